Background: an optimization exercise with open tools, aiming at small area, a short achievable clock period and few clock cycles per item. Do not read the settings as production practice.
Only simulation tests tie the RTL to the original design; equivalence was not proved.
Order is by start time. A run may have started before the one above it ended, and the first run may already hold edits.
Not every run is shown, and edits may drop behaviour that the tests do not exercise.

<file path="design/flow/design.v">
`timescale 1ns / 1ps
`default_nettype none
package rcpg_pkg;
  localparam int MAX_ANGULAR_DEF = 8;
  localparam int MAX_AXIAL_DEF   = 8;
  localparam int CFG_AW = 4;
  localparam int DATA_W = 32;
  localparam logic [1:0] REG_ANGULAR = 2'd0;
  localparam logic [1:0] REG_AXIAL   = 2'd1;
  localparam logic [1:0] REG_LIMIT   = 2'd2;
  localparam logic [3:0]  ANGULAR_RESET = 4'd4;
  localparam logic [3:0]  AXIAL_RESET   = 4'd3;
  localparam logic [15:0] LIMIT_RESET   = 16'hFFFF;
  localparam int DIV_W   = 21;
  localparam int DEN_W   = 5;
  localparam int DCNT_W  = 5;
  localparam int MUL_W   = 33;
  localparam int PROD_W  = 66;
  localparam int ACC_W   = 36;
  localparam int TRIG_W  = 17;
  localparam int COORD_W = 17;
  localparam logic [63:0] ONE_Q32     = 64'd4294967296;
  localparam logic [18:0] TURN_TO_Q32 = 19'd411775;
  localparam logic [14:0] QUARTER     = 15'd16384;
  localparam logic [13:0] EIGHTH      = 14'd8192;
  localparam int         NUM_TERMS = 6;
  localparam logic [2:0] LAST_TERM = 3'(NUM_TERMS - 1);
  localparam logic [31:0] RECIP_6     = 32'(ONE_Q32 / 6);
  localparam logic [31:0] RECIP_120   = 32'(ONE_Q32 / 120);
  localparam logic [31:0] RECIP_5040  = 32'(ONE_Q32 / 5040);
  localparam logic [31:0] RECIP_24    = 32'(ONE_Q32 / 24);
  localparam logic [31:0] RECIP_720   = 32'(ONE_Q32 / 720);
  localparam logic [31:0] RECIP_40320 = 32'(ONE_Q32 / 40320);
endpackage
`default_nettype wire
`timescale 1ns / 1ps
`default_nettype none
import rcpg_pkg::*;
module range_cone_point_generator #(
  parameter int MAX_ANGULAR = MAX_ANGULAR_DEF,
  parameter int MAX_AXIAL   = MAX_AXIAL_DEF
) (
  input  wire logic                      clk,
  input  wire logic                      rst,
  input  wire logic                      psel,
  input  wire logic                      penable,
  input  wire logic                      pwrite,
  input  wire logic [CFG_AW-1:0]         paddr,
  input  wire logic [DATA_W-1:0]         pwdata,
  output logic      [DATA_W-1:0]         prdata,
  output logic                           pready,
  input  wire logic                      in_valid,
  output logic                           in_stall,
  input  wire logic [15:0]               distance,
  input  wire logic [15:0]               lower_bound,
  input  wire logic [15:0]               upper_bound,
  input  wire logic [15:0]               cone_width,
  output logic                           out_valid,
  input  wire logic                      out_stall,
  output logic signed [COORD_W-1:0]      point_x,
  output logic signed [COORD_W-1:0]      point_y,
  output logic signed [COORD_W-1:0]      point_z,
  output logic                           last_point
);
  localparam int AN_W = $clog2(MAX_ANGULAR + 1);
  localparam int AX_W = $clog2(MAX_AXIAL + 1);
  function automatic logic [31:0] term_recip(input logic [2:0] k);
    logic [31:0] m;
    case (k)
      3'd0:    m = RECIP_6;
      3'd1:    m = RECIP_120;
      3'd2:    m = RECIP_5040;
      3'd3:    m = RECIP_24;
      3'd4:    m = RECIP_720;
      3'd5:    m = RECIP_40320;
      default: m = RECIP_40320;
    endcase
    term_recip = m;
  endfunction
  function automatic logic [15:0] term_div(input logic [2:0] k);
    logic [15:0] d;
    case (k)
      3'd0:    d = 16'd6;
      3'd1:    d = 16'd120;
      3'd2:    d = 16'd5040;
      3'd3:    d = 16'd24;
      3'd4:    d = 16'd720;
      3'd5:    d = 16'd40320;
      default: d = 16'd40320;
    endcase
    term_div = d;
  endfunction
  function automatic logic term_sub(input logic [2:0] k);
    term_sub = (k == 3'd0) || (k == 3'd2) || (k == 3'd4);
  endfunction
  function automatic logic term_cos(input logic [2:0] k);
    term_cos = (k == 3'd3) || (k == 3'd4) || (k == 3'd5);
  endfunction
  logic [3:0]  angular_count;
  logic [3:0]  axial_count;
  logic [15:0] range_limit;
  logic [1:0]  reg_idx;
  logic        cfg_wr;
  assign pready  = 1'b1;
  assign reg_idx = paddr[CFG_AW-1:2];
  assign cfg_wr  = psel && penable && pwrite;
  always_ff @(posedge clk) begin
    if (rst) begin
      angular_count <= ANGULAR_RESET;
      axial_count   <= AXIAL_RESET;
      range_limit   <= LIMIT_RESET;
    end else if (cfg_wr) begin
      case (reg_idx)
        REG_ANGULAR: angular_count <= pwdata[3:0];
        REG_AXIAL:   axial_count   <= pwdata[3:0];
        REG_LIMIT:   range_limit   <= pwdata[15:0];
        default: ;
      endcase
    end
  end
  always_comb begin
    case (reg_idx)
      REG_ANGULAR: prdata = DATA_W'(angular_count);
      REG_AXIAL:   prdata = DATA_W'(axial_count);
      REG_LIMIT:   prdata = DATA_W'(range_limit);
      default:     prdata = '0;
    endcase
  end
  logic [3:0] na_clamp;
  logic [3:0] nx_clamp;
  always_comb begin
    if (angular_count == 4'd0) begin
      na_clamp = 4'd1;
    end else if (angular_count > 4'(MAX_ANGULAR)) begin
      na_clamp = 4'(MAX_ANGULAR);
    end else begin
      na_clamp = angular_count;
    end
    if (axial_count == 4'd0) begin
      nx_clamp = 4'd1;
    end else if (axial_count > 4'(MAX_AXIAL)) begin
      nx_clamp = 4'(MAX_AXIAL);
    end else begin
      nx_clamp = axial_count;
    end
  end
  typedef enum logic [4:0] {
    S_IDLE,
    S_AX_START,
    S_AN_START,
    S_DIV,
    S_DIV_END,
    S_SC_X,
    S_SC_P2,
    S_SC_P3,
    S_SC_P4,
    S_SC_P5,
    S_SC_P6,
    S_SC_P7,
    S_SC_P8,
    S_SC_P9,
    S_DV_Q,
    S_DV_R,
    S_DV_C,
    S_SC_END,
    S_PT_X,
    S_PT_T,
    S_PT_Y,
    S_PT_Z,
    S_PT_DONE,
    S_EMIT
  } state_t;
  state_t state;
  state_t state_next;
  logic in_acc;
  logic reject;
  assign in_acc = in_valid && !in_stall;
  assign reject = (distance < lower_bound) || (distance > upper_bound) ||
                  (distance > range_limit);
  logic [15:0]     r;
  logic [15:0]     fov;
  logic [AN_W-1:0] na_m1;
  logic [AX_W-1:0] nx_m1;
  logic [AN_W-1:0] j;
  logic [AX_W-1:0] i;
  logic            phase_ax;
  logic [DIV_W-1:0]  div_num;
  logic [DEN_W-1:0]  div_den;
  logic [DEN_W-1:0]  div_rem;
  logic [DCNT_W-1:0] div_cnt;
  logic              ang_neg;
  logic [DEN_W:0]    div_trial;
  logic              div_ge;
  assign div_trial = {div_rem, div_num[DIV_W-1]};
  assign div_ge    = div_trial >= {1'b0, div_den};
  logic [DIV_W-1:0] ax_num;
  logic [DEN_W-1:0] ax_den;
  logic [DIV_W-1:0] an_num;
  logic [DEN_W-1:0] an_den;
  logic             an_neg;
  logic             an_skip;
  logic [19:0]      fov_k;
  always_comb begin
    int k_int;
    logic [3:0] k_mag;
    k_int   = 2 * int'(j) - int'(na_m1);
    an_neg  = k_int < 0;
    k_mag   = 4'(an_neg ? -k_int : k_int);
    fov_k   = 20'(fov) * 20'(k_mag);
    an_num  = DIV_W'({fov_k, 1'b0}) + (DIV_W'(na_m1) << 1);
    an_den  = DEN_W'(DEN_W'(na_m1) << 2);
    ax_num  = (DIV_W'(i) << 16) + DIV_W'(nx_m1) + DIV_W'(1);
    ax_den  = DEN_W'((DEN_W'(nx_m1) + DEN_W'(1)) << 1);
    an_skip = !na_m1[0] && (j == (na_m1 >> 1)) && (i != '0);
  end
  logic [15:0]       ang;
  logic [13:0]       ang_low;
  logic              swap;
  logic [14:0]       t;
  logic [PROD_W-1:0] prod;
  logic [MUL_W-1:0]  mul_a;
  logic [MUL_W-1:0]  mul_b;
  logic [31:0]       xr, x2, x3, x4, x5, x6, x7, x8;
  logic [31:0]       q0;
  logic [2:0]        term;
  logic [31:0]       term_n;
  logic [32:0]       term_rem;
  logic [32:0]       term_q;
  logic signed [ACC_W-1:0] term_ext;
  logic signed [ACC_W-1:0] sin_acc;
  logic signed [ACC_W-1:0] cos_acc;
  assign ang_low = ang[13:0];
  assign swap    = ang_low > EIGHTH;
  assign t       = swap ? (QUARTER - {1'b0, ang_low}) : {1'b0, ang_low};
  always_comb begin
    case (term)
      3'd0:    term_n = x3;
      3'd1:    term_n = x5;
      3'd2:    term_n = x7;
      3'd3:    term_n = x4;
      3'd4:    term_n = x6;
      3'd5:    term_n = x8;
      default: term_n = '0;
    endcase
  end
  assign term_rem = {1'b0, term_n} - prod[32:0];
  assign term_q   = {1'b0, q0} + ((term_rem >= 33'(term_div(term))) ? 33'd1 : 33'd0);
  assign term_ext = $signed({3'b000, term_q});
  logic [ACC_W-1:0]  sin_sum;
  logic [ACC_W-1:0]  cos_sum;
  logic [TRIG_W-1:0] sin_poly;
  logic [TRIG_W-1:0] cos_poly;
  logic [TRIG_W-1:0] ps, pc;
  logic [TRIG_W-1:0] s_mag, c_mag;
  logic              s_neg, c_neg;
  always_comb begin
    sin_sum  = (sin_acc < 0) ? ACC_W'(32768) : ACC_W'(sin_acc) + ACC_W'(32768);
    cos_sum  = (cos_acc < 0) ? ACC_W'(32768) : ACC_W'(cos_acc) + ACC_W'(32768);
    sin_poly = sin_sum[32:16];
    cos_poly = cos_sum[32:16];
    ps       = swap ? cos_poly : sin_poly;
    pc       = swap ? sin_poly : cos_poly;
    case (ang[15:14])
      2'd0: begin
        s_mag = ps; s_neg = 1'b0; c_mag = pc; c_neg = 1'b0;
      end
      2'd1: begin
        s_mag = pc; s_neg = 1'b0; c_mag = ps; c_neg = 1'b1;
      end
      2'd2: begin
        s_mag = ps; s_neg = 1'b1; c_mag = pc; c_neg = 1'b1;
      end
      default: begin
        s_mag = pc; s_neg = 1'b1; c_mag = ps; c_neg = 1'b0;
      end
    endcase
  end
  logic [TRIG_W-1:0]  sa_mag, ca_mag, sb_mag, cb_mag;
  logic               sa_neg, ca_neg, sb_neg, cb_neg;
  logic [32:0]        rs;
  logic [COORD_W-1:0] xm, ym;
  logic [PROD_W-1:0]  rnd16;
  logic [PROD_W-1:0]  rnd32;
  assign rnd16 = prod + PROD_W'(32768);
  assign rnd32 = prod + PROD_W'(32'h8000_0000);
  always_ff @(posedge clk) begin
    prod <= mul_a * mul_b;
  end
  always_ff @(posedge clk) begin
    if (rst) begin
      state <= S_IDLE;
    end else begin
      state <= state_next;
    end
  end
  always_comb begin
    state_next = state;
    mul_a      = '0;
    mul_b      = '0;
    in_stall   = state != S_IDLE;
    out_valid  = state == S_EMIT;
    case (state)
      S_IDLE: begin
        if (in_acc && !reject) begin
          state_next = (na_clamp == 4'd1) ? S_EMIT : S_AX_START;
        end
      end
      S_AX_START: state_next = S_DIV;
      S_AN_START: begin
        if (!an_skip) begin
          state_next = S_DIV;
        end
      end
      S_DIV: begin
        if (div_cnt == '0) begin
          state_next = S_DIV_END;
        end
      end
      S_DIV_END: state_next = S_SC_X;
      S_SC_X: begin
        mul_a      = MUL_W'(t);
        mul_b      = MUL_W'(TURN_TO_Q32);
        state_next = S_SC_P2;
      end
      S_SC_P2: begin
        mul_a      = MUL_W'(prod[31:0]);
        mul_b      = MUL_W'(prod[31:0]);
        state_next = S_SC_P3;
      end
      S_SC_P3: begin
        mul_a      = MUL_W'(prod[63:32]);
        mul_b      = MUL_W'(xr);
        state_next = S_SC_P4;
      end
      S_SC_P4: begin
        mul_a      = MUL_W'(x2);
        mul_b      = MUL_W'(x2);
        state_next = S_SC_P5;
      end
      S_SC_P5: begin
        mul_a      = MUL_W'(x3);
        mul_b      = MUL_W'(x2);
        state_next = S_SC_P6;
      end
      S_SC_P6: begin
        mul_a      = MUL_W'(x4);
        mul_b      = MUL_W'(x2);
        state_next = S_SC_P7;
      end
      S_SC_P7: begin
        mul_a      = MUL_W'(x5);
        mul_b      = MUL_W'(x2);
        state_next = S_SC_P8;
      end
      S_SC_P8: begin
        mul_a      = MUL_W'(x4);
        mul_b      = MUL_W'(x4);
        state_next = S_SC_P9;
      end
      S_SC_P9: state_next = S_DV_Q;
      S_DV_Q: begin
        mul_a      = MUL_W'(term_n);
        mul_b      = MUL_W'(term_recip(term));
        state_next = S_DV_R;
      end
      S_DV_R: begin
        mul_a      = MUL_W'(prod[63:32]);
        mul_b      = MUL_W'(term_div(term));
        state_next = S_DV_C;
      end
      S_DV_C: state_next = (term == LAST_TERM) ? S_SC_END : S_DV_Q;
      S_SC_END: state_next = phase_ax ? S_AN_START : S_PT_X;
      S_PT_X: begin
        mul_a      = MUL_W'(r);
        mul_b      = MUL_W'(ca_mag);
        state_next = S_PT_T;
      end
      S_PT_T: begin
        mul_a      = MUL_W'(r);
        mul_b      = MUL_W'(sa_mag);
        state_next = S_PT_Y;
      end
      S_PT_Y: begin
        mul_a      = prod[32:0];
        mul_b      = MUL_W'(cb_mag);
        state_next = S_PT_Z;
      end
      S_PT_Z: begin
        mul_a      = rs;
        mul_b      = MUL_W'(sb_mag);
        state_next = S_PT_DONE;
      end
      S_PT_DONE: state_next = S_EMIT;
      S_EMIT: begin
        if (!out_stall) begin
          if (last_point) begin
            state_next = S_IDLE;
          end else if (j == na_m1) begin
            state_next = S_AX_START;
          end else begin
            state_next = S_AN_START;
          end
        end
      end
      default: state_next = S_IDLE;
    endcase
  end
  always_ff @(posedge clk) begin
    case (state)
      S_IDLE: begin
        r     <= distance;
        fov   <= cone_width;
        na_m1 <= AN_W'(na_clamp - 4'd1);
        nx_m1 <= AX_W'(nx_clamp - 4'd1);
        i     <= '0;
        j     <= '0;
        point_x    <= $signed({1'b0, distance});
        point_y    <= '0;
        point_z    <= '0;
        last_point <= 1'b1;
      end
      S_AX_START: begin
        div_num  <= ax_num;
        div_den  <= ax_den;
        div_rem  <= '0;
        div_cnt  <= DCNT_W'(DIV_W - 1);
        ang_neg  <= 1'b0;
        phase_ax <= 1'b1;
      end
      S_AN_START: begin
        if (an_skip) begin
          j <= j + AN_W'(1);
        end
        div_num  <= an_num;
        div_den  <= an_den;
        div_rem  <= '0;
        div_cnt  <= DCNT_W'(DIV_W - 1);
        ang_neg  <= an_neg;
        phase_ax <= 1'b0;
      end
      S_DIV: begin
        div_rem <= div_ge ? DEN_W'(div_trial - {1'b0, div_den}) : DEN_W'(div_trial);
        div_num <= {div_num[DIV_W-2:0], div_ge};
        div_cnt <= div_cnt - DCNT_W'(1);
      end
      S_DIV_END: begin
        ang <= ang_neg ? (16'd0 - div_num[15:0]) : div_num[15:0];
      end
      S_SC_P2: xr <= prod[31:0];
      S_SC_P3: x2 <= prod[63:32];
      S_SC_P4: x3 <= prod[63:32];
      S_SC_P5: x4 <= prod[63:32];
      S_SC_P6: x5 <= prod[63:32];
      S_SC_P7: x6 <= prod[63:32];
      S_SC_P8: x7 <= prod[63:32];
      S_SC_P9: begin
        x8      <= prod[63:32];
        sin_acc <= $signed(ACC_W'(xr));
        cos_acc <= $signed(ACC_W'(ONE_Q32)) - $signed(ACC_W'(x2 >> 1));
        term    <= '0;
      end
      S_DV_R: q0 <= prod[63:32];
      S_DV_C: begin
        if (term_cos(term)) begin
          cos_acc <= term_sub(term) ? cos_acc - term_ext : cos_acc + term_ext;
        end else begin
          sin_acc <= term_sub(term) ? sin_acc - term_ext : sin_acc + term_ext;
        end
        term <= term + 3'd1;
      end
      S_SC_END: begin
        if (phase_ax) begin
          sb_mag <= s_mag;
          sb_neg <= s_neg;
          cb_mag <= c_mag;
          cb_neg <= c_neg;
        end else begin
          sa_mag <= s_mag;
          sa_neg <= s_neg;
          ca_mag <= c_mag;
          ca_neg <= c_neg;
        end
      end
      S_PT_T: xm <= rnd16[32:16];
      S_PT_Y: rs <= prod[32:0];
      S_PT_Z: ym <= rnd32[48:32];
      S_PT_DONE: begin
        point_x    <= ca_neg ? $signed(COORD_W'(0) - xm) : $signed(xm);
        point_y    <= (sa_neg ^ cb_neg) ? $signed(COORD_W'(0) - ym) : $signed(ym);
        point_z    <= (sa_neg ^ sb_neg) ? $signed(COORD_W'(0) - rnd32[48:32])
                                        : $signed(rnd32[48:32]);
        last_point <= (i == nx_m1) && (j == na_m1);
      end
      S_EMIT: begin
        if (!out_stall && !last_point) begin
          if (j == na_m1) begin
            j <= '0;
            i <= i + AX_W'(1);
          end else begin
            j <= j + AN_W'(1);
          end
        end
      end
      default: ;
    endcase
  end
endmodule
`default_nettype wire
</file>
<file path="design/flow/run.sh">
#!/bin/bash
# synth_recipe.tcl (not shown) runs the flow's synth.tcl, then flattens the netlist and writes it again
# the make line also repeats each setting of config.mk as NAME=value (left out here)
make -C /OpenROAD-flow-scripts/flow DESIGN_CONFIG=/design/flow/config.mk WORK_HOME=/design/flow/orfs CLKGATE_MAP_FILE= SYNTH_SCRIPT=/design/flow/synth_recipe.tcl finish
</file>
<file path="design/flow/config.mk">
export PLATFORM = sky130hd
export DESIGN_NAME = range_cone_point_generator
export DESIGN_NICKNAME = range_cone_point_generator
export VERILOG_FILES = /design/flow/design.v
export SDC_FILE = /design/flow/constraint.sdc
export NUM_CORES = 4
export LEC_CHECK = 0
export CAP_MARGIN = 20
export CORE_MARGIN = 2
export CORE_UTILIZATION = 30
export SLEW_MARGIN = 20
</file>
<file path="design/flow/constraint.sdc">
create_clock -name core_clock -period 13.0 [get_ports {clk}]
set_input_delay 2.6000 -clock core_clock [delete_from_list [all_inputs] [get_ports {clk}]]
set_output_delay 2.6000 -clock core_clock [all_outputs]
set_load 0.01 [all_outputs]
</file>
==> results.py, run 1 <==
metrics = {
    "status": {
        "outcome": "no timing/DRC/antenna violations",
    },
    "drt": {
        "drtIter0Drc": 6295,
        "avgViaCountPerCell": 5.18,
        "firstDrtPassIters": 11,
        "vias": 60000,
        "drc": 0,
        "wire_per_inst_um": 22.1,
        "ant_nets": 0,
        "totalWireLength_um": 256000,
    },
    "timing": {
        "tightest_slew_ns": 1.09,
        "timing.final.crit_share_pct": 95.2,
        "rsz0062_at_grt": "no",
        "maxSlewViolCount": 0,
        "setup_tns_ns": 0,
        "slew_headroom_pct": 27.6,
        "fmax_mhz": 80.8,
        "setup_viol": 0,
        "period_needed_ns": 12.38,
        "finalHoldViolations": 0,
        "skew_ns": 0.0435,
    },
    "finish": {
        "largest_reg_flops": 64,
        "largest-register": "prod",
        "layout_common_cells": "inv_1, nand2_1, fa_1, edfxtp_1, ha_1",
        "final_common_cell": "inv_1",
        "n_fill_cell": 25800,
        "synthToLayoutAreaGrowth_pct": 12.8,
        "final_nets": 9674,
        "drive_above_1_share_pct": 6.83,
    },
    "yosys": {
        "ys_types": 95,
        "synth-edff-count": 655,
        "ys_async_sr_fraction_pct": 0,
        "syn-instance-count": 7980,
        "synth_warnings": 1,
        "synth_ff_type": "edfxtp_1",
        "synth_seq_area_share_pct": 28.2,
        "syn_area_um2": 76500,
        "avgSynthCellArea_um2": 9.58,
        "ys_ff_latch": 748,
    },
    "floorplan": {
        "ios": 194,
        "initial_core_util_pct": 30.1,
        "num_rows": 185,
        "core_um2": 254000,
        "fp.dieW_um": 509,
        "fp.dieH_um": 509,
        "die_area_um2": 259000,
    },
    "global_routing": {
        "grt_antenna_before_repair": 12,
        "use_met3_pct": 4.35,
        "grt_use_total_pct": 19.6,
        "grt_use_met1_pct": 25.5,
        "first_global_vias": 61600,
        "grtUsageMet2_pct": 31.6,
        "overflow": 0,
        "grt_max_degree": 69,
        "grt_pass1_wl_um": 385000,
        "busiest_layer": "met2",
    },
    "clocking": {
        "clock_latency_ns": 0.71,
        "cts_made_buffers": 83,
        "ctsHoldBuffers": 0,
        "path_clk_slew_ns": 0.06,
        "ctsHtreeMaxLevel": 3,
        "clockBufferDepth": 3,
        "root_buffer": "clkbuf_16",
        "cts_tree": "built",
        "cts_sinks": 748,
    },
    "worst_setup_path": {
        "path_class": "flip-flop to flip-flop",
        "cp_max_fo": 10,
        "cp-end-kind": "flip-flop",
        "cp_common_cell": "fa_1",
        "crit_path_max_incr_delay_ns": 0.69,
        "crit_arrival_ns": 12.98,
        "critPathTopFamily": "adder cells",
        "cp.required_ns": 13.61,
        "crit_buf_inv": 8,
        "cp-start-kind": "flip-flop",
        "cp_slowest_cell": "nand4_1",
        "rrSetupSlack_ns": 0.62,
    },
    "run": {
        "drv_cap": 0,
    },
    "place": {
        "gp_congestion": 0.972,
        "io_buffer_count": 158,
        "hpwl_um": 206000,
    },
    "worst_hold_path": {
        "min_path_type": "flip-flop to flip-flop",
    },
}
layout make-up:
type | count | area, µm² | area share [%]
clock inverter | 46 | 609 | 0.706
clock buffer | 106 | 2220 | 2.58
tap | 3366 | 4210 | 4.88
sequential | 748 | 21500 | 25.0
antenna | 6 | 15.0 | 0.0174
inverter | 1332 | 5000 | 5.80
timing repair buffer | 434 | 3730 | 4.33
multi-input combinational | 5547 | 48900 | 56.7
kinds of logic (layout without fill, tap and decap cells):
group / Yosys count / after routing / share of synthesized area [%]
buf+inv: 1716 / 1918 / 8.54
mux: 85 / 85 / 1.21
flops: 748 / 748 / 28.2
simple gates: 2392 / 2392 / 13.9
other cells: 2 / 39 / 0.00982
compound gates: 1193 / 1193 / 10.6
xor+xnor: 414 / 414 / 4.75
fa+ha+maj: 1430 / 1430 / 32.8
through the flow:
step | setup WS (ns) | utilization [%] | instances | cell area (µm²) | hold slack, ns
5_1_grt | 0.00314 | 34.0 | 11600 | 86200 | 0.546
6_report | 0.623 | 34.0 | 11600 | 86300 | 0.511
3_3_place_gp | 0.588 | 32.8 | 11400 | 83300 | 0.491
2_1_floorplan | 1.86 | - | 8011 | 76600 | 0.424
4_1_cts | 0.436 | 34.0 | 11600 | 86100 | 0.506
3_5_place_dp | 0.542 | 32.8 | 11400 | 83300 | 0.492
synth_stat cells, types with 26 or more instances:
cell / instances / area, µm²
a211oi_1: 31 / 233
a21o_1: 98 / 736
a21oi_1: 275 / 1380
a221o_1: 27 / 270
a221oi_1: 36 / 315
a222oi_1: 62 / 621
a22o_1: 36 / 315
a22oi_1: 98 / 736
a31oi_1: 34 / 213
and2_1: 112 / 701
and3_1: 46 / 288
buf_1: 33 / 124
clkbuf_1: 321 / 1200
dfxtp_1: 93 / 1860
edfxtp_1: 655 / 19700
fa_1: 959 / 19200
ha_1: 462 / 5780
inv_1: 1328 / 4980
mux2_2: 58 / 653
mux2i_1: 27 / 270
nand2_1: 1295 / 4860
nand2b_1: 79 / 494
nand3_1: 140 / 701
nand4_1: 54 / 338
nor2_1: 391 / 1470
nor2b_1: 59 / 369
nor3_1: 63 / 315
o21a_1: 27 / 203
o21ai_0: 238 / 1190
o21bai_1: 26 / 195
o31ai_1: 39 / 293
or3_1: 44 / 275
xnor2_1: 272 / 2380
xor2_1: 141 / 1230
worst paths after layout:
| path | to | startpoint | cells past startpoint |
|---|---|---|---|
| worst min register to register | axial_count[0]$_SDFFE_PP1P_ | axial_count[0]$_SDFFE_PP1P_ | 1 |
| worst min-delay path | axial_count[0]$_SDFFE_PP1P_ | axial_count[0]$_SDFFE_PP1P_ | 1 |
| worst max-delay path | prod[62]$_DFF_P_ | ang[0]$_DFFE_PP_ | 42 |
| worst max register to register | prod[62]$_DFF_P_ | ang[0]$_DFFE_PP_ | 42 |
per-layer routing:
| layer | up-vias | part of all wire (%) |
|---|---|---|
| met1 | 30300 | 40 |
| met4 | 8 | 4.7 |
| met2 | 2697 | 46 |
| met3 | 511 | 9.6 |
| li1 | 26500 | - |
| met5 | - | 0.021 |
repair_timing:
action                                  in CTS  in global routing
setup buffers                                0                  2
endpoints found under the setup margin       0                 23
endpoints found under the hold margin        0                  0
resized for setup                            0                 14
Testbench counts, summed over its fixed seeds: cycles 457,109, points 6,594.
Power of run 1 is not shown: the default activity estimate is doubtful for this run.
==> inputs of run 2 (changes only) <==
==> design/flow/design.v (replaced) <==
`timescale 1ns / 1ps
`default_nettype none
package rcpg_pkg;
  localparam int CFG_AW = 4;
  localparam int DATA_W = 32;
  localparam logic [1:0] REG_ANGULAR = 2'd0;
  localparam logic [1:0] REG_AXIAL   = 2'd1;
  localparam logic [1:0] REG_LIMIT   = 2'd2;
  localparam logic [3:0]  ANGULAR_RESET = 4'd4;
  localparam logic [3:0]  AXIAL_RESET   = 4'd3;
  localparam logic [15:0] LIMIT_RESET   = 16'hFFFF;
  localparam int COORD_W = 17;
endpackage
`default_nettype wire
`timescale 1ns / 1ps
`default_nettype none
import rcpg_pkg::*;
module range_cone_point_generator #(
  parameter int MAX_ANGULAR = 8,
  parameter int MAX_AXIAL   = 8
) (
  input  wire logic                      clk,
  input  wire logic                      rst,
  input  wire logic                      psel,
  input  wire logic                      penable,
  input  wire logic                      pwrite,
  input  wire logic [CFG_AW-1:0]         paddr,
  input  wire logic [DATA_W-1:0]         pwdata,
  output logic      [DATA_W-1:0]         prdata,
  output logic                           pready,
  input  wire logic                      in_valid,
  output logic                           in_stall,
  input  wire logic [15:0]               distance,
  input  wire logic [15:0]               lower_bound,
  input  wire logic [15:0]               upper_bound,
  input  wire logic [15:0]               cone_width,
  output logic                           out_valid,
  input  wire logic                      out_stall,
  output logic signed [COORD_W-1:0]      point_x,
  output logic signed [COORD_W-1:0]      point_y,
  output logic signed [COORD_W-1:0]      point_z,
  output logic                           last_point
);
  logic [3:0]  angular_count;
  logic [3:0]  axial_count;
  logic [15:0] range_limit;
  logic [1:0]  reg_idx;
  assign pready  = 1'b1;
  assign reg_idx = paddr[CFG_AW-1:2];
  always_ff @(posedge clk) begin
    if (rst) begin
      angular_count <= ANGULAR_RESET;
      axial_count   <= AXIAL_RESET;
      range_limit   <= LIMIT_RESET;
    end else if (psel && penable && pwrite) begin
      case (reg_idx)
        REG_ANGULAR: angular_count <= pwdata[3:0];
        REG_AXIAL:   axial_count   <= pwdata[3:0];
        REG_LIMIT:   range_limit   <= pwdata[15:0];
        default: ;
      endcase
    end
  end
  always_comb begin
    case (reg_idx)
      REG_ANGULAR: prdata = DATA_W'(angular_count);
      REG_AXIAL:   prdata = DATA_W'(axial_count);
      REG_LIMIT:   prdata = DATA_W'(range_limit);
      default:     prdata = '0;
    endcase
  end
  logic [2:0] m1_cfg;
  logic [2:0] nxm1_cfg;
  always_comb begin
    m1_cfg   = (angular_count == 4'd0) ? 3'd0 : angular_count[3] ? 3'd7 : 3'(angular_count - 4'd1);
    nxm1_cfg = (axial_count == 4'd0)   ? 3'd0 : axial_count[3]   ? 3'd7 : 3'(axial_count - 4'd1);
  end
  localparam logic [1:0] ST_IDLE = 2'd0;
  localparam logic [1:0] ST_ONE  = 2'd1;
  localparam logic [1:0] ST_PAIR = 2'd2;
  localparam logic [1:0] ST_PTS  = 2'd3;
  logic [1:0] st;
  logic       adv;        
  logic       acc;        
  logic       reject;
  logic [15:0] r;
  logic [15:0] fov;
  logic [2:0]  m1;         
  logic [2:0]  nxm1;       
  assign in_stall = (st != ST_IDLE);
  assign acc      = in_valid && (st == ST_IDLE);
  assign reject   = (distance < lower_bound) || (distance > upper_bound) ||
                    (distance > range_limit);
  logic [4:0]  slot;       
  logic [1:0]  pidx;       
  logic [15:0] ang_cur;    
  logic [1:0]  npairs_m1;
  assign npairs_m1 = 2'(((4'(m1) + 4'd1) >> 1) - 4'd1);
  logic [2:0] pi, pj;      
  logic       sub;         
  logic       d1v, d2v;
  logic [1:0] d1p, d2p;
  logic       d1sn, d2sn;      
  logic       d1ct, d2ct;      
  logic [1:0] d1ty, d2ty;      
  logic       d1cn, d2cn;      
  logic       d1l, d2l;        
  logic [16:0] xmag [0:3];
  logic        xneg [0:3];
  logic [31:0] rstab [0:3];
  logic [31:0] a_reg, a_nx;
  logic [15:0] b_reg, b_nx;
  logic [47:0] p_reg;
  logic [1:0]  ka_reg, ka_nx, kp_reg;    
  logic [1:0]  pa_reg, pa_nx, pp_reg;
  always_ff @(posedge clk) begin
    if (adv) begin
      a_reg  <= a_nx;
      b_reg  <= b_nx;
      ka_reg <= ka_nx;
      pa_reg <= pa_nx;
      p_reg  <= a_reg * b_reg;
      kp_reg <= ka_reg;
      pp_reg <= pa_reg;
    end
  end
  logic [13:0] am;
  logic        aswap;
  logic [13:0] tval;
  logic [1:0]  aq;
  assign am    = ang_cur[13:0];
  assign aq    = ang_cur[15:14];
  assign aswap = am > 14'd8192;
  assign tval  = aswap ? 14'(15'd16384 - {1'b0, am}) : am;
  logic        hc_has;
  logic [31:0] hc_c;
  logic [4:0]  hc_sh;
  always_comb begin
    hc_has = 1'b1;
    hc_c   = '0;
    hc_sh  = 5'd13;
    case (slot)
      5'd0:  begin hc_c = 32'd4042962617; end
      5'd1:  begin hc_c = 32'd2573828893; end
      5'd2:  begin hc_has = 1'b0; hc_sh = 5'd13; end
      5'd3:  begin hc_has = 1'b0; hc_sh = 5'd13; end
      5'd4:  begin hc_c = 32'd2867461969; hc_sh = 5'd20; end
      5'd5:  begin hc_c = 32'd2738223363; hc_sh = 5'd19; end
      5'd6:  begin hc_has = 1'b0; hc_sh = 5'd13; end
      5'd7:  begin hc_has = 1'b0; hc_sh = 5'd13; end
      5'd8:  begin hc_c = 32'd2179008030; hc_sh = 5'd19; end
      5'd9:  begin hc_c = 32'd2774398063; hc_sh = 5'd18; end
      5'd10: begin hc_has = 1'b0; hc_sh = 5'd13; end
      5'd11: begin hc_has = 1'b0; hc_sh = 5'd13; end
      5'd12: begin hc_c = 32'd2649353916; hc_sh = 5'd17; end
      5'd13: begin hc_c = 32'd3373260800; hc_sh = 5'd16; end
      default: begin hc_has = 1'b0; hc_sh = 5'd13; end
    endcase
  end
  logic [31:0] hprev;
  always_comb begin
    case (hc_sh)
      5'd16:   hprev = 32'(p_reg >> 16);
      5'd17:   hprev = 32'(p_reg >> 17);
      5'd18:   hprev = 32'(p_reg >> 18);
      5'd19:   hprev = 32'(p_reg >> 19);
      5'd20:   hprev = 32'(p_reg >> 20);
      default: hprev = 32'(p_reg >> 13);
    endcase
    if (slot < 5'd2) hprev = '0;
  end
  logic [16:0] s_res;
  logic [16:0] c_res;
  logic [47:0] c_full;
  logic [16:0] ps, pc, s_mag, c_mag;
  logic        c_neg;
  logic [16:0] s_hold;
  assign c_full = 48'h4000_2000_0000 - p_reg;    
  assign c_res  = c_full[46:30];
  always_comb begin
    ps    = aswap ? c_res : s_res;
    pc    = aswap ? s_res : c_res;
    s_mag = (aq == 2'd1) ? pc : ps;
    c_mag = (aq == 2'd1) ? ps : pc;
    c_neg = (aq != 2'd0);
  end
  logic [3:0]  drem;
  logic [15:0] dnum;
  logic [2:0]  dk;
  logic [18:0] dn;
  logic [4:0]  dtrial;
  logic        dge;
  assign dk     = m1 - {pidx + 2'd1, 1'b0};
  assign dn     = (dk[0] ? 19'(fov) : 19'd0) + (dk[1] ? 19'({fov, 1'b0}) : 19'd0) +
                  (dk[2] ? 19'({fov, 2'b00}) : 19'd0) + 19'(m1);
  assign dtrial = {drem, dnum[15]};
  assign dge    = dtrial >= {m1, 1'b0};
  logic [3:0] nx;
  logic [3:0] two_i;
  logic [3:0] two_j;
  logic       c_sn, c_ct, c_cn, c_last;
  logic [1:0] c_p, c_ty;
  logic [2:0] ieff;
  logic [15:0] cbm, sbm;
  logic [2:0] ni, nj;
  assign nx    = {1'b0, nxm1} + 4'd1;
  assign two_i = {pi, 1'b0};
  assign two_j = {pj, 1'b0};
  always_comb begin
    c_sn   = two_j < {1'b0, m1};
    c_ct   = two_j == {1'b0, m1};
    c_p    = c_ct ? 2'd3 : c_sn ? 2'(pj) : 2'(m1 - pj);
    c_ty   = (pi == 3'd0) ? 2'd0 : (two_i == nx) ? 2'd1 : 2'd2;
    if (c_ct) c_ty = 2'd0;
    c_cn   = two_i > nx;
    ieff   = (two_i < nx) ? pi : 3'(nx - {1'b0, pi});
    c_last = (pi == nxm1) && (pj == m1);
    if (pj == m1) begin
      ni = pi + 3'd1;
      nj = 3'd0;
    end else begin
      ni = pi;
      nj = pj + 3'd1;
      if ((pi != 3'd0) && ({nj, 1'b0} == {1'b0, m1})) nj = nj + 3'd1;
    end
  end
  always_comb begin
    cbm = 16'd0;
    sbm = 16'd0;
    case ({nxm1, ieff[1:0]})
      {3'd2, 2'd1}: begin sbm = 16'd56757; cbm = 16'd32766; end
      {3'd3, 2'd1}: begin sbm = 16'd46341; cbm = 16'd46341; end
      {3'd4, 2'd1}: begin sbm = 16'd38523; cbm = 16'd53018; end
      {3'd4, 2'd2}: begin sbm = 16'd62328; cbm = 16'd20253; end
      {3'd5, 2'd1}: begin sbm = 16'd32766; cbm = 16'd56757; end
      {3'd5, 2'd2}: begin sbm = 16'd56757; cbm = 16'd32766; end
      {3'd6, 2'd1}: begin sbm = 16'd28434; cbm = 16'd59046; end
      {3'd6, 2'd2}: begin sbm = 16'd51237; cbm = 16'd40862; end
      {3'd6, 2'd3}: begin sbm = 16'd63892; cbm = 16'd14586; end
      {3'd7, 2'd1}: begin sbm = 16'd25080; cbm = 16'd60547; end
      {3'd7, 2'd2}: begin sbm = 16'd46341; cbm = 16'd46341; end
      {3'd7, 2'd3}: begin sbm = 16'd60547; cbm = 16'd25080; end
      default: ;
    endcase
  end
  logic push;      
  always_comb begin
    a_nx  = '0;
    b_nx  = '0;
    ka_nx = 2'd0;
    pa_nx = pidx;
    push  = 1'b0;
    if (st == ST_PAIR) begin
      if (slot <= 5'd14) begin
        a_nx = hc_has ? (hc_c - hprev) : hprev;
        b_nx = 16'(tval);
      end else if (slot == 5'd16) begin
        a_nx  = 32'(c_mag);
        b_nx  = r;
        ka_nx = 2'd1;
      end else if (slot == 5'd17) begin
        a_nx  = 32'(s_hold);
        b_nx  = r;
        ka_nx = 2'd2;
      end
    end else if (st == ST_PTS) begin
      a_nx = rstab[c_p];
      b_nx = sub ? sbm : cbm;
      push = (c_ty != 2'd2) || sub;
    end
  end
  logic [16:0] out_x, out_y, out_z;
  logic        out_l;
  logic        out_v;
  logic [16:0] y_hold;
  assign adv = !(out_v && out_stall);
  always_ff @(posedge clk) begin
    if (rst) begin
      st  <= ST_IDLE;
      d1v <= 1'b0;
      d2v <= 1'b0;
    end else begin
      if (st == ST_IDLE) begin
        if (acc && !reject) begin
          st <= (m1_cfg == 3'd0) ? ST_ONE : ST_PAIR;
        end
      end else if (st == ST_ONE) begin
        if (adv && !d1v && !d2v) st <= ST_IDLE;
      end else if (adv) begin
        if (st == ST_PAIR) begin
          if (slot == 5'd17 && pidx == npairs_m1) st <= ST_PTS;
        end else begin
          if (push && c_last) st <= ST_IDLE;
        end
      end
      if (adv) begin
        d1v <= push;
        d2v <= d1v;
      end
    end
  end
  always_ff @(posedge clk) begin
    if (st == ST_IDLE) begin
      r       <= distance;
      fov     <= cone_width;
      m1      <= m1_cfg;
      nxm1    <= nxm1_cfg;
      slot    <= '0;
      pidx    <= '0;
      ang_cur <= 16'(({1'b0, cone_width} + 17'd1) >> 1);
    end else if (adv) begin
      if (st == ST_PAIR) begin
        if (slot == 5'd17) begin
          slot    <= '0;
          pidx    <= pidx + 2'd1;
          ang_cur <= dnum;
          if (pidx == npairs_m1) begin
            pi  <= '0;
            pj  <= '0;
            sub <= 1'b0;
          end
        end else begin
          slot <= slot + 5'd1;
        end
        if (slot == 5'd0) begin
          drem <= 4'(dn[18:16]);
          dnum <= dn[15:0];
        end else begin
          drem <= dge ? 4'(dtrial - {1'b0, m1, 1'b0}) : 4'(dtrial);
          dnum <= {dnum[14:0], dge};
        end
        if (slot == 5'd15) s_res  <= 17'((p_reg + 48'h1000_0000) >> 29);
        if (slot == 5'd16) s_hold <= s_mag;
      end else if (st == ST_PTS) begin
        if (c_ty == 2'd2 && !sub) begin
          sub <= 1'b1;
        end else begin
          sub <= 1'b0;
          pi  <= ni;
          pj  <= nj;
        end
      end
    end
  end
  logic c_neg_hold;
  always_ff @(posedge clk) begin
    if (adv) begin
      if (st == ST_PAIR && slot == 5'd16) c_neg_hold <= c_neg;
      if (kp_reg == 2'd1) begin
        xmag[pp_reg] <= 17'(p_reg[32:16] + 17'(p_reg[15]));
        xneg[pp_reg] <= c_neg_hold;
      end else if (st == ST_PAIR && slot == 5'd17 && pidx == npairs_m1 && !m1[0]) begin
        xmag[3] <= {1'b0, r};
        xneg[3] <= 1'b0;
      end
      if (kp_reg == 2'd2) begin
        rstab[pp_reg] <= p_reg[31:0];
      end
    end
  end
  always_ff @(posedge clk) begin
    if (adv) begin
      d1p  <= c_p;
      d1sn <= c_sn;
      d1ct <= c_ct;
      d1ty <= c_ty;
      d1cn <= c_cn;
      d1l  <= c_last;
      d2p  <= d1p;
      d2sn <= d1sn;
      d2ct <= d1ct;
      d2ty <= d1ty;
      d2cn <= d1cn;
      d2l  <= d1l;
      if (d1v && d1ty == 2'd2) y_hold <= 17'(p_reg[47:32] + 17'(p_reg[31]));
    end
  end
  logic [16:0] o_r16;      
  logic [16:0] o_r32;      
  logic [16:0] o_x, o_y, o_z;
  logic [31:0] o_rs;
  assign o_rs  = rstab[d2p];
  assign o_r16 = 17'(o_rs[31:16] + 16'(o_rs[15]));
  assign o_r32 = 17'(p_reg[47:32] + 17'(p_reg[31]));
  always_comb begin
    o_x = xneg[d2p] ? 17'(17'd0 - xmag[d2p]) : xmag[d2p];
    o_y = '0;
    o_z = '0;
    if (!d2ct) begin
      case (d2ty)
        2'd0: o_y = d2sn ? 17'(17'd0 - o_r16) : o_r16;
        2'd1: o_z = d2sn ? 17'(17'd0 - o_r16) : o_r16;
        default: begin
          o_y = (d2sn ^ d2cn) ? 17'(17'd0 - y_hold) : y_hold;
          o_z = d2sn ? 17'(17'd0 - o_r32) : o_r32;
        end
      endcase
    end
  end
  always_ff @(posedge clk) begin
    if (rst) begin
      out_v <= 1'b0;
    end else if (adv) begin
      if (d2v) begin
        out_v <= 1'b1;
        out_x <= o_x;
        out_y <= o_y;
        out_z <= o_z;
        out_l <= d2l;
      end else if (st == ST_ONE && !d1v) begin
        out_v <= 1'b1;
        out_x <= {1'b0, r};
        out_y <= '0;
        out_z <= '0;
        out_l <= 1'b1;
      end else begin
        out_v <= 1'b0;
      end
    end
  end
  assign out_valid  = out_v;
  assign point_x    = out_x;
  assign point_y    = out_y;
  assign point_z    = out_z;
  assign last_point = out_l;
endmodule
`default_nettype wire
==> run 2 against run 1 <==
Effect of this change: still clean on timing, DRC and antenna; synthesized cell count down 39%; final area down 36%; hold slack worse by 0.089 ns; critical endpoint is now p_reg[46]$_DFFE_PN_; highest routed layer is now met4.
==> results.py, run 2 <==
metrics = {
    "floorplan": {
        "die_area_um2": 167000,
        "num_rows": 148,
        "core_um2": 162000,
        "ios": 194,
        "initial_core_util_pct": 30.2,
        "fp.dieH_um": 408,
        "fp.dieW_um": 408,
    },
    "yosys": {
        "synth_ff_type": "edfxtp_1",
        "synth_common_cells": "nand2_1, inv_1, edfxtp_1, fa_1, nor2_1",
        "yosysTopAreaCell": "edfxtp_1",
        "avgSynthCellArea_um2": 10.0,
        "synth_warnings": 1,
        "synth.area.top_cells": "edfxtp_1, fa_1, ha_1",
        "synth_seq_area_share_pct": 33.9,
        "ys_async_sr_fraction_pct": 0,
        "ys_ff_latch": 576,
        "ys_types": 83,
        "syn-instance-count": 4891,
        "yosysMostFrequentCell": "nand2_1",
        "synth_top_area_share_pct": 31.0,
        "synth-edff-count": 505,
        "syn_area_um2": 49000,
    },
    "clocking": {
        "cts_setup_buffers": 0,
        "ctsHtreeMaxLevel": 2,
        "root_buffer": "clkbuf_16",
        "ctsResizeCount": 0,
        "clockBufferDepth": 3,
        "cts_sinks": 576,
        "path_clk_slew_ns": 0.06,
        "clock_latency_ns": 0.68,
        "ctsHoldBuffers": 0,
        "cts_tree": "built",
        "cts_made_buffers": 61,
    },
    "finish": {
        "largest_reg_flops": 128,
        "layout_common_cells": "nand2_1, inv_1, edfxtp_1, fa_1, ha_1",
        "final_nets": 5741,
        "drive_above_1_share_pct": 6.17,
        "design_area_um2": 55000,
        "synthToLayoutAreaGrowth_pct": 12.2,
        "final_core_util_pct": 33.8,
        "final_common_cell": "nand2_1",
    },
    "timing": {
        "timing.final.crit_share_pct": 60.5,
        "period_needed_ns": 7.86,
        "maxSlewViolCount": 0,
        "setup_tns_ns": 0,
        "finalHoldViolations": 0,
        "rsz0062_at_grt": "no",
        "tightest_slew_ns": 1.20,
        "setup_viol": 0,
        "skew_ns": 0.0715,
        "slew_headroom_pct": 19.5,
        "postLayoutSetupSlackWorst_ns": 5.14,
        "fmax_mhz": 127,
    },
    "worst_hold_path": {
        "min_path_type": "flip-flop to flip-flop",
    },
    "global_routing": {
        "grtUsageMet2_pct": 27.2,
        "overflow": 0,
        "grt_use_total_pct": 16.1,
        "first_global_vias": 36700,
        "grt_pass1_wl_um": 214000,
        "use_met3_pct": 2.00,
        "busiest_layer": "met2",
        "grt_use_met1_pct": 21.7,
        "grt_max_degree": 71,
        "grt_antenna_before_repair": 0,
    },
    "worst_setup_path": {
        "crit_arrival_ns": 8.28,
        "crit_path_max_incr_delay_ns": 0.95,
        "cp-start-kind": "flip-flop",
        "cp_slowest_cell": "edfxtp_1",
        "cp_common_cell": "fa_1",
        "cp_max_fo": 16,
        "cp-end-kind": "flip-flop",
        "crit_chain": "nand2_1, fa_1, inv_1, fa_1, fa_1, fa_1, fa_1, inv_1, fa_1, inv_1, ha_1, a21oi_1, o211ai_1, a311o_1, o221ai_1, nor4_1, or3_1, a221oi_1, o21ai_0, xor2_1",
        "path_class": "flip-flop to flip-flop",
        "crit_buf_inv": 3,
        "cp.required_ns": 13.42,
        "critPathTopFamily": "adder cells",
    },
    "place": {
        "io_buffer_count": 158,
        "dpl_worst_slack_ns": 5.11,
        "placed_area_um2": 52900,
        "gp_congestion": 0.924,
        "hpwl_um": 103000,
    },
    "drt": {
        "firstDrtPassIters": 11,
        "ant_nets": 0,
        "wire_per_inst_um": 19.1,
        "totalWireLength_um": 137000,
        "drc": 0,
        "avgViaCountPerCell": 5.09,
        "vias": 36400,
        "drtIter0Drc": 3144,
    },
    "status": {
        "outcome": "no timing/DRC/antenna violations",
    },
    "run": {
        "drv_cap": 0,
    },
}
==> run 2: changes by cell type after synthesis, moves of 127 or more <==
cell      previous run  this run
inv_1             1328       608
ha_1               462       273
edfxtp_1           655       505
and2_1             112       239
fa_1               959       437
nand2_1           1295       644
==> run 2: metrics by stage <==
step                hold slack, ns  cells
finish                       0.421   7151
global route                 0.427   7150
CTS                          0.421   7150
detailed placement           0.406   7036
global placement             0.403   7036
floorplan                    0.400   4906
==> run 2: logic make-up (layout without fill, tap and decap cells) <==
family	after synthesis	count (layout)	share of synthesized area, %
AND/OR/NAND/NOR	1543	1543	14.8
buffers and inverters	892	961	7.03
AO/OA/AOI/OAI	792	792	10.7
adder cells (fa/ha/maj)	710	710	24.8
flip-flops	576	576	33.9
XOR/XNOR	264	264	4.72
multiplexers	112	112	4.03
other	2	18	0.0153
==> run 2: routing by layer <==
layer  part of all wire (%)  up-vias  wire, µm
met5                      0        -         0
met4                    2.8        0      3880
met3                    6.1      232      8340
met2                     48     1263     65500
met1                     43    18300     59200
li1                       -    16600         -
==> run 2: path summary, 6_finish.rpt <==
| kind | start | endpoint | cells after the start | slack (ns) |
|---|---|---|---|---|
| max | a_reg[8]$_DFFE_PN_ | p_reg[46]$_DFFE_PN_ | 20 | 5.14 |
| min | ka_reg[1]$_SDFFCE_PP0N_ | kp_reg[1]$_DFFE_PN_ | 0 | 0.42 |
| max reg2reg | a_reg[8]$_DFFE_PN_ | p_reg[46]$_DFFE_PN_ | 20 | 5.14 |
| min reg2reg | ka_reg[1]$_SDFFCE_PP0N_ | kp_reg[1]$_DFFE_PN_ | 0 | 0.42 |
==> run 2: worst register-to-register path: stages (launching register included) <==
cell	delay, ns
edfxtp_1	0.95
nand2_1	0.23
fa_1	0.58
inv_1	0.05
fa_1	0.48
fa_1	0.54
fa_1	0.55
fa_1	0.57
inv_1	0.06
fa_1	0.53
inv_1	0.06
ha_1	0.37
a21oi_1	0.34
o211ai_1	0.21
a311o_1	0.38
o221ai_1	0.41
nor4_1	0.10
or3_1	0.45
a221oi_1	0.47
o21ai_0	0.18
xor2_1	0.16
==> run 2: area by class of cell <==
| class | instances | area (µm²) |
|---|---|---|
| diodes | 1 | 2.50 |
| repair buffers | 232 | 2140 |
| well taps | 2175 | 2720 |
| clock inverters | 44 | 502 |
| multi-input cells | 3438 | 29100 |
| fillers | 16400 | 107000 |
| clock buffers | 70 | 1600 |
| inverters | 615 | 2310 |
| flip-flops and latches | 576 | 16600 |
Testbench counts for the RTL of run 2, summed over its fixed seeds: cycles 26,928, points 6,594.
Power of run 2 is not shown: the default activity estimate is doubtful for this run.
==> inputs of run 3 (changes only) <==
--- a/design/flow/design.v
+++ b/design/flow/design.v
@@ -83,15 +83,17 @@
   logic       adv;        
   logic       acc;        
   logic       reject;
+  logic       idle;
   logic [15:0] r;
   logic [15:0] fov;
   logic [2:0]  m1;         
   logic [2:0]  nxm1;       
-  assign in_stall = (st != ST_IDLE);
-  assign acc      = in_valid && (st == ST_IDLE);
+  assign idle     = (st == ST_IDLE);
+  assign in_stall = !idle;
+  assign acc      = in_valid && idle;
   assign reject   = (distance < lower_bound) || (distance > upper_bound) ||
                     (distance > range_limit);
-  logic [4:0]  slot;       
+  logic [2:0]  slot;       
   logic [1:0]  pidx;       
   logic [15:0] ang_cur;    
   logic [1:0]  npairs_m1;
@@ -108,93 +110,164 @@
   logic [16:0] xmag [0:3];
   logic        xneg [0:3];
   logic [31:0] rstab [0:3];
+  assign adv = !(d2v && out_stall);
   logic [31:0] a_reg, a_nx;
   logic [15:0] b_reg, b_nx;
   logic [47:0] p_reg;
   logic [1:0]  ka_reg, ka_nx, kp_reg;    
-  logic [1:0]  pa_reg, pa_nx, pp_reg;
+  logic [1:0]  pa_reg, pp_reg;
+  logic        na_reg, na_nx, np_reg;    
   always_ff @(posedge clk) begin
     if (adv) begin
       a_reg  <= a_nx;
       b_reg  <= b_nx;
       ka_reg <= ka_nx;
-      pa_reg <= pa_nx;
+      pa_reg <= pidx;
+      na_reg <= na_nx;
       p_reg  <= a_reg * b_reg;
       kp_reg <= ka_reg;
       pp_reg <= pa_reg;
+      np_reg <= na_reg;
     end
   end
+  logic [15:0] ang_src;
   logic [13:0] am;
   logic        aswap;
   logic [13:0] tval;
   logic [1:0]  aq;
-  assign am    = ang_cur[13:0];
-  assign aq    = ang_cur[15:14];
-  assign aswap = am > 14'd8192;
-  assign tval  = aswap ? 14'(15'd16384 - {1'b0, am}) : am;
-  logic        hc_has;
-  logic [31:0] hc_c;
-  logic [4:0]  hc_sh;
+  logic [2:0]  tseg;       
+  logic [10:0] td;
+  assign ang_src = idle ? 16'(({1'b0, cone_width} + 17'd1) >> 1) : ang_cur;
+  assign am      = ang_src[13:0];
+  assign aq      = ang_src[15:14];
+  assign aswap   = am > 14'd8192;
+  assign tval    = aswap ? 14'(15'd16384 - {1'b0, am}) : am;
+  assign tseg    = tval[13] ? 3'd7 : tval[12:10];
+  assign td      = tval[13] ? 11'd1024 : {1'b0, tval[9:0]};
+  logic [2:0]  slot_i;
+  logic [32:0] hc_c;
+  logic [31:0] hprev;
+  logic [33:0] apre;
+  assign slot_i = idle ? 3'd0 : slot;
   always_comb begin
-    hc_has = 1'b1;
-    hc_c   = '0;
-    hc_sh  = 5'd13;
-    case (slot)
-      5'd0:  begin hc_c = 32'd4042962617; end
-      5'd1:  begin hc_c = 32'd2573828893; end
-      5'd2:  begin hc_has = 1'b0; hc_sh = 5'd13; end
-      5'd3:  begin hc_has = 1'b0; hc_sh = 5'd13; end
-      5'd4:  begin hc_c = 32'd2867461969; hc_sh = 5'd20; end
-      5'd5:  begin hc_c = 32'd2738223363; hc_sh = 5'd19; end
-      5'd6:  begin hc_has = 1'b0; hc_sh = 5'd13; end
-      5'd7:  begin hc_has = 1'b0; hc_sh = 5'd13; end
-      5'd8:  begin hc_c = 32'd2179008030; hc_sh = 5'd19; end
-      5'd9:  begin hc_c = 32'd2774398063; hc_sh = 5'd18; end
-      5'd10: begin hc_has = 1'b0; hc_sh = 5'd13; end
-      5'd11: begin hc_has = 1'b0; hc_sh = 5'd13; end
-      5'd12: begin hc_c = 32'd2649353916; hc_sh = 5'd17; end
-      5'd13: begin hc_c = 32'd3373260800; hc_sh = 5'd16; end
-      default: begin hc_has = 1'b0; hc_sh = 5'd13; end
+    case ({slot_i, tseg})
+      6'd0: hc_c = 33'd1386134092;
+      6'd8: hc_c = 33'd68041226;
+      6'd16: hc_c = 33'd0;
+      6'd24: hc_c = 33'd1324739172;
+      6'd32: hc_c = 33'd1686629847;
+      6'd40: hc_c = 33'd10121;
+      6'd48: hc_c = 33'd32768;
+      6'd56: hc_c = 33'd4295000040;
+      6'd1: hc_c = 33'd1364159263;
+      6'd9: hc_c = 33'd417687187;
+      6'd17: hc_c = 33'd260990625;
+      6'd25: hc_c = 33'd1319914278;
+      6'd33: hc_c = 33'd1678528357;
+      6'd41: hc_c = 33'd330587577;
+      6'd49: hc_c = 33'd421012776;
+      6'd57: hc_c = 33'd4274318280;
+      6'd2: hc_c = 33'd1362052771;
+      6'd10: hc_c = 33'd708381218;
+      6'd18: hc_c = 33'd515977881;
+      6'd26: hc_c = 33'd1301467506;
+      6'd34: hc_c = 33'd1654205400;
+      6'd42: hc_c = 33'd658002426;
+      6'd50: hc_c = 33'd837940457;
+      6'd58: hc_c = 33'd4212472444;
+      6'd3: hc_c = 33'd1306419575;
+      6'd11: hc_c = 33'd910480113;
+      6'd19: hc_c = 33'd769749153;
+      6'd27: hc_c = 33'd1268337708;
+      6'd35: hc_c = 33'd1614007815;
+      6'd43: hc_c = 33'd979205882;
+      6'd51: hc_c = 33'd1246796336;
+      6'd59: hc_c = 33'd4110060353;
+      6'd4: hc_c = 33'd1249571932;
+      6'd12: hc_c = 33'd1197491579;
+      6'd20: hc_c = 33'd1015606912;
+      6'd28: hc_c = 33'd1225442098;
+      6'd36: hc_c = 33'd1558262975;
+      6'd44: hc_c = 33'd1290828905;
+      6'd52: hc_c = 33'd1643645727;
+      6'd60: hc_c = 33'd3968063811;
+      6'd5: hc_c = 33'd1177922052;
+      6'd13: hc_c = 33'd1414962917;
+      6'd21: hc_c = 33'd1251662505;
+      6'd29: hc_c = 33'd1169445318;
+      6'd37: hc_c = 33'd1487506765;
+      6'd45: hc_c = 33'd1590092810;
+      6'd53: hc_c = 33'd2024666303;
+      6'd61: hc_c = 33'd3787854553;
+      6'd6: hc_c = 33'd1111053014;
+      6'd14: hc_c = 33'd1615736195;
+      6'd22: hc_c = 33'd1473910112;
+      6'd30: hc_c = 33'd1101798369;
+      6'd38: hc_c = 33'd1402399748;
+      6'd46: hc_c = 33'd1874076254;
+      6'd54: hc_c = 33'd2386189015;
+      6'd62: hc_c = 33'd3571166750;
+      6'd7: hc_c = 33'd1037977206;
+      6'd15: hc_c = 33'd1820439145;
+      6'd23: hc_c = 33'd1681555711;
+      6'd31: hc_c = 33'd1024252471;
+      6'd39: hc_c = 33'd1303780342;
+      6'd47: hc_c = 33'd2139973468;
+      6'd55: hc_c = 33'd2724731733;
+      6'd63: hc_c = 33'd3320086712;
+      default: hc_c = 33'd0;
     endcase
   end
-  logic [31:0] hprev;
   always_comb begin
-    case (hc_sh)
-      5'd16:   hprev = 32'(p_reg >> 16);
-      5'd17:   hprev = 32'(p_reg >> 17);
-      5'd18:   hprev = 32'(p_reg >> 18);
-      5'd19:   hprev = 32'(p_reg >> 19);
-      5'd20:   hprev = 32'(p_reg >> 20);
-      default: hprev = 32'(p_reg >> 13);
+    case (slot_i)
+      3'd2:    hprev = 32'(p_reg >> 14);
+      3'd3:    hprev = 32'(p_reg >> 16);
+      3'd4:    hprev = 32'(p_reg >> 15);
+      3'd5:    hprev = 32'(p_reg >> 13);
+      3'd6:    hprev = 32'(p_reg >> 12);
+      3'd7:    hprev = 32'(p_reg >> 13);
+      default: hprev = '0;
     endcase
-    if (slot < 5'd2) hprev = '0;
+    if (slot_i == 3'd3 || slot_i == 3'd4 || slot_i == 3'd7) begin
+      apre = 34'(hc_c) - 34'(hprev);
+    end else begin
+      apre = 34'(hc_c) + 34'(hprev);
+    end
   end
-  logic [16:0] s_res;
-  logic [16:0] c_res;
-  logic [47:0] c_full;
-  logic [16:0] ps, pc, s_mag, c_mag;
-  logic        c_neg;
-  logic [16:0] s_hold;
-  assign c_full = 48'h4000_2000_0000 - p_reg;    
-  assign c_res  = c_full[46:30];
-  always_comb begin
-    ps    = aswap ? c_res : s_res;
-    pc    = aswap ? s_res : c_res;
-    s_mag = (aq == 2'd1) ? pc : ps;
-    c_mag = (aq == 2'd1) ? ps : pc;
-    c_neg = (aq != 2'd0);
-  end
-  logic [3:0]  drem;
-  logic [15:0] dnum;
-  logic [2:0]  dk;
-  logic [18:0] dn;
+  logic s_is_c;     
+  assign s_is_c = aswap ^ (aq == 2'd1);
+  logic [2:0]  drem;       
+  logic [15:0] dnum;       
   logic [4:0]  dtrial;
-  logic        dge;
-  assign dk     = m1 - {pidx + 2'd1, 1'b0};
-  assign dn     = (dk[0] ? 19'(fov) : 19'd0) + (dk[1] ? 19'({fov, 1'b0}) : 19'd0) +
-                  (dk[2] ? 19'({fov, 2'b00}) : 19'd0) + 19'(m1);
-  assign dtrial = {drem, dnum[15]};
-  assign dge    = dtrial >= {m1, 1'b0};
+  logic [4:0]  dd1, dd2, dd3;
+  logic [1:0]  dq;
+  logic [4:0]  dsub;
+  logic [2:0]  m1_src;
+  logic [3:0]  arem;       
+  logic [15:0] qv;
+  logic [2:0]  rv;
+  logic [3:0]  rstep;
+  logic        aborrow;
+  assign m1_src = idle ? m1_cfg : m1;
+  assign dtrial = idle ? {3'b000, cone_width[15:14]} : {drem, dnum[15:14]};
+  assign dd1    = {2'b00, m1_src};
+  assign dd2    = {1'b0, m1_src, 1'b0};
+  assign dd3    = 5'(dd1 + dd2);
+  always_comb begin
+    if (dtrial >= dd3) begin
+      dq = 2'd3; dsub = dd3;
+    end else if (dtrial >= dd2) begin
+      dq = 2'd2; dsub = dd2;
+    end else if (dtrial >= dd1) begin
+      dq = 2'd1; dsub = dd1;
+    end else begin
+      dq = 2'd0; dsub = '0;
+    end
+    qv      = (pidx == 2'd0) ? {dnum[13:0], dq} : dnum;
+    rv      = (pidx == 2'd0) ? 3'(dtrial - dsub) : drem;
+    rstep   = {rv, 1'b0};
+    aborrow = arem < rstep;
+  end
   logic [3:0] nx;
   logic [3:0] two_i;
   logic [3:0] two_j;
@@ -244,53 +317,56 @@
     endcase
   end
   logic push;      
+  logic one;       
   always_comb begin
     a_nx  = '0;
     b_nx  = '0;
     ka_nx = 2'd0;
-    pa_nx = pidx;
+    na_nx = 1'b0;
     push  = 1'b0;
-    if (st == ST_PAIR) begin
-      if (slot <= 5'd14) begin
-        a_nx = hc_has ? (hc_c - hprev) : hprev;
-        b_nx = 16'(tval);
-      end else if (slot == 5'd16) begin
-        a_nx  = 32'(c_mag);
+    one   = 1'b0;
+    if (idle || st == ST_PAIR) begin
+      if (slot_i <= 3'd5) begin
+        a_nx = apre[31:0];
+        b_nx = 16'(td);
+      end else if (slot_i == 3'd6) begin
+        a_nx  = 32'(apre[32:16]);
         b_nx  = r;
-        ka_nx = 2'd1;
-      end else if (slot == 5'd17) begin
-        a_nx  = 32'(s_hold);
+        ka_nx = s_is_c ? 2'd1 : 2'd2;
+      end else begin
+        a_nx  = 32'(apre[32:16]);
         b_nx  = r;
-        ka_nx = 2'd2;
+        ka_nx = s_is_c ? 2'd2 : 2'd1;
       end
+      na_nx = (aq != 2'd0);
+      push = (st == ST_PAIR) && c_sn && (pidx > 2'(pj));
     end else if (st == ST_PTS) begin
       a_nx = rstab[c_p];
       b_nx = sub ? sbm : cbm;
       push = (c_ty != 2'd2) || sub;
+    end else begin
+      one  = !d1v;
+      push = !d1v;
     end
   end
-  logic [16:0] out_x, out_y, out_z;
-  logic        out_l;
-  logic        out_v;
   logic [16:0] y_hold;
-  assign adv = !(out_v && out_stall);
   always_ff @(posedge clk) begin
     if (rst) begin
       st  <= ST_IDLE;
       d1v <= 1'b0;
       d2v <= 1'b0;
     end else begin
-      if (st == ST_IDLE) begin
+      if (idle) begin
         if (acc && !reject) begin
           st <= (m1_cfg == 3'd0) ? ST_ONE : ST_PAIR;
         end
-      end else if (st == ST_ONE) begin
-        if (adv && !d1v && !d2v) st <= ST_IDLE;
       end else if (adv) begin
         if (st == ST_PAIR) begin
-          if (slot == 5'd17 && pidx == npairs_m1) st <= ST_PTS;
-        end else begin
+          if (slot == 3'd7 && pidx == npairs_m1) st <= ST_PTS;
+        end else if (st == ST_PTS) begin
           if (push && c_last) st <= ST_IDLE;
+        end else begin
+          if (one) st <= ST_IDLE;
         end
       end
       if (adv) begin
@@ -300,38 +376,34 @@
     end
   end
   always_ff @(posedge clk) begin
-    if (st == ST_IDLE) begin
+    if (idle) begin
       r       <= distance;
       fov     <= cone_width;
       m1      <= m1_cfg;
       nxm1    <= nxm1_cfg;
-      slot    <= '0;
+      slot    <= adv ? 3'd1 : 3'd0;    
       pidx    <= '0;
-      ang_cur <= 16'(({1'b0, cone_width} + 17'd1) >> 1);
+      ang_cur <= ang_src;
+      pi      <= '0;
+      pj      <= '0;
+      sub     <= 1'b0;
+      drem    <= 3'(dtrial - dsub);
+      dnum    <= {cone_width[13:0], dq};
+      arem    <= cone_width[0] ? 4'd0 : {1'b0, m1_cfg};
     end else if (adv) begin
       if (st == ST_PAIR) begin
-        if (slot == 5'd17) begin
-          slot    <= '0;
+        slot <= slot + 3'd1;
+        if (slot == 3'd7) begin
           pidx    <= pidx + 2'd1;
-          ang_cur <= dnum;
-          if (pidx == npairs_m1) begin
-            pi  <= '0;
-            pj  <= '0;
-            sub <= 1'b0;
-          end
-        end else begin
-          slot <= slot + 5'd1;
+          ang_cur <= ang_cur - qv - 16'(aborrow);
+          arem    <= 4'(arem - rstep + (aborrow ? {m1, 1'b0} : 4'd0));
         end
-        if (slot == 5'd0) begin
-          drem <= 4'(dn[18:16]);
-          dnum <= dn[15:0];
-        end else begin
-          drem <= dge ? 4'(dtrial - {1'b0, m1, 1'b0}) : 4'(dtrial);
-          dnum <= {dnum[14:0], dge};
+        if (pidx == 2'd0 && slot != 3'd0) begin
+          drem <= 3'(dtrial - dsub);
+          dnum <= {dnum[13:0], dq};
         end
-        if (slot == 5'd15) s_res  <= 17'((p_reg + 48'h1000_0000) >> 29);
-        if (slot == 5'd16) s_hold <= s_mag;
-      end else if (st == ST_PTS) begin
+      end
+      if (push) begin
         if (c_ty == 2'd2 && !sub) begin
           sub <= 1'b1;
         end else begin
@@ -339,33 +411,55 @@
           pi  <= ni;
           pj  <= nj;
         end
+      end else if (st == ST_PTS && c_ty == 2'd2) begin
+        sub <= 1'b1;
       end
     end
   end
-  logic c_neg_hold;
   always_ff @(posedge clk) begin
     if (adv) begin
-      if (st == ST_PAIR && slot == 5'd16) c_neg_hold <= c_neg;
       if (kp_reg == 2'd1) begin
         xmag[pp_reg] <= 17'(p_reg[32:16] + 17'(p_reg[15]));
-        xneg[pp_reg] <= c_neg_hold;
-      end else if (st == ST_PAIR && slot == 5'd17 && pidx == npairs_m1 && !m1[0]) begin
+        xneg[pp_reg] <= np_reg;
+      end else if (st == ST_PAIR && slot == 3'd7 && pidx == npairs_m1 && !m1[0]) begin
         xmag[3] <= {1'b0, r};
         xneg[3] <= 1'b0;
+      end else if (one) begin
+        xmag[0] <= {1'b0, r};
+        xneg[0] <= 1'b0;
       end
       if (kp_reg == 2'd2) begin
         rstab[pp_reg] <= p_reg[31:0];
+      end else if (one) begin
+        rstab[0] <= '0;
       end
     end
   end
+  logic       e_sn, e_ct, e_cn, e_l;
+  logic [1:0] e_p, e_ty;
+  always_comb begin
+    e_p  = c_p;
+    e_sn = c_sn;
+    e_ct = c_ct;
+    e_ty = c_ty;
+    e_cn = c_cn;
+    e_l  = c_last;
+    if (st == ST_ONE) begin
+      e_p  = 2'd0;
+      e_sn = 1'b0;
+      e_ct = 1'b0;
+      e_ty = 2'd0;
+      e_l  = 1'b1;
+    end
+  end
   always_ff @(posedge clk) begin
     if (adv) begin
-      d1p  <= c_p;
-      d1sn <= c_sn;
-      d1ct <= c_ct;
-      d1ty <= c_ty;
-      d1cn <= c_cn;
-      d1l  <= c_last;
+      d1p  <= e_p;
+      d1sn <= e_sn;
+      d1ct <= e_ct;
+      d1ty <= e_ty;
+      d1cn <= e_cn;
+      d1l  <= e_l;
       d2p  <= d1p;
       d2sn <= d1sn;
       d2ct <= d1ct;
@@ -397,31 +491,10 @@
       endcase
     end
   end
-  always_ff @(posedge clk) begin
-    if (rst) begin
-      out_v <= 1'b0;
-    end else if (adv) begin
-      if (d2v) begin
-        out_v <= 1'b1;
-        out_x <= o_x;
-        out_y <= o_y;
-        out_z <= o_z;
-        out_l <= d2l;
-      end else if (st == ST_ONE && !d1v) begin
-        out_v <= 1'b1;
-        out_x <= {1'b0, r};
-        out_y <= '0;
-        out_z <= '0;
-        out_l <= 1'b1;
-      end else begin
-        out_v <= 1'b0;
-      end
-    end
-  end
-  assign out_valid  = out_v;
-  assign point_x    = out_x;
-  assign point_y    = out_y;
-  assign point_z    = out_z;
-  assign last_point = out_l;
+  assign out_valid  = d2v;
+  assign point_x    = o_x;
+  assign point_y    = o_y;
+  assign point_z    = o_z;
+  assign last_point = d2l;
 endmodule
 `default_nettype wire
==> run 3 against run 2 <==
Effect of this change: sequential share of layout area down 5.5 points; final area down 5.3%; clock skew down 0.043 ns; register-to-register slack worse by 1.4 ns; still clean on timing, DRC and antenna; count of clock-buffer cells in the layout down 6; critical path type is now input pin to flip-flop; fmax down 27%.
==> results.py, run 3 <==
metrics = {
    "status": {
        "outcome": "no timing/DRC/antenna violations",
    },
    "clocking": {
        "cts_sinks": 441,
        "ctsResizeCount": 0,
        "root_buffer": "clkbuf_16",
        "ctsHtreeMaxLevel": 2,
        "cts_setup_buffers": 0,
        "cts_tree": "built",
        "clock_latency_ns": 0.62,
        "clockBufferDepth": 3,
        "cts_made_buffers": 52,
        "path_clk_slew_ns": 0.06,
        "ctsHoldBuffers": 0,
    },
    "global_routing": {
        "overflow": 0,
        "grt_antenna_before_repair": 1,
        "first_global_vias": 37400,
        "grt_pass1_wl_um": 229000,
        "grt_use_total_pct": 18.5,
        "grt_max_degree": 72,
    },
    "finish": {
        "diodes": 0,
        "synthToLayoutAreaGrowth_pct": 11.5,
        "drive_above_1_share_pct": 5.59,
        "final_common_cell": "nand2_1",
        "largest_reg_flops": 128,
        "layout_common_cells": "nand2_1, inv_1, fa_1, edfxtp_1, ha_1",
        "final_nets": 5886,
    },
    "worst_setup_path": {
        "r2r_start": "st[1]$_SDFFE_PP0P_",
        "crit_arrival_ns": 11.15,
        "cp-start-kind": "input pin",
        "crit_path_max_incr_delay_ns": 0.68,
        "path_class": "input pin to flip-flop",
        "cp.required_ns": 13.32,
        "cp_slowest_cell": "clkdlybuf4s50_1",
        "cp-end-kind": "flip-flop",
        "r2r_cells": 36,
        "startpoint": "cone_width[0]",
        "cp_max_fo": 12,
    },
    "timing": {
        "timing.final.crit_share_pct": 83.2,
        "setup_tns_ns": 0,
        "rsz0062_at_grt": "no",
        "finalHoldViolations": 0,
        "skew_ns": 0.0283,
        "fmax_mhz": 92.4,
        "slew_headroom_pct": 26.3,
        "maxSlewViolCount": 0,
        "setup_viol": 0,
        "period_needed_ns": 10.82,
        "holdWs_ns": 0.420,
        "tightest_slew_ns": 1.11,
        "postLayoutSetupSlackWorst_ns": 2.18,
    },
    "yosys": {
        "avgSynthCellArea_um2": 9.24,
        "syn_area_um2": 46700,
        "synth_top_area_share_pct": 25.7,
        "yosysTopAreaCell": "edfxtp_1",
        "synth_seq_area_share_pct": 27.5,
        "synth-edff-count": 399,
        "ys_ff_latch": 441,
        "synth_common_cells": "nand2_1, inv_1, fa_1, edfxtp_1",
        "ys_types": 94,
        "ys_async_sr_fraction_pct": 0,
        "syn-instance-count": 5053,
        "synth_warnings": 1,
        "yosysMostFrequentCell": "nand2_1",
        "synth.area.top_cells": "edfxtp_1, fa_1, ha_1",
        "synth_ff_type": "edfxtp_1",
    },
    "worst_hold_path": {
        "min_path_type": "flip-flop to flip-flop",
        "hold_path_depth": 0,
        "worstHoldStart": "na_reg$_SDFFCE_PP0N_",
    },
    "run": {
        "drv_cap": 0,
    },
    "place": {
        "hpwl_um": 115000,
        "gp_congestion": 0.946,
        "dpl_worst_slack_ns": 1.84,
        "io_buffer_count": 158,
    },
    "drt": {
        "wire_per_inst_um": 20.8,
        "avgViaCountPerCell": 5.26,
        "firstDrtPassIters": 6,
        "vias": 37600,
        "ant_nets": 0,
        "drc": 0,
        "totalWireLength_um": 149000,
        "drtIter0Drc": 3260,
    },
    "floorplan": {
        "fp.dieW_um": 398,
        "die_area_um2": 159000,
        "ios": 194,
        "num_rows": 144,
        "initial_core_util_pct": 30.3,
        "fp.dieH_um": 398,
        "core_um2": 154000,
    },
}
## run 3: worst max-delay path, delay by kind of cell
kind,cells,cell delay [ns]
adder cells (fa/ha/maj),5,1.65
AO/OA/AOI/OAI,14,3.54
buffers and inverters,3,1.10
AND/OR/NAND/NOR,7,1.61
XOR/XNOR,3,0.63
## run 3: worst paths after layout
kind / end / slack, ns
max: a_reg[16]$_DFFE_PN_ / 2.18
max reg2reg: ang_cur[14]$_DFFE_PP_ / 3.77
min reg2reg: np_reg$_DFFE_PN_ / 0.42
min: np_reg$_DFFE_PN_ / 0.42
## run 3: kinds of logic after synthesis
logic type	Yosys count	synth area share, %
AND/OR/NAND/NOR	1586	15.8
AO/OA/AOI/OAI	1027	14.2
buffers and inverters	871	7.29
adder cells (fa/ha/maj)	721	26.2
flip-flops	441	27.5
XOR/XNOR	256	4.80
multiplexers	149	4.20
other	2	0.0161
## run 3: metal layers
| metal | global-route usage [%] | wire length [µm] | vias to the layer above | share of wire, % |
|---|---|---|---|---|
| met4 | 6.25 | 5640 | 0 | 3.8 |
| met5 | 0 | 0 | - | 0 |
| li1 | - | - | 17200 | - |
| met3 | 2.59 | 9350 | 243 | 6.3 |
| met1 | 24.8 | 64500 | 18800 | 43 |
| met2 | 30.4 | 69100 | 1325 | 47 |
## run 3: final cells by class
cell class              count  area (µm²)
repair buffers            236        2170
inverters                 571        2150
clock inverters            33         315
well taps                2044        2560
multi-input cells        3756       30600
clock buffers              64        1390
flip-flops and latches    441       12800
fillers                 15900      102000
## run 3: through the flow
stage	cells	instance area, µm²	util (%)
after floorplan	5068	46700	-
after global placement	7046	50300	32.6
after detailed placement	7046	50300	32.6
after CTS	7143	52000	33.7
after global routing	7145	52000	33.7
final	7145	52000	33.7
Testbench counts for the RTL of run 3, summed over its fixed seeds: cycles 17,207, points 6,594.
Power of run 3 is left out: the tool's default activity adds up to more than one toggle a clock period on the data nets, which glitch-free logic cannot reach.
==> inputs of run 4 (changes only) <==
--- a/design/flow/design.v
+++ b/design/flow/design.v
@@ -85,7 +85,6 @@
   logic       reject;
   logic       idle;
   logic [15:0] r;
-  logic [15:0] fov;
   logic [2:0]  m1;         
   logic [2:0]  nxm1;       
   assign idle     = (st == ST_IDLE);
@@ -100,20 +99,23 @@
   assign npairs_m1 = 2'(((4'(m1) + 4'd1) >> 1) - 4'd1);
   logic [2:0] pi, pj;      
   logic       sub;         
-  logic       d1v, d2v;
-  logic [1:0] d1p, d2p;
-  logic       d1sn, d2sn;      
-  logic       d1ct, d2ct;      
-  logic [1:0] d1ty, d2ty;      
-  logic       d1cn, d2cn;      
-  logic       d1l, d2l;        
-  logic [16:0] xmag [0:3];
-  logic        xneg [0:3];
+  logic       d1v, d2v, d3v;
+  logic [1:0] d1p, d2p, d3p;
+  logic       d1sn, d2sn, d3sn;      
+  logic       d1ct, d2ct, d3ct;      
+  logic [1:0] d1ty, d2ty, d3ty;      
+  logic       d1cn, d2cn;            
+  logic       d1l, d2l, d3l;         
+  logic [16:0] xtab [0:3];     
   logic [31:0] rstab [0:3];
-  assign adv = !(d2v && out_stall);
+  assign adv = !(d3v && out_stall);
   logic [31:0] a_reg, a_nx;
   logic [15:0] b_reg, b_nx;
-  logic [47:0] p_reg;
+  logic [47:0] ps_reg, pc_reg;   
+  logic [47:0] mul_s, mul_c;
+  logic [47:0] p_reg;            
+  rcpg_mul u_mul (.a(a_reg), .b(b_reg), .s(mul_s), .c(mul_c));
+  assign p_reg = ps_reg + pc_reg;
   logic [1:0]  ka_reg, ka_nx, kp_reg;    
   logic [1:0]  pa_reg, pp_reg;
   logic        na_reg, na_nx, np_reg;    
@@ -124,7 +126,8 @@
       ka_reg <= ka_nx;
       pa_reg <= pidx;
       na_reg <= na_nx;
-      p_reg  <= a_reg * b_reg;
+      ps_reg <= mul_s;
+      pc_reg <= mul_c;
       kp_reg <= ka_reg;
       pp_reg <= pa_reg;
       np_reg <= na_reg;
@@ -137,7 +140,7 @@
   logic [1:0]  aq;
   logic [2:0]  tseg;       
   logic [10:0] td;
-  assign ang_src = idle ? 16'(({1'b0, cone_width} + 17'd1) >> 1) : ang_cur;
+  assign ang_src = ang_cur;
   assign am      = ang_src[13:0];
   assign aq      = ang_src[15:14];
   assign aswap   = am > 14'd8192;
@@ -148,7 +151,7 @@
   logic [32:0] hc_c;
   logic [31:0] hprev;
   logic [33:0] apre;
-  assign slot_i = idle ? 3'd0 : slot;
+  assign slot_i = slot;
   always_comb begin
     case ({slot_i, tseg})
       6'd0: hc_c = 33'd1386134092;
@@ -263,8 +266,8 @@
     end else begin
       dq = 2'd0; dsub = '0;
     end
-    qv      = (pidx == 2'd0) ? {dnum[13:0], dq} : dnum;
-    rv      = (pidx == 2'd0) ? 3'(dtrial - dsub) : drem;
+    qv      = dnum;
+    rv      = drem;
     rstep   = {rv, 1'b0};
     aborrow = arem < rstep;
   end
@@ -325,7 +328,7 @@
     na_nx = 1'b0;
     push  = 1'b0;
     one   = 1'b0;
-    if (idle || st == ST_PAIR) begin
+    if (st == ST_PAIR) begin
       if (slot_i <= 3'd5) begin
         a_nx = apre[31:0];
         b_nx = 16'(td);
@@ -344,17 +347,19 @@
       a_nx = rstab[c_p];
       b_nx = sub ? sbm : cbm;
       push = (c_ty != 2'd2) || sub;
-    end else begin
-      one  = !d1v;
-      push = !d1v;
+    end else if (st == ST_ONE) begin
+      one  = !d1v && !d2v;
+      push = one;
     end
   end
   logic [16:0] y_hold;
+  logic [16:0] z_hold;
   always_ff @(posedge clk) begin
     if (rst) begin
       st  <= ST_IDLE;
       d1v <= 1'b0;
       d2v <= 1'b0;
+      d3v <= 1'b0;
     end else begin
       if (idle) begin
         if (acc && !reject) begin
@@ -372,18 +377,18 @@
       if (adv) begin
         d1v <= push;
         d2v <= d1v;
+        d3v <= d2v;
       end
     end
   end
   always_ff @(posedge clk) begin
     if (idle) begin
       r       <= distance;
-      fov     <= cone_width;
       m1      <= m1_cfg;
       nxm1    <= nxm1_cfg;
-      slot    <= adv ? 3'd1 : 3'd0;    
+      slot    <= 3'd0;
       pidx    <= '0;
-      ang_cur <= ang_src;
+      ang_cur <= 16'(({1'b0, cone_width} + 17'd1) >> 1);
       pi      <= '0;
       pj      <= '0;
       sub     <= 1'b0;
@@ -398,7 +403,7 @@
           ang_cur <= ang_cur - qv - 16'(aborrow);
           arem    <= 4'(arem - rstep + (aborrow ? {m1, 1'b0} : 4'd0));
         end
-        if (pidx == 2'd0 && slot != 3'd0) begin
+        if (pidx == 2'd0 && slot != 3'd7) begin
           drem <= 3'(dtrial - dsub);
           dnum <= {dnum[13:0], dq};
         end
@@ -419,14 +424,11 @@
   always_ff @(posedge clk) begin
     if (adv) begin
       if (kp_reg == 2'd1) begin
-        xmag[pp_reg] <= 17'(p_reg[32:16] + 17'(p_reg[15]));
-        xneg[pp_reg] <= np_reg;
+        xtab[pp_reg] <= 17'((p_reg[32:16] ^ {17{np_reg}}) + 17'(p_reg[15] ^ np_reg));
       end else if (st == ST_PAIR && slot == 3'd7 && pidx == npairs_m1 && !m1[0]) begin
-        xmag[3] <= {1'b0, r};
-        xneg[3] <= 1'b0;
+        xtab[3] <= {1'b0, r};
       end else if (one) begin
-        xmag[0] <= {1'b0, r};
-        xneg[0] <= 1'b0;
+        xtab[0] <= {1'b0, r};
       end
       if (kp_reg == 2'd2) begin
         rstab[pp_reg] <= p_reg[31:0];
@@ -466,35 +468,908 @@
       d2ty <= d1ty;
       d2cn <= d1cn;
       d2l  <= d1l;
-      if (d1v && d1ty == 2'd2) y_hold <= 17'(p_reg[47:32] + 17'(p_reg[31]));
+      d3p  <= d2p;
+      d3sn <= d2sn;
+      d3ct <= d2ct;
+      d3ty <= d2ty;
+      d3l  <= d2l;
+      if (d1v && d1ty == 2'd2) begin
+        y_hold <= 17'(({1'b0, p_reg[47:32]} ^ {17{d1sn ^ d1cn}}) + 17'(p_reg[31] ^ d1sn ^ d1cn));
+      end
+      if (d2v && d2ty == 2'd2) begin
+        z_hold <= 17'(({1'b0, p_reg[47:32]} ^ {17{d2sn}}) + 17'(p_reg[31] ^ d2sn));
+      end
     end
   end
-  logic [16:0] o_r16;      
-  logic [16:0] o_r32;      
-  logic [16:0] o_x, o_y, o_z;
   logic [31:0] o_rs;
-  assign o_rs  = rstab[d2p];
-  assign o_r16 = 17'(o_rs[31:16] + 16'(o_rs[15]));
-  assign o_r32 = 17'(p_reg[47:32] + 17'(p_reg[31]));
+  logic [16:0] o_v;        
+  logic [16:0] o_y, o_z;
+  assign o_rs = rstab[d3p];
+  assign o_v  = 17'(({1'b0, o_rs[31:16]} ^ {17{d3sn}}) + 17'(o_rs[15] ^ d3sn));
   always_comb begin
-    o_x = xneg[d2p] ? 17'(17'd0 - xmag[d2p]) : xmag[d2p];
     o_y = '0;
     o_z = '0;
-    if (!d2ct) begin
-      case (d2ty)
-        2'd0: o_y = d2sn ? 17'(17'd0 - o_r16) : o_r16;
-        2'd1: o_z = d2sn ? 17'(17'd0 - o_r16) : o_r16;
+    if (!d3ct) begin
+      case (d3ty)
+        2'd0:    o_y = o_v;
+        2'd1:    o_z = o_v;
         default: begin
-          o_y = (d2sn ^ d2cn) ? 17'(17'd0 - y_hold) : y_hold;
-          o_z = d2sn ? 17'(17'd0 - o_r32) : o_r32;
+          o_y = y_hold;
+          o_z = z_hold;
         end
       endcase
     end
   end
-  assign out_valid  = d2v;
-  assign point_x    = o_x;
+  assign out_valid  = d3v;
+  assign point_x    = xtab[d3p];
   assign point_y    = o_y;
   assign point_z    = o_z;
-  assign last_point = d2l;
+  assign last_point = d3l;
+endmodule
+module rcpg_mul (
+  input  wire [31:0] a,
+  input  wire [15:0] b,
+  output wire [47:0] s,
+  output wire [47:0] c
+);
+  wire one0 = b[0] ^ 1'b0;
+  wire two0 = (b[1] & ~b[0] & ~1'b0) | (~b[1] & b[0] & 1'b0);
+  wire neg0 = b[1] & ~(b[0] & 1'b0);
+  wire q0_0 = ((one0 & a[0])) ^ neg0;
+  wire q0_1 = ((one0 & a[1]) | (two0 & a[0])) ^ neg0;
+  wire q0_2 = ((one0 & a[2]) | (two0 & a[1])) ^ neg0;
+  wire q0_3 = ((one0 & a[3]) | (two0 & a[2])) ^ neg0;
+  wire q0_4 = ((one0 & a[4]) | (two0 & a[3])) ^ neg0;
+  wire q0_5 = ((one0 & a[5]) | (two0 & a[4])) ^ neg0;
+  wire q0_6 = ((one0 & a[6]) | (two0 & a[5])) ^ neg0;
+  wire q0_7 = ((one0 & a[7]) | (two0 & a[6])) ^ neg0;
+  wire q0_8 = ((one0 & a[8]) | (two0 & a[7])) ^ neg0;
+  wire q0_9 = ((one0 & a[9]) | (two0 & a[8])) ^ neg0;
+  wire q0_10 = ((one0 & a[10]) | (two0 & a[9])) ^ neg0;
+  wire q0_11 = ((one0 & a[11]) | (two0 & a[10])) ^ neg0;
+  wire q0_12 = ((one0 & a[12]) | (two0 & a[11])) ^ neg0;
+  wire q0_13 = ((one0 & a[13]) | (two0 & a[12])) ^ neg0;
+  wire q0_14 = ((one0 & a[14]) | (two0 & a[13])) ^ neg0;
+  wire q0_15 = ((one0 & a[15]) | (two0 & a[14])) ^ neg0;
+  wire q0_16 = ((one0 & a[16]) | (two0 & a[15])) ^ neg0;
+  wire q0_17 = ((one0 & a[17]) | (two0 & a[16])) ^ neg0;
+  wire q0_18 = ((one0 & a[18]) | (two0 & a[17])) ^ neg0;
+  wire q0_19 = ((one0 & a[19]) | (two0 & a[18])) ^ neg0;
+  wire q0_20 = ((one0 & a[20]) | (two0 & a[19])) ^ neg0;
+  wire q0_21 = ((one0 & a[21]) | (two0 & a[20])) ^ neg0;
+  wire q0_22 = ((one0 & a[22]) | (two0 & a[21])) ^ neg0;
+  wire q0_23 = ((one0 & a[23]) | (two0 & a[22])) ^ neg0;
+  wire q0_24 = ((one0 & a[24]) | (two0 & a[23])) ^ neg0;
+  wire q0_25 = ((one0 & a[25]) | (two0 & a[24])) ^ neg0;
+  wire q0_26 = ((one0 & a[26]) | (two0 & a[25])) ^ neg0;
+  wire q0_27 = ((one0 & a[27]) | (two0 & a[26])) ^ neg0;
+  wire q0_28 = ((one0 & a[28]) | (two0 & a[27])) ^ neg0;
+  wire q0_29 = ((one0 & a[29]) | (two0 & a[28])) ^ neg0;
+  wire q0_30 = ((one0 & a[30]) | (two0 & a[29])) ^ neg0;
+  wire q0_31 = ((one0 & a[31]) | (two0 & a[30])) ^ neg0;
+  wire q0_32 = ((two0 & a[31])) ^ neg0;
+  wire q0_s = ~neg0;
+  wire one1 = b[2] ^ b[1];
+  wire two1 = (b[3] & ~b[2] & ~b[1]) | (~b[3] & b[2] & b[1]);
+  wire neg1 = b[3] & ~(b[2] & b[1]);
+  wire q1_0 = ((one1 & a[0])) ^ neg1;
+  wire q1_1 = ((one1 & a[1]) | (two1 & a[0])) ^ neg1;
+  wire q1_2 = ((one1 & a[2]) | (two1 & a[1])) ^ neg1;
+  wire q1_3 = ((one1 & a[3]) | (two1 & a[2])) ^ neg1;
+  wire q1_4 = ((one1 & a[4]) | (two1 & a[3])) ^ neg1;
+  wire q1_5 = ((one1 & a[5]) | (two1 & a[4])) ^ neg1;
+  wire q1_6 = ((one1 & a[6]) | (two1 & a[5])) ^ neg1;
+  wire q1_7 = ((one1 & a[7]) | (two1 & a[6])) ^ neg1;
+  wire q1_8 = ((one1 & a[8]) | (two1 & a[7])) ^ neg1;
+  wire q1_9 = ((one1 & a[9]) | (two1 & a[8])) ^ neg1;
+  wire q1_10 = ((one1 & a[10]) | (two1 & a[9])) ^ neg1;
+  wire q1_11 = ((one1 & a[11]) | (two1 & a[10])) ^ neg1;
+  wire q1_12 = ((one1 & a[12]) | (two1 & a[11])) ^ neg1;
+  wire q1_13 = ((one1 & a[13]) | (two1 & a[12])) ^ neg1;
+  wire q1_14 = ((one1 & a[14]) | (two1 & a[13])) ^ neg1;
+  wire q1_15 = ((one1 & a[15]) | (two1 & a[14])) ^ neg1;
+  wire q1_16 = ((one1 & a[16]) | (two1 & a[15])) ^ neg1;
+  wire q1_17 = ((one1 & a[17]) | (two1 & a[16])) ^ neg1;
+  wire q1_18 = ((one1 & a[18]) | (two1 & a[17])) ^ neg1;
+  wire q1_19 = ((one1 & a[19]) | (two1 & a[18])) ^ neg1;
+  wire q1_20 = ((one1 & a[20]) | (two1 & a[19])) ^ neg1;
+  wire q1_21 = ((one1 & a[21]) | (two1 & a[20])) ^ neg1;
+  wire q1_22 = ((one1 & a[22]) | (two1 & a[21])) ^ neg1;
+  wire q1_23 = ((one1 & a[23]) | (two1 & a[22])) ^ neg1;
+  wire q1_24 = ((one1 & a[24]) | (two1 & a[23])) ^ neg1;
+  wire q1_25 = ((one1 & a[25]) | (two1 & a[24])) ^ neg1;
+  wire q1_26 = ((one1 & a[26]) | (two1 & a[25])) ^ neg1;
+  wire q1_27 = ((one1 & a[27]) | (two1 & a[26])) ^ neg1;
+  wire q1_28 = ((one1 & a[28]) | (two1 & a[27])) ^ neg1;
+  wire q1_29 = ((one1 & a[29]) | (two1 & a[28])) ^ neg1;
+  wire q1_30 = ((one1 & a[30]) | (two1 & a[29])) ^ neg1;
+  wire q1_31 = ((one1 & a[31]) | (two1 & a[30])) ^ neg1;
+  wire q1_32 = ((two1 & a[31])) ^ neg1;
+  wire q1_s = ~neg1;
+  wire one2 = b[4] ^ b[3];
+  wire two2 = (b[5] & ~b[4] & ~b[3]) | (~b[5] & b[4] & b[3]);
+  wire neg2 = b[5] & ~(b[4] & b[3]);
+  wire q2_0 = ((one2 & a[0])) ^ neg2;
+  wire q2_1 = ((one2 & a[1]) | (two2 & a[0])) ^ neg2;
+  wire q2_2 = ((one2 & a[2]) | (two2 & a[1])) ^ neg2;
+  wire q2_3 = ((one2 & a[3]) | (two2 & a[2])) ^ neg2;
+  wire q2_4 = ((one2 & a[4]) | (two2 & a[3])) ^ neg2;
+  wire q2_5 = ((one2 & a[5]) | (two2 & a[4])) ^ neg2;
+  wire q2_6 = ((one2 & a[6]) | (two2 & a[5])) ^ neg2;
+  wire q2_7 = ((one2 & a[7]) | (two2 & a[6])) ^ neg2;
+  wire q2_8 = ((one2 & a[8]) | (two2 & a[7])) ^ neg2;
+  wire q2_9 = ((one2 & a[9]) | (two2 & a[8])) ^ neg2;
+  wire q2_10 = ((one2 & a[10]) | (two2 & a[9])) ^ neg2;
+  wire q2_11 = ((one2 & a[11]) | (two2 & a[10])) ^ neg2;
+  wire q2_12 = ((one2 & a[12]) | (two2 & a[11])) ^ neg2;
+  wire q2_13 = ((one2 & a[13]) | (two2 & a[12])) ^ neg2;
+  wire q2_14 = ((one2 & a[14]) | (two2 & a[13])) ^ neg2;
+  wire q2_15 = ((one2 & a[15]) | (two2 & a[14])) ^ neg2;
+  wire q2_16 = ((one2 & a[16]) | (two2 & a[15])) ^ neg2;
+  wire q2_17 = ((one2 & a[17]) | (two2 & a[16])) ^ neg2;
+  wire q2_18 = ((one2 & a[18]) | (two2 & a[17])) ^ neg2;
+  wire q2_19 = ((one2 & a[19]) | (two2 & a[18])) ^ neg2;
+  wire q2_20 = ((one2 & a[20]) | (two2 & a[19])) ^ neg2;
+  wire q2_21 = ((one2 & a[21]) | (two2 & a[20])) ^ neg2;
+  wire q2_22 = ((one2 & a[22]) | (two2 & a[21])) ^ neg2;
+  wire q2_23 = ((one2 & a[23]) | (two2 & a[22])) ^ neg2;
+  wire q2_24 = ((one2 & a[24]) | (two2 & a[23])) ^ neg2;
+  wire q2_25 = ((one2 & a[25]) | (two2 & a[24])) ^ neg2;
+  wire q2_26 = ((one2 & a[26]) | (two2 & a[25])) ^ neg2;
+  wire q2_27 = ((one2 & a[27]) | (two2 & a[26])) ^ neg2;
+  wire q2_28 = ((one2 & a[28]) | (two2 & a[27])) ^ neg2;
+  wire q2_29 = ((one2 & a[29]) | (two2 & a[28])) ^ neg2;
+  wire q2_30 = ((one2 & a[30]) | (two2 & a[29])) ^ neg2;
+  wire q2_31 = ((one2 & a[31]) | (two2 & a[30])) ^ neg2;
+  wire q2_32 = ((two2 & a[31])) ^ neg2;
+  wire q2_s = ~neg2;
+  wire one3 = b[6] ^ b[5];
+  wire two3 = (b[7] & ~b[6] & ~b[5]) | (~b[7] & b[6] & b[5]);
+  wire neg3 = b[7] & ~(b[6] & b[5]);
+  wire q3_0 = ((one3 & a[0])) ^ neg3;
+  wire q3_1 = ((one3 & a[1]) | (two3 & a[0])) ^ neg3;
+  wire q3_2 = ((one3 & a[2]) | (two3 & a[1])) ^ neg3;
+  wire q3_3 = ((one3 & a[3]) | (two3 & a[2])) ^ neg3;
+  wire q3_4 = ((one3 & a[4]) | (two3 & a[3])) ^ neg3;
+  wire q3_5 = ((one3 & a[5]) | (two3 & a[4])) ^ neg3;
+  wire q3_6 = ((one3 & a[6]) | (two3 & a[5])) ^ neg3;
+  wire q3_7 = ((one3 & a[7]) | (two3 & a[6])) ^ neg3;
+  wire q3_8 = ((one3 & a[8]) | (two3 & a[7])) ^ neg3;
+  wire q3_9 = ((one3 & a[9]) | (two3 & a[8])) ^ neg3;
+  wire q3_10 = ((one3 & a[10]) | (two3 & a[9])) ^ neg3;
+  wire q3_11 = ((one3 & a[11]) | (two3 & a[10])) ^ neg3;
+  wire q3_12 = ((one3 & a[12]) | (two3 & a[11])) ^ neg3;
+  wire q3_13 = ((one3 & a[13]) | (two3 & a[12])) ^ neg3;
+  wire q3_14 = ((one3 & a[14]) | (two3 & a[13])) ^ neg3;
+  wire q3_15 = ((one3 & a[15]) | (two3 & a[14])) ^ neg3;
+  wire q3_16 = ((one3 & a[16]) | (two3 & a[15])) ^ neg3;
+  wire q3_17 = ((one3 & a[17]) | (two3 & a[16])) ^ neg3;
+  wire q3_18 = ((one3 & a[18]) | (two3 & a[17])) ^ neg3;
+  wire q3_19 = ((one3 & a[19]) | (two3 & a[18])) ^ neg3;
+  wire q3_20 = ((one3 & a[20]) | (two3 & a[19])) ^ neg3;
+  wire q3_21 = ((one3 & a[21]) | (two3 & a[20])) ^ neg3;
+  wire q3_22 = ((one3 & a[22]) | (two3 & a[21])) ^ neg3;
+  wire q3_23 = ((one3 & a[23]) | (two3 & a[22])) ^ neg3;
+  wire q3_24 = ((one3 & a[24]) | (two3 & a[23])) ^ neg3;
+  wire q3_25 = ((one3 & a[25]) | (two3 & a[24])) ^ neg3;
+  wire q3_26 = ((one3 & a[26]) | (two3 & a[25])) ^ neg3;
+  wire q3_27 = ((one3 & a[27]) | (two3 & a[26])) ^ neg3;
+  wire q3_28 = ((one3 & a[28]) | (two3 & a[27])) ^ neg3;
+  wire q3_29 = ((one3 & a[29]) | (two3 & a[28])) ^ neg3;
+  wire q3_30 = ((one3 & a[30]) | (two3 & a[29])) ^ neg3;
+  wire q3_31 = ((one3 & a[31]) | (two3 & a[30])) ^ neg3;
+  wire q3_32 = ((two3 & a[31])) ^ neg3;
+  wire q3_s = ~neg3;
+  wire one4 = b[8] ^ b[7];
+  wire two4 = (b[9] & ~b[8] & ~b[7]) | (~b[9] & b[8] & b[7]);
+  wire neg4 = b[9] & ~(b[8] & b[7]);
+  wire q4_0 = ((one4 & a[0])) ^ neg4;
+  wire q4_1 = ((one4 & a[1]) | (two4 & a[0])) ^ neg4;
+  wire q4_2 = ((one4 & a[2]) | (two4 & a[1])) ^ neg4;
+  wire q4_3 = ((one4 & a[3]) | (two4 & a[2])) ^ neg4;
+  wire q4_4 = ((one4 & a[4]) | (two4 & a[3])) ^ neg4;
+  wire q4_5 = ((one4 & a[5]) | (two4 & a[4])) ^ neg4;
+  wire q4_6 = ((one4 & a[6]) | (two4 & a[5])) ^ neg4;
+  wire q4_7 = ((one4 & a[7]) | (two4 & a[6])) ^ neg4;
+  wire q4_8 = ((one4 & a[8]) | (two4 & a[7])) ^ neg4;
+  wire q4_9 = ((one4 & a[9]) | (two4 & a[8])) ^ neg4;
+  wire q4_10 = ((one4 & a[10]) | (two4 & a[9])) ^ neg4;
+  wire q4_11 = ((one4 & a[11]) | (two4 & a[10])) ^ neg4;
+  wire q4_12 = ((one4 & a[12]) | (two4 & a[11])) ^ neg4;
+  wire q4_13 = ((one4 & a[13]) | (two4 & a[12])) ^ neg4;
+  wire q4_14 = ((one4 & a[14]) | (two4 & a[13])) ^ neg4;
+  wire q4_15 = ((one4 & a[15]) | (two4 & a[14])) ^ neg4;
+  wire q4_16 = ((one4 & a[16]) | (two4 & a[15])) ^ neg4;
+  wire q4_17 = ((one4 & a[17]) | (two4 & a[16])) ^ neg4;
+  wire q4_18 = ((one4 & a[18]) | (two4 & a[17])) ^ neg4;
+  wire q4_19 = ((one4 & a[19]) | (two4 & a[18])) ^ neg4;
+  wire q4_20 = ((one4 & a[20]) | (two4 & a[19])) ^ neg4;
+  wire q4_21 = ((one4 & a[21]) | (two4 & a[20])) ^ neg4;
+  wire q4_22 = ((one4 & a[22]) | (two4 & a[21])) ^ neg4;
+  wire q4_23 = ((one4 & a[23]) | (two4 & a[22])) ^ neg4;
+  wire q4_24 = ((one4 & a[24]) | (two4 & a[23])) ^ neg4;
+  wire q4_25 = ((one4 & a[25]) | (two4 & a[24])) ^ neg4;
+  wire q4_26 = ((one4 & a[26]) | (two4 & a[25])) ^ neg4;
+  wire q4_27 = ((one4 & a[27]) | (two4 & a[26])) ^ neg4;
+  wire q4_28 = ((one4 & a[28]) | (two4 & a[27])) ^ neg4;
+  wire q4_29 = ((one4 & a[29]) | (two4 & a[28])) ^ neg4;
+  wire q4_30 = ((one4 & a[30]) | (two4 & a[29])) ^ neg4;
+  wire q4_31 = ((one4 & a[31]) | (two4 & a[30])) ^ neg4;
+  wire q4_32 = ((two4 & a[31])) ^ neg4;
+  wire q4_s = ~neg4;
+  wire one5 = b[10] ^ b[9];
+  wire two5 = (b[11] & ~b[10] & ~b[9]) | (~b[11] & b[10] & b[9]);
+  wire neg5 = b[11] & ~(b[10] & b[9]);
+  wire q5_0 = ((one5 & a[0])) ^ neg5;
+  wire q5_1 = ((one5 & a[1]) | (two5 & a[0])) ^ neg5;
+  wire q5_2 = ((one5 & a[2]) | (two5 & a[1])) ^ neg5;
+  wire q5_3 = ((one5 & a[3]) | (two5 & a[2])) ^ neg5;
+  wire q5_4 = ((one5 & a[4]) | (two5 & a[3])) ^ neg5;
+  wire q5_5 = ((one5 & a[5]) | (two5 & a[4])) ^ neg5;
+  wire q5_6 = ((one5 & a[6]) | (two5 & a[5])) ^ neg5;
+  wire q5_7 = ((one5 & a[7]) | (two5 & a[6])) ^ neg5;
+  wire q5_8 = ((one5 & a[8]) | (two5 & a[7])) ^ neg5;
+  wire q5_9 = ((one5 & a[9]) | (two5 & a[8])) ^ neg5;
+  wire q5_10 = ((one5 & a[10]) | (two5 & a[9])) ^ neg5;
+  wire q5_11 = ((one5 & a[11]) | (two5 & a[10])) ^ neg5;
+  wire q5_12 = ((one5 & a[12]) | (two5 & a[11])) ^ neg5;
+  wire q5_13 = ((one5 & a[13]) | (two5 & a[12])) ^ neg5;
+  wire q5_14 = ((one5 & a[14]) | (two5 & a[13])) ^ neg5;
+  wire q5_15 = ((one5 & a[15]) | (two5 & a[14])) ^ neg5;
+  wire q5_16 = ((one5 & a[16]) | (two5 & a[15])) ^ neg5;
+  wire q5_17 = ((one5 & a[17]) | (two5 & a[16])) ^ neg5;
+  wire q5_18 = ((one5 & a[18]) | (two5 & a[17])) ^ neg5;
+  wire q5_19 = ((one5 & a[19]) | (two5 & a[18])) ^ neg5;
+  wire q5_20 = ((one5 & a[20]) | (two5 & a[19])) ^ neg5;
+  wire q5_21 = ((one5 & a[21]) | (two5 & a[20])) ^ neg5;
+  wire q5_22 = ((one5 & a[22]) | (two5 & a[21])) ^ neg5;
+  wire q5_23 = ((one5 & a[23]) | (two5 & a[22])) ^ neg5;
+  wire q5_24 = ((one5 & a[24]) | (two5 & a[23])) ^ neg5;
+  wire q5_25 = ((one5 & a[25]) | (two5 & a[24])) ^ neg5;
+  wire q5_26 = ((one5 & a[26]) | (two5 & a[25])) ^ neg5;
+  wire q5_27 = ((one5 & a[27]) | (two5 & a[26])) ^ neg5;
+  wire q5_28 = ((one5 & a[28]) | (two5 & a[27])) ^ neg5;
+  wire q5_29 = ((one5 & a[29]) | (two5 & a[28])) ^ neg5;
+  wire q5_30 = ((one5 & a[30]) | (two5 & a[29])) ^ neg5;
+  wire q5_31 = ((one5 & a[31]) | (two5 & a[30])) ^ neg5;
+  wire q5_32 = ((two5 & a[31])) ^ neg5;
+  wire q5_s = ~neg5;
+  wire one6 = b[12] ^ b[11];
+  wire two6 = (b[13] & ~b[12] & ~b[11]) | (~b[13] & b[12] & b[11]);
+  wire neg6 = b[13] & ~(b[12] & b[11]);
+  wire q6_0 = ((one6 & a[0])) ^ neg6;
+  wire q6_1 = ((one6 & a[1]) | (two6 & a[0])) ^ neg6;
+  wire q6_2 = ((one6 & a[2]) | (two6 & a[1])) ^ neg6;
+  wire q6_3 = ((one6 & a[3]) | (two6 & a[2])) ^ neg6;
+  wire q6_4 = ((one6 & a[4]) | (two6 & a[3])) ^ neg6;
+  wire q6_5 = ((one6 & a[5]) | (two6 & a[4])) ^ neg6;
+  wire q6_6 = ((one6 & a[6]) | (two6 & a[5])) ^ neg6;
+  wire q6_7 = ((one6 & a[7]) | (two6 & a[6])) ^ neg6;
+  wire q6_8 = ((one6 & a[8]) | (two6 & a[7])) ^ neg6;
+  wire q6_9 = ((one6 & a[9]) | (two6 & a[8])) ^ neg6;
+  wire q6_10 = ((one6 & a[10]) | (two6 & a[9])) ^ neg6;
+  wire q6_11 = ((one6 & a[11]) | (two6 & a[10])) ^ neg6;
+  wire q6_12 = ((one6 & a[12]) | (two6 & a[11])) ^ neg6;
+  wire q6_13 = ((one6 & a[13]) | (two6 & a[12])) ^ neg6;
+  wire q6_14 = ((one6 & a[14]) | (two6 & a[13])) ^ neg6;
+  wire q6_15 = ((one6 & a[15]) | (two6 & a[14])) ^ neg6;
+  wire q6_16 = ((one6 & a[16]) | (two6 & a[15])) ^ neg6;
+  wire q6_17 = ((one6 & a[17]) | (two6 & a[16])) ^ neg6;
+  wire q6_18 = ((one6 & a[18]) | (two6 & a[17])) ^ neg6;
+  wire q6_19 = ((one6 & a[19]) | (two6 & a[18])) ^ neg6;
+  wire q6_20 = ((one6 & a[20]) | (two6 & a[19])) ^ neg6;
+  wire q6_21 = ((one6 & a[21]) | (two6 & a[20])) ^ neg6;
+  wire q6_22 = ((one6 & a[22]) | (two6 & a[21])) ^ neg6;
+  wire q6_23 = ((one6 & a[23]) | (two6 & a[22])) ^ neg6;
+  wire q6_24 = ((one6 & a[24]) | (two6 & a[23])) ^ neg6;
+  wire q6_25 = ((one6 & a[25]) | (two6 & a[24])) ^ neg6;
+  wire q6_26 = ((one6 & a[26]) | (two6 & a[25])) ^ neg6;
+  wire q6_27 = ((one6 & a[27]) | (two6 & a[26])) ^ neg6;
+  wire q6_28 = ((one6 & a[28]) | (two6 & a[27])) ^ neg6;
+  wire q6_29 = ((one6 & a[29]) | (two6 & a[28])) ^ neg6;
+  wire q6_30 = ((one6 & a[30]) | (two6 & a[29])) ^ neg6;
+  wire q6_31 = ((one6 & a[31]) | (two6 & a[30])) ^ neg6;
+  wire q6_32 = ((two6 & a[31])) ^ neg6;
+  wire q6_s = ~neg6;
+  wire one7 = b[14] ^ b[13];
+  wire two7 = (b[15] & ~b[14] & ~b[13]) | (~b[15] & b[14] & b[13]);
+  wire neg7 = b[15] & ~(b[14] & b[13]);
+  wire q7_0 = ((one7 & a[0])) ^ neg7;
+  wire q7_1 = ((one7 & a[1]) | (two7 & a[0])) ^ neg7;
+  wire q7_2 = ((one7 & a[2]) | (two7 & a[1])) ^ neg7;
+  wire q7_3 = ((one7 & a[3]) | (two7 & a[2])) ^ neg7;
+  wire q7_4 = ((one7 & a[4]) | (two7 & a[3])) ^ neg7;
+  wire q7_5 = ((one7 & a[5]) | (two7 & a[4])) ^ neg7;
+  wire q7_6 = ((one7 & a[6]) | (two7 & a[5])) ^ neg7;
+  wire q7_7 = ((one7 & a[7]) | (two7 & a[6])) ^ neg7;
+  wire q7_8 = ((one7 & a[8]) | (two7 & a[7])) ^ neg7;
+  wire q7_9 = ((one7 & a[9]) | (two7 & a[8])) ^ neg7;
+  wire q7_10 = ((one7 & a[10]) | (two7 & a[9])) ^ neg7;
+  wire q7_11 = ((one7 & a[11]) | (two7 & a[10])) ^ neg7;
+  wire q7_12 = ((one7 & a[12]) | (two7 & a[11])) ^ neg7;
+  wire q7_13 = ((one7 & a[13]) | (two7 & a[12])) ^ neg7;
+  wire q7_14 = ((one7 & a[14]) | (two7 & a[13])) ^ neg7;
+  wire q7_15 = ((one7 & a[15]) | (two7 & a[14])) ^ neg7;
+  wire q7_16 = ((one7 & a[16]) | (two7 & a[15])) ^ neg7;
+  wire q7_17 = ((one7 & a[17]) | (two7 & a[16])) ^ neg7;
+  wire q7_18 = ((one7 & a[18]) | (two7 & a[17])) ^ neg7;
+  wire q7_19 = ((one7 & a[19]) | (two7 & a[18])) ^ neg7;
+  wire q7_20 = ((one7 & a[20]) | (two7 & a[19])) ^ neg7;
+  wire q7_21 = ((one7 & a[21]) | (two7 & a[20])) ^ neg7;
+  wire q7_22 = ((one7 & a[22]) | (two7 & a[21])) ^ neg7;
+  wire q7_23 = ((one7 & a[23]) | (two7 & a[22])) ^ neg7;
+  wire q7_24 = ((one7 & a[24]) | (two7 & a[23])) ^ neg7;
+  wire q7_25 = ((one7 & a[25]) | (two7 & a[24])) ^ neg7;
+  wire q7_26 = ((one7 & a[26]) | (two7 & a[25])) ^ neg7;
+  wire q7_27 = ((one7 & a[27]) | (two7 & a[26])) ^ neg7;
+  wire q7_28 = ((one7 & a[28]) | (two7 & a[27])) ^ neg7;
+  wire q7_29 = ((one7 & a[29]) | (two7 & a[28])) ^ neg7;
+  wire q7_30 = ((one7 & a[30]) | (two7 & a[29])) ^ neg7;
+  wire q7_31 = ((one7 & a[31]) | (two7 & a[30])) ^ neg7;
+  wire q7_32 = ((two7 & a[31])) ^ neg7;
+  wire q7_s = ~neg7;
+  wire one8 = 1'b0 ^ b[15];
+  wire two8 = (1'b0 & ~1'b0 & ~b[15]) | (~1'b0 & 1'b0 & b[15]);
+  wire neg8 = 1'b0 & ~(1'b0 & b[15]);
+  wire q8_0 = ((one8 & a[0])) ^ neg8;
+  wire q8_1 = ((one8 & a[1]) | (two8 & a[0])) ^ neg8;
+  wire q8_2 = ((one8 & a[2]) | (two8 & a[1])) ^ neg8;
+  wire q8_3 = ((one8 & a[3]) | (two8 & a[2])) ^ neg8;
+  wire q8_4 = ((one8 & a[4]) | (two8 & a[3])) ^ neg8;
+  wire q8_5 = ((one8 & a[5]) | (two8 & a[4])) ^ neg8;
+  wire q8_6 = ((one8 & a[6]) | (two8 & a[5])) ^ neg8;
+  wire q8_7 = ((one8 & a[7]) | (two8 & a[6])) ^ neg8;
+  wire q8_8 = ((one8 & a[8]) | (two8 & a[7])) ^ neg8;
+  wire q8_9 = ((one8 & a[9]) | (two8 & a[8])) ^ neg8;
+  wire q8_10 = ((one8 & a[10]) | (two8 & a[9])) ^ neg8;
+  wire q8_11 = ((one8 & a[11]) | (two8 & a[10])) ^ neg8;
+  wire q8_12 = ((one8 & a[12]) | (two8 & a[11])) ^ neg8;
+  wire q8_13 = ((one8 & a[13]) | (two8 & a[12])) ^ neg8;
+  wire q8_14 = ((one8 & a[14]) | (two8 & a[13])) ^ neg8;
+  wire q8_15 = ((one8 & a[15]) | (two8 & a[14])) ^ neg8;
+  wire q8_16 = ((one8 & a[16]) | (two8 & a[15])) ^ neg8;
+  wire q8_17 = ((one8 & a[17]) | (two8 & a[16])) ^ neg8;
+  wire q8_18 = ((one8 & a[18]) | (two8 & a[17])) ^ neg8;
+  wire q8_19 = ((one8 & a[19]) | (two8 & a[18])) ^ neg8;
+  wire q8_20 = ((one8 & a[20]) | (two8 & a[19])) ^ neg8;
+  wire q8_21 = ((one8 & a[21]) | (two8 & a[20])) ^ neg8;
+  wire q8_22 = ((one8 & a[22]) | (two8 & a[21])) ^ neg8;
+  wire q8_23 = ((one8 & a[23]) | (two8 & a[22])) ^ neg8;
+  wire q8_24 = ((one8 & a[24]) | (two8 & a[23])) ^ neg8;
+  wire q8_25 = ((one8 & a[25]) | (two8 & a[24])) ^ neg8;
+  wire q8_26 = ((one8 & a[26]) | (two8 & a[25])) ^ neg8;
+  wire q8_27 = ((one8 & a[27]) | (two8 & a[26])) ^ neg8;
+  wire q8_28 = ((one8 & a[28]) | (two8 & a[27])) ^ neg8;
+  wire q8_29 = ((one8 & a[29]) | (two8 & a[28])) ^ neg8;
+  wire q8_30 = ((one8 & a[30]) | (two8 & a[29])) ^ neg8;
+  wire q8_31 = ((one8 & a[31]) | (two8 & a[30])) ^ neg8;
+  wire w1 = q0_16 ^ q1_14;
+  wire w2 = q0_16 & q1_14;
+  wire w3 = q0_17 ^ q1_15;
+  wire w4 = q0_17 & q1_15;
+  wire w5 = q0_18 ^ q1_16;
+  wire w6 = q0_18 & q1_16;
+  wire w7 = q0_19 ^ q1_17;
+  wire w8 = q0_19 & q1_17;
+  wire w9 = q0_20 ^ q1_18;
+  wire w10 = q0_20 & q1_18;
+  wire w11 = q0_21 ^ q1_19;
+  wire w12 = q0_21 & q1_19;
+  wire w13 = q0_22 ^ q1_20;
+  wire w14 = q0_22 & q1_20;
+  wire w15 = q0_23 ^ q1_21;
+  wire w16 = q0_23 & q1_21;
+  wire w17 = q0_24 ^ q1_22;
+  wire w18 = q0_24 & q1_22;
+  wire w19 = q0_25 ^ q1_23;
+  wire w20 = q0_25 & q1_23;
+  wire w21 = q0_26 ^ q1_24;
+  wire w22 = q0_26 & q1_24;
+  wire w23 = q0_27 ^ q1_25;
+  wire w24 = q0_27 & q1_25;
+  wire w25 = q0_28 ^ q1_26;
+  wire w26 = q0_28 & q1_26;
+  wire w27 = q0_29 ^ q1_27;
+  wire w28 = q0_29 & q1_27;
+  wire w29 = q0_30 ^ q1_28;
+  wire w30 = q0_30 & q1_28;
+  wire w31 = q0_31 ^ q1_29;
+  wire w32 = q0_31 & q1_29;
+  wire w33 = q0_32 ^ q1_30;
+  wire w34 = q0_32 & q1_30;
+  wire w35 = q0_s ^ q1_31 ^ q2_29;
+  wire w36 = (q0_s & q1_31) | (q0_s & q2_29) | (q1_31 & q2_29);
+  wire w37 = q1_32 ^ q2_30;
+  wire w38 = q1_32 & q2_30;
+  wire w39 = q0_10 ^ q1_8;
+  wire w40 = q0_10 & q1_8;
+  wire w41 = q0_11 ^ q1_9;
+  wire w42 = q0_11 & q1_9;
+  wire w43 = q0_12 ^ q1_10 ^ q2_8;
+  wire w44 = (q0_12 & q1_10) | (q0_12 & q2_8) | (q1_10 & q2_8);
+  wire w45 = q3_6 ^ q4_4;
+  wire w46 = q3_6 & q4_4;
+  wire w47 = q0_13 ^ q1_11 ^ q2_9;
+  wire w48 = (q0_13 & q1_11) | (q0_13 & q2_9) | (q1_11 & q2_9);
+  wire w49 = q3_7 ^ q4_5;
+  wire w50 = q3_7 & q4_5;
+  wire w51 = q0_14 ^ q1_12 ^ q2_10;
+  wire w52 = (q0_14 & q1_12) | (q0_14 & q2_10) | (q1_12 & q2_10);
+  wire w53 = q3_8 ^ q4_6 ^ q5_4;
+  wire w54 = (q3_8 & q4_6) | (q3_8 & q5_4) | (q4_6 & q5_4);
+  wire w55 = q6_2 ^ q7_0;
+  wire w56 = q6_2 & q7_0;
+  wire w57 = q0_15 ^ q1_13 ^ q2_11;
+  wire w58 = (q0_15 & q1_13) | (q0_15 & q2_11) | (q1_13 & q2_11);
+  wire w59 = q3_9 ^ q4_7 ^ q5_5;
+  wire w60 = (q3_9 & q4_7) | (q3_9 & q5_5) | (q4_7 & q5_5);
+  wire w61 = q6_3 ^ q7_1;
+  wire w62 = q6_3 & q7_1;
+  wire w63 = w1 ^ q2_12 ^ q3_10;
+  wire w64 = (w1 & q2_12) | (w1 & q3_10) | (q2_12 & q3_10);
+  wire w65 = q4_8 ^ q5_6 ^ q6_4;
+  wire w66 = (q4_8 & q5_6) | (q4_8 & q6_4) | (q5_6 & q6_4);
+  wire w67 = q7_2 ^ q8_0 ^ neg8;
+  wire w68 = (q7_2 & q8_0) | (q7_2 & neg8) | (q8_0 & neg8);
+  wire w69 = w3 ^ q2_13 ^ q3_11;
+  wire w70 = (w3 & q2_13) | (w3 & q3_11) | (q2_13 & q3_11);
+  wire w71 = q4_9 ^ q5_7 ^ q6_5;
+  wire w72 = (q4_9 & q5_7) | (q4_9 & q6_5) | (q5_7 & q6_5);
+  wire w73 = q7_3 ^ q8_1 ^ w2;
+  wire w74 = (q7_3 & q8_1) | (q7_3 & w2) | (q8_1 & w2);
+  wire w75 = w5 ^ q2_14 ^ q3_12;
+  wire w76 = (w5 & q2_14) | (w5 & q3_12) | (q2_14 & q3_12);
+  wire w77 = q4_10 ^ q5_8 ^ q6_6;
+  wire w78 = (q4_10 & q5_8) | (q4_10 & q6_6) | (q5_8 & q6_6);
+  wire w79 = q7_4 ^ q8_2 ^ w4;
+  wire w80 = (q7_4 & q8_2) | (q7_4 & w4) | (q8_2 & w4);
+  wire w81 = w7 ^ q2_15 ^ q3_13;
+  wire w82 = (w7 & q2_15) | (w7 & q3_13) | (q2_15 & q3_13);
+  wire w83 = q4_11 ^ q5_9 ^ q6_7;
+  wire w84 = (q4_11 & q5_9) | (q4_11 & q6_7) | (q5_9 & q6_7);
+  wire w85 = q7_5 ^ q8_3 ^ w6;
+  wire w86 = (q7_5 & q8_3) | (q7_5 & w6) | (q8_3 & w6);
+  wire w87 = w9 ^ q2_16 ^ q3_14;
+  wire w88 = (w9 & q2_16) | (w9 & q3_14) | (q2_16 & q3_14);
+  wire w89 = q4_12 ^ q5_10 ^ q6_8;
+  wire w90 = (q4_12 & q5_10) | (q4_12 & q6_8) | (q5_10 & q6_8);
+  wire w91 = q7_6 ^ q8_4 ^ w8;
+  wire w92 = (q7_6 & q8_4) | (q7_6 & w8) | (q8_4 & w8);
+  wire w93 = w11 ^ q2_17 ^ q3_15;
+  wire w94 = (w11 & q2_17) | (w11 & q3_15) | (q2_17 & q3_15);
+  wire w95 = q4_13 ^ q5_11 ^ q6_9;
+  wire w96 = (q4_13 & q5_11) | (q4_13 & q6_9) | (q5_11 & q6_9);
+  wire w97 = q7_7 ^ q8_5 ^ w10;
+  wire w98 = (q7_7 & q8_5) | (q7_7 & w10) | (q8_5 & w10);
+  wire w99 = w13 ^ q2_18 ^ q3_16;
+  wire w100 = (w13 & q2_18) | (w13 & q3_16) | (q2_18 & q3_16);
+  wire w101 = q4_14 ^ q5_12 ^ q6_10;
+  wire w102 = (q4_14 & q5_12) | (q4_14 & q6_10) | (q5_12 & q6_10);
+  wire w103 = q7_8 ^ q8_6 ^ w12;
+  wire w104 = (q7_8 & q8_6) | (q7_8 & w12) | (q8_6 & w12);
+  wire w105 = w15 ^ q2_19 ^ q3_17;
+  wire w106 = (w15 & q2_19) | (w15 & q3_17) | (q2_19 & q3_17);
+  wire w107 = q4_15 ^ q5_13 ^ q6_11;
+  wire w108 = (q4_15 & q5_13) | (q4_15 & q6_11) | (q5_13 & q6_11);
+  wire w109 = q7_9 ^ q8_7 ^ w14;
+  wire w110 = (q7_9 & q8_7) | (q7_9 & w14) | (q8_7 & w14);
+  wire w111 = w17 ^ q2_20 ^ q3_18;
+  wire w112 = (w17 & q2_20) | (w17 & q3_18) | (q2_20 & q3_18);
+  wire w113 = q4_16 ^ q5_14 ^ q6_12;
+  wire w114 = (q4_16 & q5_14) | (q4_16 & q6_12) | (q5_14 & q6_12);
+  wire w115 = q7_10 ^ q8_8 ^ w16;
+  wire w116 = (q7_10 & q8_8) | (q7_10 & w16) | (q8_8 & w16);
+  wire w117 = w19 ^ q2_21 ^ q3_19;
+  wire w118 = (w19 & q2_21) | (w19 & q3_19) | (q2_21 & q3_19);
+  wire w119 = q4_17 ^ q5_15 ^ q6_13;
+  wire w120 = (q4_17 & q5_15) | (q4_17 & q6_13) | (q5_15 & q6_13);
+  wire w121 = q7_11 ^ q8_9 ^ w18;
+  wire w122 = (q7_11 & q8_9) | (q7_11 & w18) | (q8_9 & w18);
+  wire w123 = w21 ^ q2_22 ^ q3_20;
+  wire w124 = (w21 & q2_22) | (w21 & q3_20) | (q2_22 & q3_20);
+  wire w125 = q4_18 ^ q5_16 ^ q6_14;
+  wire w126 = (q4_18 & q5_16) | (q4_18 & q6_14) | (q5_16 & q6_14);
+  wire w127 = q7_12 ^ q8_10 ^ w20;
+  wire w128 = (q7_12 & q8_10) | (q7_12 & w20) | (q8_10 & w20);
+  wire w129 = w23 ^ q2_23 ^ q3_21;
+  wire w130 = (w23 & q2_23) | (w23 & q3_21) | (q2_23 & q3_21);
+  wire w131 = q4_19 ^ q5_17 ^ q6_15;
+  wire w132 = (q4_19 & q5_17) | (q4_19 & q6_15) | (q5_17 & q6_15);
+  wire w133 = q7_13 ^ q8_11 ^ w22;
+  wire w134 = (q7_13 & q8_11) | (q7_13 & w22) | (q8_11 & w22);
+  wire w135 = w25 ^ q2_24 ^ q3_22;
+  wire w136 = (w25 & q2_24) | (w25 & q3_22) | (q2_24 & q3_22);
+  wire w137 = q4_20 ^ q5_18 ^ q6_16;
+  wire w138 = (q4_20 & q5_18) | (q4_20 & q6_16) | (q5_18 & q6_16);
+  wire w139 = q7_14 ^ q8_12 ^ w24;
+  wire w140 = (q7_14 & q8_12) | (q7_14 & w24) | (q8_12 & w24);
+  wire w141 = w27 ^ q2_25 ^ q3_23;
+  wire w142 = (w27 & q2_25) | (w27 & q3_23) | (q2_25 & q3_23);
+  wire w143 = q4_21 ^ q5_19 ^ q6_17;
+  wire w144 = (q4_21 & q5_19) | (q4_21 & q6_17) | (q5_19 & q6_17);
+  wire w145 = q7_15 ^ q8_13 ^ w26;
+  wire w146 = (q7_15 & q8_13) | (q7_15 & w26) | (q8_13 & w26);
+  wire w147 = w29 ^ q2_26 ^ q3_24;
+  wire w148 = (w29 & q2_26) | (w29 & q3_24) | (q2_26 & q3_24);
+  wire w149 = q4_22 ^ q5_20 ^ q6_18;
+  wire w150 = (q4_22 & q5_20) | (q4_22 & q6_18) | (q5_20 & q6_18);
+  wire w151 = q7_16 ^ q8_14 ^ w28;
+  wire w152 = (q7_16 & q8_14) | (q7_16 & w28) | (q8_14 & w28);
+  wire w153 = w31 ^ q2_27 ^ q3_25;
+  wire w154 = (w31 & q2_27) | (w31 & q3_25) | (q2_27 & q3_25);
+  wire w155 = q4_23 ^ q5_21 ^ q6_19;
+  wire w156 = (q4_23 & q5_21) | (q4_23 & q6_19) | (q5_21 & q6_19);
+  wire w157 = q7_17 ^ q8_15 ^ w30;
+  wire w158 = (q7_17 & q8_15) | (q7_17 & w30) | (q8_15 & w30);
+  wire w159 = w33 ^ q2_28 ^ q3_26;
+  wire w160 = (w33 & q2_28) | (w33 & q3_26) | (q2_28 & q3_26);
+  wire w161 = q4_24 ^ q5_22 ^ q6_20;
+  wire w162 = (q4_24 & q5_22) | (q4_24 & q6_20) | (q5_22 & q6_20);
+  wire w163 = q7_18 ^ q8_16 ^ w32;
+  wire w164 = (q7_18 & q8_16) | (q7_18 & w32) | (q8_16 & w32);
+  wire w165 = w35 ^ q3_27 ^ q4_25;
+  wire w166 = (w35 & q3_27) | (w35 & q4_25) | (q3_27 & q4_25);
+  wire w167 = q5_23 ^ q6_21 ^ q7_19;
+  wire w168 = (q5_23 & q6_21) | (q5_23 & q7_19) | (q6_21 & q7_19);
+  wire w169 = q8_17 ^ 1'b1 ^ w34;
+  wire w170 = (q8_17 & 1'b1) | (q8_17 & w34) | (1'b1 & w34);
+  wire w171 = w37 ^ q3_28 ^ q4_26;
+  wire w172 = (w37 & q3_28) | (w37 & q4_26) | (q3_28 & q4_26);
+  wire w173 = q5_24 ^ q6_22 ^ q7_20;
+  wire w174 = (q5_24 & q6_22) | (q5_24 & q7_20) | (q6_22 & q7_20);
+  wire w175 = q8_18 ^ 1'b1 ^ w36;
+  wire w176 = (q8_18 & 1'b1) | (q8_18 & w36) | (1'b1 & w36);
+  wire w177 = q1_s ^ q2_31 ^ q3_29;
+  wire w178 = (q1_s & q2_31) | (q1_s & q3_29) | (q2_31 & q3_29);
+  wire w179 = q4_27 ^ q5_25 ^ q6_23;
+  wire w180 = (q4_27 & q5_25) | (q4_27 & q6_23) | (q5_25 & q6_23);
+  wire w181 = q7_21 ^ q8_19 ^ w38;
+  wire w182 = (q7_21 & q8_19) | (q7_21 & w38) | (q8_19 & w38);
+  wire w183 = q2_32 ^ q3_30 ^ q4_28;
+  wire w184 = (q2_32 & q3_30) | (q2_32 & q4_28) | (q3_30 & q4_28);
+  wire w185 = q5_26 ^ q6_24 ^ q7_22;
+  wire w186 = (q5_26 & q6_24) | (q5_26 & q7_22) | (q6_24 & q7_22);
+  wire w187 = q8_20 ^ 1'b1;
+  wire w188 = q8_20 & 1'b1;
+  wire w189 = q2_s ^ q3_31 ^ q4_29;
+  wire w190 = (q2_s & q3_31) | (q2_s & q4_29) | (q3_31 & q4_29);
+  wire w191 = q5_27 ^ q6_25 ^ q7_23;
+  wire w192 = (q5_27 & q6_25) | (q5_27 & q7_23) | (q6_25 & q7_23);
+  wire w193 = q3_32 ^ q4_30 ^ q5_28;
+  wire w194 = (q3_32 & q4_30) | (q3_32 & q5_28) | (q4_30 & q5_28);
+  wire w195 = q6_26 ^ q7_24;
+  wire w196 = q6_26 & q7_24;
+  wire w197 = q3_s ^ q4_31 ^ q5_29;
+  wire w198 = (q3_s & q4_31) | (q3_s & q5_29) | (q4_31 & q5_29);
+  wire w199 = q4_32 ^ q5_30;
+  wire w200 = q4_32 & q5_30;
+  wire w201 = q0_6 ^ q1_4;
+  wire w202 = q0_6 & q1_4;
+  wire w203 = q0_7 ^ q1_5;
+  wire w204 = q0_7 & q1_5;
+  wire w205 = q0_8 ^ q1_6 ^ q2_4;
+  wire w206 = (q0_8 & q1_6) | (q0_8 & q2_4) | (q1_6 & q2_4);
+  wire w207 = q3_2 ^ q4_0;
+  wire w208 = q3_2 & q4_0;
+  wire w209 = q0_9 ^ q1_7 ^ q2_5;
+  wire w210 = (q0_9 & q1_7) | (q0_9 & q2_5) | (q1_7 & q2_5);
+  wire w211 = q3_3 ^ q4_1;
+  wire w212 = q3_3 & q4_1;
+  wire w213 = w39 ^ q2_6 ^ q3_4;
+  wire w214 = (w39 & q2_6) | (w39 & q3_4) | (q2_6 & q3_4);
+  wire w215 = q4_2 ^ q5_0 ^ neg5;
+  wire w216 = (q4_2 & q5_0) | (q4_2 & neg5) | (q5_0 & neg5);
+  wire w217 = w41 ^ q2_7 ^ q3_5;
+  wire w218 = (w41 & q2_7) | (w41 & q3_5) | (q2_7 & q3_5);
+  wire w219 = q4_3 ^ q5_1 ^ w40;
+  wire w220 = (q4_3 & q5_1) | (q4_3 & w40) | (q5_1 & w40);
+  wire w221 = w43 ^ w45 ^ q5_2;
+  wire w222 = (w43 & w45) | (w43 & q5_2) | (w45 & q5_2);
+  wire w223 = q6_0 ^ neg6 ^ w42;
+  wire w224 = (q6_0 & neg6) | (q6_0 & w42) | (neg6 & w42);
+  wire w225 = w47 ^ w49 ^ q5_3;
+  wire w226 = (w47 & w49) | (w47 & q5_3) | (w49 & q5_3);
+  wire w227 = q6_1 ^ w44 ^ w46;
+  wire w228 = (q6_1 & w44) | (q6_1 & w46) | (w44 & w46);
+  wire w229 = w51 ^ w53 ^ w55;
+  wire w230 = (w51 & w53) | (w51 & w55) | (w53 & w55);
+  wire w231 = neg7 ^ w48 ^ w50;
+  wire w232 = (neg7 & w48) | (neg7 & w50) | (w48 & w50);
+  wire w233 = w57 ^ w59 ^ w61;
+  wire w234 = (w57 & w59) | (w57 & w61) | (w59 & w61);
+  wire w235 = w52 ^ w54 ^ w56;
+  wire w236 = (w52 & w54) | (w52 & w56) | (w54 & w56);
+  wire w237 = w63 ^ w65 ^ w67;
+  wire w238 = (w63 & w65) | (w63 & w67) | (w65 & w67);
+  wire w239 = w58 ^ w60 ^ w62;
+  wire w240 = (w58 & w60) | (w58 & w62) | (w60 & w62);
+  wire w241 = w69 ^ w71 ^ w73;
+  wire w242 = (w69 & w71) | (w69 & w73) | (w71 & w73);
+  wire w243 = w64 ^ w66 ^ w68;
+  wire w244 = (w64 & w66) | (w64 & w68) | (w66 & w68);
+  wire w245 = w75 ^ w77 ^ w79;
+  wire w246 = (w75 & w77) | (w75 & w79) | (w77 & w79);
+  wire w247 = w70 ^ w72 ^ w74;
+  wire w248 = (w70 & w72) | (w70 & w74) | (w72 & w74);
+  wire w249 = w81 ^ w83 ^ w85;
+  wire w250 = (w81 & w83) | (w81 & w85) | (w83 & w85);
+  wire w251 = w76 ^ w78 ^ w80;
+  wire w252 = (w76 & w78) | (w76 & w80) | (w78 & w80);
+  wire w253 = w87 ^ w89 ^ w91;
+  wire w254 = (w87 & w89) | (w87 & w91) | (w89 & w91);
+  wire w255 = w82 ^ w84 ^ w86;
+  wire w256 = (w82 & w84) | (w82 & w86) | (w84 & w86);
+  wire w257 = w93 ^ w95 ^ w97;
+  wire w258 = (w93 & w95) | (w93 & w97) | (w95 & w97);
+  wire w259 = w88 ^ w90 ^ w92;
+  wire w260 = (w88 & w90) | (w88 & w92) | (w90 & w92);
+  wire w261 = w99 ^ w101 ^ w103;
+  wire w262 = (w99 & w101) | (w99 & w103) | (w101 & w103);
+  wire w263 = w94 ^ w96 ^ w98;
+  wire w264 = (w94 & w96) | (w94 & w98) | (w96 & w98);
+  wire w265 = w105 ^ w107 ^ w109;
+  wire w266 = (w105 & w107) | (w105 & w109) | (w107 & w109);
+  wire w267 = w100 ^ w102 ^ w104;
+  wire w268 = (w100 & w102) | (w100 & w104) | (w102 & w104);
+  wire w269 = w111 ^ w113 ^ w115;
+  wire w270 = (w111 & w113) | (w111 & w115) | (w113 & w115);
+  wire w271 = w106 ^ w108 ^ w110;
+  wire w272 = (w106 & w108) | (w106 & w110) | (w108 & w110);
+  wire w273 = w117 ^ w119 ^ w121;
+  wire w274 = (w117 & w119) | (w117 & w121) | (w119 & w121);
+  wire w275 = w112 ^ w114 ^ w116;
+  wire w276 = (w112 & w114) | (w112 & w116) | (w114 & w116);
+  wire w277 = w123 ^ w125 ^ w127;
+  wire w278 = (w123 & w125) | (w123 & w127) | (w125 & w127);
+  wire w279 = w118 ^ w120 ^ w122;
+  wire w280 = (w118 & w120) | (w118 & w122) | (w120 & w122);
+  wire w281 = w129 ^ w131 ^ w133;
+  wire w282 = (w129 & w131) | (w129 & w133) | (w131 & w133);
+  wire w283 = w124 ^ w126 ^ w128;
+  wire w284 = (w124 & w126) | (w124 & w128) | (w126 & w128);
+  wire w285 = w135 ^ w137 ^ w139;
+  wire w286 = (w135 & w137) | (w135 & w139) | (w137 & w139);
+  wire w287 = w130 ^ w132 ^ w134;
+  wire w288 = (w130 & w132) | (w130 & w134) | (w132 & w134);
+  wire w289 = w141 ^ w143 ^ w145;
+  wire w290 = (w141 & w143) | (w141 & w145) | (w143 & w145);
+  wire w291 = w136 ^ w138 ^ w140;
+  wire w292 = (w136 & w138) | (w136 & w140) | (w138 & w140);
+  wire w293 = w147 ^ w149 ^ w151;
+  wire w294 = (w147 & w149) | (w147 & w151) | (w149 & w151);
+  wire w295 = w142 ^ w144 ^ w146;
+  wire w296 = (w142 & w144) | (w142 & w146) | (w144 & w146);
+  wire w297 = w153 ^ w155 ^ w157;
+  wire w298 = (w153 & w155) | (w153 & w157) | (w155 & w157);
+  wire w299 = w148 ^ w150 ^ w152;
+  wire w300 = (w148 & w150) | (w148 & w152) | (w150 & w152);
+  wire w301 = w159 ^ w161 ^ w163;
+  wire w302 = (w159 & w161) | (w159 & w163) | (w161 & w163);
+  wire w303 = w154 ^ w156 ^ w158;
+  wire w304 = (w154 & w156) | (w154 & w158) | (w156 & w158);
+  wire w305 = w165 ^ w167 ^ w169;
+  wire w306 = (w165 & w167) | (w165 & w169) | (w167 & w169);
+  wire w307 = w160 ^ w162 ^ w164;
+  wire w308 = (w160 & w162) | (w160 & w164) | (w162 & w164);
+  wire w309 = w171 ^ w173 ^ w175;
+  wire w310 = (w171 & w173) | (w171 & w175) | (w173 & w175);
+  wire w311 = w166 ^ w168 ^ w170;
+  wire w312 = (w166 & w168) | (w166 & w170) | (w168 & w170);
+  wire w313 = w177 ^ w179 ^ w181;
+  wire w314 = (w177 & w179) | (w177 & w181) | (w179 & w181);
+  wire w315 = w172 ^ w174 ^ w176;
+  wire w316 = (w172 & w174) | (w172 & w176) | (w174 & w176);
+  wire w317 = w183 ^ w185 ^ w187;
+  wire w318 = (w183 & w185) | (w183 & w187) | (w185 & w187);
+  wire w319 = w178 ^ w180 ^ w182;
+  wire w320 = (w178 & w180) | (w178 & w182) | (w180 & w182);
+  wire w321 = w189 ^ w191 ^ q8_21;
+  wire w322 = (w189 & w191) | (w189 & q8_21) | (w191 & q8_21);
+  wire w323 = w184 ^ w186 ^ w188;
+  wire w324 = (w184 & w186) | (w184 & w188) | (w186 & w188);
+  wire w325 = w193 ^ w195 ^ q8_22;
+  wire w326 = (w193 & w195) | (w193 & q8_22) | (w195 & q8_22);
+  wire w327 = 1'b1 ^ w190 ^ w192;
+  wire w328 = (1'b1 & w190) | (1'b1 & w192) | (w190 & w192);
+  wire w329 = w197 ^ q6_27 ^ q7_25;
+  wire w330 = (w197 & q6_27) | (w197 & q7_25) | (q6_27 & q7_25);
+  wire w331 = q8_23 ^ w194 ^ w196;
+  wire w332 = (q8_23 & w194) | (q8_23 & w196) | (w194 & w196);
+  wire w333 = w199 ^ q6_28 ^ q7_26;
+  wire w334 = (w199 & q6_28) | (w199 & q7_26) | (q6_28 & q7_26);
+  wire w335 = q8_24 ^ 1'b1 ^ w198;
+  wire w336 = (q8_24 & 1'b1) | (q8_24 & w198) | (1'b1 & w198);
+  wire w337 = q4_s ^ q5_31 ^ q6_29;
+  wire w338 = (q4_s & q5_31) | (q4_s & q6_29) | (q5_31 & q6_29);
+  wire w339 = q7_27 ^ q8_25 ^ w200;
+  wire w340 = (q7_27 & q8_25) | (q7_27 & w200) | (q8_25 & w200);
+  wire w341 = q5_32 ^ q6_30 ^ q7_28;
+  wire w342 = (q5_32 & q6_30) | (q5_32 & q7_28) | (q6_30 & q7_28);
+  wire w343 = q8_26 ^ 1'b1;
+  wire w344 = q8_26 & 1'b1;
+  wire w345 = q5_s ^ q6_31 ^ q7_29;
+  wire w346 = (q5_s & q6_31) | (q5_s & q7_29) | (q6_31 & q7_29);
+  wire w347 = q6_32 ^ q7_30;
+  wire w348 = q6_32 & q7_30;
+  wire w349 = q0_4 ^ q1_2;
+  wire w350 = q0_4 & q1_2;
+  wire w351 = q0_5 ^ q1_3;
+  wire w352 = q0_5 & q1_3;
+  wire w353 = w201 ^ q2_2 ^ q3_0;
+  wire w354 = (w201 & q2_2) | (w201 & q3_0) | (q2_2 & q3_0);
+  wire w355 = w203 ^ q2_3 ^ q3_1;
+  wire w356 = (w203 & q2_3) | (w203 & q3_1) | (q2_3 & q3_1);
+  wire w357 = w205 ^ w207 ^ neg4;
+  wire w358 = (w205 & w207) | (w205 & neg4) | (w207 & neg4);
+  wire w359 = w209 ^ w211 ^ w206;
+  wire w360 = (w209 & w211) | (w209 & w206) | (w211 & w206);
+  wire w361 = w213 ^ w215 ^ w210;
+  wire w362 = (w213 & w215) | (w213 & w210) | (w215 & w210);
+  wire w363 = w217 ^ w219 ^ w214;
+  wire w364 = (w217 & w219) | (w217 & w214) | (w219 & w214);
+  wire w365 = w221 ^ w223 ^ w218;
+  wire w366 = (w221 & w223) | (w221 & w218) | (w223 & w218);
+  wire w367 = w225 ^ w227 ^ w222;
+  wire w368 = (w225 & w227) | (w225 & w222) | (w227 & w222);
+  wire w369 = w229 ^ w231 ^ w226;
+  wire w370 = (w229 & w231) | (w229 & w226) | (w231 & w226);
+  wire w371 = w233 ^ w235 ^ w230;
+  wire w372 = (w233 & w235) | (w233 & w230) | (w235 & w230);
+  wire w373 = w237 ^ w239 ^ w234;
+  wire w374 = (w237 & w239) | (w237 & w234) | (w239 & w234);
+  wire w375 = w241 ^ w243 ^ w238;
+  wire w376 = (w241 & w243) | (w241 & w238) | (w243 & w238);
+  wire w377 = w245 ^ w247 ^ w242;
+  wire w378 = (w245 & w247) | (w245 & w242) | (w247 & w242);
+  wire w379 = w249 ^ w251 ^ w246;
+  wire w380 = (w249 & w251) | (w249 & w246) | (w251 & w246);
+  wire w381 = w253 ^ w255 ^ w250;
+  wire w382 = (w253 & w255) | (w253 & w250) | (w255 & w250);
+  wire w383 = w257 ^ w259 ^ w254;
+  wire w384 = (w257 & w259) | (w257 & w254) | (w259 & w254);
+  wire w385 = w261 ^ w263 ^ w258;
+  wire w386 = (w261 & w263) | (w261 & w258) | (w263 & w258);
+  wire w387 = w265 ^ w267 ^ w262;
+  wire w388 = (w265 & w267) | (w265 & w262) | (w267 & w262);
+  wire w389 = w269 ^ w271 ^ w266;
+  wire w390 = (w269 & w271) | (w269 & w266) | (w271 & w266);
+  wire w391 = w273 ^ w275 ^ w270;
+  wire w392 = (w273 & w275) | (w273 & w270) | (w275 & w270);
+  wire w393 = w277 ^ w279 ^ w274;
+  wire w394 = (w277 & w279) | (w277 & w274) | (w279 & w274);
+  wire w395 = w281 ^ w283 ^ w278;
+  wire w396 = (w281 & w283) | (w281 & w278) | (w283 & w278);
+  wire w397 = w285 ^ w287 ^ w282;
+  wire w398 = (w285 & w287) | (w285 & w282) | (w287 & w282);
+  wire w399 = w289 ^ w291 ^ w286;
+  wire w400 = (w289 & w291) | (w289 & w286) | (w291 & w286);
+  wire w401 = w293 ^ w295 ^ w290;
+  wire w402 = (w293 & w295) | (w293 & w290) | (w295 & w290);
+  wire w403 = w297 ^ w299 ^ w294;
+  wire w404 = (w297 & w299) | (w297 & w294) | (w299 & w294);
+  wire w405 = w301 ^ w303 ^ w298;
+  wire w406 = (w301 & w303) | (w301 & w298) | (w303 & w298);
+  wire w407 = w305 ^ w307 ^ w302;
+  wire w408 = (w305 & w307) | (w305 & w302) | (w307 & w302);
+  wire w409 = w309 ^ w311 ^ w306;
+  wire w410 = (w309 & w311) | (w309 & w306) | (w311 & w306);
+  wire w411 = w313 ^ w315 ^ w310;
+  wire w412 = (w313 & w315) | (w313 & w310) | (w315 & w310);
+  wire w413 = w317 ^ w319 ^ w314;
+  wire w414 = (w317 & w319) | (w317 & w314) | (w319 & w314);
+  wire w415 = w321 ^ w323 ^ w318;
+  wire w416 = (w321 & w323) | (w321 & w318) | (w323 & w318);
+  wire w417 = w325 ^ w327 ^ w322;
+  wire w418 = (w325 & w327) | (w325 & w322) | (w327 & w322);
+  wire w419 = w329 ^ w331 ^ w326;
+  wire w420 = (w329 & w331) | (w329 & w326) | (w331 & w326);
+  wire w421 = w333 ^ w335 ^ w330;
+  wire w422 = (w333 & w335) | (w333 & w330) | (w335 & w330);
+  wire w423 = w337 ^ w339 ^ w334;
+  wire w424 = (w337 & w339) | (w337 & w334) | (w339 & w334);
+  wire w425 = w341 ^ w343 ^ w338;
+  wire w426 = (w341 & w343) | (w341 & w338) | (w343 & w338);
+  wire w427 = w345 ^ q8_27 ^ w342;
+  wire w428 = (w345 & q8_27) | (w345 & w342) | (q8_27 & w342);
+  wire w429 = w347 ^ q8_28 ^ 1'b1;
+  wire w430 = (w347 & q8_28) | (w347 & 1'b1) | (q8_28 & 1'b1);
+  wire w431 = q6_s ^ q7_31 ^ q8_29;
+  wire w432 = (q6_s & q7_31) | (q6_s & q8_29) | (q7_31 & q8_29);
+  wire w433 = q7_32 ^ q8_30;
+  wire w434 = q7_32 & q8_30;
+  wire w435 = q0_2 ^ q1_0;
+  wire w436 = q0_2 & q1_0;
+  wire w437 = q0_3 ^ q1_1;
+  wire w438 = q0_3 & q1_1;
+  wire w439 = w349 ^ q2_0 ^ neg2;
+  wire w440 = (w349 & q2_0) | (w349 & neg2) | (q2_0 & neg2);
+  wire w441 = w351 ^ q2_1 ^ w350;
+  wire w442 = (w351 & q2_1) | (w351 & w350) | (q2_1 & w350);
+  wire w443 = w353 ^ neg3 ^ w352;
+  wire w444 = (w353 & neg3) | (w353 & w352) | (neg3 & w352);
+  wire w445 = w355 ^ w202 ^ w354;
+  wire w446 = (w355 & w202) | (w355 & w354) | (w202 & w354);
+  wire w447 = w357 ^ w204 ^ w356;
+  wire w448 = (w357 & w204) | (w357 & w356) | (w204 & w356);
+  wire w449 = w359 ^ w208 ^ w358;
+  wire w450 = (w359 & w208) | (w359 & w358) | (w208 & w358);
+  wire w451 = w361 ^ w212 ^ w360;
+  wire w452 = (w361 & w212) | (w361 & w360) | (w212 & w360);
+  wire w453 = w363 ^ w216 ^ w362;
+  wire w454 = (w363 & w216) | (w363 & w362) | (w216 & w362);
+  wire w455 = w365 ^ w220 ^ w364;
+  wire w456 = (w365 & w220) | (w365 & w364) | (w220 & w364);
+  wire w457 = w367 ^ w224 ^ w366;
+  wire w458 = (w367 & w224) | (w367 & w366) | (w224 & w366);
+  wire w459 = w369 ^ w228 ^ w368;
+  wire w460 = (w369 & w228) | (w369 & w368) | (w228 & w368);
+  wire w461 = w371 ^ w232 ^ w370;
+  wire w462 = (w371 & w232) | (w371 & w370) | (w232 & w370);
+  wire w463 = w373 ^ w236 ^ w372;
+  wire w464 = (w373 & w236) | (w373 & w372) | (w236 & w372);
+  wire w465 = w375 ^ w240 ^ w374;
+  wire w466 = (w375 & w240) | (w375 & w374) | (w240 & w374);
+  wire w467 = w377 ^ w244 ^ w376;
+  wire w468 = (w377 & w244) | (w377 & w376) | (w244 & w376);
+  wire w469 = w379 ^ w248 ^ w378;
+  wire w470 = (w379 & w248) | (w379 & w378) | (w248 & w378);
+  wire w471 = w381 ^ w252 ^ w380;
+  wire w472 = (w381 & w252) | (w381 & w380) | (w252 & w380);
+  wire w473 = w383 ^ w256 ^ w382;
+  wire w474 = (w383 & w256) | (w383 & w382) | (w256 & w382);
+  wire w475 = w385 ^ w260 ^ w384;
+  wire w476 = (w385 & w260) | (w385 & w384) | (w260 & w384);
+  wire w477 = w387 ^ w264 ^ w386;
+  wire w478 = (w387 & w264) | (w387 & w386) | (w264 & w386);
+  wire w479 = w389 ^ w268 ^ w388;
+  wire w480 = (w389 & w268) | (w389 & w388) | (w268 & w388);
+  wire w481 = w391 ^ w272 ^ w390;
+  wire w482 = (w391 & w272) | (w391 & w390) | (w272 & w390);
+  wire w483 = w393 ^ w276 ^ w392;
+  wire w484 = (w393 & w276) | (w393 & w392) | (w276 & w392);
+  wire w485 = w395 ^ w280 ^ w394;
+  wire w486 = (w395 & w280) | (w395 & w394) | (w280 & w394);
+  wire w487 = w397 ^ w284 ^ w396;
+  wire w488 = (w397 & w284) | (w397 & w396) | (w284 & w396);
+  wire w489 = w399 ^ w288 ^ w398;
+  wire w490 = (w399 & w288) | (w399 & w398) | (w288 & w398);
+  wire w491 = w401 ^ w292 ^ w400;
+  wire w492 = (w401 & w292) | (w401 & w400) | (w292 & w400);
+  wire w493 = w403 ^ w296 ^ w402;
+  wire w494 = (w403 & w296) | (w403 & w402) | (w296 & w402);
+  wire w495 = w405 ^ w300 ^ w404;
+  wire w496 = (w405 & w300) | (w405 & w404) | (w300 & w404);
+  wire w497 = w407 ^ w304 ^ w406;
+  wire w498 = (w407 & w304) | (w407 & w406) | (w304 & w406);
+  wire w499 = w409 ^ w308 ^ w408;
+  wire w500 = (w409 & w308) | (w409 & w408) | (w308 & w408);
+  wire w501 = w411 ^ w312 ^ w410;
+  wire w502 = (w411 & w312) | (w411 & w410) | (w312 & w410);
+  wire w503 = w413 ^ w316 ^ w412;
+  wire w504 = (w413 & w316) | (w413 & w412) | (w316 & w412);
+  wire w505 = w415 ^ w320 ^ w414;
+  wire w506 = (w415 & w320) | (w415 & w414) | (w320 & w414);
+  wire w507 = w417 ^ w324 ^ w416;
+  wire w508 = (w417 & w324) | (w417 & w416) | (w324 & w416);
+  wire w509 = w419 ^ w328 ^ w418;
+  wire w510 = (w419 & w328) | (w419 & w418) | (w328 & w418);
+  wire w511 = w421 ^ w332 ^ w420;
+  wire w512 = (w421 & w332) | (w421 & w420) | (w332 & w420);
+  wire w513 = w423 ^ w336 ^ w422;
+  wire w514 = (w423 & w336) | (w423 & w422) | (w336 & w422);
+  wire w515 = w425 ^ w340 ^ w424;
+  wire w516 = (w425 & w340) | (w425 & w424) | (w340 & w424);
+  wire w517 = w427 ^ w344 ^ w426;
+  wire w518 = (w427 & w344) | (w427 & w426) | (w344 & w426);
+  wire w519 = w429 ^ w346 ^ w428;
+  wire w520 = (w429 & w346) | (w429 & w428) | (w346 & w428);
+  wire w521 = w431 ^ w348 ^ w430;
+  wire w522 = (w431 & w348) | (w431 & w430) | (w348 & w430);
+  wire w523 = w433 ^ 1'b1 ^ w432;
+  wire w524 = (w433 & 1'b1) | (w433 & w432) | (1'b1 & w432);
+  wire w525 = q7_s ^ q8_31 ^ w434;
+  wire w526 = (q7_s & q8_31) | (q7_s & w434) | (q8_31 & w434);
+  assign s = {w525, w523, w521, w519, w517, w515, w513, w511, w509, w507, w505, w503, w501, w499, w497, w495, w493, w491, w489, w487, w485, w483, w481, w479, w477, w475, w473, w471, w469, w467, w465, w463, w461, w459, w457, w455, w453, w451, w449, w447, w445, w443, w441, w439, w437, w435, q0_1, q0_0};
+  assign c = {w524, w522, w520, w518, w516, w514, w512, w510, w508, w506, w504, w502, w500, w498, w496, w494, w492, w490, w488, w486, w484, w482, w480, w478, w476, w474, w472, w470, w468, w466, w464, w462, w460, w458, w456, w454, w452, w450, w448, w446, w444, w442, w440, w438, w436, neg1, 1'b0, neg0};
 endmodule
 `default_nettype wire
==> design/flow/flow/run.sh (new file) <==
#!/bin/bash
set -e
export SETUP_SLACK_MARGIN=7.5
bash standard.sh > standard.log 2>&1
==> design/flow/standard.sh (new file) <==
#!/bin/bash
# synth_recipe.tcl (not shown) runs the flow's synth.tcl, then flattens the netlist and writes it again
# the make line also repeats each setting of config.mk as NAME=value (left out here)
make -C /OpenROAD-flow-scripts/flow DESIGN_CONFIG=/design/flow/config.mk WORK_HOME=/design/flow/orfs CLKGATE_MAP_FILE= SYNTH_SCRIPT=/design/flow/synth_recipe.tcl "${@:-finish}"
--- a/design/flow/config.mk
+++ b/design/flow/config.mk
@@ -5,6 +5,7 @@
 export SDC_FILE = /design/flow/constraint.sdc
 export NUM_CORES = 4
 export LEC_CHECK = 0
+export ABC_CLOCK_PERIOD_IN_PS = 5000
 export CAP_MARGIN = 20
 export CORE_MARGIN = 2
 export CORE_UTILIZATION = 30
removed: design/flow/run.sh
==> run 4 against run 3 <==
Effect of this change: final area is 13% higher; hold slack lost 0.0019 ns; die area increased by 2.5%; global-route usage is 2.5 points higher; via count up 11%; first-iteration DRC count is 40% higher; critical path depth decreased by 19; register-to-register slack better by 2.8 ns; synthesized cell count grew 1.3%; critical path type is now flip-flop to output port.
==> results.py, run 4 <==
metrics = {
    "worst_setup_path": {
        "crit_cells": 13,
        "cp_slowest_cell": "mux4_2",
        "cp_max_fo": 8,
        "rrSetupSlack_ns": 6.59,
        "path_class": "flip-flop to output port",
        "crit_arrival_ns": 3.85,
        "crit_path_max_incr_delay_ns": 0.57,
        "cp-end-kind": "output port",
        "crit_buf_inv": 2,
        "crit_chain": "buf_12, mux4_2, nor2_2, nand3_2, o31ai_4, nand2_2, or3_4, or3_4, nor4_4, xnor2_2, a22oi_1, nor2_1, buf_2",
        "critPathTopFamily": "simple AND/OR/NAND/NOR gates",
        "r2r-end": "a_reg[24]$_DFFE_PN_",
        "cp-start-kind": "flip-flop",
        "r2r_start": "ps_reg[15]$_DFFE_PN_",
        "cp_common_cell": "or3_4",
        "cp.required_ns": 10.40,
        "endpoint": "point_y[14]",
        "r2r_cells": 28,
    },
    "timing": {
        "setup_tns_ns": 0,
        "skew_ns": 0.0420,
        "tightest_slew_ns": 1.27,
        "finalHoldViolations": 0,
        "setup_viol": 0,
        "holdWs_ns": 0.418,
        "period_needed_ns": 6.45,
        "rsz0062_at_grt": "yes",
        "timing.final.crit_share_pct": 49.6,
        "maxSlewViolCount": 0,
        "slew_headroom_pct": 15.1,
        "fmax_mhz": 155,
    },
    "yosys": {
        "ys_ff_latch": 508,
        "synth_ff_type": "edfxtp_1",
        "synth_warnings": 1,
        "avgSynthCellArea_um2": 9.35,
        "synth.area.top_cells": "edfxtp_1, fa_1, ha_1",
        "ys_async_sr_fraction_pct": 0,
        "yosysTopAreaCell": "edfxtp_1",
        "syn_area_um2": 47900,
        "synth_seq_area_share_pct": 30.9,
        "synth_common_cells": "edfxtp_1, nand2_1, inv_1, nor2_1, xnor2_1",
        "syn-instance-count": 5118,
        "synth_top_area_share_pct": 29.0,
        "yosysMostFrequentCell": "edfxtp_1",
        "synth-edff-count": 462,
        "ys_types": 118,
    },
    "drt": {
        "avgViaCountPerCell": 5.59,
        "vias": 41700,
        "totalWireLength_um": 175000,
        "ant_nets": 0,
        "drtIter0Drc": 4567,
        "wire_per_inst_um": 23.5,
        "firstDrtPassIters": 8,
        "drc": 0,
    },
    "clocking": {
        "clockBufferDepth": 3,
        "cts_made_buffers": 66,
        "ctsHtreeMaxLevel": 3,
        "cts_tree": "built",
        "cts_sinks": 508,
        "path_clk_slew_ns": 0.06,
        "clock_latency_ns": 0.70,
        "root_buffer": "clkbuf_16",
    },
    "place": {
        "hpwl_um": 123000,
        "io_buffer_count": 158,
        "placed_area_um2": 51700,
        "gp_congestion": 0.965,
        "dpl.cell_count": 7074,
    },
    "floorplan": {
        "num_rows": 146,
        "initial_core_util_pct": 30.2,
        "fp.dieW_um": 403,
        "ios": 194,
        "die_area_um2": 163000,
        "fp.dieH_um": 403,
        "core_um2": 158000,
    },
    "finish": {
        "drive_above_1_share_pct": 21.2,
        "largest_reg_flops": 128,
        "final_common_cell": "edfxtp_1",
        "layout_common_cells": "edfxtp_1, nand2_1, inv_1, nor2_1, xnor2_1",
        "design_area_um2": 59000,
        "synthToLayoutAreaGrowth_pct": 23.4,
        "final_nets": 5939,
        "stdcell_count": 7463,
    },
    "worst_hold_path": {
        "worstHoldStart": "pa_reg[0]$_DFFE_PN_",
        "hold_path_depth": 0,
        "min_path_type": "flip-flop to flip-flop",
    },
    "global_routing": {
        "grt_pass1_wl_um": 261000,
        "first_global_vias": 41200,
        "grt_antenna_before_repair": 2,
        "grt_max_degree": 88,
        "grt_use_total_pct": 21.0,
        "overflow": 0,
    },
    "status": {
        "outcome": "no timing/DRC/antenna violations",
    },
    "run": {
        "drv_cap": 0,
    },
}
run 4: kinds of logic (layout without fill, tap and decap cells):
logic type	after synthesis	after routing	synth area share, %
and+or+nand+nor	1307	1307	13.0
AOI/OAI and AO/OA	1374	1374	19.3
adders and majority gates	497	497	16.5
DFF	508	508	30.9
buffers and inverters	805	1061	6.62
other	2	19	0.0157
xor gates and xnor gates	507	507	9.40
muxes	118	118	4.24
run 4: timing repair:
item                       4_1_cts  5_1_grt
setup buffers                  212       47
gates resized for setup        692      125
cloned                           4        1
hold buffers                     0        0
pin swaps                      213       96
setup endpoints to repair      112       90
run 4: worst min path at each step:
| stage | endpoint |
|---|---|
| after floorplan | d2ct$_DFFE_PN_ |
| after global placement | kp_reg[1]$_DFFE_PN_ |
| after detailed placement | pp_reg[1]$_DFFE_PN_ |
| after CTS | pp_reg[1]$_DFFE_PN_ |
| after global routing | d3l$_DFFE_PN_ |
| final | pp_reg[0]$_DFFE_PN_ |
run 4: per-layer routing:
layer  share of wire (%)  wire length (µm)  vias up  track usage, %
met4                 4.6              8050        0            8.84
met1                  41             72100    20700            27.5
li1                    -                 -    18700               -
met2                  46             80200     1990            33.7
met5                   0                 0        -               0
met3                 8.6             15100      371            3.98
run 4: final cells by class:
type / count / area (µm²)
Fill cell: 15600 / 99300
Multi-Input combinational cell: 3820 / 33200
Sequential cell: 508 / 14800
Timing Repair Buffer: 515 / 4560
Tap cell: 2072 / 2590
Clock buffer: 80 / 1700
Inverter: 423 / 1640
Clock inverter: 42 / 567
Timing Repair inverter: 1 / 5.00
Antenna cell: 2 / 5.00
run 4: worst reg2reg max path, delay by kind of cell, from the launching register on:
kind                       cells  cell delay, ns
AOI/OAI and AO/OA             15            2.46
and+or+nand+nor                6            1.74
adders and majority gates      2            0.60
buffers and inverters          3            0.47
DFF                            1            0.45
xor gates and xnor gates       2            0.42
run 4: per-stage QoR:
| step | utilization (%) | setup slack [ns] |
|---|---|---|
| final | 37.3 | 6.55 |
| after global routing | 37.3 | 6.37 |
| after CTS | 36.7 | 6.47 |
| after detailed placement | 32.6 | 5.04 |
| after global placement | 32.6 | 4.96 |
| after floorplan | - | 7.00 |
Testbench counts for the RTL of run 4, summed over its fixed seeds: cycles 17,607, points 6,594.
Power of run 4 is not shown: the default activity estimate is doubtful for this run.
==> inputs of run 5 (changes only) <==
==> design/flow/run.sh (new file) <==
#!/bin/bash
# synth_recipe.tcl (not shown) runs the flow's synth.tcl, then flattens the netlist and writes it again
# the make line also repeats each setting of config.mk as NAME=value (left out here)
make -C /OpenROAD-flow-scripts/flow DESIGN_CONFIG=/design/flow/config.mk WORK_HOME=/design/flow/orfs CLKGATE_MAP_FILE= SYNTH_SCRIPT=/design/flow/synth_recipe.tcl finish
--- a/design/flow/config.mk
+++ b/design/flow/config.mk
@@ -9,4 +9,5 @@
 export CAP_MARGIN = 20
 export CORE_MARGIN = 2
 export CORE_UTILIZATION = 30
+export SETUP_SLACK_MARGIN = 5
 export SLEW_MARGIN = 20
removed: design/flow/flow/run.sh
removed: design/flow/standard.sh
==> run 5 against run 4 <==
Effect of this change: highest routed layer is now met5; non-clock buffer count down 255; worst setup slack got worse by 1.4 ns; critical path type is now flip-flop to flip-flop; final cell count shrank 3.6%.
==> results.py, run 5 <==
metrics = {
    "clocking": {
        "clock_latency_ns": 0.70,
        "cts_made_buffers": 60,
        "root_buffer": "clkbuf_16",
        "path_clk_slew_ns": 0.06,
        "clockBufferDepth": 3,
        "ctsHoldBuffers": 0,
        "ctsHtreeMaxLevel": 2,
        "cts_sinks": 508,
        "cts_tree": "built",
    },
    "drt": {
        "ant_nets": 0,
        "drtIter0Drc": 4244,
        "avgViaCountPerCell": 5.60,
        "totalWireLength_um": 166000,
        "wl_met2_um": 75700,
        "wirelength_met1_um": 68900,
        "wire_per_inst_um": 23.1,
        "wl_met3_um": 15300,
        "top_layer_used": "met5",
        "drc": 0,
        "vias": 40300,
        "firstDrtPassIters": 6,
    },
    "worst_setup_path": {
        "crit_path_max_incr_delay_ns": 0.55,
        "cp_common_cell": "a21oi_1",
        "cp_slowest_cell": "o41a_1",
        "rrSetupSlack_ns": 5.11,
        "crit_buf_inv": 0,
        "cp-start-kind": "flip-flop",
        "cp-end-kind": "flip-flop",
        "cp.required_ns": 13.38,
        "crit_arrival_ns": 8.27,
        "cp_max_fo": 13,
        "path_class": "flip-flop to flip-flop",
        "critPathTopFamily": "compound AO/OA/AOI/OAI gates",
    },
    "floorplan": {
        "fp.dieH_um": 403,
        "die_area_um2": 163000,
        "ios": 194,
        "initial_core_util_pct": 30.2,
        "fp.dieW_um": 403,
        "num_rows": 146,
        "core_um2": 158000,
    },
    "finish": {
        "layout_common_cells": "edfxtp_1, nand2_1, inv_1, nor2_1, xnor2_1",
        "drive_above_1_share_pct": 8.96,
        "final_common_cell": "edfxtp_1",
        "synthToLayoutAreaGrowth_pct": 11.9,
        "final_nets": 5677,
        "largest_reg_flops": 128,
    },
    "timing": {
        "finalHoldViolations": 0,
        "setup_tns_ns": 0,
        "slew_headroom_pct": 19.1,
        "tightest_slew_ns": 1.21,
        "rsz0062_at_grt": "yes",
        "maxSlewViolCount": 0,
        "timing.final.crit_share_pct": 60.7,
        "period_needed_ns": 7.89,
        "skew_ns": 0.0870,
        "fmax_mhz": 127,
        "setup_viol": 0,
    },
    "worst_hold_path": {
        "min_path_type": "flip-flop to flip-flop",
    },
    "yosys": {
        "synth-edff-count": 462,
        "ys_types": 118,
        "ys_async_sr_fraction_pct": 0,
        "synth_seq_area_share_pct": 30.9,
        "syn-instance-count": 5118,
        "yosysTopAreaCell": "edfxtp_1",
        "ys_ff_latch": 508,
        "synth_warnings": 1,
        "avgSynthCellArea_um2": 9.35,
        "synth.area.top_cells": "edfxtp_1, fa_1, ha_1",
        "synth_common_cells": "edfxtp_1, nand2_1, inv_1, nor2_1, xnor2_1",
        "synth_top_area_share_pct": 29.0,
        "synth_ff_type": "edfxtp_1",
        "yosysMostFrequentCell": "edfxtp_1",
        "syn_area_um2": 47900,
    },
    "place": {
        "hpwl_um": 121000,
        "io_buffer_count": 158,
        "gp_congestion": 0.980,
    },
    "run": {
        "drv_cap": 0,
    },
    "status": {
        "outcome": "no timing/DRC/antenna violations",
    },
    "global_routing": {
        "grt_pass1_wl_um": 250000,
        "grt_max_degree": 115,
        "first_global_vias": 39400,
        "overflow": 0,
        "grt_antenna_before_repair": 4,
        "grt_use_total_pct": 20.0,
    },
}
==> run 5: area by class of cell <==
| cell class | count | area (µm²) |
|---|---|---|
| tap | 2072 | 2590 |
| timing repair buffer | 260 | 2370 |
| sequential | 508 | 14800 |
| clock inverter | 41 | 363 |
| multi-input combinational | 3820 | 30200 |
| inverter | 423 | 1600 |
| clock buffer | 73 | 1590 |
| antenna | 1 | 2.50 |
| fill | 16100 | 105000 |
==> run 5: stage by stage <==
stage	hold slack [ns]	std cells	worst slack, ns	util [%]	instance area (µm²)
2_1_floorplan	0.400	5133	5.58	-	47900
3_3_place_gp	0.401	7077	4.84	32.5	51400
3_5_place_dp	0.406	7077	4.76	32.5	51400
4_1_cts	0.421	7192	5.01	33.7	53400
5_1_grt	0.426	7198	4.99	33.8	53600
6_report	0.418	7198	5.11	33.8	53600
==> run 5: worst paths after layout <==
kind / start / end / cells after the start
setup reg to reg: ps_reg[20]$_DFFE_PN_ / a_reg[10]$_DFFE_PN_ / 25
hold / removal: d1l$_SDFFCE_PN1N_ / d2l$_DFFE_PN_ / 0
setup / recovery: ps_reg[20]$_DFFE_PN_ / a_reg[10]$_DFFE_PN_ / 25
hold reg to reg: d1l$_SDFFCE_PN1N_ / d2l$_DFFE_PN_ / 0
==> run 5: kinds of logic (layout without fill, tap and decap cells) <==
group	Yosys count	count (layout)	synth area share (%)
other	2	18	0.0157
and+or+nand+nor	1307	1307	13.0
adders and majority gates	497	497	16.5
buffers and inverters	805	797	6.62
DFF	508	508	30.9
muxes	118	118	4.24
AOI/OAI and AO/OA	1374	1374	19.3
xor gates and xnor gates	507	507	9.40
==> run 5: timing repair <==
action / 4_1_cts / 5_1_grt
resized for setup: 3 / 19
endpoints found under the setup margin: 6 / 19
setup buffers: 1 / 4
pin swaps: 0 / 0
==> run 5: metal layers <==
layer  vias to the layer above  track usage, %
met4                         4            7.37
li1                      18200               -
met5                         -               0
met3                       317            3.90
met2                      1931            31.8
met1                     19900            26.8
Power of run 5 is not shown: the default activity estimate is doubtful for this run.
==> inputs of run 6 (changes only) <==
--- a/design/flow/design.v
+++ b/design/flow/design.v
@@ -100,12 +100,13 @@
   logic [2:0] pi, pj;      
   logic       sub;         
   logic       d1v, d2v, d3v;
-  logic [1:0] d1p, d2p, d3p;
-  logic       d1sn, d2sn, d3sn;      
-  logic       d1ct, d2ct, d3ct;      
-  logic [1:0] d1ty, d2ty, d3ty;      
-  logic       d1cn, d2cn;            
-  logic       d1l, d2l, d3l;         
+  logic [1:0] d1p, d2p;
+  logic       d1sn, d2sn;      
+  logic       d1ct, d2ct;      
+  logic [1:0] d1ty, d2ty;      
+  logic       d1cn, d2cn;      
+  logic       d1l, d2l, d3l;   
+  logic [16:0] d3x, d3y, d3z;
   logic [16:0] xtab [0:3];     
   logic [31:0] rstab [0:3];
   assign adv = !(d3v && out_stall);
@@ -286,7 +287,7 @@
     c_sn   = two_j < {1'b0, m1};
     c_ct   = two_j == {1'b0, m1};
     c_p    = c_ct ? 2'd3 : c_sn ? 2'(pj) : 2'(m1 - pj);
-    c_ty   = (pi == 3'd0) ? 2'd0 : (two_i == nx) ? 2'd1 : 2'd2;
+    c_ty   = (pi == 3'd0) ? 2'd0 : (two_i == nx) ? 2'd1 : c_sn ? 2'd2 : 2'd3;
     if (c_ct) c_ty = 2'd0;
     c_cn   = two_i > nx;
     ieff   = (two_i < nx) ? pi : 3'(nx - {1'b0, pi});
@@ -352,8 +353,8 @@
       push = one;
     end
   end
-  logic [16:0] y_hold;
-  logic [16:0] z_hold;
+  logic [15:0] ytab [0:3];     
+  logic [15:0] ztab [0:3];
   always_ff @(posedge clk) begin
     if (rst) begin
       st  <= ST_IDLE;
@@ -468,42 +469,49 @@
       d2ty <= d1ty;
       d2cn <= d1cn;
       d2l  <= d1l;
-      d3p  <= d2p;
-      d3sn <= d2sn;
-      d3ct <= d2ct;
-      d3ty <= d2ty;
+      d3x  <= xtab[d2p];
+      d3y  <= o_y;
+      d3z  <= o_z;
       d3l  <= d2l;
-      if (d1v && d1ty == 2'd2) begin
-        y_hold <= 17'(({1'b0, p_reg[47:32]} ^ {17{d1sn ^ d1cn}}) + 17'(p_reg[31] ^ d1sn ^ d1cn));
-      end
-      if (d2v && d2ty == 2'd2) begin
-        z_hold <= 17'(({1'b0, p_reg[47:32]} ^ {17{d2sn}}) + 17'(p_reg[31] ^ d2sn));
-      end
+      if (d1v && d1ty == 2'd2) ytab[d1p] <= 16'(p_reg[47:32] + 16'(p_reg[31]));
+      if (d2v && d2ty == 2'd2) ztab[d2p] <= 16'(p_reg[47:32] + 16'(p_reg[31]));
     end
   end
   logic [31:0] o_rs;
-  logic [16:0] o_v;        
+  logic        o_nt, o_zp;
+  logic [16:0] o_ys, o_zs;
+  logic        o_yb, o_zb, o_yn, o_zn;
+  logic [16:0] o_yv, o_zv;
   logic [16:0] o_y, o_z;
-  assign o_rs = rstab[d3p];
-  assign o_v  = 17'(({1'b0, o_rs[31:16]} ^ {17{d3sn}}) + 17'(o_rs[15] ^ d3sn));
+  assign o_rs = rstab[d2p];
+  assign o_nt = d2ty[1];
+  assign o_zp = (d2ty == 2'd2);
+  assign o_ys = o_nt ? {1'b0, ytab[d2p]} : {1'b0, o_rs[31:16]};
+  assign o_yb = o_nt ? 1'b0 : o_rs[15];
+  assign o_yn = d2sn ^ (o_nt & d2cn);
+  assign o_zs = o_zp ? {1'b0, p_reg[47:32]} : o_nt ? {1'b0, ztab[d2p]} : {1'b0, o_rs[31:16]};
+  assign o_zb = o_zp ? p_reg[31] : o_nt ? 1'b0 : o_rs[15];
+  assign o_zn = d2sn;
+  assign o_yv = 17'((o_ys ^ {17{o_yn}}) + 17'(o_yb ^ o_yn));
+  assign o_zv = 17'((o_zs ^ {17{o_zn}}) + 17'(o_zb ^ o_zn));
   always_comb begin
     o_y = '0;
     o_z = '0;
-    if (!d3ct) begin
-      case (d3ty)
-        2'd0:    o_y = o_v;
-        2'd1:    o_z = o_v;
+    if (!d2ct) begin
+      case (d2ty)
+        2'd0:    o_y = o_yv;
+        2'd1:    o_z = o_zv;
         default: begin
-          o_y = y_hold;
-          o_z = z_hold;
+          o_y = o_yv;
+          o_z = o_zv;
         end
       endcase
     end
   end
   assign out_valid  = d3v;
-  assign point_x    = xtab[d3p];
-  assign point_y    = o_y;
-  assign point_z    = o_z;
+  assign point_x    = d3x;
+  assign point_y    = d3y;
+  assign point_z    = d3z;
   assign last_point = d3l;
 endmodule
 module rcpg_mul (
==> design/flow/flow/run.sh (new file) <==
#!/bin/bash
set -e
export SETUP_SLACK_MARGIN=7.0
bash standard.sh > standard.log 2>&1
==> design/flow/standard.sh (new file) <==
#!/bin/bash
# synth_recipe.tcl (not shown) runs the flow's synth.tcl, then flattens the netlist and writes it again
# the make line also repeats each setting of config.mk as NAME=value (left out here)
make -C /OpenROAD-flow-scripts/flow DESIGN_CONFIG=/design/flow/config.mk WORK_HOME=/design/flow/orfs CLKGATE_MAP_FILE= SYNTH_SCRIPT=/design/flow/synth_recipe.tcl "${@:-finish}"
--- a/design/flow/config.mk
+++ b/design/flow/config.mk
@@ -8,6 +8,5 @@
 export ABC_CLOCK_PERIOD_IN_PS = 5000
 export CAP_MARGIN = 20
 export CORE_MARGIN = 2
-export CORE_UTILIZATION = 30
-export SETUP_SLACK_MARGIN = 5
+export CORE_UTILIZATION = 45
 export SLEW_MARGIN = 20
removed: design/flow/run.sh
==> run 6 against run 5 <==
Effect of this change: synthesized area grew 10%; routed wire length grew 8.4%; final cell count shrank 3.1%; die area shrank 26%; global-route usage grew 9.4 points; critical path type unchanged; largest cell class unchanged.
==> results.py, run 6 <==
metrics = {
    "status": {
        "outcome": "no timing/DRC/antenna violations",
    },
    "floorplan": {
        "core_um2": 116000,
        "fp.dieH_um": 346,
        "die_area_um2": 120000,
        "ios": 194,
        "fp.dieW_um": 346,
        "num_rows": 125,
        "initial_core_util_pct": 45.3,
    },
    "yosys": {
        "synth_ff_type": "edfxtp_1",
        "synth_seq_area_share_pct": 36.1,
        "ys_ff_latch": 648,
        "syn-instance-count": 5268,
        "synth.area.top_cells": "edfxtp_1, fa_1, ha_1",
        "yosysMostFrequentCell": "edfxtp_1",
        "yosysTopAreaCell": "edfxtp_1",
        "synth_warnings": 1,
        "ys_types": 115,
        "avgSynthCellArea_um2": 9.99,
        "synth_top_area_share_pct": 34.4,
        "synth-edff-count": 602,
        "syn_area_um2": 52600,
        "ys_async_sr_fraction_pct": 0,
        "synth_common_cells": "edfxtp_1, nand2_1, inv_1, nor2_1, xnor2_1",
    },
    "drt": {
        "totalWireLength_um": 180000,
        "wire_per_inst_um": 25.9,
        "drc": 0,
        "avgViaCountPerCell": 6.19,
        "vias": 43200,
        "ant_nets": 0,
        "firstDrtPassIters": 6,
        "drtIter0Drc": 4694,
    },
    "worst_setup_path": {
        "cp_common_cell": "buf_4",
        "cp_max_fo": 6,
        "cp-end-kind": "flip-flop",
        "crit_path_max_incr_delay_ns": 0.58,
        "cp-start-kind": "flip-flop",
        "cp.required_ns": 13.35,
        "path_class": "flip-flop to flip-flop",
        "crit_arrival_ns": 7.48,
        "cp_slowest_cell": "or4_4",
    },
    "global_routing": {
        "first_global_vias": 41900,
        "grt_max_degree": 112,
        "grt_pass1_wl_um": 267000,
        "grt_use_total_pct": 29.4,
        "overflow": 0,
        "grt_antenna_before_repair": 9,
    },
    "timing": {
        "rsz0062_at_grt": "yes",
        "setup_viol": 0,
        "fmax_mhz": 140,
        "skew_ns": 0.0501,
        "period_needed_ns": 7.13,
        "setup_tns_ns": 0,
        "slew_headroom_pct": 14.6,
        "timing.final.crit_share_pct": 54.8,
        "maxSlewViolCount": 0,
        "postLayoutSetupSlackWorst_ns": 5.87,
        "tightest_slew_ns": 1.27,
        "finalHoldViolations": 0,
    },
    "clocking": {
        "path_clk_slew_ns": 0.06,
        "ctsHtreeMaxLevel": 3,
        "cts_tree": "built",
        "clock_latency_ns": 0.68,
        "root_buffer": "clkbuf_16",
        "clockBufferDepth": 3,
        "cts_sinks": 648,
        "ctsHoldBuffers": 0,
        "cts_made_buffers": 73,
    },
    "finish": {
        "layout_common_cells": "edfxtp_1, nand2_1, inv_1, nor2_1, xnor2_1",
        "synthToLayoutAreaGrowth_pct": 17.4,
        "drive_above_1_share_pct": 16.4,
        "final_common_cell": "edfxtp_1",
        "largest-register": "rstab",
        "largest_reg_flops": 128,
        "final_nets": 5991,
    },
    "run": {
        "drv_cap": 0,
    },
    "place": {
        "hpwl_um": 128000,
        "gp_congestion": 0.995,
        "dpl_worst_slack_ns": 4.52,
        "io_buffer_count": 158,
    },
    "worst_hold_path": {
        "min_path_type": "flip-flop to flip-flop",
    },
}
==> run 6: area by class of cell <==
class	count	area, µm²
diodes	5	12.5
clock buffers	83	1880
multi-input cells	3841	33000
inverters	417	1590
fillers	10300	54300
well taps	1524	1910
flip-flops and latches	648	19000
repair buffers	407	3740
clock inverters	53	634
==> run 6: final timing paths <==
kind / from / to / cells past startpoint / slack [ns]
setup / recovery: pc_reg[5]$_DFFE_PN_ / a_reg[15]$_DFFE_PN_ / 29 / 5.87
hold / removal: d2l$_DFFE_PN_ / d3l$_DFFE_PN_ / 0 / 0.42
setup reg to reg: pc_reg[5]$_DFFE_PN_ / a_reg[15]$_DFFE_PN_ / 29 / 5.87
hold reg to reg: d2l$_DFFE_PN_ / d3l$_DFFE_PN_ / 0 / 0.42
==> run 6: what timing repair did <==
action | in CTS | in global routing
setup buffers | 88 | 69
setup endpoints to repair | 48 | 44
pin swaps | 84 | 78
hold endpoints to repair | 0 | 0
resized for setup | 379 | 114
cloned | 3 | 1
==> run 6: per-layer routing <==
metal  part of all wire [%]  track usage [%]  up-vias
met4                    4.9             12.7       10
met1                     40             38.8    21200
met3                    9.3             6.13      448
li1                       -                -    19300
met5                  0.039                0        -
met2                     45             46.7     2156
==> run 6: cell families (layout without fill, tap and decap cells) <==
group           Yosys count  in the layout  share of synthesized area, %
compound gates         1358           1358                          17.3
xor+xnor                488            488                          8.18
fa+ha+maj               496            496                          15.0
simple gates           1309           1309                          11.9
flops                   648            648                          36.1
mux                     173            173                          5.63
buf+inv                 794            960                          5.87
other cells               2             22                        0.0143
==> run 6: worst max-delay path: cells and delay by family (launching register included) <==
kind / cells / cell delay (ns)
simple gates: 10 / 2.15
xor+xnor: 2 / 0.41
flops: 1 / 0.42
fa+ha+maj: 2 / 0.65
compound gates: 11 / 2.63
buf+inv: 4 / 0.53
==> run 6: through the flow <==
stage / hold slack (ns) / util [%] / instances / cell area, µm²
2_1_floorplan: 0.400 / - / 5283 / 53000
3_3_place_gp: 0.404 / 48.1 / 6675 / 55800
3_5_place_dp: 0.407 / 48.1 / 6675 / 55800
4_1_cts: 0.422 / 52.2 / 6902 / 60600
5_1_grt: 0.423 / 53.2 / 6974 / 61800
6_report: 0.420 / 53.2 / 6978 / 61800
Testbench counts for the RTL of run 6, summed over its fixed seeds: cycles 15,673, points 6,594.
Power of run 6 is not shown: the default activity estimate is doubtful for this run.
==> inputs of run 7 (changes only) <==
--- a/design/flow/design.v
+++ b/design/flow/design.v
@@ -98,9 +98,14 @@
   logic [1:0]  npairs_m1;
   assign npairs_m1 = 2'(((4'(m1) + 4'd1) >> 1) - 4'd1);
   logic [2:0] pi, pj;      
-  logic       sub;         
+  logic       rflip;       
+  logic       cact;        
+  logic [2:0] cstep;       
+  logic [1:0] cieff;       
+  logic       cflip;       
   logic       d1v, d2v, d3v;
   logic [1:0] d1p, d2p;
+  logic [2:0] d1q, d2q;        
   logic       d1sn, d2sn;      
   logic       d1ct, d2ct;      
   logic [1:0] d1ty, d2ty;      
@@ -112,42 +117,36 @@
   assign adv = !(d3v && out_stall);
   logic [31:0] a_reg, a_nx;
   logic [15:0] b_reg, b_nx;
-  logic [47:0] ps_reg, pc_reg;   
-  logic [47:0] mul_s, mul_c;
-  logic [47:0] p_reg;            
+  logic [47:0] mul_s, mul_c;     
+  logic [47:0] p_reg;
   rcpg_mul u_mul (.a(a_reg), .b(b_reg), .s(mul_s), .c(mul_c));
-  assign p_reg = ps_reg + pc_reg;
-  logic [1:0]  ka_reg, ka_nx, kp_reg;    
-  logic [1:0]  pa_reg, pp_reg;
+  logic [2:0]  ka_reg, ka_nx, kp_reg;    
+  logic [2:0]  pa_reg, pa_nx, pp_reg;
   logic        na_reg, na_nx, np_reg;    
   always_ff @(posedge clk) begin
     if (adv) begin
       a_reg  <= a_nx;
       b_reg  <= b_nx;
       ka_reg <= ka_nx;
-      pa_reg <= pidx;
+      pa_reg <= pa_nx;
       na_reg <= na_nx;
-      ps_reg <= mul_s;
-      pc_reg <= mul_c;
+      p_reg  <= mul_s + mul_c;
       kp_reg <= ka_reg;
       pp_reg <= pa_reg;
       np_reg <= na_reg;
     end
   end
-  logic [15:0] ang_src;
-  logic [13:0] am;
+  logic [15:0] ang_nx;
+  logic [13:0] am_nx;
+  logic        aswap_nx;
+  logic [13:0] tval_nx;
   logic        aswap;
-  logic [13:0] tval;
   logic [1:0]  aq;
-  logic [2:0]  tseg;       
+  logic [2:0]  tseg;
   logic [10:0] td;
-  assign ang_src = ang_cur;
-  assign am      = ang_src[13:0];
-  assign aq      = ang_src[15:14];
-  assign aswap   = am > 14'd8192;
-  assign tval    = aswap ? 14'(15'd16384 - {1'b0, am}) : am;
-  assign tseg    = tval[13] ? 3'd7 : tval[12:10];
-  assign td      = tval[13] ? 11'd1024 : {1'b0, tval[9:0]};
+  assign am_nx    = ang_nx[13:0];
+  assign aswap_nx = am_nx > 14'd8192;
+  assign tval_nx  = aswap_nx ? 14'(15'd16384 - {1'b0, am_nx}) : am_nx;
   logic [2:0]  slot_i;
   logic [32:0] hc_c;
   logic [31:0] hprev;
@@ -271,6 +270,7 @@
     rv      = drem;
     rstep   = {rv, 1'b0};
     aborrow = arem < rstep;
+    ang_nx  = idle ? 16'(({1'b0, cone_width} + 17'd1) >> 1) : 16'(ang_cur - qv - 16'(aborrow));
   end
   logic [3:0] nx;
   logic [3:0] two_i;
@@ -280,6 +280,15 @@
   logic [2:0] ieff;
   logic [15:0] cbm, sbm;
   logic [2:0] ni, nj;
+  logic [2:0] c_q;         
+  logic       cstart;      
+  logic [3:0] two_in;
+  logic [2:0] ieffn;
+  logic [1:0] rieff;       
+  logic [2:0] cpos;        
+  logic [1:0] ck;
+  logic [2:0] cq;
+  logic       cfl;
   assign nx    = {1'b0, nxm1} + 4'd1;
   assign two_i = {pi, 1'b0};
   assign two_j = {pj, 1'b0};
@@ -292,6 +301,11 @@
     c_cn   = two_i > nx;
     ieff   = (two_i < nx) ? pi : 3'(nx - {1'b0, pi});
     c_last = (pi == nxm1) && (pj == m1);
+    c_q    = rflip ? 3'(npairs_m1 + 2'd1 - c_p) : {1'b0, c_p};
+    two_in = {pi + 3'd1, 1'b0};
+    ieffn  = (two_in < nx) ? 3'(pi + 3'd1) : 3'(nx - {1'b0, pi + 3'd1});
+    cstart = (st == ST_PTS) && !c_sn && !c_ct && (c_p == npairs_m1) &&
+             (pi != nxm1) && (two_in != nx);
     if (pj == m1) begin
       ni = pi + 3'd1;
       nj = 3'd0;
@@ -302,9 +316,16 @@
     end
   end
   always_comb begin
+    cpos  = cstart ? 3'd0 : cstep;
+    ck    = cpos[2:1];
+    cfl   = cstart ? !cflip : cflip;
+    cq    = cfl ? 3'(npairs_m1 + 2'd1 - ck) : {1'b0, ck};
+    rieff = cstart ? ieffn[1:0] : cieff;
+  end
+  always_comb begin
     cbm = 16'd0;
     sbm = 16'd0;
-    case ({nxm1, ieff[1:0]})
+    case ({nxm1, rieff})
       {3'd2, 2'd1}: begin sbm = 16'd56757; cbm = 16'd32766; end
       {3'd3, 2'd1}: begin sbm = 16'd46341; cbm = 16'd46341; end
       {3'd4, 2'd1}: begin sbm = 16'd38523; cbm = 16'd53018; end
@@ -325,7 +346,8 @@
   always_comb begin
     a_nx  = '0;
     b_nx  = '0;
-    ka_nx = 2'd0;
+    ka_nx = 3'd0;
+    pa_nx = {1'b0, pidx};
     na_nx = 1'b0;
     push  = 1'b0;
     one   = 1'b0;
@@ -336,25 +358,29 @@
       end else if (slot_i == 3'd6) begin
         a_nx  = 32'(apre[32:16]);
         b_nx  = r;
-        ka_nx = s_is_c ? 2'd1 : 2'd2;
+        ka_nx = s_is_c ? 3'd1 : 3'd2;
       end else begin
         a_nx  = 32'(apre[32:16]);
         b_nx  = r;
-        ka_nx = s_is_c ? 2'd2 : 2'd1;
+        ka_nx = s_is_c ? 3'd2 : 3'd1;
       end
       na_nx = (aq != 2'd0);
       push = (st == ST_PAIR) && c_sn && (pidx > 2'(pj));
     end else if (st == ST_PTS) begin
-      a_nx = rstab[c_p];
-      b_nx = sub ? sbm : cbm;
-      push = (c_ty != 2'd2) || sub;
+      a_nx  = (kp_reg == 3'd2 && pp_reg[1:0] == ck) ? p_reg[31:0] : rstab[ck];
+      b_nx  = cpos[0] ? sbm : cbm;
+      ka_nx = (cstart || cact) ? (cpos[0] ? 3'd4 : 3'd3) : 3'd0;
+      pa_nx = cq;
+      push  = 1'b1;
     end else if (st == ST_ONE) begin
       one  = !d1v && !d2v;
       push = one;
     end
   end
-  logic [15:0] ytab [0:3];     
-  logic [15:0] ztab [0:3];
+  logic [15:0] ytab [0:4];     
+  logic [15:0] ztab [0:4];
+  logic [15:0] prnd;           
+  assign prnd = 16'(p_reg[47:32] + 16'(p_reg[31]));
   always_ff @(posedge clk) begin
     if (rst) begin
       st  <= ST_IDLE;
@@ -389,10 +415,16 @@
       nxm1    <= nxm1_cfg;
       slot    <= 3'd0;
       pidx    <= '0;
-      ang_cur <= 16'(({1'b0, cone_width} + 17'd1) >> 1);
+      ang_cur <= ang_nx;
+      aq      <= ang_nx[15:14];
+      aswap   <= aswap_nx;
+      tseg    <= tval_nx[13] ? 3'd7 : tval_nx[12:10];
+      td      <= tval_nx[13] ? 11'd1024 : {1'b0, tval_nx[9:0]};
       pi      <= '0;
       pj      <= '0;
-      sub     <= 1'b0;
+      rflip   <= 1'b0;
+      cflip   <= 1'b1;
+      cact    <= 1'b0;
       drem    <= 3'(dtrial - dsub);
       dnum    <= {cone_width[13:0], dq};
       arem    <= cone_width[0] ? 4'd0 : {1'b0, m1_cfg};
@@ -401,7 +433,11 @@
         slot <= slot + 3'd1;
         if (slot == 3'd7) begin
           pidx    <= pidx + 2'd1;
-          ang_cur <= ang_cur - qv - 16'(aborrow);
+          ang_cur <= ang_nx;
+          aq      <= ang_nx[15:14];
+          aswap   <= aswap_nx;
+          tseg    <= tval_nx[13] ? 3'd7 : tval_nx[12:10];
+          td      <= tval_nx[13] ? 11'd1024 : {1'b0, tval_nx[9:0]};
           arem    <= 4'(arem - rstep + (aborrow ? {m1, 1'b0} : 4'd0));
         end
         if (pidx == 2'd0 && slot != 3'd7) begin
@@ -410,29 +446,32 @@
         end
       end
       if (push) begin
-        if (c_ty == 2'd2 && !sub) begin
-          sub <= 1'b1;
-        end else begin
-          sub <= 1'b0;
-          pi  <= ni;
-          pj  <= nj;
-        end
-      end else if (st == ST_PTS && c_ty == 2'd2) begin
-        sub <= 1'b1;
+        pi <= ni;
+        pj <= nj;
+        if (ni != pi) rflip <= cfl;
+      end
+      if (cstart) begin
+        cact  <= 1'b1;
+        cstep <= 3'd1;
+        cieff <= ieffn[1:0];
+        cflip <= !cflip;
+      end else if (cact) begin
+        cstep <= cstep + 3'd1;
+        if (cstep == {npairs_m1, 1'b1}) cact <= 1'b0;
       end
     end
   end
   always_ff @(posedge clk) begin
     if (adv) begin
-      if (kp_reg == 2'd1) begin
-        xtab[pp_reg] <= 17'((p_reg[32:16] ^ {17{np_reg}}) + 17'(p_reg[15] ^ np_reg));
+      if (kp_reg == 3'd1) begin
+        xtab[pp_reg[1:0]] <= 17'((p_reg[32:16] ^ {17{np_reg}}) + 17'(p_reg[15] ^ np_reg));
       end else if (st == ST_PAIR && slot == 3'd7 && pidx == npairs_m1 && !m1[0]) begin
         xtab[3] <= {1'b0, r};
       end else if (one) begin
         xtab[0] <= {1'b0, r};
       end
-      if (kp_reg == 2'd2) begin
-        rstab[pp_reg] <= p_reg[31:0];
+      if (kp_reg == 3'd2) begin
+        rstab[pp_reg[1:0]] <= p_reg[31:0];
       end else if (one) begin
         rstab[0] <= '0;
       end
@@ -458,6 +497,8 @@
   always_ff @(posedge clk) begin
     if (adv) begin
       d1p  <= e_p;
+      d1q  <= c_q;
+      d2q  <= d1q;
       d1sn <= e_sn;
       d1ct <= e_ct;
       d1ty <= e_ty;
@@ -473,8 +514,8 @@
       d3y  <= o_y;
       d3z  <= o_z;
       d3l  <= d2l;
-      if (d1v && d1ty == 2'd2) ytab[d1p] <= 16'(p_reg[47:32] + 16'(p_reg[31]));
-      if (d2v && d2ty == 2'd2) ztab[d2p] <= 16'(p_reg[47:32] + 16'(p_reg[31]));
+      if (kp_reg == 3'd3) ytab[pp_reg] <= prnd;
+      if (kp_reg == 3'd4) ztab[pp_reg] <= prnd;
     end
   end
   logic [31:0] o_rs;
@@ -485,12 +526,12 @@
   logic [16:0] o_y, o_z;
   assign o_rs = rstab[d2p];
   assign o_nt = d2ty[1];
-  assign o_zp = (d2ty == 2'd2);
-  assign o_ys = o_nt ? {1'b0, ytab[d2p]} : {1'b0, o_rs[31:16]};
+  assign o_zp = (kp_reg == 3'd4) && (pp_reg == d2q);
+  assign o_ys = o_nt ? {1'b0, ytab[d2q]} : {1'b0, o_rs[31:16]};
   assign o_yb = o_nt ? 1'b0 : o_rs[15];
   assign o_yn = d2sn ^ (o_nt & d2cn);
-  assign o_zs = o_zp ? {1'b0, p_reg[47:32]} : o_nt ? {1'b0, ztab[d2p]} : {1'b0, o_rs[31:16]};
-  assign o_zb = o_zp ? p_reg[31] : o_nt ? 1'b0 : o_rs[15];
+  assign o_zs = !o_nt ? {1'b0, o_rs[31:16]} : o_zp ? {1'b0, prnd} : {1'b0, ztab[d2q]};
+  assign o_zb = !o_nt ? o_rs[15] : 1'b0;
   assign o_zn = d2sn;
   assign o_yv = 17'((o_ys ^ {17{o_yn}}) + 17'(o_yb ^ o_yn));
   assign o_zv = 17'((o_zs ^ {17{o_zn}}) + 17'(o_zb ^ o_zn));
==> run 7 against run 6 <==
Effect of this change: global-route usage down 1.8 points; synthesized cell count fell by 0.95%; still clean on timing, DRC and antenna; critical endpoint is now p_reg[42]$_DFFE_PN_; sequential share of layout area rose by 1.5 points; utilization fell by 1.2 points; hold slack better by 0.0014 ns.
==> results.py, run 7 <==
metrics = {
    "clocking": {
        "path_clk_slew_ns": 0.06,
        "cts_made_buffers": 71,
        "cts_sinks": 668,
        "root_buffer": "clkbuf_16",
        "clock_latency_ns": 0.65,
        "cts_tree": "built",
        "clockBufferDepth": 3,
        "ctsHtreeMaxLevel": 3,
    },
    "timing": {
        "rsz0062_at_grt": "yes",
        "tightest_slew_ns": 1.11,
        "period_needed_ns": 6.17,
        "setup_tns_ns": 0,
        "fmax_mhz": 162,
        "skew_ns": 0.0360,
        "maxSlewViolCount": 0,
        "holdWs_ns": 0.421,
        "timing.final.crit_share_pct": 47.5,
        "slew_headroom_pct": 25.7,
        "finalHoldViolations": 0,
        "setup_viol": 0,
    },
    "drt": {
        "wl_met3_um": 16000,
        "top_layer_used": "met5",
        "vias": 42200,
        "wirelength_met1_um": 71100,
        "wire_per_inst_um": 24.9,
        "totalWireLength_um": 171000,
        "drtIter0Drc": 4844,
        "drc": 0,
        "avgViaCountPerCell": 6.16,
        "ant_nets": 0,
        "firstDrtPassIters": 6,
        "wl_met2_um": 77000,
    },
    "global_routing": {
        "grt_use_total_pct": 27.6,
        "overflow": 0,
        "grt_max_degree": 87,
        "grt_antenna_before_repair": 3,
        "first_global_vias": 41100,
        "grt_pass1_wl_um": 255000,
    },
    "finish": {
        "final_nets": 5890,
        "stdcell_count": 6853,
        "final_common_cell": "edfxtp_1",
        "drive_above_1_share_pct": 13.3,
        "design_area_um2": 60600,
        "layout_common_cells": "edfxtp_1, nand2_1, inv_1, xnor2_1, a21oi_1",
        "largest-register": "rstab",
        "largest_reg_flops": 128,
        "synthToLayoutAreaGrowth_pct": 14.4,
    },
    "yosys": {
        "synth_top_area_share_pct": 35.0,
        "synth_ff_type": "edfxtp_1",
        "ys_async_sr_fraction_pct": 0,
        "yosysTopAreaCell": "edfxtp_1",
        "synth_seq_area_share_pct": 36.9,
        "syn-instance-count": 5218,
        "synth-edff-count": 617,
        "ys_types": 101,
        "synth.area.top_cells": "edfxtp_1, fa_1, ha_1",
        "yosysMostFrequentCell": "edfxtp_1",
        "ys_ff_latch": 668,
        "synth_common_cells": "edfxtp_1, nand2_1, inv_1, xnor2_1, clkbuf_1",
        "avgSynthCellArea_um2": 10.2,
        "syn_area_um2": 53000,
        "synth_warnings": 1,
    },
    "worst_setup_path": {
        "crit_path_max_incr_delay_ns": 0.55,
        "cp-end-kind": "flip-flop",
        "crit_chain": "buf_12, ha_4, buf_12, buf_16, a22oi_1, xnor2_1, ha_1, fa_1, fa_1, inv_1, fa_1, inv_1, fa_1, ha_4, a21o_1, a21o_1, a311o_1, a21oi_4, buf_4, nand4_1, a31oi_2, o21bai_1, xor2_1",
        "cp.required_ns": 13.38,
        "r2r_start": "b_reg[1]$_DFFE_PN_",
        "cp_max_fo": 7,
        "crit_arrival_ns": 6.55,
        "path_class": "flip-flop to flip-flop",
        "r2r-end": "p_reg[42]$_DFFE_PN_",
        "cp-start-kind": "flip-flop",
        "r2r_cells": 23,
        "cp_common_cell": "fa_1",
        "cp_slowest_cell": "fa_1",
        "rrSetupSlack_ns": 6.83,
    },
    "place": {
        "hpwl_um": 114000,
        "gp_congestion": 0.944,
        "dpl.cell_count": 6605,
        "io_buffer_count": 158,
        "placed_area_um2": 55800,
    },
    "worst_hold_path": {
        "worstHoldStart": "d1l$_SDFFCE_PP1N_",
        "min_path_type": "flip-flop to flip-flop",
        "hold_path_end": "d2l$_DFFE_PN_",
        "hold_path_depth": 0,
    },
    "floorplan": {
        "fp.dieH_um": 347,
        "initial_core_util_pct": 45.5,
        "core_um2": 117000,
        "ios": 194,
        "num_rows": 125,
        "die_area_um2": 121000,
        "fp.dieW_um": 347,
    },
    "run": {
        "drv_cap": 0,
    },
    "status": {
        "outcome": "no timing/DRC/antenna violations",
    },
}
run 7: worst max-delay path by stage:
stage / end / cells past startpoint / startpoint / slack [ns]
after CTS: p_reg[34]$_DFFE_PN_ / 21 / b_reg[1]$_DFFE_PN_ / 6.83
after global placement: p_reg[34]$_DFFE_PN_ / 20 / b_reg[7]$_DFFE_PN_ / 5.33
after detailed placement: p_reg[34]$_DFFE_PN_ / 20 / b_reg[7]$_DFFE_PN_ / 5.26
final: p_reg[42]$_DFFE_PN_ / 23 / b_reg[1]$_DFFE_PN_ / 6.83
after floorplan: prdata[0] / 5 / paddr[2] / 7.01
after global routing: p_reg[42]$_DFFE_PN_ / 25 / b_reg[1]$_DFFE_PN_ / 6.66
run 7: layout make-up:
class | instances | area, µm²
repair inverters | 1 | 8.76
clock inverters | 41 | 334
diodes | 2 | 5.00
multi-input cells | 3753 | 31600
flip-flops and latches | 668 | 19600
repair buffers | 375 | 3800
fillers | 10300 | 55900
clock buffers | 85 | 1830
inverters | 404 | 1560
well taps | 1524 | 1910
run 7: stage by stage:
step	utilization (%)	setup WS [ns]
after floorplan	-	7.01
after global placement	47.9	5.33
after detailed placement	47.9	5.26
after CTS	51.4	6.83
after global routing	52.0	6.66
final	52.0	6.83
run 7: worst max-delay path, delay by kind of cell (launching register included):
kind	cells	cell delay [ns]
fa+ha+maj	7	2.76
compound gates	7	1.53
buf+inv	6	0.73
flops	1	0.44
xor+xnor	2	0.31
simple gates	1	0.13
run 7: routing by layer:
layer,up-vias,track usage (%)
met2,2052,43.1
met1,20800,37.8
met3,369,5.76
li1,18900,-
met4,4,10.1
met5,-,0
run 7: cells by family (layout without fill, tap and decap cells):
logic type | after synthesis | count (layout) | share of synthesized area [%]
multiplexers | 194 | 194 | 5.55
flip-flops | 668 | 668 | 36.9
adder cells (fa/ha/maj) | 509 | 509 | 15.2
XOR/XNOR | 516 | 516 | 8.55
other | 2 | 19 | 0.0142
AND/OR/NAND/NOR | 1203 | 1203 | 11.1
AO/OA/AOI/OAI | 1314 | 1314 | 16.6
buffers and inverters | 812 | 906 | 6.04
run 7: timing repair:
| action | CTS | global route |
|---|---|---|
| gates cloned | 10 | 0 |
| endpoints found under the hold margin | 0 | 0 |
| pin swaps | 57 | 91 |
| endpoints found under the setup margin | 93 | 77 |
| hold buffers | 0 | 0 |
| gates resized for setup | 274 | 122 |
| setup buffers | 74 | 35 |
Testbench counts for the RTL of run 7, summed over its fixed seeds: cycles 13,739, points 6,594.
Power of run 7 is not shown: the default activity estimate is doubtful for this run.
==> inputs of run 8 (changes only) <==
--- a/design/flow/design.v
+++ b/design/flow/design.v
@@ -75,28 +75,36 @@
     m1_cfg   = (angular_count == 4'd0) ? 3'd0 : angular_count[3] ? 3'd7 : 3'(angular_count - 4'd1);
     nxm1_cfg = (axial_count == 4'd0)   ? 3'd0 : axial_count[3]   ? 3'd7 : 3'(axial_count - 4'd1);
   end
-  localparam logic [1:0] ST_IDLE = 2'd0;
-  localparam logic [1:0] ST_ONE  = 2'd1;
-  localparam logic [1:0] ST_PAIR = 2'd2;
-  localparam logic [1:0] ST_PTS  = 2'd3;
-  logic [1:0] st;
+  localparam logic [1:0] P_IDLE  = 2'd0;
+  localparam logic [1:0] P_PAIR  = 2'd1;
+  localparam logic [1:0] P_WAIT  = 2'd2;   
+  localparam logic [1:0] P_READY = 2'd3;   
+  localparam logic [1:0] E_IDLE = 2'd0;
+  localparam logic [1:0] E_ONE  = 2'd1;
+  localparam logic [1:0] E_PTS  = 2'd2;
+  logic [1:0] pst;        
+  logic [1:0] est;        
+  logic       own;        
+  logic       tail;       
   logic       adv;        
   logic       acc;        
   logic       reject;
-  logic       idle;
+  logic       pidle;
   logic [15:0] r;
   logic [2:0]  m1;         
+  logic [2:0]  npm1p;      
+  logic [2:0]  m1e;
+  logic [2:0]  nxm1e;
+  logic [1:0]  npm1;
   logic [2:0]  nxm1;       
-  assign idle     = (st == ST_IDLE);
-  assign in_stall = !idle;
-  assign acc      = in_valid && idle;
+  assign pidle    = (pst == P_IDLE);
+  assign in_stall = !pidle;
+  assign acc      = in_valid && !in_stall;
   assign reject   = (distance < lower_bound) || (distance > upper_bound) ||
                     (distance > range_limit);
   logic [2:0]  slot;       
   logic [1:0]  pidx;       
   logic [15:0] ang_cur;    
-  logic [1:0]  npairs_m1;
-  assign npairs_m1 = 2'(((4'(m1) + 4'd1) >> 1) - 4'd1);
   logic [2:0] pi, pj;      
   logic       rflip;       
   logic       cact;        
@@ -147,13 +155,11 @@
   assign am_nx    = ang_nx[13:0];
   assign aswap_nx = am_nx > 14'd8192;
   assign tval_nx  = aswap_nx ? 14'(15'd16384 - {1'b0, am_nx}) : am_nx;
-  logic [2:0]  slot_i;
   logic [32:0] hc_c;
   logic [31:0] hprev;
   logic [33:0] apre;
-  assign slot_i = slot;
   always_comb begin
-    case ({slot_i, tseg})
+    case ({slot, tseg})
       6'd0: hc_c = 33'd1386134092;
       6'd8: hc_c = 33'd68041226;
       6'd16: hc_c = 33'd0;
@@ -222,7 +228,7 @@
     endcase
   end
   always_comb begin
-    case (slot_i)
+    case (slot)
       3'd2:    hprev = 32'(p_reg >> 14);
       3'd3:    hprev = 32'(p_reg >> 16);
       3'd4:    hprev = 32'(p_reg >> 15);
@@ -231,7 +237,7 @@
       3'd7:    hprev = 32'(p_reg >> 13);
       default: hprev = '0;
     endcase
-    if (slot_i == 3'd3 || slot_i == 3'd4 || slot_i == 3'd7) begin
+    if (slot == 3'd3 || slot == 3'd4 || slot == 3'd7) begin
       apre = 34'(hc_c) - 34'(hprev);
     end else begin
       apre = 34'(hc_c) + 34'(hprev);
@@ -247,12 +253,10 @@
   logic [4:0]  dsub;
   logic [2:0]  m1_src;
   logic [3:0]  arem;       
-  logic [15:0] qv;
-  logic [2:0]  rv;
   logic [3:0]  rstep;
   logic        aborrow;
-  assign m1_src = idle ? m1_cfg : m1;
-  assign dtrial = idle ? {3'b000, cone_width[15:14]} : {drem, dnum[15:14]};
+  assign m1_src = pidle ? m1_cfg : m1;
+  assign dtrial = pidle ? {3'b000, cone_width[15:14]} : {drem, dnum[15:14]};
   assign dd1    = {2'b00, m1_src};
   assign dd2    = {1'b0, m1_src, 1'b0};
   assign dd3    = 5'(dd1 + dd2);
@@ -266,21 +270,18 @@
     end else begin
       dq = 2'd0; dsub = '0;
     end
-    qv      = dnum;
-    rv      = drem;
-    rstep   = {rv, 1'b0};
+    rstep   = {drem, 1'b0};
     aborrow = arem < rstep;
-    ang_nx  = idle ? 16'(({1'b0, cone_width} + 17'd1) >> 1) : 16'(ang_cur - qv - 16'(aborrow));
+    ang_nx  = pidle ? 16'(({1'b0, cone_width} + 17'd1) >> 1) : 16'(ang_cur - dnum - 16'(aborrow));
   end
   logic [3:0] nx;
   logic [3:0] two_i;
   logic [3:0] two_j;
   logic       c_sn, c_ct, c_cn, c_last;
   logic [1:0] c_p, c_ty;
-  logic [2:0] ieff;
-  logic [15:0] cbm, sbm;
   logic [2:0] ni, nj;
   logic [2:0] c_q;         
+  logic       c_mir1;      
   logic       cstart;      
   logic [3:0] two_in;
   logic [2:0] ieffn;
@@ -289,43 +290,45 @@
   logic [1:0] ck;
   logic [2:0] cq;
   logic       cfl;
-  assign nx    = {1'b0, nxm1} + 4'd1;
+  logic [15:0] cbm, sbm;
+  logic       pdone;       
+  assign nx    = {1'b0, nxm1e} + 4'd1;
   assign two_i = {pi, 1'b0};
   assign two_j = {pj, 1'b0};
+  assign pdone = !(own && (pst == P_PAIR || pst == P_READY));
   always_comb begin
-    c_sn   = two_j < {1'b0, m1};
-    c_ct   = two_j == {1'b0, m1};
-    c_p    = c_ct ? 2'd3 : c_sn ? 2'(pj) : 2'(m1 - pj);
+    c_sn   = two_j < {1'b0, m1e};
+    c_ct   = two_j == {1'b0, m1e};
+    c_p    = c_ct ? 2'd3 : c_sn ? 2'(pj) : 2'(m1e - pj);
     c_ty   = (pi == 3'd0) ? 2'd0 : (two_i == nx) ? 2'd1 : c_sn ? 2'd2 : 2'd3;
     if (c_ct) c_ty = 2'd0;
     c_cn   = two_i > nx;
-    ieff   = (two_i < nx) ? pi : 3'(nx - {1'b0, pi});
-    c_last = (pi == nxm1) && (pj == m1);
-    c_q    = rflip ? 3'(npairs_m1 + 2'd1 - c_p) : {1'b0, c_p};
+    c_last = (pi == nxm1e) && (pj == m1e);
+    c_q    = rflip ? 3'(npm1 + 2'd1 - c_p) : {1'b0, c_p};
+    c_mir1 = !c_sn && !c_ct && (c_p == npm1);
     two_in = {pi + 3'd1, 1'b0};
     ieffn  = (two_in < nx) ? 3'(pi + 3'd1) : 3'(nx - {1'b0, pi + 3'd1});
-    cstart = (st == ST_PTS) && !c_sn && !c_ct && (c_p == npairs_m1) &&
-             (pi != nxm1) && (two_in != nx);
-    if (pj == m1) begin
+    cstart = (est == E_PTS) && c_mir1 && (pi != nxm1e) && (two_in != nx);
+    if (pj == m1e) begin
       ni = pi + 3'd1;
       nj = 3'd0;
     end else begin
       ni = pi;
       nj = pj + 3'd1;
-      if ((pi != 3'd0) && ({nj, 1'b0} == {1'b0, m1})) nj = nj + 3'd1;
+      if ((pi != 3'd0) && ({nj, 1'b0} == {1'b0, m1e})) nj = nj + 3'd1;
     end
   end
   always_comb begin
     cpos  = cstart ? 3'd0 : cstep;
     ck    = cpos[2:1];
     cfl   = cstart ? !cflip : cflip;
-    cq    = cfl ? 3'(npairs_m1 + 2'd1 - ck) : {1'b0, ck};
+    cq    = cfl ? 3'(npm1 + 2'd1 - ck) : {1'b0, ck};
     rieff = cstart ? ieffn[1:0] : cieff;
   end
   always_comb begin
     cbm = 16'd0;
     sbm = 16'd0;
-    case ({nxm1, rieff})
+    case ({nxm1e, rieff})
       {3'd2, 2'd1}: begin sbm = 16'd56757; cbm = 16'd32766; end
       {3'd3, 2'd1}: begin sbm = 16'd46341; cbm = 16'd46341; end
       {3'd4, 2'd1}: begin sbm = 16'd38523; cbm = 16'd53018; end
@@ -342,7 +345,15 @@
     endcase
   end
   logic push;      
+  logic c_tail;    
   logic one;       
+  logic take;      
+  logic pend;      
+  logic pgo;       
+  logic pact;      
+  assign c_tail = (est == E_PTS) && (pi == nxm1e) && c_mir1 && !cact;
+  assign pgo    = (pst == P_READY) && (own || est == E_IDLE || tail || c_tail);
+  assign pact   = (pst == P_PAIR) || pgo;
   always_comb begin
     a_nx  = '0;
     b_nx  = '0;
@@ -351,11 +362,11 @@
     na_nx = 1'b0;
     push  = 1'b0;
     one   = 1'b0;
-    if (st == ST_PAIR) begin
-      if (slot_i <= 3'd5) begin
+    if (pact) begin
+      if (slot <= 3'd5) begin
         a_nx = apre[31:0];
         b_nx = 16'(td);
-      end else if (slot_i == 3'd6) begin
+      end else if (slot == 3'd6) begin
         a_nx  = 32'(apre[32:16]);
         b_nx  = r;
         ka_nx = s_is_c ? 3'd1 : 3'd2;
@@ -365,43 +376,53 @@
         ka_nx = s_is_c ? 3'd2 : 3'd1;
       end
       na_nx = (aq != 2'd0);
-      push = (st == ST_PAIR) && c_sn && (pidx > 2'(pj));
-    end else if (st == ST_PTS) begin
+    end else begin
       a_nx  = (kp_reg == 3'd2 && pp_reg[1:0] == ck) ? p_reg[31:0] : rstab[ck];
       b_nx  = cpos[0] ? sbm : cbm;
       ka_nx = (cstart || cact) ? (cpos[0] ? 3'd4 : 3'd3) : 3'd0;
       pa_nx = cq;
-      push  = 1'b1;
-    end else if (st == ST_ONE) begin
+    end
+    if (est == E_PTS) begin
+      push = pdone || (c_sn && (pidx > 2'(pj)));
+    end else if (est == E_ONE) begin
       one  = !d1v && !d2v;
       push = one;
     end
+    pend = (pst == P_PAIR) && (slot == 3'd7) && (pidx == npm1p[1:0]);
+    take = (pst != P_IDLE) && !own &&
+           (est == E_IDLE || (est == E_PTS && push && c_last));
   end
-  logic [15:0] ytab [0:4];     
-  logic [15:0] ztab [0:4];
-  logic [15:0] prnd;           
-  assign prnd = 16'(p_reg[47:32] + 16'(p_reg[31]));
   always_ff @(posedge clk) begin
     if (rst) begin
-      st  <= ST_IDLE;
-      d1v <= 1'b0;
-      d2v <= 1'b0;
-      d3v <= 1'b0;
+      pst  <= P_IDLE;
+      est  <= E_IDLE;
+      own  <= 1'b0;
+      tail <= 1'b0;
+      d1v  <= 1'b0;
+      d2v  <= 1'b0;
+      d3v  <= 1'b0;
     end else begin
-      if (idle) begin
+      if (pidle) begin
         if (acc && !reject) begin
-          st <= (m1_cfg == 3'd0) ? ST_ONE : ST_PAIR;
+          pst <= (m1_cfg == 3'd0) ? P_WAIT : P_READY;
         end
       end else if (adv) begin
-        if (st == ST_PAIR) begin
-          if (slot == 3'd7 && pidx == npairs_m1) st <= ST_PTS;
-        end else if (st == ST_PTS) begin
-          if (push && c_last) st <= ST_IDLE;
-        end else begin
-          if (one) st <= ST_IDLE;
-        end
+        if (pgo) pst <= P_PAIR;
+        if (pend) pst <= own ? P_IDLE : P_WAIT;
+        if (pst == P_WAIT && own && m1 != 3'd0) pst <= P_IDLE;
+        if (one) pst <= P_IDLE;
       end
       if (adv) begin
+        if (take) begin
+          own  <= 1'b1;
+          tail <= 1'b0;
+          est  <= (m1 == 3'd0) ? E_ONE : E_PTS;
+        end else begin
+          if (est == E_PTS && push && c_last) est <= E_IDLE;
+          if (one) est <= E_IDLE;
+          if (est == E_PTS && push && c_mir1 && pi == nxm1e) tail <= 1'b1;
+          if (pend || one || (pst == P_WAIT && own && m1 != 3'd0)) own <= 1'b0;
+        end
         d1v <= push;
         d2v <= d1v;
         d3v <= d2v;
@@ -409,63 +430,76 @@
     end
   end
   always_ff @(posedge clk) begin
-    if (idle) begin
+    if (pidle) begin
       r       <= distance;
       m1      <= m1_cfg;
+      npm1p   <= 3'(((4'(m1_cfg) + 4'd1) >> 1) - 4'd1);
       nxm1    <= nxm1_cfg;
       slot    <= 3'd0;
       pidx    <= '0;
+      drem    <= 3'(dtrial - dsub);
+      dnum    <= {cone_width[13:0], dq};
+      arem    <= cone_width[0] ? 4'd0 : {1'b0, m1_cfg};
       ang_cur <= ang_nx;
       aq      <= ang_nx[15:14];
       aswap   <= aswap_nx;
       tseg    <= tval_nx[13] ? 3'd7 : tval_nx[12:10];
       td      <= tval_nx[13] ? 11'd1024 : {1'b0, tval_nx[9:0]};
-      pi      <= '0;
-      pj      <= '0;
-      rflip   <= 1'b0;
-      cflip   <= 1'b1;
-      cact    <= 1'b0;
-      drem    <= 3'(dtrial - dsub);
-      dnum    <= {cone_width[13:0], dq};
-      arem    <= cone_width[0] ? 4'd0 : {1'b0, m1_cfg};
-    end else if (adv) begin
-      if (st == ST_PAIR) begin
-        slot <= slot + 3'd1;
-        if (slot == 3'd7) begin
-          pidx    <= pidx + 2'd1;
-          ang_cur <= ang_nx;
-          aq      <= ang_nx[15:14];
-          aswap   <= aswap_nx;
-          tseg    <= tval_nx[13] ? 3'd7 : tval_nx[12:10];
-          td      <= tval_nx[13] ? 11'd1024 : {1'b0, tval_nx[9:0]};
-          arem    <= 4'(arem - rstep + (aborrow ? {m1, 1'b0} : 4'd0));
-        end
-        if (pidx == 2'd0 && slot != 3'd7) begin
-          drem <= 3'(dtrial - dsub);
-          dnum <= {dnum[13:0], dq};
-        end
+    end else if (adv && pact) begin
+      slot <= slot + 3'd1;
+      if (slot == 3'd7) begin
+        pidx    <= pidx + 2'd1;
+        ang_cur <= ang_nx;
+        arem    <= 4'(arem - rstep + (aborrow ? {m1, 1'b0} : 4'd0));
+        aq      <= ang_nx[15:14];
+        aswap   <= aswap_nx;
+        tseg    <= tval_nx[13] ? 3'd7 : tval_nx[12:10];
+        td      <= tval_nx[13] ? 11'd1024 : {1'b0, tval_nx[9:0]};
       end
-      if (push) begin
-        pi <= ni;
-        pj <= nj;
-        if (ni != pi) rflip <= cfl;
+      if (pidx == 2'd0 && slot != 3'd7) begin
+        drem <= 3'(dtrial - dsub);
+        dnum <= {dnum[13:0], dq};
       end
-      if (cstart) begin
-        cact  <= 1'b1;
-        cstep <= 3'd1;
-        cieff <= ieffn[1:0];
-        cflip <= !cflip;
-      end else if (cact) begin
-        cstep <= cstep + 3'd1;
-        if (cstep == {npairs_m1, 1'b1}) cact <= 1'b0;
+    end
+  end
+  always_ff @(posedge clk) begin
+    if (adv) begin
+      if (take) begin
+        m1e   <= m1;
+        nxm1e <= nxm1;
+        npm1  <= npm1p[1:0];
+        pi    <= '0;
+        pj    <= '0;
+        rflip <= 1'b0;
+        cflip <= 1'b1;
+        cact  <= 1'b0;
+      end else begin
+        if (push && est == E_PTS) begin
+          pi <= ni;
+          pj <= nj;
+          if (ni != pi) rflip <= cfl;
+        end
+        if (cstart) begin
+          cact  <= 1'b1;
+          cstep <= 3'd1;
+          cieff <= ieffn[1:0];
+          cflip <= !cflip;
+        end else if (cact) begin
+          cstep <= cstep + 3'd1;
+          if (cstep == {npm1, 1'b1}) cact <= 1'b0;
+        end
       end
     end
   end
+  logic [15:0] ytab [0:4];     
+  logic [15:0] ztab [0:4];
+  logic [15:0] prnd;           
+  assign prnd = 16'(p_reg[47:32] + 16'(p_reg[31]));
   always_ff @(posedge clk) begin
     if (adv) begin
       if (kp_reg == 3'd1) begin
         xtab[pp_reg[1:0]] <= 17'((p_reg[32:16] ^ {17{np_reg}}) + 17'(p_reg[15] ^ np_reg));
-      end else if (st == ST_PAIR && slot == 3'd7 && pidx == npairs_m1 && !m1[0]) begin
+      end else if (pend && !m1[0]) begin
         xtab[3] <= {1'b0, r};
       end else if (one) begin
         xtab[0] <= {1'b0, r};
@@ -475,6 +509,8 @@
       end else if (one) begin
         rstab[0] <= '0;
       end
+      if (kp_reg == 3'd3) ytab[pp_reg] <= prnd;
+      if (kp_reg == 3'd4) ztab[pp_reg] <= prnd;
     end
   end
   logic       e_sn, e_ct, e_cn, e_l;
@@ -486,7 +522,7 @@
     e_ty = c_ty;
     e_cn = c_cn;
     e_l  = c_last;
-    if (st == ST_ONE) begin
+    if (est == E_ONE) begin
       e_p  = 2'd0;
       e_sn = 1'b0;
       e_ct = 1'b0;
@@ -494,6 +530,7 @@
       e_l  = 1'b1;
     end
   end
+  logic [16:0] o_y, o_z;
   always_ff @(posedge clk) begin
     if (adv) begin
       d1p  <= e_p;
@@ -514,8 +551,6 @@
       d3y  <= o_y;
       d3z  <= o_z;
       d3l  <= d2l;
-      if (kp_reg == 3'd3) ytab[pp_reg] <= prnd;
-      if (kp_reg == 3'd4) ztab[pp_reg] <= prnd;
     end
   end
   logic [31:0] o_rs;
@@ -523,7 +558,6 @@
   logic [16:0] o_ys, o_zs;
   logic        o_yb, o_zb, o_yn, o_zn;
   logic [16:0] o_yv, o_zv;
-  logic [16:0] o_y, o_z;
   assign o_rs = rstab[d2p];
   assign o_nt = d2ty[1];
   assign o_zp = (kp_reg == 3'd4) && (pp_reg == d2q);
==> run 8 against run 7 <==
Effect of this change: clock skew rose by 0.0013 ns; hold slack got worse by 0.0028 ns; final area rose by 2.6%; largest cell class unchanged; fmax fell by 0.24%; register-to-register slack barely moved; global-route usage rose by 0.67 points; final cell count rose by 3.0%; worst setup slack got worse by 0.015 ns; die area rose by 1.3%; non-clock buffer count rose by 51; utilization rose by 0.60 points.
==> results.py, run 8 <==
metrics = {
    "status": {
        "outcome": "no timing/DRC/antenna violations",
    },
    "clocking": {
        "cts_tree": "built",
        "root_buffer": "clkbuf_16",
        "ctsHtreeMaxLevel": 3,
        "path_clk_slew_ns": 0.06,
        "cts_made_buffers": 74,
        "ctsHoldBuffers": 0,
        "clockBufferDepth": 3,
        "cts_sinks": 682,
        "clock_latency_ns": 0.65,
    },
    "place": {
        "hpwl_um": 118000,
        "gp_congestion": 0.948,
        "io_buffer_count": 158,
    },
    "worst_setup_path": {
        "cp_common_cell": "fa_1",
        "crit_chain": "nand2_2, o21ai_4, buf_12, buf_12, buf_16, buf_4, a22oi_2, xnor2_1, ha_1, fa_1, fa_1, inv_1, fa_1, inv_1, fa_2, ha_4, a21o_1, a21oi_2, and3_1, o21a_4, o22ai_4, or4_4, a311oi_2, xnor2_1",
        "cp_max_fo": 6,
        "crit_arrival_ns": 6.57,
        "cp.required_ns": 13.39,
        "cp-end-kind": "flip-flop",
        "cp_slowest_cell": "fa_1",
        "cp-start-kind": "flip-flop",
        "crit_path_max_incr_delay_ns": 0.55,
        "path_class": "flip-flop to flip-flop",
    },
    "finish": {
        "drive_above_1_share_pct": 13.3,
        "largest-register": "rstab",
        "layout_common_cells": "edfxtp_1, nand2_1, inv_1, xnor2_1, a21oi_1",
        "synthToLayoutAreaGrowth_pct": 15.8,
        "n_fill_cell": 10500,
        "final_common_cell": "edfxtp_1",
        "largest_reg_flops": 128,
        "final_nets": 6084,
    },
    "floorplan": {
        "die_area_um2": 122000,
        "ios": 194,
        "core_um2": 118000,
        "num_rows": 126,
        "fp.dieW_um": 349,
        "fp.dieH_um": 349,
        "initial_core_util_pct": 45.4,
    },
    "yosys": {
        "synth.area.top_cells": "edfxtp_1, fa_1, ha_1",
        "synth_common_cells": "edfxtp_1, nand2_1, inv_1, clkbuf_1, xnor2_1",
        "avgSynthCellArea_um2": 10.0,
        "yosysMostFrequentCell": "edfxtp_1",
        "synth_warnings": 1,
        "synth-edff-count": 636,
        "syn_area_um2": 53700,
        "syn-instance-count": 5363,
        "yosysTopAreaCell": "edfxtp_1",
        "ys_types": 93,
        "synth_top_area_share_pct": 35.6,
        "ys_ff_latch": 682,
        "ys_async_sr_fraction_pct": 0,
        "synth_ff_type": "edfxtp_1",
        "synth_seq_area_share_pct": 37.3,
    },
    "drt": {
        "drtIter0Drc": 4788,
        "wire_per_inst_um": 25.1,
        "totalWireLength_um": 177000,
        "firstDrtPassIters": 8,
        "ant_nets": 0,
        "drc": 0,
        "vias": 43600,
        "avgViaCountPerCell": 6.17,
    },
    "global_routing": {
        "grt_max_degree": 140,
        "grt_pass1_wl_um": 263000,
        "first_global_vias": 41600,
        "overflow": 0,
        "grt_use_total_pct": 28.3,
        "grt_antenna_before_repair": 6,
    },
    "run": {
        "drv_cap": 0,
    },
    "timing": {
        "finalHoldViolations": 0,
        "setup_tns_ns": 0,
        "maxSlewViolCount": 0,
        "period_needed_ns": 6.18,
        "fmax_mhz": 162,
        "slew_headroom_pct": 24.6,
        "skew_ns": 0.0373,
        "setup_viol": 0,
        "timing.final.crit_share_pct": 47.6,
        "tightest_slew_ns": 1.12,
        "holdWs_ns": 0.419,
        "rsz0062_at_grt": "yes",
    },
    "worst_hold_path": {
        "min_path_type": "flip-flop to flip-flop",
    },
}
==> run 8: changes by cell type in the layout (fill, tap and decap cells not counted), moves of 20 or more <==
cell | before | now
buf_4 | 159 | 194
a221oi_1 | 39 | 11
mux2_2 | 46 | 16
and2_1 | 92 | 112
a211oi_1 | 39 | 67
o211ai_1 | 21 | 57
nand2_1 | 401 | 495
a22oi_1 | 205 | 235
xnor2_1 | 327 | 304
nand3_1 | 71 | 106
o21ai_0 | 200 | 179
==> run 8: cell families after synthesis <==
family / Yosys count / synth area share (%)
flip-flops: 682 / 37.3
adder cells (fa/ha/maj): 508 / 15.0
buffers and inverters: 806 / 5.81
other: 2 / 0.0140
AND/OR/NAND/NOR: 1392 / 12.4
AO/OA/AOI/OAI: 1329 / 16.8
XOR/XNOR: 483 / 7.92
multiplexers: 161 / 4.81
==> run 8: path summary, 6_finish.rpt <==
check	from	end	slack, ns	cells after the start
setup / recovery	b_reg[1]$_DFFE_PN_	p_reg[47]$_DFFE_PN_	6.82	24
hold / removal	d1l$_SDFFCE_PP1N_	d2l$_DFFE_PN_	0.42	0
setup reg to reg	b_reg[1]$_DFFE_PN_	p_reg[47]$_DFFE_PN_	6.82	24
hold reg to reg	d1l$_SDFFCE_PP1N_	d2l$_DFFE_PN_	0.42	0
==> run 8: timing repair <==
item | 4_1_cts | 5_1_grt
gates resized for setup | 239 | 127
gates cloned | 10 | 3
pin swaps | 114 | 80
setup buffers | 101 | 46
endpoints found under the setup margin | 74 | 81
==> run 8: critical path, delay by kind of cell, from the launching register on <==
family                     cells  cell delay, ns
xor gates and xnor gates       2            0.21
adders and majority gates      6            2.66
and+or+nand+nor                3            0.77
buffers and inverters          6            0.64
AOI/OAI and AO/OA              7            1.16
DFF                            1            0.46
==> run 8: layer usage <==
metal  wire [µm]  part of all wire [%]  up-vias  GRT usage [%]
li1            -                     -    19600              -
met1       74100                    42    21400           39.7
met5           0                     0        -              0
met2       78100                    44     2201           43.1
met4        7930                   4.5        0           11.5
met3       16700                   9.5      391           5.16
==> run 8: final cells by class <==
| cell class | instances | area (µm²) | area share (%) |
|---|---|---|---|
| multi-input combinational | 3890 | 32000 | 51.4 |
| clock buffer | 94 | 1960 | 3.15 |
| sequential | 682 | 20000 | 32.2 |
| clock inverter | 35 | 359 | 0.577 |
| antenna | 1 | 2.50 | 0.00402 |
| timing repair buffer | 426 | 4450 | 7.15 |
| tap | 1536 | 1920 | 3.09 |
| inverter | 395 | 1550 | 2.49 |
==> run 8: metrics by stage <==
step	util, %	cell area, µm²	cells	setup WS, ns
2_1_floorplan	-	54000	5378	7.00
3_3_place_gp	48.0	56700	6768	4.99
3_5_place_dp	48.0	56700	6768	4.90
4_1_cts	51.9	61400	7008	6.90
5_1_grt	52.6	62200	7058	6.63
6_report	52.6	62200	7059	6.82
Testbench counts for the RTL of run 8, summed over its fixed seeds: cycles 12,380, points 6,594.
Power of run 8 is left out: the tool's default activity adds up to more than one toggle a clock period on the data nets, which glitch-free logic cannot reach.
==> inputs of run 9 (changes only) <==
--- a/design/flow/design.v
+++ b/design/flow/design.v
@@ -126,8 +126,14 @@
   logic [31:0] a_reg, a_nx;
   logic [15:0] b_reg, b_nx;
   logic [47:0] mul_s, mul_c;     
-  logic [47:0] p_reg;
+  logic [24:0] mul_lo;
+  logic [23:0] plo_reg;          
+  logic        pcy_reg;          
+  logic [23:0] psh_reg, pch_reg;   
+  logic [47:0] p_reg;            
   rcpg_mul u_mul (.a(a_reg), .b(b_reg), .s(mul_s), .c(mul_c));
+  assign mul_lo = {1'b0, mul_s[23:0]} + {1'b0, mul_c[23:0]};
+  assign p_reg  = {24'(psh_reg + pch_reg + 24'(pcy_reg)), plo_reg};
   logic [2:0]  ka_reg, ka_nx, kp_reg;    
   logic [2:0]  pa_reg, pa_nx, pp_reg;
   logic        na_reg, na_nx, np_reg;    
@@ -138,7 +144,10 @@
       ka_reg <= ka_nx;
       pa_reg <= pa_nx;
       na_reg <= na_nx;
-      p_reg  <= mul_s + mul_c;
+      plo_reg <= mul_lo[23:0];
+      pcy_reg <= mul_lo[24];
+      psh_reg <= mul_s[47:24];
+      pch_reg <= mul_c[47:24];
       kp_reg <= ka_reg;
       pp_reg <= pa_reg;
       np_reg <= na_reg;
@@ -160,70 +169,70 @@
   logic [33:0] apre;
   always_comb begin
     case ({slot, tseg})
-      6'd0: hc_c = 33'd1386134092;
-      6'd8: hc_c = 33'd68041226;
+      6'd0: hc_c = 33'd1386086400;
+      6'd8: hc_c = 33'd68157440;
       6'd16: hc_c = 33'd0;
-      6'd24: hc_c = 33'd1324739172;
-      6'd32: hc_c = 33'd1686629847;
-      6'd40: hc_c = 33'd10121;
+      6'd24: hc_c = 33'd1324740608;
+      6'd32: hc_c = 33'd1686629376;
+      6'd40: hc_c = 33'd10240;
       6'd48: hc_c = 33'd32768;
-      6'd56: hc_c = 33'd4295000040;
-      6'd1: hc_c = 33'd1364159263;
-      6'd9: hc_c = 33'd417687187;
-      6'd17: hc_c = 33'd260990625;
-      6'd25: hc_c = 33'd1319914278;
-      6'd33: hc_c = 33'd1678528357;
-      6'd41: hc_c = 33'd330587577;
-      6'd49: hc_c = 33'd421012776;
-      6'd57: hc_c = 33'd4274318280;
-      6'd2: hc_c = 33'd1362052771;
-      6'd10: hc_c = 33'd708381218;
-      6'd18: hc_c = 33'd515977881;
-      6'd26: hc_c = 33'd1301467506;
-      6'd34: hc_c = 33'd1654205400;
-      6'd42: hc_c = 33'd658002426;
-      6'd50: hc_c = 33'd837940457;
-      6'd58: hc_c = 33'd4212472444;
-      6'd3: hc_c = 33'd1306419575;
-      6'd11: hc_c = 33'd910480113;
-      6'd19: hc_c = 33'd769749153;
-      6'd27: hc_c = 33'd1268337708;
-      6'd35: hc_c = 33'd1614007815;
-      6'd43: hc_c = 33'd979205882;
-      6'd51: hc_c = 33'd1246796336;
-      6'd59: hc_c = 33'd4110060353;
-      6'd4: hc_c = 33'd1249571932;
-      6'd12: hc_c = 33'd1197491579;
-      6'd20: hc_c = 33'd1015606912;
-      6'd28: hc_c = 33'd1225442098;
-      6'd36: hc_c = 33'd1558262975;
-      6'd44: hc_c = 33'd1290828905;
-      6'd52: hc_c = 33'd1643645727;
-      6'd60: hc_c = 33'd3968063811;
-      6'd5: hc_c = 33'd1177922052;
-      6'd13: hc_c = 33'd1414962917;
-      6'd21: hc_c = 33'd1251662505;
-      6'd29: hc_c = 33'd1169445318;
-      6'd37: hc_c = 33'd1487506765;
-      6'd45: hc_c = 33'd1590092810;
-      6'd53: hc_c = 33'd2024666303;
-      6'd61: hc_c = 33'd3787854553;
-      6'd6: hc_c = 33'd1111053014;
-      6'd14: hc_c = 33'd1615736195;
-      6'd22: hc_c = 33'd1473910112;
-      6'd30: hc_c = 33'd1101798369;
-      6'd38: hc_c = 33'd1402399748;
-      6'd46: hc_c = 33'd1874076254;
-      6'd54: hc_c = 33'd2386189015;
-      6'd62: hc_c = 33'd3571166750;
-      6'd7: hc_c = 33'd1037977206;
-      6'd15: hc_c = 33'd1820439145;
-      6'd23: hc_c = 33'd1681555711;
-      6'd31: hc_c = 33'd1024252471;
-      6'd39: hc_c = 33'd1303780342;
-      6'd47: hc_c = 33'd2139973468;
-      6'd55: hc_c = 33'd2724731733;
-      6'd63: hc_c = 33'd3320086712;
+      6'd56: hc_c = 33'd4295000032;
+      6'd1: hc_c = 33'd1364197376;
+      6'd9: hc_c = 33'd417333248;
+      6'd17: hc_c = 33'd260997120;
+      6'd25: hc_c = 33'd1319915520;
+      6'd33: hc_c = 33'd1678528512;
+      6'd41: hc_c = 33'd330587136;
+      6'd49: hc_c = 33'd421012800;
+      6'd57: hc_c = 33'd4274318272;
+      6'd2: hc_c = 33'd1362100224;
+      6'd10: hc_c = 33'd708837376;
+      6'd18: hc_c = 33'd515964928;
+      6'd26: hc_c = 33'd1301467136;
+      6'd34: hc_c = 33'd1654205440;
+      6'd42: hc_c = 33'd658001920;
+      6'd50: hc_c = 33'd837940480;
+      6'd58: hc_c = 33'd4212472448;
+      6'd3: hc_c = 33'd1306394624;
+      6'd11: hc_c = 33'd910163968;
+      6'd19: hc_c = 33'd769753088;
+      6'd27: hc_c = 33'd1268338688;
+      6'd35: hc_c = 33'd1614008320;
+      6'd43: hc_c = 33'd979206144;
+      6'd51: hc_c = 33'd1246796352;
+      6'd59: hc_c = 33'd4110060352;
+      6'd4: hc_c = 33'd1249509376;
+      6'd12: hc_c = 33'd1197473792;
+      6'd20: hc_c = 33'd1015611392;
+      6'd28: hc_c = 33'd1225441280;
+      6'd36: hc_c = 33'd1558262784;
+      6'd44: hc_c = 33'd1290828800;
+      6'd52: hc_c = 33'd1643645696;
+      6'd60: hc_c = 33'd3968063808;
+      6'd5: hc_c = 33'd1177944064;
+      6'd13: hc_c = 33'd1414529024;
+      6'd21: hc_c = 33'd1251672064;
+      6'd29: hc_c = 33'd1169444864;
+      6'd37: hc_c = 33'd1487506432;
+      6'd45: hc_c = 33'd1590092800;
+      6'd53: hc_c = 33'd2024666304;
+      6'd61: hc_c = 33'd3787854560;
+      6'd6: hc_c = 33'd1111097344;
+      6'd14: hc_c = 33'd1615855616;
+      6'd22: hc_c = 33'd1473904640;
+      6'd30: hc_c = 33'd1101799424;
+      6'd38: hc_c = 33'd1402399744;
+      6'd46: hc_c = 33'd1874076672;
+      6'd54: hc_c = 33'd2386188992;
+      6'd62: hc_c = 33'd3571166752;
+      6'd7: hc_c = 33'd1037959168;
+      6'd15: hc_c = 33'd1820327936;
+      6'd23: hc_c = 33'd1681555456;
+      6'd31: hc_c = 33'd1024253952;
+      6'd39: hc_c = 33'd1303780352;
+      6'd47: hc_c = 33'd2139973632;
+      6'd55: hc_c = 33'd2724731712;
+      6'd63: hc_c = 33'd3320086720;
       default: hc_c = 33'd0;
     endcase
   end
==> run 9 against run 8 <==
Effect of this change: die area up 0.54%; critical endpoint is now a_reg[13]$_DFFE_PN_; critical path type unchanged; first-iteration DRC count up 2.5%; utilization down 1.1 points; hold slack about the same; global-route usage down 0.79 points.
==> results.py, run 9 <==
metrics = {
    "drt": {
        "totalWireLength_um": 171000,
        "firstDrtPassIters": 9,
        "drc": 0,
        "wire_per_inst_um": 24.0,
        "vias": 42600,
        "avgViaCountPerCell": 5.98,
        "ant_nets": 0,
        "drtIter0Drc": 4909,
    },
    "yosys": {
        "synth_warnings": 1,
        "synth-edff-count": 661,
        "synth_comb_area_leader": "compound AO/OA/AOI/OAI gates",
        "avgSynthCellArea_um2": 10.1,
        "yosysTopAreaCell": "edfxtp_1",
        "synthMuxAreaShare_pct": 4.33,
        "yosysMostFrequentCell": "edfxtp_1",
        "synthAdderAreaFrac_pct": 15.2,
        "synth.area.top_cells": "edfxtp_1, fa_1, ha_1",
        "ys_types": 103,
        "ys_async_sr_fraction_pct": 0,
        "synth_seq_area_share_pct": 38.5,
        "synth_top_area_share_pct": 36.8,
        "syn_area_um2": 54000,
        "ys_ff_latch": 707,
        "synth_simple_gate_area_share_pct": 11.9,
        "syn-instance-count": 5373,
        "synth_compound_area_share_pct": 16.0,
        "synth_xor_area_share_pct": 7.91,
        "synth_common_cells": "edfxtp_1, inv_1, nand2_1, nor2_1, a21oi_1",
        "synth_ff_type": "edfxtp_1",
    },
    "worst_setup_path": {
        "cp.required_ns": 13.39,
        "cp_slowest_cell": "fa_2",
        "crit_chain": "fa_2, fa_2, a211oi_4, o31ai_4, xor2_1, buf_6, a222oi_1, nor2_1, a221o_1, ha_4, and3_4, a221o_1, a21o_1, nor3_2, o21ai_1, a211oi_2, a21oi_1, a31oi_2, o21ai_0, a22oi_1, o21ai_1, xnor2_2, o221a_2",
        "crit_buf_inv": 1,
        "crit_arrival_ns": 6.55,
        "critPathTopFamily": "compound AO/OA/AOI/OAI gates",
        "path_class": "flip-flop to flip-flop",
        "cp_max_fo": 7,
        "cp-start-kind": "flip-flop",
        "cp-end-kind": "flip-flop",
        "crit_path_max_incr_delay_ns": 0.47,
    },
    "clocking": {
        "clock_latency_ns": 0.67,
        "path_clk_slew_ns": 0.07,
        "root_buffer": "clkbuf_16",
        "clockBufferDepth": 3,
        "ctsHoldBuffers": 0,
        "cts_tree": "built",
        "ctsHtreeMaxLevel": 3,
        "cts_made_buffers": 80,
        "cts_sinks": 707,
    },
    "floorplan": {
        "initial_core_util_pct": 45.2,
        "ios": 194,
        "fp.dieW_um": 350,
        "die_area_um2": 123000,
        "core_um2": 119000,
        "num_rows": 127,
        "fp.dieH_um": 350,
    },
    "finish": {
        "largest-register": "rstab",
        "diodes": 0,
        "stdcell_count": 7123,
        "final_nets": 6075,
        "largest_reg_flops": 128,
        "synthToLayoutAreaGrowth_pct": 14.0,
        "final_common_cell": "edfxtp_1",
        "layout_common_cells": "edfxtp_1, inv_1, nand2_1, nor2_1, a21oi_1",
        "drive_above_1_share_pct": 11.5,
    },
    "global_routing": {
        "grt_antenna_before_repair": 5,
        "overflow": 0,
        "first_global_vias": 41300,
        "grt_pass1_wl_um": 256000,
        "grt_use_total_pct": 27.5,
        "grt_max_degree": 96,
    },
    "place": {
        "gp_congestion": 0.894,
        "io_buffer_count": 158,
        "hpwl_um": 116000,
        "dpl_worst_slack_ns": 5.90,
        "dpl.cell_count": 6885,
    },
    "run": {
        "drv_cap": 0,
    },
    "timing": {
        "postLayoutSetupSlackWorst_ns": 6.84,
        "timing.final.crit_share_pct": 47.4,
        "setup_tns_ns": 0,
        "period_needed_ns": 6.16,
        "slew_headroom_pct": 22.2,
        "skew_ns": 0.0280,
        "tightest_slew_ns": 1.16,
        "rsz0062_at_grt": "yes",
        "holdWs_ns": 0.419,
        "setup_viol": 0,
        "fmax_mhz": 162,
        "finalHoldViolations": 0,
        "maxSlewViolCount": 0,
    },
    "status": {
        "outcome": "no timing/DRC/antenna violations",
    },
    "worst_hold_path": {
        "min_path_type": "flip-flop to flip-flop",
    },
}
-- run 9: changes by cell type after synthesis, moves of 20 or more --
| cell | change |
|---|---|
| edfxtp_1 | +25 |
| inv_1 | +80 |
| nand3_1 | -20 |
| nor2_1 | +69 |
| nand2_1 | -43 |
| and2_1 | -28 |
| a21oi_1 | +59 |
| o211ai_1 | -22 |
-- run 9: per-stage QoR --
stage,util [%],area (µm²)
floorplan,-,54100
global placement,47.9,57300
detailed placement,47.9,57300
CTS,50.8,60700
global route,51.5,61600
finish,51.5,61600
-- run 9: timing repair --
action                                  4_1_cts  5_1_grt
setup buffers                                36       49
resized for setup                           159       99
gates cloned                                  5        1
endpoints found under the setup margin       67       56
pin swaps                                    22       44
-- run 9: cells by family after synthesis --
kind of cell    after synthesis
compound gates             1293
simple gates               1351
xor+xnor                    487
mux                         144
flops                       707
fa+ha+maj                   521
other cells                   2
buf+inv                     868
-- run 9: worst paths after layout --
| check | startpoint | end | slack [ns] | cells after the start |
|---|---|---|---|---|
| hold / removal | nxm1[1]$_SDFFCE_PN0P_ | nxm1e[1]$_DFFE_PP_ | 0.42 | 0 |
| setup reg to reg | pcy_reg$_DFFE_PN_ | a_reg[13]$_DFFE_PN_ | 6.84 | 23 |
| hold reg to reg | nxm1[1]$_SDFFCE_PN0P_ | nxm1e[1]$_DFFE_PP_ | 0.42 | 0 |
| setup / recovery | pcy_reg$_DFFE_PN_ | a_reg[13]$_DFFE_PN_ | 6.84 | 23 |
-- run 9: cell type report --
cell class                      count  area (µm²)
Fill cell                       10800       57900
Multi-Input combinational cell   3813       30800
Sequential cell                   707       20800
Timing Repair Buffer              375        3530
Clock buffer                      100        2090
Tap cell                         1612        2020
Inverter                          469        1790
Clock inverter                     46         572
Timing Repair inverter              1        8.76
-- run 9: per-layer routing --
layer  part of all wire [%]  wire (µm)  GRT usage, %
met5                 0.0076         13             0
met4                    3.7       6380          10.0
met3                    8.3      14300          4.83
met2                     47      80300          44.6
met1                     41      70100          36.8
Testbench counts for the RTL of run 9, summed over its fixed seeds: cycles 12,380, points 6,594.
Power of run 9 is left out for the same reason.
==> inputs of run 10 (changes only) <==
--- a/design/flow/config.mk
+++ b/design/flow/config.mk
@@ -9,4 +9,5 @@
 export CAP_MARGIN = 20
 export CORE_MARGIN = 2
 export CORE_UTILIZATION = 45
+export CTS_BUF_LIST = sky130_fd_sc_hd__clkbuf_4 sky130_fd_sc_hd__clkbuf_8
 export SLEW_MARGIN = 20
==> run 10 against run 9 <==
Effect of this change: still clean; clock skew rose by 0.040 ns; count of clock-buffer cells in the layout rose by 53; final cell count rose by 1.1%; first-iteration DRC count rose by 3.7%; routed wire length rose by 0.64%.
==> results.py, run 10 <==
metrics = {
    "worst_setup_path": {
        "cp_max_fo": 5,
        "cp_slowest_cell": "a2111oi_4",
        "cp.required_ns": 13.66,
        "r2r_start": "pcy_reg$_DFFE_PN_",
        "cp-start-kind": "flip-flop",
        "r2r-end": "a_reg[14]$_DFFE_PN_",
        "crit_buf_inv": 3,
        "path_class": "flip-flop to flip-flop",
        "cp-end-kind": "flip-flop",
        "rrSetupSlack_ns": 6.79,
        "critPathTopFamily": "compound AO/OA/AOI/OAI gates",
        "r2r_cells": 25,
        "crit_arrival_ns": 6.87,
        "crit_cells": 25,
        "crit_path_max_incr_delay_ns": 0.47,
    },
    "timing": {
        "timing.final.crit_share_pct": 47.7,
        "skew_ns": 0.0680,
        "finalHoldViolations": 0,
        "tightest_slew_ns": 1.07,
        "maxSlewViolCount": 0,
        "slew_headroom_pct": 28.3,
        "fmax_mhz": 161,
        "rsz0062_at_grt": "yes",
        "setup_viol": 0,
        "period_needed_ns": 6.21,
        "setup_tns_ns": 0,
    },
    "worst_hold_path": {
        "hold_path_depth": 0,
        "hold_path_end": "nxm1e[1]$_DFFE_PP_",
        "min_path_type": "flip-flop to flip-flop",
        "worstHoldStart": "nxm1[1]$_SDFFCE_PN0P_",
    },
    "floorplan": {
        "core_um2": 119000,
        "initial_core_util_pct": 45.2,
        "ios": 194,
        "die_area_um2": 123000,
        "fp.dieH_um": 350,
        "fp.dieW_um": 350,
        "num_rows": 127,
    },
    "place": {
        "dpl.cell_count": 6885,
        "io_buffer_count": 158,
        "gp_congestion": 0.894,
        "hpwl_um": 116000,
    },
    "status": {
        "outcome": "no timing/DRC/antenna violations",
    },
    "clocking": {
        "cts_made_buffers": 118,
        "clock_latency_ns": 0.88,
        "ctsHoldBuffers": 0,
        "path_clk_slew_ns": 0.06,
        "cts_sinks": 707,
        "ctsHtreeMaxLevel": 3,
        "clockBufferDepth": 3,
        "root_buffer": "clkbuf_8",
        "cts_tree": "built",
    },
    "finish": {
        "multiInputGateArea_um2": 30900,
        "largest-register": "rstab",
        "final_nets": 6115,
        "seq_area_um2": 20800,
        "drive_above_1_share_pct": 13.0,
        "final_common_cell": "edfxtp_1",
        "largest_reg_flops": 128,
        "synthToLayoutAreaGrowth_pct": 14.1,
        "layout_common_cells": "edfxtp_1, inv_1, nand2_1, nor2_1, a21oi_1",
        "n_fill_cell": 10900,
        "stdcell_count": 7198,
    },
    "drt": {
        "drc": 0,
        "vias": 42900,
        "drtIter0Drc": 5089,
        "totalWireLength_um": 172000,
        "avgViaCountPerCell": 5.96,
        "firstDrtPassIters": 7,
        "ant_nets": 0,
        "wire_per_inst_um": 23.9,
    },
    "yosys": {
        "ys_async_sr_fraction_pct": 0,
        "synth.area.top_cells": "edfxtp_1, fa_1, ha_1",
        "syn_area_um2": 54000,
        "yosysTopAreaCell": "edfxtp_1",
        "synth_ff_type": "edfxtp_1",
        "yosysMostFrequentCell": "edfxtp_1",
        "ys_ff_latch": 707,
        "synth_common_cells": "edfxtp_1, inv_1, nand2_1, nor2_1, a21oi_1",
        "synth_seq_area_share_pct": 38.5,
        "syn-instance-count": 5373,
        "synth_warnings": 1,
        "avgSynthCellArea_um2": 10.1,
        "synth_top_area_share_pct": 36.8,
        "ys_types": 103,
        "synth-edff-count": 661,
    },
    "global_routing": {
        "grt_antenna_before_repair": 6,
        "grt_use_total_pct": 27.6,
        "grt_pass1_wl_um": 257000,
        "first_global_vias": 41700,
        "overflow": 0,
        "grt_max_degree": 96,
    },
    "run": {
        "drv_cap": 0,
    },
}
[run 10: cell types whose count changed in the layout (fill, tap and decap cells not counted), sizes merged, moves of 3 or more]
cell    change
buf         +3
clkbuf     +53
clkinv     +21
inv         -3
[run 10: logic make-up after synthesis]
kind of cell	count (synthesis)	share of synthesized area [%]
adders and majority gates	521	15.2
AOI/OAI and AO/OA	1293	16.0
buffers and inverters	868	6.21
other	2	0.0139
xor gates and xnor gates	487	7.91
and+or+nand+nor	1351	11.9
DFF	707	38.5
muxes	144	4.33
[run 10: cell type report]
| class | instances | share of cell area (%) |
|---|---|---|
| Multi-Input combinational cell | 3813 | 50.1 |
| Sequential cell | 707 | 33.7 |
| Timing Repair Buffer | 377 | 5.76 |
| Tap cell | 1612 | 3.27 |
| Clock buffer | 153 | 3.13 |
| Inverter | 469 | 2.91 |
| Clock inverter | 64 | 1.07 |
| Timing Repair inverter | 1 | 0.0142 |
| Antenna cell | 2 | 0.00812 |
[run 10: timing repair]
action | in CTS | in global routing
pin swaps | 21 | 64
gates resized for setup | 140 | 139
setup buffers | 35 | 52
endpoints found under the setup margin | 66 | 58
cloned | 4 | 2
endpoints found under the hold margin | 0 | 0
[run 10: worst max-delay path by stage]
stage                      startpoint  slack (ns)             endpoint
finish              pcy_reg$_DFFE_PN_        6.79  a_reg[14]$_DFFE_PN_
global placement             paddr[2]        5.89            prdata[2]
detailed placement           paddr[2]        5.90            prdata[2]
CTS                          paddr[2]        6.99           prdata[12]
global route        pcy_reg$_DFFE_PN_        6.63  a_reg[16]$_DFFE_PN_
floorplan                    paddr[2]        7.01            prdata[0]
[run 10: metrics by stage]
| step | hold slack (ns) | utilization (%) | setup slack (ns) | cell area, µm² |
|---|---|---|---|---|
| final | 0.385 | 51.6 | 6.79 | 61600 |
| after global routing | 0.416 | 51.6 | 6.63 | 61600 |
| after global placement | 0.401 | 47.9 | 5.89 | 57300 |
| after detailed placement | 0.405 | 47.9 | 5.90 | 57300 |
| after CTS | 0.388 | 50.7 | 6.99 | 60600 |
| after floorplan | 0.400 | - | 7.01 | 54100 |
[run 10: metal layers]
layer	global-route usage, %	wire length [µm]
met4	10.7	6800
met5	0	0
met2	44.5	80300
met1	36.7	69400
met3	5.35	15600
Power of run 10 is left out for the same reason.
==> inputs of run 11 (changes only) <==
--- a/design/flow/config.mk
+++ b/design/flow/config.mk
@@ -5,9 +5,9 @@
 export SDC_FILE = /design/flow/constraint.sdc
 export NUM_CORES = 4
 export LEC_CHECK = 0
-export ABC_CLOCK_PERIOD_IN_PS = 5000
+export ABC_CLOCK_PERIOD_IN_PS = 4500
 export CAP_MARGIN = 20
 export CORE_MARGIN = 2
-export CORE_UTILIZATION = 45
+export CORE_UTILIZATION = 60
 export CTS_BUF_LIST = sky130_fd_sc_hd__clkbuf_4 sky130_fd_sc_hd__clkbuf_8
 export SLEW_MARGIN = 20
==> run 11 against run 10 <==
Effect of this change: still clean; sequential share of layout area increased by 0.72 points; utilization increased by 16 points; synthesized area unchanged; fmax increased by 1.7%; flip-flop and latch count unchanged; clock skew increased by 0.0043 ns; worst setup slack improved by 0.10 ns; global-route usage increased by 6.7 points; non-clock buffer count decreased by 47; die area decreased by 25%; synthesized cell count unchanged; final area decreased by 2.1%; critical path type unchanged; critical endpoint is now a_reg[16]$_DFFE_PN_; largest cell class unchanged.
==> results.py, run 11 <==
metrics = {
    "global_routing": {
        "grt_max_degree": 95,
        "grt_use_total_pct": 34.3,
        "grt_pass1_wl_um": 245000,
        "overflow": 0,
        "grt_antenna_before_repair": 1,
        "first_global_vias": 40700,
    },
    "timing": {
        "skew_ns": 0.0723,
        "setup_tns_ns": 0,
        "finalHoldViolations": 0,
        "period_needed_ns": 6.11,
        "maxSlewViolCount": 0,
        "tightest_slew_ns": 1.14,
        "fmax_mhz": 164,
        "setup_viol": 0,
        "rsz0062_at_grt": "yes",
        "slew_headroom_pct": 23.7,
        "timing.final.crit_share_pct": 47.0,
    },
    "clocking": {
        "clock_latency_ns": 0.80,
        "clockBufferDepth": 3,
        "cts_made_buffers": 115,
        "cts_sinks": 707,
        "path_clk_slew_ns": 0.07,
        "ctsHtreeMaxLevel": 3,
        "cts_tree": "built",
        "root_buffer": "clkbuf_8",
        "ctsHoldBuffers": 0,
    },
    "floorplan": {
        "ios": 194,
        "initial_core_util_pct": 60.3,
        "core_um2": 89600,
        "num_rows": 110,
        "fp.dieH_um": 304,
        "die_area_um2": 92400,
        "fp.dieW_um": 304,
    },
    "drt": {
        "avgViaCountPerCell": 6.36,
        "totalWireLength_um": 162000,
        "ant_nets": 0,
        "vias": 42600,
        "wire_per_inst_um": 24.2,
        "firstDrtPassIters": 7,
        "drc": 0,
        "drtIter0Drc": 4616,
    },
    "worst_setup_path": {
        "crit_buf_inv": 2,
        "rrSetupSlack_ns": 6.89,
        "r2r-end": "a_reg[16]$_DFFE_PN_",
        "crit_path_max_incr_delay_ns": 0.51,
        "cp-start-kind": "flip-flop",
        "r2r_cells": 23,
        "r2r_start": "tseg[0]$_SDFFCE_PP1P_",
        "crit_chain": "buf_4, inv_1, ha_2, nor2b_1, nor3_1, a21oi_1, nor2_1, a21oi_1, o21ai_1, ha_4, and3_4, a221o_1, a21o_1, nor3_4, o21ai_2, a31o_2, a2111oi_4, nor2_1, or4b_2, o31ai_1, a21oi_1, xor2_1, a21oi_1",
        "path_class": "flip-flop to flip-flop",
        "crit_arrival_ns": 6.58,
        "cp_common_cell": "a21oi_1",
        "critPathTopFamily": "compound AO/OA/AOI/OAI gates",
        "cp.required_ns": 13.47,
        "cp_max_fo": 15,
        "cp_slowest_cell": "o21ai_1",
        "cp-end-kind": "flip-flop",
    },
    "finish": {
        "drive_above_1_share_pct": 11.6,
        "largest-register": "rstab",
        "final_common_cell": "edfxtp_1",
        "stdcell_count": 6702,
        "seq_area_um2": 20800,
        "n_fill_cell": 7020,
        "design_area_um2": 60300,
        "largest_reg_flops": 128,
        "synthToLayoutAreaGrowth_pct": 11.7,
        "layout_common_cells": "edfxtp_1, inv_1, nand2_1, nor2_1, a21oi_1",
        "multiInputGateArea_um2": 30700,
        "final_nets": 6064,
    },
    "worst_hold_path": {
        "worstHoldStart": "pa_reg[1]$_DFFE_PN_",
        "min_path_type": "flip-flop to flip-flop",
        "hold_path_depth": 0,
        "hold_path_end": "pp_reg[1]$_DFFE_PN_",
    },
    "place": {
        "dpl.cell_count": 6436,
        "io_buffer_count": 158,
        "hpwl_um": 110000,
        "placed_area_um2": 56600,
        "gp_congestion": 0.982,
    },
    "yosys": {
        "synth_ff_type": "edfxtp_1",
        "ys_async_sr_fraction_pct": 0,
        "syn_area_um2": 54000,
        "synth_seq_area_share_pct": 38.5,
        "synth_warnings": 1,
        "yosysTopAreaCell": "edfxtp_1",
        "synth_common_cells": "edfxtp_1, inv_1, nand2_1, nor2_1, a21oi_1",
        "yosysMostFrequentCell": "edfxtp_1",
        "ys_types": 103,
        "ys_ff_latch": 707,
        "avgSynthCellArea_um2": 10.1,
        "synth_top_area_share_pct": 36.8,
        "synth-edff-count": 661,
        "synth.area.top_cells": "edfxtp_1, fa_1, ha_1",
        "syn-instance-count": 5373,
    },
    "status": {
        "outcome": "no timing/DRC/antenna violations",
    },
    "run": {
        "drv_cap": 0,
    },
}
run 11: changes by cell type in the layout (fill, tap and decap cells not counted), sizes merged, moves of 2 or more:
cell / change
clkinvlp: -4
bufbuf: -2
buf: -47
clkbuf: +6
clkinv: -9
inv: -2
run 11: worst max-delay path by stage:
stage	startpoint	endpoint	slack, ns	cells past startpoint
6_report	tseg[0]$_SDFFCE_PP1P_	a_reg[16]$_DFFE_PN_	6.89	23
5_1_grt	pcy_reg$_DFFE_PN_	a_reg[16]$_DFFE_PN_	6.74	25
4_1_cts	pch_reg[0]$_DFFE_PN_	a_reg[14]$_DFFE_PN_	6.97	24
3_5_place_dp	paddr[2]	prdata[3]	5.80	5
3_3_place_gp	paddr[2]	prdata[2]	5.83	5
2_1_floorplan	paddr[2]	prdata[0]	7.01	5
run 11: repair_timing:
action	CTS	global route
gates cloned	2	3
pin swaps	23	35
setup buffers	24	30
endpoints found under the setup margin	72	63
resized for setup	139	109
run 11: area by class of cell:
| cell class | count | share of cell area (%) |
|---|---|---|
| Antenna cell | 1 | 0.00415 |
| Clock inverter | 49 | 0.925 |
| Timing Repair Buffer | 330 | 5.20 |
| Sequential cell | 707 | 34.4 |
| Tap cell | 1176 | 2.44 |
| Inverter | 469 | 2.94 |
| Clock buffer | 157 | 3.19 |
| Multi-Input combinational cell | 3813 | 50.9 |
run 11: cells by family (layout without fill, tap and decap cells):
group	Yosys count	count (layout)	share of synthesized area [%]
AND/OR/NAND/NOR	1351	1351	11.9
other	2	18	0.0139
adder cells (fa/ha/maj)	521	521	15.2
flip-flops	707	707	38.5
multiplexers	144	144	4.33
XOR/XNOR	487	487	7.91
AO/OA/AOI/OAI	1293	1293	16.0
buffers and inverters	868	1005	6.21
run 11: layer usage:
metal	wire length, µm	up-vias	GRT usage [%]
li1	-	19300	-
met1	66100	20700	47.7
met2	73700	2253	53.4
met3	15800	384	6.10
met4	6570	0	14.4
met5	0	-	0
run 11: stage by stage:
stage | hold slack [ns] | worst slack, ns | utilization (%)
2_1_floorplan | 0.400 | 7.01 | -
3_5_place_dp | 0.405 | 5.80 | 63.2
4_1_cts | 0.413 | 6.97 | 66.6
6_report | 0.415 | 6.89 | 67.3
3_3_place_gp | 0.402 | 5.83 | 63.2
5_1_grt | 0.429 | 6.74 | 67.3
Power of run 11 is left out for the same reason.
==> inputs of run 12 (changes only) <==
--- a/design/flow/design.v
+++ b/design/flow/design.v
@@ -119,7 +119,8 @@
   logic [1:0] d1ty, d2ty;      
   logic       d1cn, d2cn;      
   logic       d1l, d2l, d3l;   
-  logic [16:0] d3x, d3y, d3z;
+  logic [1:0] d3p;             
+  logic [16:0] d3y, d3z;
   logic [16:0] xtab [0:3];     
   logic [31:0] rstab [0:3];
   assign adv = !(d3v && out_stall);
@@ -556,7 +557,7 @@
       d2ty <= d1ty;
       d2cn <= d1cn;
       d2l  <= d1l;
-      d3x  <= xtab[d2p];
+      d3p  <= d2p;
       d3y  <= o_y;
       d3z  <= o_z;
       d3l  <= d2l;
@@ -593,7 +594,7 @@
     end
   end
   assign out_valid  = d3v;
-  assign point_x    = d3x;
+  assign point_x    = xtab[d3p];
   assign point_y    = d3y;
   assign point_z    = d3z;
   assign last_point = d3l;
==> run 12 against run 11 <==
Effect of this change: still clean; critical path depth fell by 18; fmax up 0.65%; hold slack better by 0.0038 ns; largest cell class unchanged; highest routed layer is now met5.
==> results.py, run 12 <==
metrics = {
    "status": {
        "outcome": "no timing/DRC/antenna violations",
    },
    "drt": {
        "drc": 0,
        "vias": 43500,
        "totalWireLength_um": 171000,
        "wire_per_inst_um": 25.4,
        "avgViaCountPerCell": 6.45,
        "ant_nets": 0,
        "firstDrtPassIters": 10,
        "drtIter0Drc": 5183,
    },
    "clocking": {
        "cts_made_buffers": 119,
        "ctsHtreeMaxLevel": 3,
        "root_buffer": "clkbuf_8",
        "clock_latency_ns": 0.83,
        "cts_sinks": 694,
        "ctsHoldBuffers": 0,
        "path_clk_slew_ns": 0.06,
        "cts_tree": "built",
        "clockBufferDepth": 3,
    },
    "worst_setup_path": {
        "cp-start-kind": "input pin",
        "path_class": "input pin to output port",
        "crit_arrival_ns": 3.47,
        "r2r-end": "a_reg[15]$_DFFE_PN_",
        "rrSetupSlack_ns": 7.03,
        "cp-end-kind": "output port",
        "cp.required_ns": 10.40,
        "r2r_cells": 19,
        "cp_max_fo": 10,
        "r2r_start": "pcy_reg$_DFFE_PN_",
    },
    "floorplan": {
        "core_um2": 89600,
        "num_rows": 110,
        "fp.dieH_um": 304,
        "die_area_um2": 92400,
        "ios": 194,
        "fp.dieW_um": 304,
        "initial_core_util_pct": 60.3,
    },
    "yosys": {
        "synth-edff-count": 646,
        "synth_ff_type": "edfxtp_1",
        "synth_warnings": 1,
        "synth_common_cells": "edfxtp_1, inv_1, nand2_1, nor2_1, a21oi_1",
        "synth_simple_gate_area_share_pct": 11.8,
        "syn-instance-count": 5395,
        "syn_area_um2": 54000,
        "avgSynthCellArea_um2": 10.0,
        "ys_ff_latch": 694,
        "ys_async_sr_fraction_pct": 0,
        "yosysTopAreaCell": "edfxtp_1",
        "synthAdderAreaFrac_pct": 15.2,
        "synth.area.top_cells": "edfxtp_1, fa_1, ha_1",
        "synth_xor_area_share_pct": 7.76,
        "synth_compound_area_share_pct": 16.7,
        "synth_seq_area_share_pct": 37.7,
        "synthMuxAreaShare_pct": 4.51,
        "ys_types": 111,
        "yosysMostFrequentCell": "edfxtp_1",
        "synth_comb_area_leader": "compound AO/OA/AOI/OAI gates",
        "synth_top_area_share_pct": 35.9,
    },
    "timing": {
        "skew_ns": 0.0879,
        "slew_headroom_pct": 14.7,
        "setup_viol": 0,
        "fmax_mhz": 165,
        "maxSlewViolCount": 0,
        "period_needed_ns": 6.07,
        "timing.final.crit_share_pct": 46.7,
        "tightest_slew_ns": 1.25,
        "rsz0062_at_grt": "yes",
        "setup_tns_ns": 0,
        "finalHoldViolations": 0,
    },
    "run": {
        "drv_cap": 0,
    },
    "finish": {
        "final_common_cell": "edfxtp_1",
        "final_core_util_pct": 67.3,
        "largest-register": "rstab",
        "drive_above_1_share_pct": 12.1,
        "largest_reg_flops": 128,
        "final_nets": 6087,
        "layout_common_cells": "edfxtp_1, nand2_1, inv_1, nor2_1, a21oi_1",
        "n_fill_cell": 7179,
        "synthToLayoutAreaGrowth_pct": 11.7,
    },
    "place": {
        "hpwl_um": 117000,
        "io_buffer_count": 158,
        "gp_congestion": 0.933,
    },
    "worst_hold_path": {
        "worstHoldStart": "nxm1[0]$_SDFFCE_PN0P_",
        "min_path_type": "flip-flop to flip-flop",
        "hold_path_depth": 0,
        "hold_path_end": "nxm1e[0]$_DFFE_PP_",
    },
    "global_routing": {
        "first_global_vias": 42200,
        "grt_use_total_pct": 36.3,
        "grt_max_degree": 97,
        "grt_pass1_wl_um": 255000,
        "grt_antenna_before_repair": 6,
        "overflow": 0,
    },
}
==> run 12: logic make-up (layout without fill, tap and decap cells) <==
group                    count (synthesis)  after routing
other                                    2             21
AND/OR/NAND/NOR                       1345           1345
AO/OA/AOI/OAI                         1338           1338
XOR/XNOR                               475            475
multiplexers                           151            151
buffers and inverters                  869           1017
adder cells (fa/ha/maj)                521            521
flip-flops                             694            694
==> run 12: worst max-delay path by stage <==
stage	startpoint	end
6_report	paddr[2]	prdata[7]
5_1_grt	b_reg[1]$_DFFE_PN_	plo_reg[23]$_DFFE_PN_
4_1_cts	paddr[2]	prdata[14]
3_5_place_dp	paddr[2]	prdata[0]
3_3_place_gp	paddr[2]	prdata[0]
2_1_floorplan	paddr[2]	prdata[0]
==> run 12: layout make-up <==
type	count	area, µm²	area share [%]
multi-input cells	3847	31100	51.6
flip-flops and latches	694	20400	33.8
repair buffers	329	3110	5.15
clock buffers	163	2000	3.31
inverters	467	1780	2.96
well taps	1176	1470	2.44
clock inverters	57	444	0.736
diodes	4	10.0	0.0166
repair inverters	1	5.00	0.00829
==> run 12: per-layer routing <==
metal / wire length [µm] / track usage (%) / up-vias
met3: 17500 / 7.49 / 522
met4: 9980 / 19.3 / 4
met2: 79600 / 58.4 / 2482
li1: - / - / 19400
met5: 22 / 0 / -
met1: 63800 / 46.3 / 21000
==> run 12: stage by stage <==
step | hold slack, ns | setup WS [ns] | area [µm²] | cells
after floorplan | 0.400 | 7.01 | 54100 | 5410
after global placement | 0.401 | 5.86 | 56600 | 6469
after detailed placement | 0.405 | 5.86 | 56600 | 6469
after CTS | 0.421 | 6.95 | 59500 | 6699
after global routing | 0.428 | 6.82 | 60300 | 6736
final | 0.419 | 6.93 | 60300 | 6738
==> run 12: what timing repair did <==
action	CTS	global route
gates resized for setup	120	141
setup endpoints to repair	67	73
setup buffers	9	31
gates cloned	1	4
pin swaps	7	25
==> run 12: worst max-delay path, cell delays in order <==
cell             delay (ns)
buf_12                 0.12
nor2b_4                0.23
buf_12                 0.14
and2_1                 0.14
clkdlybuf4s15_2        0.23
Testbench counts for the RTL of run 12, summed over its fixed seeds: cycles 12,380, points 6,594.
Power of run 12 is left out for the same reason.
==> inputs of run 13 (changes only) <==
==> design/flow/config.mk (replaced) <==
export PLATFORM = sky130hd
export DESIGN_NAME = range_cone_point_generator
export DESIGN_NICKNAME = range_cone_point_generator
export VERILOG_FILES = /design/flow/design.v
export SDC_FILE = /design/flow/constraint.sdc
export NUM_CORES = 4
export LEC_CHECK = 0
export ABC_CLOCK_PERIOD_IN_PS = 5000
export CAP_MARGIN = 20
export CORE_MARGIN = 2
export CORE_UTILIZATION = 45
export SLEW_MARGIN = 20
==> run 13 against run 12 <==
Effect of this change: still clean; worst setup slack gained 0.084 ns; global-route usage decreased by 8.9 points; non-clock buffer count unchanged; register-to-register slack better by 0.03 ns; utilization down 16 points; hold slack got worse by 0.011 ns; count of clock-buffer cells in the layout down 70; routed wire length decreased by 0.53%; first-iteration DRC count is 14% lower; critical path type unchanged; critical endpoint is now prdata[2].
==> results.py, run 13 <==
metrics = {
    "floorplan": {
        "core_um2": 119000,
        "ios": 194,
        "fp.dieW_um": 350,
        "fp.dieH_um": 350,
        "die_area_um2": 123000,
        "initial_core_util_pct": 45.2,
        "num_rows": 127,
    },
    "finish": {
        "stdcell_count": 7093,
        "final_nets": 6045,
        "largest_reg_flops": 128,
        "synthToLayoutAreaGrowth_pct": 12.7,
        "layout_common_cells": "edfxtp_1, nand2_1, inv_1, nor2_1, a21oi_1",
        "final_common_cell": "edfxtp_1",
        "drive_above_1_share_pct": 10.8,
        "n_fill_cell": 10900,
        "largest-register": "rstab",
        "design_area_um2": 60900,
    },
    "yosys": {
        "ys_types": 111,
        "synth_seq_area_share_pct": 37.7,
        "yosysTopAreaCell": "edfxtp_1",
        "synth_warnings": 1,
        "ys_async_sr_fraction_pct": 0,
        "synth_common_cells": "edfxtp_1, inv_1, nand2_1, nor2_1, a21oi_1",
        "synth_top_area_share_pct": 35.9,
        "ys_ff_latch": 694,
        "synth.area.top_cells": "edfxtp_1, fa_1, ha_1",
        "syn_area_um2": 54000,
        "avgSynthCellArea_um2": 10.0,
        "syn-instance-count": 5395,
        "synth-edff-count": 646,
        "yosysMostFrequentCell": "edfxtp_1",
        "synth_ff_type": "edfxtp_1",
    },
    "run": {
        "drv_cap": 0,
    },
    "global_routing": {
        "grt_max_degree": 130,
        "first_global_vias": 41000,
        "grt_use_total_pct": 27.3,
        "overflow": 0,
        "grt_pass1_wl_um": 255000,
        "grt_antenna_before_repair": 3,
    },
    "worst_setup_path": {
        "cp-end-kind": "output port",
        "r2r_start": "b_reg[1]$_DFFE_PN_",
        "cp_common_cell": "buf_6",
        "r2r-end": "plo_reg[23]$_DFFE_PN_",
        "crit_buf_inv": 4,
        "rrSetupSlack_ns": 7.06,
        "r2r_cells": 24,
        "crit_chain": "buf_12, nor2b_4, buf_6, buf_6, nand2_1, o21ai_1, buf_2",
        "path_class": "input pin to output port",
        "crit_path_max_incr_delay_ns": 0.18,
        "cp.required_ns": 10.40,
        "cp-start-kind": "input pin",
        "crit_arrival_ns": 3.38,
        "critPathTopFamily": "buffers and inverters",
        "cp_slowest_cell": "nor2b_4",
        "cp_max_fo": 9,
    },
    "place": {
        "placed_area_um2": 57200,
        "io_buffer_count": 158,
        "dpl.cell_count": 6906,
        "gp_congestion": 0.925,
        "hpwl_um": 118000,
    },
    "drt": {
        "drtIter0Drc": 4447,
        "firstDrtPassIters": 9,
        "wirelength_met1_um": 69200,
        "vias": 42500,
        "avgViaCountPerCell": 6.00,
        "wl_met2_um": 80000,
        "totalWireLength_um": 170000,
        "drc": 0,
        "top_layer_used": "met5",
        "ant_nets": 0,
        "wire_per_inst_um": 24.0,
        "wl_met3_um": 13500,
    },
    "timing": {
        "fmax_mhz": 167,
        "maxSlewViolCount": 0,
        "rsz0062_at_grt": "yes",
        "finalHoldViolations": 0,
        "period_needed_ns": 5.98,
        "skew_ns": 0.0371,
        "setup_viol": 0,
        "tightest_slew_ns": 1.06,
        "slew_headroom_pct": 29.1,
        "timing.final.crit_share_pct": 46.0,
        "setup_tns_ns": 0,
    },
    "clocking": {
        "ctsHtreeMaxLevel": 3,
        "path_clk_slew_ns": 0.06,
        "cts_sinks": 694,
        "clockBufferDepth": 3,
        "cts_tree": "built",
        "root_buffer": "clkbuf_16",
        "clock_latency_ns": 0.65,
        "cts_made_buffers": 77,
    },
    "worst_hold_path": {
        "hold_path_end": "kp_reg[0]$_DFFE_PN_",
        "worstHoldStart": "ka_reg[0]$_DFFE_PN_",
        "min_path_type": "flip-flop to flip-flop",
        "hold_path_depth": 0,
    },
    "status": {
        "outcome": "no timing/DRC/antenna violations",
    },
}
run 13: changes by cell type in the layout (fill, tap and decap cells not counted), sizes merged:
| cell | previous run | this run |
|---|---|---|
| clkinv | 49 | 40 |
| clkdlybuf4s15 | 6 | 0 |
| clkbuf | 170 | 95 |
| clkinvlp | 7 | 10 |
| bufbuf | 1 | 0 |
| buf | 175 | 187 |
| diode | 4 | 1 |
| bufinv | 6 | 4 |
run 13: stage by stage:
step                hold slack (ns)  worst slack (ns)  utilization (%)
finish                        0.407              7.02             50.9
global route                  0.427              6.86             50.9
CTS                           0.416              6.94             50.2
detailed placement            0.405              5.84             47.9
global placement              0.401              5.85             47.9
floorplan                     0.400              7.01                -
run 13: worst max path at each step:
stage | startpoint | end | slack (ns) | cells past startpoint
finish | paddr[2] | prdata[2] | 7.02 | 7
global route | pch_reg[0]$_DFFE_PN_ | a_reg[16]$_DFFE_PN_ | 6.86 | 22
CTS | paddr[2] | prdata[1] | 6.94 | 4
detailed placement | paddr[2] | prdata[1] | 5.84 | 5
global placement | paddr[2] | prdata[1] | 5.85 | 5
floorplan | paddr[2] | prdata[0] | 7.01 | 5
run 13: metal layers:
metal,track usage [%],up-vias
met5,0,-
met4,11.4,2
met3,4.33,348
met2,44.7,1927
met1,36.0,20900
li1,-,19300
run 13: area by class of cell:
type | count | area [µm²] | share of cell area (%)
diodes | 1 | 2.50 | 0.00411
clock buffers | 93 | 2080 | 3.42
repair inverters | 1 | 5.00 | 0.00822
repair buffers | 329 | 3100 | 5.10
flip-flops and latches | 694 | 20400 | 33.5
well taps | 1612 | 2020 | 3.31
clock inverters | 49 | 403 | 0.662
inverters | 467 | 1790 | 2.93
multi-input cells | 3847 | 31100 | 51.1
run 13: timing repair:
action,in CTS,in global routing
resized for setup,135,130
cloned,0,2
setup buffers,10,32
pin swaps,4,19
endpoints found under the setup margin,63,74
hold buffers,0,0
run 13: kinds of logic (layout without fill, tap and decap cells):
| group | after synthesis | after routing | synth area share, % |
|---|---|---|---|
| AO/OA/AOI/OAI | 1338 | 1338 | 16.7 |
| adder cells (fa/ha/maj) | 521 | 521 | 15.2 |
| AND/OR/NAND/NOR | 1345 | 1345 | 11.8 |
| buffers and inverters | 869 | 939 | 6.33 |
| XOR/XNOR | 475 | 475 | 7.76 |
| flip-flops | 694 | 694 | 37.7 |
| other | 2 | 18 | 0.0139 |
| multiplexers | 151 | 151 | 4.51 |
Power of run 13 is left out for the same reason.
==> inputs of run 14 (changes only) <==
--- a/design/flow/design.v
+++ b/design/flow/design.v
@@ -113,7 +113,7 @@
   logic       cflip;       
   logic       d1v, d2v, d3v;
   logic [1:0] d1p, d2p;
-  logic [2:0] d1q, d2q;        
+  logic [1:0] d1q, d2q;        
   logic       d1sn, d2sn;      
   logic       d1ct, d2ct;      
   logic [1:0] d1ty, d2ty;      
@@ -290,7 +290,7 @@
   logic       c_sn, c_ct, c_cn, c_last;
   logic [1:0] c_p, c_ty;
   logic [2:0] ni, nj;
-  logic [2:0] c_q;         
+  logic [1:0] c_q;         
   logic       c_mir1;      
   logic       cstart;      
   logic [3:0] two_in;
@@ -298,7 +298,7 @@
   logic [1:0] rieff;       
   logic [2:0] cpos;        
   logic [1:0] ck;
-  logic [2:0] cq;
+  logic [1:0] cq;
   logic       cfl;
   logic [15:0] cbm, sbm;
   logic       pdone;       
@@ -314,7 +314,7 @@
     if (c_ct) c_ty = 2'd0;
     c_cn   = two_i > nx;
     c_last = (pi == nxm1e) && (pj == m1e);
-    c_q    = rflip ? 3'(npm1 + 2'd1 - c_p) : {1'b0, c_p};
+    c_q    = rflip ? 2'(npm1 - c_p) : c_p;
     c_mir1 = !c_sn && !c_ct && (c_p == npm1);
     two_in = {pi + 3'd1, 1'b0};
     ieffn  = (two_in < nx) ? 3'(pi + 3'd1) : 3'(nx - {1'b0, pi + 3'd1});
@@ -332,7 +332,7 @@
     cpos  = cstart ? 3'd0 : cstep;
     ck    = cpos[2:1];
     cfl   = cstart ? !cflip : cflip;
-    cq    = cfl ? 3'(npm1 + 2'd1 - ck) : {1'b0, ck};
+    cq    = cfl ? 2'(npm1 - ck) : ck;
     rieff = cstart ? ieffn[1:0] : cieff;
   end
   always_comb begin
@@ -390,7 +390,7 @@
       a_nx  = (kp_reg == 3'd2 && pp_reg[1:0] == ck) ? p_reg[31:0] : rstab[ck];
       b_nx  = cpos[0] ? sbm : cbm;
       ka_nx = (cstart || cact) ? (cpos[0] ? 3'd4 : 3'd3) : 3'd0;
-      pa_nx = cq;
+      pa_nx = {1'b0, cq};
     end
     if (est == E_PTS) begin
       push = pdone || (c_sn && (pidx > 2'(pj)));
@@ -501,8 +501,8 @@
       end
     end
   end
-  logic [15:0] ytab [0:4];     
-  logic [15:0] ztab [0:4];
+  logic [15:0] ytab [0:3];     
+  logic [15:0] ztab [0:3];
   logic [15:0] prnd;           
   assign prnd = 16'(p_reg[47:32] + 16'(p_reg[31]));
   always_ff @(posedge clk) begin
@@ -519,8 +519,8 @@
       end else if (one) begin
         rstab[0] <= '0;
       end
-      if (kp_reg == 3'd3) ytab[pp_reg] <= prnd;
-      if (kp_reg == 3'd4) ztab[pp_reg] <= prnd;
+      if (kp_reg == 3'd3) ytab[pp_reg[1:0]] <= prnd;
+      if (kp_reg == 3'd4) ztab[pp_reg[1:0]] <= prnd;
     end
   end
   logic       e_sn, e_ct, e_cn, e_l;
@@ -570,7 +570,7 @@
   logic [16:0] o_yv, o_zv;
   assign o_rs = rstab[d2p];
   assign o_nt = d2ty[1];
-  assign o_zp = (kp_reg == 3'd4) && (pp_reg == d2q);
+  assign o_zp = (kp_reg == 3'd4) && (pp_reg[1:0] == d2q);
   assign o_ys = o_nt ? {1'b0, ytab[d2q]} : {1'b0, o_rs[31:16]};
   assign o_yb = o_nt ? 1'b0 : o_rs[15];
   assign o_yn = d2sn ^ (o_nt & d2cn);
--- a/design/flow/config.mk
+++ b/design/flow/config.mk
@@ -5,8 +5,9 @@
 export SDC_FILE = /design/flow/constraint.sdc
 export NUM_CORES = 4
 export LEC_CHECK = 0
-export ABC_CLOCK_PERIOD_IN_PS = 5000
+export ABC_CLOCK_PERIOD_IN_PS = 4500
 export CAP_MARGIN = 20
 export CORE_MARGIN = 2
-export CORE_UTILIZATION = 45
+export CORE_UTILIZATION = 60
+export CTS_BUF_LIST = sky130_fd_sc_hd__clkbuf_4 sky130_fd_sc_hd__clkbuf_8
 export SLEW_MARGIN = 20
==> run 14 against run 13 <==
Effect of this change: non-clock buffer count is 22 lower; hold slack hardly changed; still clean; die area is 27% lower.
==> results.py, run 14 <==
metrics = {
    "floorplan": {
        "core_um2": 86600,
        "die_area_um2": 89500,
        "initial_core_util_pct": 60.4,
        "fp.dieW_um": 299,
        "num_rows": 108,
        "ios": 194,
        "fp.dieH_um": 299,
    },
    "timing": {
        "rsz0062_at_grt": "yes",
        "period_needed_ns": 5.98,
        "setup_viol": 0,
        "fmax_mhz": 167,
        "skew_ns": 0.0380,
        "tightest_slew_ns": 1.12,
        "slew_headroom_pct": 25.6,
        "setup_tns_ns": 0,
        "finalHoldViolations": 0,
        "maxSlewViolCount": 0,
        "timing.final.crit_share_pct": 46.0,
    },
    "global_routing": {
        "first_global_vias": 40300,
        "use_met3_pct": 6.06,
        "grt_pass1_wl_um": 244000,
        "busiest_layer": "met2",
        "grt_antenna_before_repair": 4,
        "grt_max_degree": 90,
        "grt_use_total_pct": 35.7,
        "grt_use_met1_pct": 47.7,
        "grtUsageMet2_pct": 56.2,
        "overflow": 0,
    },
    "yosys": {
        "synth_simple_gate_area_share_pct": 12.2,
        "ys_types": 101,
        "synth-edff-count": 610,
        "synthMuxAreaShare_pct": 4.02,
        "synth_compound_area_share_pct": 16.8,
        "synth_top_area_share_pct": 35.0,
        "yosysTopAreaCell": "edfxtp_1",
        "avgSynthCellArea_um2": 9.83,
        "synth.area.top_cells": "edfxtp_1, fa_1, ha_1",
        "synth_warnings": 1,
        "ys_async_sr_fraction_pct": 0,
        "synth_common_cells": "edfxtp_1, nand2_1, inv_1, a21oi_1, nor2_1",
        "syn_area_um2": 52300,
        "synth_ff_type": "edfxtp_1",
        "synth_seq_area_share_pct": 36.8,
        "syn-instance-count": 5323,
        "yosysMostFrequentCell": "edfxtp_1",
        "synth_xor_area_share_pct": 8.15,
        "synthAdderAreaFrac_pct": 15.6,
        "ys_ff_latch": 657,
        "synth_comb_area_leader": "compound AO/OA/AOI/OAI gates",
    },
    "place": {
        "hpwl_um": 113000,
        "dpl.cell_count": 6373,
        "placed_area_um2": 54900,
        "io_buffer_count": 158,
        "gp_congestion": 0.981,
    },
    "finish": {
        "largest_reg_flops": 128,
        "drive_above_1_share_pct": 10.8,
        "final_nets": 5990,
        "n_fill_cell": 6885,
        "synthToLayoutAreaGrowth_pct": 10.8,
        "layout_common_cells": "edfxtp_1, nand2_1, inv_1, a21oi_1, nor2_1",
        "largest-register": "rstab",
        "final_common_cell": "edfxtp_1",
        "stdcell_count": 6613,
        "design_area_um2": 58000,
        "final_core_util_pct": 66.9,
    },
    "clocking": {
        "ctsHtreeMaxLevel": 3,
        "clock_latency_ns": 0.77,
        "ctsHoldBuffers": 0,
        "path_clk_slew_ns": 0.06,
        "cts_tree": "built",
        "cts_sinks": 657,
        "root_buffer": "clkbuf_8",
        "cts_made_buffers": 109,
        "clockBufferDepth": 3,
    },
    "worst_setup_path": {
        "cp_max_fo": 16,
        "cp-end-kind": "output port",
        "path_class": "input pin to output port",
        "cp.required_ns": 10.40,
        "r2r-end": "pcy_reg$_DFFE_PN_",
        "cp-start-kind": "input pin",
        "r2r_start": "b_reg[1]$_DFFE_PN_",
        "rrSetupSlack_ns": 7.22,
        "r2r_cells": 21,
        "crit_arrival_ns": 3.38,
    },
    "drt": {
        "ant_nets": 0,
        "drtIter0Drc": 4710,
        "totalWireLength_um": 162000,
        "vias": 41900,
        "avgViaCountPerCell": 6.34,
        "wire_per_inst_um": 24.5,
        "drc": 0,
        "firstDrtPassIters": 8,
    },
    "run": {
        "drv_cap": 0,
    },
    "worst_hold_path": {
        "min_path_type": "flip-flop to flip-flop",
        "worstHoldStart": "d3p[0]$_DFFE_PN_",
        "hold_path_depth": 2,
    },
    "status": {
        "outcome": "no timing/DRC/antenna violations",
    },
}
## run 14: cells by family after synthesis
logic type,Yosys count
simple gates,1362
other cells,2
fa+ha+maj,519
xor+xnor,486
compound gates,1312
mux,123
flops,657
buf+inv,862
## run 14: layout make-up
class | count | area [µm²] | area share [%]
Tap cell | 1155 | 1450 | 2.49
Sequential cell | 657 | 19300 | 33.2
Antenna cell | 4 | 10.0 | 0.0173
Timing Repair Buffer | 307 | 2820 | 4.87
Multi-Input combinational cell | 3819 | 30300 | 52.3
Clock inverter | 64 | 543 | 0.937
Clock buffer | 137 | 1750 | 3.03
Inverter | 470 | 1800 | 3.10
## run 14: critical path: stages
cell and delay, ns:
buf_4 0.14, nor2b_4 0.13, buf_12 0.13, and2_1 0.15, clkdlybuf4s15_2 0.22
## run 14: timing repair
| item | in CTS | in global routing |
|---|---|---|
| resized for setup | 81 | 98 |
| setup buffers | 4 | 31 |
| pin swaps | 0 | 23 |
| setup endpoints to repair | 65 | 71 |
## run 14: worst max path at each step
stage,from,end,slack (ns),cells past startpoint
floorplan,paddr[2],prdata[0],7.03,5
global placement,paddr[2],prdata[2],5.92,5
detailed placement,paddr[2],prdata[3],5.93,5
CTS,paddr[2],prdata[3],7.00,6
global route,b_reg[1]$_DFFE_PN_,pcy_reg$_DFFE_PN_,6.95,21
finish,paddr[3],prdata[15],7.02,5
## run 14: layer usage
metal / vias to the layer above / part of all wire, %
li1: 19000 / -
met1: 20300 / 39
met2: 2141 / 46
met3: 429 / 8.9
met4: 0 / 5.6
met5: - / 0
## run 14: stage by stage
step / setup WS [ns] / hold WS [ns]
2_1_floorplan: 7.03 / 0.400
3_3_place_gp: 5.92 / 0.401
3_5_place_dp: 5.93 / 0.405
5_1_grt: 6.95 / 0.418
6_report: 7.02 / 0.408
4_1_cts: 7.00 / 0.392
Testbench counts for the RTL of run 14, summed over its fixed seeds: cycles 12,380, points 6,594.
Power of run 14 is left out for the same reason.
==> inputs of run 15 (changes only) <==
==> design/flow/config.mk (replaced) <==
export PLATFORM = sky130hd
export DESIGN_NAME = range_cone_point_generator
export DESIGN_NICKNAME = range_cone_point_generator
export VERILOG_FILES = /design/flow/design.v
export SDC_FILE = /design/flow/constraint.sdc
export NUM_CORES = 4
export LEC_CHECK = 0
export ABC_CLOCK_PERIOD_IN_PS = 5000
export CAP_MARGIN = 20
export CORE_MARGIN = 2
export CORE_UTILIZATION = 45
export SLEW_MARGIN = 20
==> run 15 against run 14 <==
Effect of this change: still clean; final area is 1.4% higher; non-clock buffer count grew 11; utilization is 16 points lower; worst setup slack gained 0.017 ns; critical endpoint is now prdata[8]; first-iteration DRC count down 14%.
==> results.py, run 15 <==
metrics = {
    "finish": {
        "drive_above_1_share_pct": 10.1,
        "n_fill_cell": 10700,
        "design_area_um2": 58800,
        "largest-register": "rstab",
        "final_nets": 5969,
        "layout_common_cells": "edfxtp_1, nand2_1, inv_1, a21oi_1, nor2_1",
        "largest_reg_flops": 128,
        "synthToLayoutAreaGrowth_pct": 12.4,
        "final_common_cell": "edfxtp_1",
    },
    "clocking": {
        "cts_tree": "built",
        "root_buffer": "clkbuf_16",
        "cts_made_buffers": 77,
        "ctsHtreeMaxLevel": 3,
        "clockBufferDepth": 3,
        "clock_latency_ns": 0.66,
        "ctsHoldBuffers": 0,
        "path_clk_slew_ns": 0.06,
        "cts_sinks": 657,
    },
    "worst_setup_path": {
        "crit_arrival_ns": 3.36,
        "startpoint": "paddr[2]",
        "r2r-end": "a_reg[15]$_DFFE_PN_",
        "cp.required_ns": 10.40,
        "cp-end-kind": "output port",
        "cp-start-kind": "input pin",
        "cp_max_fo": 8,
        "path_class": "input pin to output port",
        "r2r_cells": 23,
        "r2r_start": "pcy_reg$_DFFE_PN_",
        "rrSetupSlack_ns": 7.19,
    },
    "yosys": {
        "synth.area.top_cells": "edfxtp_1, fa_1, ha_1",
        "avgSynthCellArea_um2": 9.83,
        "syn-instance-count": 5323,
        "ys_types": 101,
        "yosysMostFrequentCell": "edfxtp_1",
        "ys_async_sr_fraction_pct": 0,
        "synth-edff-count": 610,
        "synth_common_cells": "edfxtp_1, nand2_1, inv_1, a21oi_1, nor2_1",
        "synth_top_area_share_pct": 35.0,
        "synth_ff_type": "edfxtp_1",
        "synth_warnings": 1,
        "syn_area_um2": 52300,
        "synth_seq_area_share_pct": 36.8,
        "ys_ff_latch": 657,
        "yosysTopAreaCell": "edfxtp_1",
    },
    "drt": {
        "ant_nets": 0,
        "firstDrtPassIters": 6,
        "drc": 0,
        "wire_per_inst_um": 23.9,
        "avgViaCountPerCell": 5.99,
        "drtIter0Drc": 4034,
        "totalWireLength_um": 166000,
        "vias": 41500,
    },
    "floorplan": {
        "ios": 194,
        "die_area_um2": 119000,
        "core_um2": 116000,
        "fp.dieH_um": 345,
        "initial_core_util_pct": 45.2,
        "fp.dieW_um": 345,
        "num_rows": 125,
    },
    "timing": {
        "fmax_mhz": 168,
        "finalHoldViolations": 0,
        "setup_tns_ns": 0,
        "tightest_slew_ns": 1.13,
        "slew_headroom_pct": 24.0,
        "skew_ns": 0.0240,
        "timing.final.crit_share_pct": 45.9,
        "maxSlewViolCount": 0,
        "rsz0062_at_grt": "yes",
        "period_needed_ns": 5.96,
        "setup_viol": 0,
    },
    "place": {
        "placed_area_um2": 55300,
        "hpwl_um": 115000,
        "io_buffer_count": 158,
        "gp_congestion": 0.950,
    },
    "global_routing": {
        "grt_pass1_wl_um": 245000,
        "overflow": 0,
        "grt_max_degree": 79,
        "first_global_vias": 40200,
        "grt_antenna_before_repair": 2,
        "grt_use_total_pct": 27.2,
    },
    "run": {
        "drv_cap": 0,
    },
    "status": {
        "outcome": "no timing/DRC/antenna violations",
    },
    "worst_hold_path": {
        "hold_path_end": "d3l$_DFFE_PN_",
        "hold_path_depth": 0,
        "worstHoldStart": "d2l$_DFFE_PN_",
        "min_path_type": "flip-flop to flip-flop",
    },
}
run 15: through the flow:
step / hold slack (ns) / utilization (%) / worst slack, ns / instances
after floorplan: 0.400 / - / 7.03 / 5338
after global placement: 0.401 / 47.8 / 5.82 / 6741
after detailed placement: 0.406 / 47.8 / 5.83 / 6741
after CTS: 0.423 / 50.2 / 6.84 / 6894
after global routing: 0.423 / 50.8 / 6.95 / 6928
final: 0.419 / 50.8 / 7.04 / 6932
run 15: final cells by class:
type                            count  area [µm²]  share of cell area [%]
Antenna cell                        4        10.0                  0.0170
Clock buffer                       92        2030                    3.45
Clock inverter                     48         527                   0.896
Inverter                          470        1790                    3.05
Multi-Input combinational cell   3819       30300                    51.6
Sequential cell                   657       19300                    32.8
Tap cell                         1524        1910                    3.24
Timing Repair Buffer              318        2940                    4.99
run 15: worst max-delay path, stage by stage:
cell	delay [ns]
buf_6	0.12
nor2b_4	0.16
buf_6	0.14
buf_6	0.09
and2_1	0.12
buf_2	0.12
run 15: cells by family after synthesis:
group	Yosys count	synth area share [%]
buffers and inverters	862	6.36
other	2	0.0144
muxes	123	4.02
DFF	657	36.8
xor gates and xnor gates	486	8.15
and+or+nand+nor	1362	12.2
adders and majority gates	519	15.6
AOI/OAI and AO/OA	1312	16.8
run 15: how the worst max path moves through the flow:
stage / endpoint / cells past startpoint / slack (ns)
floorplan: prdata[0] / 5 / 7.03
global placement: a_reg[16]$_DFFE_PN_ / 20 / 5.82
detailed placement: a_reg[16]$_DFFE_PN_ / 20 / 5.83
CTS: a_reg[16]$_DFFE_PN_ / 22 / 6.84
global route: a_reg[16]$_DFFE_PN_ / 18 / 6.95
finish: prdata[8] / 6 / 7.04
run 15: per-layer routing:
| layer | routed length, µm | vias up | GRT usage [%] |
|---|---|---|---|
| met5 | 58 | - | 0.280 |
| met2 | 76500 | 1857 | 43.8 |
| met3 | 12400 | 363 | 4.25 |
| met4 | 7250 | 4 | 11.3 |
| met1 | 69300 | 20300 | 36.6 |
| li1 | - | 19000 | - |
run 15: what timing repair did:
action                                  4_1_cts  5_1_grt
pin swaps                                     4       19
setup buffers                                12       29
gates resized for setup                     113       87
gates cloned                                  1        4
endpoints found under the setup margin       80       77
Power of run 15 is left out for the same reason.

[what the ideal ports hide]
Ports are ideal in the flow. The routed layouts listed here were re-timed in OpenROAD.
Step 1 (the two cells are an assumption about what drives the block):
set clk [get_ports {clk}]
set_driving_cell -lib_cell sky130_fd_sc_hd__clkbuf_16 $clk
set_driving_cell -lib_cell sky130_fd_sc_hd__buf_2 [delete_from_list [all_inputs] $clk]
Step 2, shift: input delay + t, output delay - t, t = (earliest + latest rising clock arrival at the registers) / 2. This alone moves slack from input paths to output paths.
Three values: no drivers, after step 1, after step 2; two values: the first two.
run	t (ns)	setup WS [ns]	hold WS [ns]	worst setup path after step 2	latest minus earliest clock arrival (ns)
run 1	0.758	0.623 / 0.623 / 0.623	0.511 / 0.511 / 0.511	register to register	0.047 / 0.047
run 2	0.713	5.139 / 5.139 / 5.139	0.421 / 0.421 / 0.421	register to register	0.072 / 0.072
run 3	0.659	2.178 / 2.206 / 1.546	0.420 / 0.420 / 0.420	input to register	0.030 / 0.029
run 4	0.764	6.546 / 6.457 / 6.590	0.418 / 0.418 / 0.418	register to register	0.046 / 0.046
run 5	0.746	5.114 / 5.114 / 5.114	0.418 / 0.418 / 0.418	register to register	0.088 / 0.087
run 6	0.730	5.874 / 5.874 / 5.874	0.420 / 0.420 / 0.420	register to register	0.050 / 0.051
run 7	0.686	6.830 / 6.830 / 6.604	0.421 / 0.421 / 0.421	input to register	0.036 / 0.036
run 8	0.693	6.815 / 6.815 / 6.652	0.419 / 0.419 / 0.419	input to register	0.038 / 0.038
run 9	0.732	6.841 / 6.841 / 6.718	0.419 / 0.419 / 0.419	input to register	0.029 / 0.029
run 10	0.921	6.793 / 6.793 / 6.459	0.385 / 0.385 / 0.385	input to register	0.071 / 0.070
run 11	0.834	6.895 / 6.895 / 6.483	0.415 / 0.415 / 0.415	input to register	0.072 / 0.073
run 12	0.855	6.934 / 6.877 / 6.543	0.419 / 0.419 / 0.419	input to register	0.089 / 0.088
run 13	0.715	7.018 / 6.959 / 6.586	0.407 / 0.407 / 0.407	input to register	0.039 / 0.040
run 14	0.817	7.022 / 6.998 / 6.426	0.408 / 0.408 / 0.408	input to register	0.039 / 0.038
run 15	0.726	7.038 / 6.996 / 6.506	0.419 / 0.419 / 0.419	input to register	0.027 / 0.026
After both steps every run listed still meets setup and hold. For run 3, which loses most, drivers alone change the setup slack by +0.028 ns; drivers and shift together by -0.632 ns.
